What follows belongs to an exercise in optimizing a design on an open flow for small area, a short achievable clock period and few clock cycles per item; a production flow would make more cautious choices.
RTL that was checked went through simulation tests only; none was proved equivalent to the original.
Runs are listed by start time; runs that overlapped did not see each other's results, and the first one shown may already differ from the original design.
Not every run is shown, and edits may drop behaviour that the tests do not exercise.
Only the layout flow was run in runs 3 to 5; the RTL was not checked for function there.

--- flow/run.sh ---
#!/bin/bash
# synth_recipe.tcl (not shown) runs the flow's synth.tcl, then flattens the netlist and writes it again
# the make line also repeats each setting of config.mk as NAME=value (left out here)
make -C /OpenROAD-flow-scripts/flow DESIGN_CONFIG=/design/flow/config.mk WORK_HOME=/design/flow/orfs CLKGATE_MAP_FILE= SYNTH_SCRIPT=/design/flow/synth_recipe.tcl finish
--- flow/config.mk ---
export PLATFORM = sky130hd
export DESIGN_NAME = gradient_row_span_generator
export DESIGN_NICKNAME = gradient_row_span_generator
export VERILOG_FILES = /design/flow/design.v
export SDC_FILE = /design/flow/constraint.sdc
export NUM_CORES = 4
export LEC_CHECK = 0
export CAP_MARGIN = 20
export CORE_MARGIN = 2
export CORE_UTILIZATION = 40
export SLEW_MARGIN = 20
--- flow/constraint.sdc ---
create_clock -name core_clock -period 8.5 [get_ports {clk_i}]
set_input_delay 1.7000 -clock core_clock [delete_from_list [all_inputs] [get_ports {clk_i}]]
set_output_delay 1.7000 -clock core_clock [all_outputs]
set_load 0.01 [all_outputs]
--- flow/design.v ---
package grsg_pkg;
  localparam int unsigned DimWidth     = 14;
  localparam int unsigned CoordWidth   = 16;
  localparam int unsigned RowWidth     = 15;
  localparam int unsigned ColorWidth   = 24;
  localparam int unsigned AddrWidth    = 26;
  localparam int unsigned NumChannels  = 3;
  localparam int unsigned ChanWidth    = 8;
  localparam int unsigned QuoWidth     = 8;
  localparam int unsigned NumWidth     = ChanWidth + RowWidth;
  localparam int unsigned RemWidth     = NumWidth + 1;
  localparam int unsigned InDataWidth  = 128;
  localparam int unsigned OutDataWidth = 64;
  localparam int unsigned CfgIdxWidth  = 2;
  localparam int unsigned DivBits      = 1 + AddrWidth + DimWidth + ColorWidth + NumChannels
                                       + RowWidth + NumChannels * (NumWidth + QuoWidth);
  localparam logic [DimWidth-1:0] FbWidthRst    = 14'd640;
  localparam logic [DimWidth-1:0] FbHeightRst   = 14'd480;
  localparam logic [DimWidth-1:0] LineStrideRst = 14'd640;
  typedef enum logic [CfgIdxWidth-1:0] {
    CfgFbWidth    = 2'd0,
    CfgFbHeight   = 2'd1,
    CfgLineStride = 2'd2
  } cfg_reg_e;
  typedef struct packed {
    logic [DimWidth-1:0] fb_width;
    logic [DimWidth-1:0] fb_height;
    logic [DimWidth-1:0] line_stride;
  } cfg_t;
  typedef struct packed {
    logic [CoordWidth-1:0] rect_x;
    logic [CoordWidth-1:0] rect_y;
    logic [CoordWidth-1:0] rect_width;
    logic [CoordWidth-1:0] rect_height;
    logic [ColorWidth-1:0] top_color;
    logic [ColorWidth-1:0] bottom_color;
    logic [RowWidth-1:0]   row_index;
  } rect_t;
  typedef struct packed {
    logic                  ok;
    logic [DimWidth-1:0]   py;
    logic [DimWidth-1:0]   x0;
    logic [DimWidth-1:0]   len;
    logic [RowWidth-1:0]   dvs;
    logic [RowWidth-1:0]   row;
    logic [ColorWidth-1:0] top_color;
    logic [ColorWidth-1:0] bottom_color;
  } clip_t;
  typedef struct packed {
    logic                                  ok;
    logic [AddrWidth-1:0]                  addr;
    logic [DimWidth-1:0]                   len;
    logic [ColorWidth-1:0]                 top_color;
    logic [NumChannels-1:0]                neg;
    logic [RowWidth-1:0]                   dvs;
    logic [NumChannels-1:0][NumWidth-1:0]  rem;
    logic [NumChannels-1:0][QuoWidth-1:0]  quo;
  } div_t;
  typedef struct packed {
    logic [ColorWidth-1:0] row_color;
    logic [DimWidth-1:0]   span_length;
    logic [AddrWidth-1:0]  start_address;
    logic                  span_valid;
  } span_t;
endpackage
module grsg_clip (
  input  logic           clk_i,
  input  logic           rst_ni,
  input  grsg_pkg::cfg_t  cfg_i,
  input  logic           valid_i,
  output logic           ready_o,
  input  grsg_pkg::rect_t data_i,
  output logic           valid_o,
  input  logic           ready_i,
  output grsg_pkg::clip_t data_o
);
  logic    in_valid_q;
  grsg_pkg::rect_t   in_q;
  logic    clip_valid_q;
  grsg_pkg::clip_t   clip_d, clip_q;
  logic    clip_ready;
  logic [grsg_pkg::CoordWidth:0]   py_s;
  logic [grsg_pkg::CoordWidth:0]   xe_s;
  logic [grsg_pkg::DimWidth-1:0]   x0;
  logic [grsg_pkg::DimWidth-1:0]   x1;
  logic                  ok_h;
  logic                  ok_y;
  logic                  ok_x;
  assign clip_ready = !clip_valid_q || ready_i;
  assign ready_o    = !in_valid_q || clip_ready;
  always_comb begin
    py_s = {in_q.rect_y[grsg_pkg::CoordWidth-1], in_q.rect_y} + {2'b00, in_q.row_index};
    xe_s = {in_q.rect_x[grsg_pkg::CoordWidth-1], in_q.rect_x}
         + {in_q.rect_width[grsg_pkg::CoordWidth-1], in_q.rect_width};
    ok_h = !in_q.rect_height[grsg_pkg::CoordWidth-1] && (in_q.rect_height != '0)
        && ({1'b0, in_q.row_index} < in_q.rect_height);
    ok_y = !py_s[grsg_pkg::CoordWidth]
        && (py_s[grsg_pkg::CoordWidth-1:0] < {2'b00, cfg_i.fb_height});
    if (in_q.rect_x[grsg_pkg::CoordWidth-1]) begin
      x0 = '0;
    end else if (in_q.rect_x > {2'b00, cfg_i.fb_width}) begin
      x0 = cfg_i.fb_width;
    end else begin
      x0 = in_q.rect_x[grsg_pkg::DimWidth-1:0];
    end
    if (xe_s[grsg_pkg::CoordWidth]) begin
      x1 = '0;
    end else if (xe_s[grsg_pkg::CoordWidth-1:0] > {2'b00, cfg_i.fb_width}) begin
      x1 = cfg_i.fb_width;
    end else begin
      x1 = xe_s[grsg_pkg::DimWidth-1:0];
    end
    ok_x = x1 > x0;
    clip_d.ok  = ok_h && ok_y && ok_x;
    clip_d.py  = py_s[grsg_pkg::DimWidth-1:0];
    clip_d.x0  = x0;
    clip_d.len = x1 - x0;
    if (!in_q.rect_height[grsg_pkg::CoordWidth-1] && (in_q.rect_height[grsg_pkg::RowWidth-1:0] > 15'd1)) begin
      clip_d.dvs = in_q.rect_height[grsg_pkg::RowWidth-1:0] - 15'd1;
    end else begin
      clip_d.dvs = 15'd1;
    end
    clip_d.row          = in_q.row_index;
    clip_d.top_color    = in_q.top_color;
    clip_d.bottom_color = in_q.bottom_color;
  end
  always_ff @(posedge clk_i or negedge rst_ni) begin
    if (!rst_ni) begin
      in_valid_q   <= 1'b0;
      clip_valid_q <= 1'b0;
    end else begin
      if (ready_o) begin
        in_valid_q <= valid_i;
      end
      if (clip_ready) begin
        clip_valid_q <= in_valid_q;
      end
    end
  end
  always_ff @(posedge clk_i) begin
    if (ready_o && valid_i) begin
      in_q <= data_i;
    end
    if (clip_ready && in_valid_q) begin
      clip_q <= clip_d;
    end
  end
  assign valid_o = clip_valid_q;
  assign data_o  = clip_q;
endmodule
module grsg_mul (
  input  logic           clk_i,
  input  logic           rst_ni,
  input  grsg_pkg::cfg_t  cfg_i,
  input  logic           valid_i,
  output logic           ready_o,
  input  grsg_pkg::clip_t data_i,
  output logic           valid_o,
  input  logic           ready_i,
  output grsg_pkg::div_t  data_o
);
  logic  valid_q;
  grsg_pkg::div_t  div_d, div_q;
  logic [2*grsg_pkg::DimWidth-1:0]                 prod;
  logic [2*grsg_pkg::DimWidth-1:0]                 sum;
  logic [grsg_pkg::NumChannels-1:0][grsg_pkg::ChanWidth-1:0] c0;
  logic [grsg_pkg::NumChannels-1:0][grsg_pkg::ChanWidth-1:0] c1;
  logic [grsg_pkg::NumChannels-1:0][grsg_pkg::ChanWidth-1:0] mag;
  assign ready_o = !valid_q || ready_i;
  always_comb begin
    prod = (2*grsg_pkg::DimWidth)'(data_i.py) * (2*grsg_pkg::DimWidth)'(cfg_i.line_stride);
    sum  = prod + {{grsg_pkg::DimWidth{1'b0}}, data_i.x0};
    div_d.ok        = data_i.ok;
    div_d.addr      = sum[grsg_pkg::AddrWidth-1:0];
    div_d.len       = data_i.len;
    div_d.top_color = data_i.top_color;
    div_d.dvs       = data_i.dvs;
    div_d.quo       = '0;
    for (int ch = 0; ch < grsg_pkg::NumChannels; ch++) begin
      c0[ch]          = data_i.top_color[ch*grsg_pkg::ChanWidth +: grsg_pkg::ChanWidth];
      c1[ch]          = data_i.bottom_color[ch*grsg_pkg::ChanWidth +: grsg_pkg::ChanWidth];
      div_d.neg[ch]   = c1[ch] < c0[ch];
      mag[ch]         = div_d.neg[ch] ? (c0[ch] - c1[ch]) : (c1[ch] - c0[ch]);
      div_d.rem[ch]   = grsg_pkg::NumWidth'(mag[ch]) * grsg_pkg::NumWidth'(data_i.row);
    end
  end
  always_ff @(posedge clk_i or negedge rst_ni) begin
    if (!rst_ni) begin
      valid_q <= 1'b0;
    end else if (ready_o) begin
      valid_q <= valid_i;
    end
  end
  always_ff @(posedge clk_i) begin
    if (ready_o && valid_i) begin
      div_q <= div_d;
    end
  end
  assign valid_o = valid_q;
  assign data_o  = div_q;
endmodule
module grsg_div_step #(
  parameter int unsigned Bit = 0
) (
  input  logic          clk_i,
  input  logic          rst_ni,
  input  logic          valid_i,
  output logic          ready_o,
  input  grsg_pkg::div_t data_i,
  output logic          valid_o,
  input  logic          ready_i,
  output grsg_pkg::div_t data_o
);
  logic  valid_q;
  grsg_pkg::div_t  div_d, div_q;
  logic [grsg_pkg::RemWidth-1:0]                   shifted;
  logic [grsg_pkg::NumChannels-1:0][grsg_pkg::RemWidth-1:0]  trial;
  assign ready_o = !valid_q || ready_i;
  always_comb begin
    div_d   = data_i;
    shifted = grsg_pkg::RemWidth'(data_i.dvs) << Bit;
    for (int ch = 0; ch < grsg_pkg::NumChannels; ch++) begin
      trial[ch] = {1'b0, data_i.rem[ch]} - shifted;
      if (!trial[ch][grsg_pkg::RemWidth-1]) begin
        div_d.rem[ch]      = trial[ch][grsg_pkg::NumWidth-1:0];
        div_d.quo[ch][Bit] = 1'b1;
      end
    end
  end
  always_ff @(posedge clk_i or negedge rst_ni) begin
    if (!rst_ni) begin
      valid_q <= 1'b0;
    end else if (ready_o) begin
      valid_q <= valid_i;
    end
  end
  always_ff @(posedge clk_i) begin
    if (ready_o && valid_i) begin
      div_q <= div_d;
    end
  end
  assign valid_o = valid_q;
  assign data_o  = div_q;
endmodule
module grsg_out (
  input  logic           clk_i,
  input  logic           rst_ni,
  input  logic           valid_i,
  output logic           ready_o,
  input  grsg_pkg::div_t  data_i,
  output logic           valid_o,
  input  logic           ready_i,
  output grsg_pkg::span_t data_o
);
  logic   valid_q;
  grsg_pkg::span_t  span_d, span_q;
  logic [grsg_pkg::NumChannels-1:0][grsg_pkg::ChanWidth-1:0] c0;
  logic [grsg_pkg::NumChannels-1:0][grsg_pkg::ChanWidth-1:0] col;
  assign ready_o = !valid_q || ready_i;
  always_comb begin
    for (int ch = 0; ch < grsg_pkg::NumChannels; ch++) begin
      c0[ch]  = data_i.top_color[ch*grsg_pkg::ChanWidth +: grsg_pkg::ChanWidth];
      col[ch] = data_i.neg[ch] ? (c0[ch] - data_i.quo[ch]) : (c0[ch] + data_i.quo[ch]);
    end
    if (data_i.ok) begin
      span_d.span_valid    = 1'b1;
      span_d.start_address = data_i.addr;
      span_d.span_length   = data_i.len;
      span_d.row_color     = col;
    end else begin
      span_d = '0;
    end
  end
  always_ff @(posedge clk_i or negedge rst_ni) begin
    if (!rst_ni) begin
      valid_q <= 1'b0;
    end else if (ready_o) begin
      valid_q <= valid_i;
    end
  end
  always_ff @(posedge clk_i) begin
    if (ready_o && valid_i) begin
      span_q <= span_d;
    end
  end
  assign valid_o = valid_q;
  assign data_o  = span_q;
endmodule
module gradient_row_span_generator #(
  parameter int unsigned FbMaxDim = 8192
) (
  input  logic                                  clk_i,
  input  logic                                  rst_ni,
  input  logic                                  s_axis_tvalid,
  output logic                                  s_axis_tready,
  input  logic [grsg_pkg::InDataWidth-1:0]      s_axis_tdata,
  output logic                                  m_axis_tvalid,
  input  logic                                  m_axis_tready,
  output logic [grsg_pkg::OutDataWidth-1:0]     m_axis_tdata,
  output logic                                  m_axis_tuser,
  input  logic                                  cfg_we_i,
  input  logic [grsg_pkg::CfgIdxWidth-1:0]      cfg_idx_i,
  input  logic [grsg_pkg::DimWidth-1:0]         cfg_wdata_i
);
  grsg_pkg::cfg_t                cfg_d, cfg_q;
  logic [grsg_pkg::DimWidth-1:0] wdata_sat;
  grsg_pkg::rect_t               in_data;
  logic   clip_valid, clip_ready;
  grsg_pkg::clip_t  clip_data;
  logic [grsg_pkg::QuoWidth:0] div_valid;
  logic [grsg_pkg::QuoWidth:0] div_ready;
  logic [grsg_pkg::QuoWidth:0][grsg_pkg::DivBits-1:0] div_data;
  grsg_pkg::span_t  span_data;
  assign wdata_sat = ({1'b0, cfg_wdata_i} > (grsg_pkg::DimWidth+1)'(FbMaxDim))
                   ? grsg_pkg::DimWidth'(FbMaxDim) : cfg_wdata_i;
  always_comb begin
    cfg_d = cfg_q;
    case (cfg_idx_i)
      grsg_pkg::CfgFbWidth:    cfg_d.fb_width    = wdata_sat;
      grsg_pkg::CfgFbHeight:   cfg_d.fb_height   = wdata_sat;
      grsg_pkg::CfgLineStride: cfg_d.line_stride = wdata_sat;
      default: ;
    endcase
  end
  always_ff @(posedge clk_i or negedge rst_ni) begin
    if (!rst_ni) begin
      cfg_q.fb_width    <= grsg_pkg::FbWidthRst;
      cfg_q.fb_height   <= grsg_pkg::FbHeightRst;
      cfg_q.line_stride <= grsg_pkg::LineStrideRst;
    end else if (cfg_we_i) begin
      cfg_q <= cfg_d;
    end
  end
  assign in_data.rect_x       = s_axis_tdata[15:0];
  assign in_data.rect_y       = s_axis_tdata[31:16];
  assign in_data.rect_width   = s_axis_tdata[47:32];
  assign in_data.rect_height  = s_axis_tdata[63:48];
  assign in_data.top_color    = s_axis_tdata[87:64];
  assign in_data.bottom_color = s_axis_tdata[111:88];
  assign in_data.row_index    = s_axis_tdata[126:112];
  grsg_clip u_clip (
    .clk_i   (clk_i),
    .rst_ni  (rst_ni),
    .cfg_i   (cfg_q),
    .valid_i (s_axis_tvalid),
    .ready_o (s_axis_tready),
    .data_i  (in_data),
    .valid_o (clip_valid),
    .ready_i (clip_ready),
    .data_o  (clip_data)
  );
  grsg_mul u_mul (
    .clk_i   (clk_i),
    .rst_ni  (rst_ni),
    .cfg_i   (cfg_q),
    .valid_i (clip_valid),
    .ready_o (clip_ready),
    .data_i  (clip_data),
    .valid_o (div_valid[0]),
    .ready_i (div_ready[0]),
    .data_o  (div_data[0])
  );
  for (genvar g = 0; g < grsg_pkg::QuoWidth; g++) begin : gen_div
    grsg_div_step #(
      .Bit (grsg_pkg::QuoWidth - 1 - g)
    ) u_div_step (
      .clk_i   (clk_i),
      .rst_ni  (rst_ni),
      .valid_i (div_valid[g]),
      .ready_o (div_ready[g]),
      .data_i  (div_data[g]),
      .valid_o (div_valid[g+1]),
      .ready_i (div_ready[g+1]),
      .data_o  (div_data[g+1])
    );
  end
  grsg_out u_out (
    .clk_i   (clk_i),
    .rst_ni  (rst_ni),
    .valid_i (div_valid[grsg_pkg::QuoWidth]),
    .ready_o (div_ready[grsg_pkg::QuoWidth]),
    .data_i  (div_data[grsg_pkg::QuoWidth]),
    .valid_o (m_axis_tvalid),
    .ready_i (m_axis_tready),
    .data_o  (span_data)
  );
  assign m_axis_tdata = {span_data.row_color, span_data.span_length, span_data.start_address};
  assign m_axis_tuser = span_data.span_valid;
endmodule
==> notes.md, run 1 <==
* Outcome: timing/DRC/antenna clean
* Post-route clock skew: 0.0581 ns
* DR pass1 iterations: 6
- Setup repair after global routing missed its margin: no
- The detailed router placed 58900 vias in this run.
- Last weighted congestion value of the routability-driven placer: 0.880
- Buffers inserted during clock tree synthesis total 186.
- The worst setup path is captured at a flip-flop.
- Clock period minus worst slack: 7.94 ns
* Largest driver fanout on the critical path: 15
* Boundary pin count: 216
- Static timing analysis puts the maximum clock frequency at 126 MHz.
- The area growth from synthesis to layout is 12.5%.
- Routed WL: 210000 um
- In the synthesized netlist the dominant register cell turns out to be edfxtp_1.
- Average cell area after synthesis: 12.4 sq um
- Share of the synthesized area in compound gates (AO/OA/AOI/OAI): 0.0831
- Number of antenna violations at the first check in global routing: 3
* Xor-xnor portion of the synthesized cell area: 0.0369
- In this run the critical register-to-register path is launched from u_clip.clip_q[8].
- Final critical-path share of the clock period: 0.934
* Number of cells on the worst hold path: 0
- Die X-Extent: 501 um
- Adder-Cell Fraction of Synth Area: 0.179
- Of the cells placed in the final design, the portion with a size suffix greater than 1 is 0.0693.
- The worst setup path is launched from a flip-flop.
* Via count of the first global-routing pass: 61700
* Clock slew at the register clock pins of the worst setup and hold paths: 0.06 ns
- After detailed routing, the average wire length per cell comes to 18.0 um.
- Total clock sinks: 1759
* Cell variety after synth: 87
- On the critical path the largest part of the delay comes from adder cells.
* End point of the critical path: u_mul.div_q[69]
- Dpl hpwl: 161000 um
- Together, buffers and inverters on the worst path number 5.
* Kind of critical path: flip-flop to flip-flop
- Yosys printed 12 warnings.
* Slew Viols, Final: 0
- The clock reaches the later pin of the worst-skew pair after 0.86 ns.
* Number of setup buffers added after CTS: 0
* Async set or reset register ratio after synthesis: 0.0307
- Deepest clock path buffer count: 3
* Setup TNS: 0 ns
* Slowest cell on crit path: o311ai_0
- Slowest Stage Delay on Critical Path: 0.63 ns
- CP required: 9.10 ns
- Tot GR Track Use: 0.169
- Entering global routing, the biggest net connects 159 pins.
- Simple-gate share of the synthesized area: 0.107
- For flop-to-flop paths, the worst setup slack is 0.56 ns.
* First-pass GRT wire length: 336000 um
* Min-delay worst type: flip-flop to flip-flop
- Buffers placed on the I/O ports in this run total 214.
* Worst R2R Path Depth: 28
- On the final layout, the worst hold slack is 0.388 ns.
- Most repeated library cell on the critical path: fa_1
* Number of nets at the end of the flow: 9597
* Critical path data arrival time: 8.54 ns
- By area, the combinational part of the netlist is dominated by adder cells.
- Maximum Capacitance Violations: 0
- In this run the number of cells on the critical path is 28.
* Final hold violation count: 0
- In this run the standard cell core region covers 246000 sq um.
- Measured against the total synthesized area, the mux share comes to 0.0228.
- Number of cells produced by synthesis: 7993
- The startpoint identified for the worst hold timing path is gen_div[6].u_div_step.div_q[154].
- For this configuration, the core starts out at a cell density of 0.402.
* Remaining Overflow, GRT: 0
* Clock tree from TritonCTS: done
- Number of placement rows: 182
- Slew Limit Headroom: 0.262
- Area of the die: 251000 sq um
* Capture point of the worst reg-to-reg path: u_mul.div_q[69]
- Final number of setup-violating endpoints: 0
- Critical path launch point: u_clip.clip_q[8]
- In this run the cell area of the synthesized design comes to 98700 sq um.
- After the first detailed-routing iteration, the DRC count stood at 3663.
* Transition time of the tightest slew-check pin: 1.11 ns
* Antenna-violating nets left: 0
* Clock tree root driver cell: clkbuf_16
- Nets in the synthesized netlist: 9303
* Sequential-to-total area share from yosys stat: 0.532
* Count of H-tree levels built during CTS: 4
- Vert. Die Dim: 501 um
- Yosys reg bits: 1759
- Cts-stage hold buffer count: 0
- Via density per instance: 5.05
* Count of flip-flops with a built-in enable after synthesis: 1705
- DR DRC count: 0
-- routing by layer --
metal	vias to the layer above	routed length, um	GRT usage
met5	-	18	0
met4	2	5480	0.0497
met3	305	7070	0.0226
met2	988	102000	0.290
met1	28800	95300	0.223
li1	28700	-	-
-- logic make-up after synthesis --
family	after synthesis
muxes	208
xor gates and xnor gates	416
and+or+nand+nor	2134
adders and majority gates	1161
buffers and inverters	1005
AOI/OAI and AO/OA	1310
DFF	1759
-- through the flow --
| step | utilization | worst slack, ns | cells | area, sq um |
|---|---|---|---|---|
| 2_1_floorplan | - | 1.61 | 7993 | 98700 |
| 3_3_place_gp | 0.427 | 0.644 | 11300 | 105000 |
| 3_5_place_dp | 0.427 | 0.668 | 11300 | 105000 |
| 4_1_cts | 0.452 | 0.633 | 11700 | 111000 |
| 5_1_grt | 0.452 | 0.0236 | 11700 | 111000 |
| 6_report | 0.452 | 0.561 | 11700 | 111000 |
-- final cells by class --
type                       count  area [sq um]
multi-input combinational   5229         42400
fill                       21900        135000
antenna                        1          2.50
clock inverter               124          1290
timing repair buffer         276          2730
tap                         3220          4030
inverter                     835          3130
sequential                  1759         52600
clock buffer                 223          4920
-- what timing repair did --
item,CTS,global route
gates resized for setup,0,1
setup endpoints to repair,0,1
hold endpoints to repair,0,0
-- cell usage after synthesis, types with 133 or more instances --
| master | n | area share |
|---|---|---|
| mux2_2 | 133 | 0.015 |
| nor2_1 | 498 | 0.019 |
| ha_1 | 740 | 0.094 |
| edfxtp_1 | 1705 | 0.52 |
| o21ai_0 | 320 | 0.016 |
| fa_1 | 421 | 0.085 |
| xnor2_1 | 261 | 0.023 |
| a21oi_1 | 419 | 0.021 |
| and2_1 | 343 | 0.022 |
| inv_1 | 834 | 0.032 |
| nor3_1 | 139 | 0.0070 |
| clkbuf_1 | 148 | 0.0056 |
| nand2_1 | 544 | 0.021 |
| nor2b_1 | 167 | 0.011 |
| xor2_1 | 155 | 0.014 |
-- worst min path at each step --
stage / slack, ns / endpoint
CTS: 0.38 / gen_div[7].u_div_step.div_q[154]
floorplan: 0.40 / gen_div[0].u_div_step.div_q[108]
global route: 0.39 / gen_div[7].u_div_step.div_q[154]
finish: 0.39 / gen_div[7].u_div_step.div_q[154]
detailed placement: 0.40 / gen_div[0].u_div_step.div_q[141]
global placement: 0.40 / gen_div[7].u_div_step.div_q[132]
-- placed cells by master, fill, tap and decap left out, types with 30 or more instances in the layout --
cell type	instances
nor2_1	495
nand2b_1	117
nor4_1	32
or2_2	36
o31ai_1	39
a211oi_1	44
clkbuf_16	190
nand2_1	544
clkdlybuf4s50_1	213
nand4_1	30
a21o_1	113
o21a_1	114
a21oi_1	418
buf_4	52
dfrtp_1	46
nor2b_1	163
nor3_1	138
fa_1	421
xor2_1	155
mux2i_1	75
o21ai_0	319
edfxtp_1	1705
a31oi_1	35
xnor2_1	260
nand3_1	100
and2_1	334
o21bai_1	36
clkinv_1	34
mux2_2	133
or3_1	37
inv_1	834
ha_1	740
-- sequential cells by signal, indices dropped and copies added (netlist names) --
register,cells
u_mul.div_q,152
u_clip.clip_valid_q,1
u_clip.clip_q,121
u_clip.in_q,127
gen_div.u_div_step.div_q,1240
gen_div.u_div_step.valid_q,8
u_out.valid_q,1
cfg_q,42
u_clip.in_valid_q,1
u_mul.valid_q,1
u_out.span_q,65
Testbench counts, summed over its fixed seeds: cycles 16,096, items 16,000.
Power of run 1 is not shown: the default activity estimate is doubtful for this run.
==> run 2: changes to the inputs <==
==> flow/design.v (replaced) <==
module gradient_row_span_generator #(
  parameter int unsigned FbMaxDim = 8192
) (
  input  logic          clk_i,
  input  logic          rst_ni,
  input  logic          s_axis_tvalid,
  output logic          s_axis_tready,
  input  logic [127:0]  s_axis_tdata,
  output logic          m_axis_tvalid,
  input  logic          m_axis_tready,
  output logic [63:0]   m_axis_tdata,
  output logic          m_axis_tuser,
  input  logic          cfg_we_i,
  input  logic [1:0]    cfg_idx_i,
  input  logic [13:0]   cfg_wdata_i
);
  localparam int NRank = 6;            
  localparam logic [7:0] DivReg = 8'b0101_0100;
  logic [13:0] fbw_q, fbh_q, str_q;
  logic [13:0] wsat;
  assign wsat = (cfg_wdata_i > 14'(FbMaxDim)) ? 14'(FbMaxDim) : cfg_wdata_i;
  always_ff @(posedge clk_i or negedge rst_ni) begin
    if (!rst_ni) begin
      fbw_q <= 14'd640;
      fbh_q <= 14'd480;
      str_q <= 14'd640;
    end else if (cfg_we_i) begin
      if (cfg_idx_i == 2'd0) fbw_q <= wsat;
      if (cfg_idx_i == 2'd1) fbh_q <= wsat;
      if (cfg_idx_i == 2'd2) str_q <= wsat;
    end
  end
  logic [NRank:1] vld_q;
  logic           adv;
  assign adv           = !vld_q[NRank] || m_axis_tready;
  assign s_axis_tready = adv;
  assign m_axis_tvalid = vld_q[NRank];
  always_ff @(posedge clk_i or negedge rst_ni) begin
    if (!rst_ni) vld_q <= '0;
    else if (adv) vld_q <= {vld_q[NRank-1:1], s_axis_tvalid};
  end
  logic signed [15:0] in_x, in_y, in_w, in_h;
  logic [14:0] in_j;
  logic [23:0] in_c0, in_c1;
  assign in_x  = s_axis_tdata[15:0];
  assign in_y  = s_axis_tdata[31:16];
  assign in_w  = s_axis_tdata[47:32];
  assign in_h  = s_axis_tdata[63:48];
  assign in_c0 = s_axis_tdata[87:64];
  assign in_c1 = s_axis_tdata[111:88];
  assign in_j  = s_axis_tdata[126:112];
  logic [16:0] s0_py, s0_xe;
  logic        s0_vis, s0_xe_ge;
  logic [14:0] s0_hm1, s0_d;
  logic [23:0] s0_mag;
  logic [2:0]  s0_neg;
  always_comb begin
    s0_py    = {in_y[15], in_y} + {2'b00, in_j};
    s0_xe    = {in_x[15], in_x} + {in_w[15], in_w};
    s0_xe_ge = !s0_xe[16] && (s0_xe[15:13] != 3'd0);
    s0_vis   = !in_h[15] && (in_j < in_h[14:0])            
            && (s0_py[16:13] == 4'd0)                       
            && !s0_xe[16] && (s0_xe[15:0] != 16'd0)         
            && (in_x[15] || (in_x[14:13] == 2'd0));         
    s0_hm1   = in_h[14:0] - 15'd1;
    s0_d     = {s0_hm1[14:1], s0_hm1[0] | (s0_hm1[14:1] == 14'd0)};
    for (int c = 0; c < 3; c++) begin
      s0_neg[c] = in_c1[8*c +: 8] < in_c0[8*c +: 8];
      s0_mag[8*c +: 8] = s0_neg[c] ? (in_c0[8*c +: 8] - in_c1[8*c +: 8])
                                   : (in_c1[8*c +: 8] - in_c0[8*c +: 8]);
    end
  end
  logic        r1_vis, r1_xe_ge;
  logic [12:0] r1_py, r1_x0, r1_xe;
  logic [14:0] r1_j, r1_d;
  logic [23:0] r1_c0, r1_mag;
  logic [2:0]  r1_neg;
  always_ff @(posedge clk_i) begin
    if (adv) begin
      r1_vis   <= s0_vis;
      r1_xe_ge <= s0_xe_ge;
      r1_py    <= s0_py[12:0];
      r1_x0    <= in_x[15] ? 13'd0 : in_x[12:0];
      r1_xe    <= s0_xe[12:0];
      r1_j     <= in_j;
      r1_d     <= s0_d;
      r1_c0    <= in_c0;
      r1_mag   <= s0_mag;
      r1_neg   <= s0_neg;
    end
  end
  logic [13:0] s1_x1;
  logic [14:0] s1_l;
  logic        s1_vis;
  logic [25:0] s1_addr;
  logic [2:0][22:0] s1_n;
  always_comb begin
    s1_x1   = (r1_xe_ge || ({1'b0, r1_xe} > fbw_q)) ? fbw_q : {1'b0, r1_xe};
    s1_l    = {1'b0, s1_x1} - {2'b00, r1_x0};
    s1_vis  = r1_vis && !s1_l[14] && (s1_l[13:0] != 14'd0) && ({1'b0, r1_py} < fbh_q);
    s1_addr = 26'(r1_py * str_q) + 26'(r1_x0);
    for (int c = 0; c < 3; c++) s1_n[c] = r1_mag[8*c +: 8] * r1_j;
  end
  logic [8:0]             dv_vis;
  logic [8:0][25:0]       dv_addr;
  logic [8:0][13:0]       dv_len;
  logic [8:0][14:0]       dv_d;
  logic [8:0][23:0]       dv_c0;
  logic [8:0][2:0]        dv_neg;
  logic [8:0][2:0][22:0]  dv_rem;
  logic [8:0][2:0][7:0]   dv_quo;
  always_ff @(posedge clk_i) begin
    if (adv) begin
      dv_vis[0]  <= s1_vis;
      dv_addr[0] <= s1_vis ? s1_addr : 26'd0;
      dv_len[0]  <= s1_vis ? s1_l[13:0] : 14'd0;
      dv_d[0]    <= r1_d;
      dv_c0[0]   <= r1_c0;
      dv_neg[0]  <= r1_neg;
      dv_rem[0]  <= s1_n;
    end
  end
  assign dv_quo[0] = '0;
  logic [8:1][2:0][22:0] st_rem;
  logic [8:1][2:0][7:0]  st_quo;
  logic [8:1][2:0][15:0] st_hi;
  logic [8:1][2:0][16:0] st_t;
  for (genvar s = 1; s <= 8; s++) begin : g_step
    localparam int B = 8 - s;         
    for (genvar c = 0; c < 3; c++) begin : g_ch
      assign st_hi[s][c] = dv_rem[s-1][c][B +: 16];
      assign st_t[s][c]  = {1'b0, st_hi[s][c]} - {2'b00, dv_d[s-1]};
      always_comb begin
        st_rem[s][c] = '0;
        st_quo[s][c] = dv_quo[s-1][c];
        st_quo[s][c][B] = !st_t[s][c][16];
        st_rem[s][c][B +: 15] = st_t[s][c][16] ? st_hi[s][c][14:0] : st_t[s][c][14:0];
        if (B > 0) st_rem[s][c][B-1:0] = dv_rem[s-1][c][B-1:0];
      end
    end
    if (s < 8 && DivReg[B]) begin : g_reg
      always_ff @(posedge clk_i) begin
        if (adv) begin
          dv_vis[s]  <= dv_vis[s-1];
          dv_addr[s] <= dv_addr[s-1];
          dv_len[s]  <= dv_len[s-1];
          dv_d[s]    <= dv_d[s-1];
          dv_c0[s]   <= dv_c0[s-1];
          dv_neg[s]  <= dv_neg[s-1];
          dv_rem[s]  <= st_rem[s];
          dv_quo[s]  <= st_quo[s];
        end
      end
    end else begin : g_comb
      assign dv_vis[s]  = dv_vis[s-1];
      assign dv_addr[s] = dv_addr[s-1];
      assign dv_len[s]  = dv_len[s-1];
      assign dv_d[s]    = dv_d[s-1];
      assign dv_c0[s]   = dv_c0[s-1];
      assign dv_neg[s]  = dv_neg[s-1];
      assign dv_rem[s]  = st_rem[s];
      assign dv_quo[s]  = st_quo[s];
    end
  end
  logic [23:0] col_d;
  always_comb begin
    for (int c = 0; c < 3; c++) begin
      col_d[8*c +: 8] = dv_neg[8][c] ? (dv_c0[8][8*c +: 8] - dv_quo[8][c])
                                     : (dv_c0[8][8*c +: 8] + dv_quo[8][c]);
    end
  end
  logic [64:0] out_q;
  always_ff @(posedge clk_i) begin
    if (adv) out_q <= {dv_vis[8], dv_vis[8] ? col_d : 24'd0, dv_len[8], dv_addr[8]};
  end
  assign m_axis_tdata = out_q[63:0];
  assign m_axis_tuser = out_q[64];
endmodule
==> run 2 against run 1 <==
Compared with the run above: critical path depth rose by 3; first-iteration DRC count fell by 18%; via count fell by 21%; sequential cell count fell by 916; routed wire length fell by 22%; still clean; register-to-register slack improved by 0.77 ns; maximum frequency rose by 11%; non-clock buffer count fell by 28; synthesized cell count fell by 20%; sequential share of layout area fell by 14 points.
==> notes.md, run 2 <==
- For this run, the register share of the synthesized area comes to 0.371.
- In the final design database the tool counted 7888 nets.
- Number of cells produced by synthesis: 6407
* Number of antenna violations at the first check in global routing: 8
- Min-delay worst type: flip-flop to flip-flop
* Biggest registers after layout: dv_rem (240), dv_addr (104), dv_c0 (96)
- Slew Limit Headroom: 0.236
* Endpoint class of the critical path: flip-flop
- Static timing analysis puts the maximum clock frequency at 139 MHz.
- First-pass GRT wire length: 257000 um
* Buf/Inv on CP: 3
- Slowest cell on crit path: edfxtp_1
- Once layout is done, the placed cells without fillers occupy 75200 sq um.
- Critical path's top delay family: compound AO/OA/AOI/OAI gates
- Dividing the detail-routed wire length by the instance count gives 18.3 um.
* Violation count after the first detailed-route iteration: 3009
- From synthesis to final layout, the design area changed by 11.4%.
- The hold violation total from the final report is 0.
- Slowest Stage Delay on Critical Path: 0.50 ns
* Dominant cells by area after synthesis: edfxtp_1 35%, ha_1 13%, fa_1 12%
- After clock tree synthesis, the clock-pin slew on the worst setup and hold paths is 0.07 ns.
- Number of setup buffers added after CTS: 0
* Via count: 46800
- Entering global routing, the biggest net connects 159 pins.
- Setup TNS: 0 ns
- Area of the die: 172000 sq um
- The longest clock path from root to sink contains 3 buffers.
- For this run, the number of Yosys warnings is 40.
- Synth area leader: edfxtp_1
- The later pin in the worst-skew pair is clocked with a latency of 0.74 ns.
* Final number of setup-violating endpoints: 0
- Most used flip-flop cell after synthesis: edfxtp_1
- By count the netlist is led by 795 x edfxtp_1, 727 x ha_1, 705 x inv_1.
- Crit path setup slack, layout: 1.33 ns
* Number of placement rows: 150
- Remaining Overflow, GRT: 0
- The critical path is of the flip-flop to flip-flop type.
* Total clock sinks: 843
- Routed WL: 163000 um
- Slew Viols, Final: 0
- TritonCTS built the clock tree.
- The library cells used most frequently in the layout, excluding fill and tap cells, are 795 x edfxtp_1, 727 x ha_1, 705 x inv_1.
- CTS Buf Count: 93
- Yosys reg bits: 843
- Yosys mapped a number of flops with a built-in enable equal to 795.
- Port Buffer Count: 214
- Max FFs per register: 240
- Via density per instance: 5.26
- In this run the vertical extent of the chip is 415 um.
- Ranked by flip-flop count, first place goes to dv_rem.
* Via count of the first global-routing pass: 46300
- Core region area: 167000 sq um
- Of the available clock period, the critical path in the final layout requires 0.843.
- Async set or reset register ratio after synthesis: 0.0569
- The smallest clock period supported by the final layout is computed as 7.17 ns.
* CP Launch Type: flip-flop
- Of the post-synthesis cell area, the dominant cell type holds 0.353.
- Fraction of final layout cells with drive strength greater than 1: 0.0648
- Maximum Capacitance Violations: 0
- Once detail routing completed, the nets flagged for antenna violations numbered 0.
* Cell variety after synth: 102
- DP Worst Slack: 1.37 ns
- Setup repair after global routing missed its margin: no
- Yosys instantiated no cell more often than edfxtp_1.
- STA puts the critical path data required time at 8.97 ns.
- After detailed routing, the number of remaining DRC violations is 0.
* Last weighted congestion value of the routability-driven placer: 0.897
- Most common library cell in the layout ignoring fill and taps: edfxtp_1
- Tot GR Track Use: 0.188
* Outcome: timing/DRC/antenna clean
* Fraction of the core area covered by cells at the end of the flow: 0.449
* Dpl hpwl: 127000 um
- Clock tree root driver cell: clkbuf_16
- The number of nets in the synthesized netlist is 7690.
- A synthesized cell averages 10.5 sq um.
- At the pin with the least slew margin, the transition time is 1.15 ns.
- In this run the horizontal extent of the chip is 415 um.
- Critical path data arrival time: 7.63 ns
- Summing every instance area after synthesis gives 67500 sq um.
- The clock tree synthesis step divided the H-tree into 3 levels.
- Boundary pin count: 216
* Count of instances resized after the clock tree is built: 0
- For this configuration, the core starts out at a cell density of 0.403.
- Post-route clock skew: 0.0443 ns
- The first TritonRoute pass finished after 5 iterations.
* Cts-stage hold buffer count: 0
* Largest driver fanout on the critical path: 9
- After detailed placement, the total cell area comes to 72100 sq um.
-- run 2: area by class of cell --
cell class	instances	area, sq um
diodes	7	17.5
well taps	2204	2760
flip-flops and latches	843	25100
clock inverters	70	753
clock buffers	106	2380
repair buffers	248	2420
fillers	15600	92200
multi-input cells	4704	39100
inverters	715	2690
-- run 2: routing by layer --
layer,routed length [um],track usage,vias to the layer above,share of wire
li1,-,-,22800,-
met1,74200,0.258,22700,0.45
met2,76400,0.310,1030,0.47
met3,7580,0.0188,249,0.046
met4,5080,0.0659,0,0.031
met5,0,0,-,0
-- run 2: cells by family (layout without fill, tap and decap cells) --
kind of cell / count (synthesis) / count (layout) / share of synthesized area
compound gates: 1237 / 1237 / 0.119
xor+xnor: 373 / 373 / 0.0484
fa+ha+maj: 1134 / 1134 / 0.255
buf+inv: 860 / 1139 / 0.0491
flops: 843 / 843 / 0.371
mux: 190 / 190 / 0.0318
other cells: 0 / 7 / 0
simple gates: 1770 / 1770 / 0.125
-- run 2: worst paths after layout --
path | start | to | slack (ns) | cells past startpoint
max in group asynchronous | rst_ni | str_q[6] | 6.96 | 2
min in group asynchronous | rst_ni | vld_q[1] | 1.06 | 2
worst min register to register | dv_rem[50] | dv_rem[188] | 0.41 | 0
worst max register to register | dv_d[90] | out_q[55] | 1.33 | 31
worst max-delay path | dv_d[90] | out_q[55] | 1.33 | 31
worst min-delay path | dv_rem[50] | dv_rem[188] | 0.41 | 0
-- run 2: worst register-to-register path, delay by kind of cell (launching register included) --
family,cells,cell delay (ns)
compound gates,15,3.01
flops,1,0.50
mux,2,0.61
fa+ha+maj,5,1.26
xor+xnor,2,0.24
simple gates,4,0.87
buf+inv,3,0.42
-- run 2: through the flow --
stage	hold slack (ns)	cells
floorplan	0.400	6407
global placement	0.401	8714
detailed placement	0.405	8714
CTS	0.399	8890
global route	0.415	8897
finish	0.409	8897
Testbench counts for the RTL of run 2, summed over its fixed seeds: cycles 16,048, items 16,000.
Power of run 2 is not shown: default switching activity piles up to over one toggle a cycle in this logic, so the estimate is an artifact.
==> run 3: changes to the inputs <==
--- a/flow/design.v
+++ b/flow/design.v
@@ -53,3 +53,3 @@
   logic        s0_vis, s0_xe_ge;
-  logic [14:0] s0_hm1, s0_d;
+  logic [14:0] s0_hm1, s0_d, s0_nd;
   logic [23:0] s0_mag;
@@ -66,2 +66,3 @@
     s0_d     = {s0_hm1[14:1], s0_hm1[0] | (s0_hm1[14:1] == 14'd0)};
+    s0_nd    = 15'd0 - s0_d;                               
     for (int c = 0; c < 3; c++) begin
@@ -85,3 +86,3 @@
       r1_j     <= in_j;
-      r1_d     <= s0_d;
+      r1_d     <= s0_nd;
       r1_c0    <= in_c0;
@@ -107,6 +108,5 @@
   logic [8:0][14:0]       dv_d;
-  logic [8:0][23:0]       dv_c0;
+  logic [8:0][23:0]       dv_c0;      
   logic [8:0][2:0]        dv_neg;
   logic [8:0][2:0][22:0]  dv_rem;
-  logic [8:0][2:0][7:0]   dv_quo;
   always_ff @(posedge clk_i) begin
@@ -122,5 +122,4 @@
   end
-  assign dv_quo[0] = '0;
   logic [8:1][2:0][22:0] st_rem;
-  logic [8:1][2:0][7:0]  st_quo;
+  logic [8:1][2:0][7:0]  st_col;
   logic [8:1][2:0][15:0] st_hi;
@@ -131,7 +130,7 @@
       assign st_hi[s][c] = dv_rem[s-1][c][B +: 16];
-      assign st_t[s][c]  = {1'b0, st_hi[s][c]} - {2'b00, dv_d[s-1]};
+      assign st_t[s][c]  = {1'b0, st_hi[s][c]} + {2'b11, dv_d[s-1]};    
       always_comb begin
         st_rem[s][c] = '0;
-        st_quo[s][c] = dv_quo[s-1][c];
-        st_quo[s][c][B] = !st_t[s][c][16];
+        st_col[s][c] = st_t[s][c][16] ? dv_c0[s-1][8*c +: 8]
+                     : dv_c0[s-1][8*c +: 8] + (dv_neg[s-1][c] ? 8'(-(1 << B)) : 8'(1 << B));
         st_rem[s][c][B +: 15] = st_t[s][c][16] ? st_hi[s][c][14:0] : st_t[s][c][14:0];
@@ -147,6 +146,5 @@
           dv_d[s]    <= dv_d[s-1];
-          dv_c0[s]   <= dv_c0[s-1];
+          dv_c0[s]   <= st_col[s];
           dv_neg[s]  <= dv_neg[s-1];
           dv_rem[s]  <= st_rem[s];
-          dv_quo[s]  <= st_quo[s];
         end
@@ -158,6 +156,5 @@
       assign dv_d[s]    = dv_d[s-1];
-      assign dv_c0[s]   = dv_c0[s-1];
+      assign dv_c0[s]   = st_col[s];
       assign dv_neg[s]  = dv_neg[s-1];
       assign dv_rem[s]  = st_rem[s];
-      assign dv_quo[s]  = st_quo[s];
     end
@@ -165,8 +162,3 @@
   logic [23:0] col_d;
-  always_comb begin
-    for (int c = 0; c < 3; c++) begin
-      col_d[8*c +: 8] = dv_neg[8][c] ? (dv_c0[8][8*c +: 8] - dv_quo[8][c])
-                                     : (dv_c0[8][8*c +: 8] + dv_quo[8][c]);
-    end
-  end
+  assign col_d = dv_c0[8];
   logic [64:0] out_q;
--- a/flow/config.mk
+++ b/flow/config.mk
@@ -10,2 +10,3 @@
 export CORE_UTILIZATION = 40
+export SETUP_SLACK_MARGIN = 3
 export SLEW_MARGIN = 20
==> run 3 against run 2 <==
Compared with the run above: non-clock buffer count up 306; via count rose by 5.7%; critical endpoint is now dv_addr[24]; hold slack got worse by 0.0034 ns; first-iteration DRC count grew 5.2%.
==> notes.md, run 3 <==
- Counting every instance in the synthesized netlist gives 6548.
- Data on the critical path is required at its endpoint by 8.97 ns.
- Multi-input logic area: 43300 sq um
* Via density per instance: 5.28
* Effective utilization at floorplan: 0.403
- Average cell area after synthesis: 10.5 sq um
* Largest net degree at the start of global routing: 156
- Top cells by count, synth: 764 x ha_1, 759 x edfxtp_1, 637 x inv_1
- On the final layout, the worst clock skew is 0.0333 ns.
- Cts-stage hold buffer count: 0
- Final number of setup-violating endpoints: 0
- Die X-Extent: 418 um
- Final hold violation count: 0
- Remaining Overflow, GRT: 0
* Synth area leader: edfxtp_1
- Across the whole layout, storage elements account for 24000 sq um.
- Most common cell in the synthesized netlist: ha_1
- Biggest registers after layout: dv_rem (240), dv_addr (104), dv_c0 (96)
- Register with the highest flop count: dv_rem
- In the synthesized netlist the dominant register cell turns out to be edfxtp_1.
- Slowest cell on crit path: edfxtp_1
* Min-delay worst type: flip-flop to flip-flop
- Max FFs per register: 240
- The area growth from synthesis to layout is 17.8%.
- Buffers inserted during clock tree synthesis total 92.
- In this run the clock root is driven by a clkbuf_16.
* Number of placement rows: 151
- For this run, the register share of the synthesized area comes to 0.350.
* Vert. Die Dim: 418 um
- Routed WL: 173000 um
- Slew Viols, Final: 0
* CP Launch Type: flip-flop
- Largest driver fanout on the critical path: 7
* Clock Latency Late Sink: 0.73 ns
- First-pass GRT wire length: 269000 um
* Most repeated library cell on the critical path: fa_1
- Number of synthesis warnings: 36
- Tot GR Track Use: 0.194
- The first detailed-routing pass ran for 5 iterations.
- Across the run, the number of max-cap violations was 0.
* Clock slew at the register clock pins of the worst setup and hold paths: 0.06 ns
- 216 I/O pins were placed.
* Transition time of the tightest slew-check pin: 1.12 ns
- Synthesis produced a netlist with a net count of 7883.
- Last weighted congestion value of the routability-driven placer: 0.875
- In the routed design, unresolved DRC markers number 0.
- Violation count after the first detailed-route iteration: 3166
- Core region area: 170000 sq um
- Counting along the longest clock path gives a buffer depth of 3.
* Number of nets at the end of the flow: 8385
- The critical path in this run is classified as flip-flop to flip-flop.
* Critical path's top delay family: adder cells
* Via count of the first global-routing pass: 48700
- The flow ran to the end and the layout has no timing, DRC or antenna violations.
- Async set or reset register ratio after synthesis: 0.0595
- Number of antenna violations at the first check in global routing: 22
- Counting flops and latches in the post-synthesis netlist gives 807.
* Port Buffer Count: 214
- Critical path data arrival time: 6.55 ns
- CP Cell Sequence: buf_4 -> and2_1 -> fa_1 -> inv_1 -> fa_1 -> inv_1 -> fa_1 -> fa_1 -> fa_1 -> inv_1 -> fa_1 -> inv_2 -> ha_4 -> a21o_1 -> a21o_1 -> a21oi_2 -> nand2b_4 -> a31oi_4 -> a31o_2 -> o41a_1 -> mux2i_1 -> a21oi_1 -> nor2_1
- The detailed router placed 49500 vias in this run.
- Final critical-path share of the clock period: 0.716
- Cell variety after synth: 95
- TritonCTS built the clock tree.
* Clock period minus worst slack: 6.08 ns
- By area the synthesized netlist is led by edfxtp_1 33%, ha_1 14%, fa_1 12%.
- Setup repair after global routing could not meet its margin everywhere.
* Slew Limit Headroom: 0.255
* Combined area of all synthesized cells: 68500 sq um
- In the layout the commonest cells are 759 x edfxtp_1, 736 x ha_1, 631 x inv_1.
* Fraction of final layout cells with drive strength greater than 1: 0.144
- After detailed routing, the average wire length per cell comes to 18.5 um.
- Fmax: 164 MHz
- Buf/Inv on CP: 5
- Detailed placement finished with a half-perimeter wire length of 126000 um.
- For the final routed database, the setup TNS stands at 0 ns.
- The filler cells instantiated in the layout total 15400.
- The tree built by TritonCTS fans out to 807 sinks.
- Slowest Stage Delay on Critical Path: 0.53 ns
* Endpoint class of the critical path: flip-flop
* Count of flip-flops with a built-in enable after synthesis: 759
- The detail route stage leaves a number of antenna-violating nets equal to 0.
* Portion of synthesized cell area occupied by the leading cell type: 0.333
* Most common library cell in the layout ignoring fill and taps: edfxtp_1
- Count of H-tree levels built during CTS: 3
* Area of the die: 175000 sq um
[run 3: repair_timing]
| item | 4_1_cts | 5_1_grt |
|---|---|---|
| gates cloned | 15 | 6 |
| gates resized for setup | 166 | 242 |
| setup buffers | 150 | 128 |
| setup endpoints to repair | 230 | 236 |
| pin swaps | 68 | 138 |
[run 3: metal layers]
layer / wire length [um] / track usage / vias up
met3: 7460 / 0.0226 / 265
met2: 80200 / 0.314 / 1056
met1: 79600 / 0.268 / 24100
li1: - / - / 24000
met5: 0 / 0 / -
met4: 5560 / 0.0717 / 0
[run 3: final timing paths]
path | from | endpoint | slack (ns) | cells past startpoint
setup / recovery | r1_py[3] | dv_addr[24] | 2.42 | 23
hold reg to reg | dv_addr[124] | dv_addr[176] | 0.41 | 0
min in group asynchronous | rst_ni | fbw_q[3] | 1.12 | 2
setup reg to reg | r1_py[3] | dv_addr[24] | 2.42 | 23
max in group asynchronous | rst_ni | str_q[8] | 6.91 | 2
hold / removal | dv_addr[124] | dv_addr[176] | 0.41 | 0
[run 3: area by class of cell]
class / count / share of cell area
multi-input combinational: 4957 / 0.536
timing repair buffer: 554 / 0.0638
sequential: 807 / 0.298
inverter: 638 / 0.0297
tap: 2218 / 0.0344
clock inverter: 65 / 0.00893
clock buffer: 103 / 0.0293
antenna: 17 / 0.000527
[run 3: cell families after synthesis]
family / after synthesis / synth area share
buffers and inverters: 797 / 0.0445
muxes: 223 / 0.0362
and+or+nand+nor: 1773 / 0.126
DFF: 807 / 0.350
AOI/OAI and AO/OA: 1290 / 0.120
adders and majority gates: 1186 / 0.263
xor gates and xnor gates: 472 / 0.0605
[run 3: through the flow]
| stage | worst slack [ns] | utilization | hold WS [ns] | instances | cell area (sq um) |
|---|---|---|---|---|---|
| floorplan | 2.74 | - | 0.400 | 6548 | 68700 |
| global placement | 1.66 | 0.432 | 0.401 | 8875 | 73400 |
| detailed placement | 1.62 | 0.432 | 0.405 | 8875 | 73400 |
| CTS | 2.48 | 0.462 | 0.399 | 9208 | 78500 |
| global route | 2.24 | 0.475 | 0.420 | 9354 | 80700 |
| finish | 2.42 | 0.475 | 0.406 | 9359 | 80700 |
[run 3: worst register-to-register path: stages, from the launching register on]
cell and delay (ns):
edfxtp_1 0.53, buf_4 0.21, and2_1 0.16, fa_1 0.48
inv_1 0.05, fa_1 0.49, inv_1 0.05, fa_1 0.49
fa_1 0.43, fa_1 0.49, inv_1 0.05, fa_1 0.49
inv_2 0.05, ha_4 0.21, a21o_1 0.19, a21o_1 0.17
a21oi_2 0.13, nand2b_4 0.15, a31oi_4 0.09, a31o_2 0.23
o41a_1 0.36, mux2i_1 0.14, a21oi_1 0.14, nor2_1 0.07
Power of run 3 is left out for the same reason.
==> run 4: changes to the inputs <==
==> flow/design.v (replaced) <==
module gradient_row_span_generator #(
  parameter int unsigned FbMaxDim = 8192
) (
  input  logic          clk_i,
  input  logic          rst_ni,
  input  logic          s_axis_tvalid,
  output logic          s_axis_tready,
  input  logic [127:0]  s_axis_tdata,
  output logic          m_axis_tvalid,
  input  logic          m_axis_tready,
  output logic [63:0]   m_axis_tdata,
  output logic          m_axis_tuser,
  input  logic          cfg_we_i,
  input  logic [1:0]    cfg_idx_i,
  input  logic [13:0]   cfg_wdata_i
);
  logic [13:0] fbw_q, fbh_q, str_q;
  logic [13:0] wsat;
  assign wsat = (cfg_wdata_i > 14'(FbMaxDim)) ? 14'(FbMaxDim) : cfg_wdata_i;
  always_ff @(posedge clk_i or negedge rst_ni) begin
    if (!rst_ni) begin
      fbw_q <= 14'd640;
      fbh_q <= 14'd480;
      str_q <= 14'd640;
    end else if (cfg_we_i) begin
      if (cfg_idx_i == 2'd0) fbw_q <= wsat;
      if (cfg_idx_i == 2'd1) fbh_q <= wsat;
      if (cfg_idx_i == 2'd2) str_q <= wsat;
    end
  end
  logic [7:2]  vld_q;
  logic        k_vld_q;
  logic [64:0] f_q, k_q;
  logic        adv;
  assign adv           = !k_vld_q;
  assign s_axis_tready = adv;
  assign m_axis_tvalid = k_vld_q || vld_q[7];
  assign {m_axis_tuser, m_axis_tdata} = k_vld_q ? k_q : f_q;
  always_ff @(posedge clk_i or negedge rst_ni) begin
    if (!rst_ni) begin
      vld_q   <= '0;
      k_vld_q <= 1'b0;
    end else begin
      if (adv) vld_q <= {vld_q[6:2], s_axis_tvalid};
      if (!k_vld_q) k_vld_q <= vld_q[7] && !m_axis_tready;
      else if (m_axis_tready) k_vld_q <= 1'b0;
    end
  end
  always_ff @(posedge clk_i) begin
    if (!k_vld_q) k_q <= f_q;
  end
  logic signed [15:0] in_x, in_y, in_w, in_h;
  logic [14:0] in_j;
  logic [23:0] in_c0, in_c1;
  assign in_x  = s_axis_tdata[15:0];
  assign in_y  = s_axis_tdata[31:16];
  assign in_w  = s_axis_tdata[47:32];
  assign in_h  = s_axis_tdata[63:48];
  assign in_c0 = s_axis_tdata[87:64];
  assign in_c1 = s_axis_tdata[111:88];
  assign in_j  = s_axis_tdata[126:112];
  logic [16:0] s0_py, s0_xe;
  logic        s0_vis, s0_xe_ge;
  logic [14:0] s0_nd;
  logic [23:0] s0_mag;
  logic [2:0]  s0_neg;
  always_comb begin
    s0_py    = {in_y[15], in_y} + {2'b00, in_j};
    s0_xe    = {in_x[15], in_x} + {in_w[15], in_w};
    s0_xe_ge = !s0_xe[16] && (s0_xe[15:13] != 3'd0);
    s0_vis   = !in_h[15] && (in_j < in_h[14:0])            
            && (s0_py[16:13] == 4'd0)                       
            && !s0_xe[16] && (s0_xe[15:0] != 16'd0)         
            && (in_x[15] || (in_x[14:13] == 2'd0));         
    s0_nd    = (in_h[14:0] == 15'd1) ? 15'h7fff : (15'd1 - in_h[14:0]);
    for (int c = 0; c < 3; c++) begin
      s0_neg[c] = in_c1[8*c +: 8] < in_c0[8*c +: 8];
      s0_mag[8*c +: 8] = s0_neg[c] ? (in_c0[8*c +: 8] - in_c1[8*c +: 8])
                                   : (in_c1[8*c +: 8] - in_c0[8*c +: 8]);
    end
  end
  logic        r2_vis, r2_xe_ge;
  logic [12:0] r2_py, r2_x0, r2_xe;
  logic [14:0] r2_j, r2_nd;
  logic [23:0] r2_c0, r2_mag;
  logic [2:0]  r2_neg;
  always_ff @(posedge clk_i) begin
    if (adv) begin
      r2_vis   <= s0_vis;
      r2_xe_ge <= s0_xe_ge;
      r2_py    <= s0_py[12:0];
      r2_x0    <= in_x[15] ? 13'd0 : in_x[12:0];
      r2_xe    <= s0_xe[12:0];
      r2_j     <= in_j;
      r2_nd    <= s0_nd;
      r2_c0    <= in_c0;
      r2_mag   <= s0_mag;
      r2_neg   <= s0_neg;
    end
  end
  logic [13:0] s2_x1;
  logic [14:0] s2_l;
  logic        s2_vis;
  logic [2:0][22:0] s2_n;
  logic [16:0] s2_n3d;
    always_comb begin
    s2_x1  = (r2_xe_ge || ({1'b0, r2_xe} > fbw_q)) ? fbw_q : {1'b0, r2_xe};
    s2_l   = {1'b0, s2_x1} - {2'b00, r2_x0};
    s2_vis = r2_vis && !s2_l[14] && (s2_l[13:0] != 14'd0) && ({1'b0, r2_py} < fbh_q);
    for (int c = 0; c < 3; c++) s2_n[c] = r2_mag[8*c +: 8] * r2_j;
    s2_n3d = {2'b11, r2_nd} + {1'b1, r2_nd, 1'b0};           
  end
  logic [19:0] s2_plo, s2_phi;
  assign s2_plo = 20'(r2_py * str_q[6:0]) + 20'(r2_x0);
  assign s2_phi = 20'(r2_py * str_q[13:7]);
  logic        r3_vis;
  logic [13:0] r3_len;
  logic [19:0] r3_plo, r3_phi;
  logic [2:0][22:0] r3_n;
  logic [23:0] r3_c0;
  logic [2:0]  r3_neg;
  logic [14:0] r3_nd;
  logic [16:0] r3_n3d;
  always_ff @(posedge clk_i) begin
    if (adv) begin
      r3_vis <= s2_vis;
      r3_len <= s2_vis ? s2_l[13:0] : 14'd0;
      r3_plo <= s2_plo;
      r3_phi <= s2_phi;
      r3_n   <= s2_n;
      r3_c0  <= r2_c0;
      r3_neg <= r2_neg;
      r3_nd  <= r2_nd;
      r3_n3d <= s2_n3d;
    end
  end
  logic [25:0] s3_addr;
  assign s3_addr = r3_vis ? (26'(r3_plo) + {r3_phi[18:0], 7'd0}) : 26'd0;
  logic [2:0][20:0] s3_rem;
  logic [2:0][1:0]  s3_q;
  for (genvar c = 0; c < 3; c++) begin : g_d3
    grsg_r4_step #(.K(3)) u_step (
      .rem_i (r3_n[c]), .nd_i (r3_nd), .n3d_i (r3_n3d), .rem_o (s3_rem[c]), .q_o (s3_q[c])
    );
  end
  logic        r4_vis;
  logic [13:0] r4_len;
  logic [25:0] r4_addr;
  logic [2:0][20:0] r4_rem;
  logic [2:0][1:0]  r4_q;
  logic [23:0] r4_c0;
  logic [2:0]  r4_neg;
  logic [14:0] r4_nd;
  logic [16:0] r4_n3d;
  always_ff @(posedge clk_i) begin
    if (adv) begin
      r4_vis  <= r3_vis;
      r4_len  <= r3_len;
      r4_addr <= s3_addr;
      r4_rem  <= s3_rem;
      r4_q    <= s3_q;
      r4_c0   <= r3_c0;
      r4_neg  <= r3_neg;
      r4_nd   <= r3_nd;
      r4_n3d  <= r3_n3d;
    end
  end
  logic [2:0][18:0] s4_rem;
  logic [2:0][1:0]  s4_q;
  for (genvar c = 0; c < 3; c++) begin : g_d2
    grsg_r4_step #(.K(2)) u_step (
      .rem_i (r4_rem[c]), .nd_i (r4_nd), .n3d_i (r4_n3d), .rem_o (s4_rem[c]), .q_o (s4_q[c])
    );
  end
  logic        r5_vis;
  logic [13:0] r5_len;
  logic [25:0] r5_addr;
  logic [2:0][18:0] r5_rem;
  logic [2:0][3:0]  r5_q;
  logic [23:0] r5_c0;
  logic [2:0]  r5_neg;
  logic [14:0] r5_nd;
  logic [16:0] r5_n3d;
  always_ff @(posedge clk_i) begin
    if (adv) begin
      r5_vis  <= r4_vis;
      r5_len  <= r4_len;
      r5_addr <= r4_addr;
      r5_rem  <= s4_rem;
      for (int c = 0; c < 3; c++) r5_q[c] <= {r4_q[c], s4_q[c]};
      r5_c0   <= r4_c0;
      r5_neg  <= r4_neg;
      r5_nd   <= r4_nd;
      r5_n3d  <= r4_n3d;
    end
  end
  logic [2:0][16:0] s5_rem;
  logic [2:0][1:0]  s5_q;
  for (genvar c = 0; c < 3; c++) begin : g_d1
    grsg_r4_step #(.K(1)) u_step (
      .rem_i (r5_rem[c]), .nd_i (r5_nd), .n3d_i (r5_n3d), .rem_o (s5_rem[c]), .q_o (s5_q[c])
    );
  end
  logic        r6_vis;
  logic [13:0] r6_len;
  logic [25:0] r6_addr;
  logic [2:0][16:0] r6_rem;
  logic [2:0][5:0]  r6_q;
  logic [23:0] r6_c0;
  logic [2:0]  r6_neg;
  logic [14:0] r6_nd;
  logic [16:0] r6_n3d;
  always_ff @(posedge clk_i) begin
    if (adv) begin
      r6_vis  <= r5_vis;
      r6_len  <= r5_len;
      r6_addr <= r5_addr;
      r6_rem  <= s5_rem;
      for (int c = 0; c < 3; c++) r6_q[c] <= {r5_q[c], s5_q[c]};
      r6_c0   <= r5_c0;
      r6_neg  <= r5_neg;
      r6_nd   <= r5_nd;
      r6_n3d  <= r5_n3d;
    end
  end
  logic [2:0][14:0] s6_rem_unused;
  logic [2:0][1:0]  s6_q;
  logic [23:0]      s6_col;
  for (genvar c = 0; c < 3; c++) begin : g_d0
    grsg_r4_step #(.K(0)) u_step (
      .rem_i (r6_rem[c]), .nd_i (r6_nd), .n3d_i (r6_n3d), .rem_o (s6_rem_unused[c]), .q_o (s6_q[c])
    );
    assign s6_col[8*c +: 8] = r6_neg[c] ? (r6_c0[8*c +: 8] - {r6_q[c], s6_q[c]})
                                        : (r6_c0[8*c +: 8] + {r6_q[c], s6_q[c]});
  end
  always_ff @(posedge clk_i) begin
    if (adv) f_q <= {r6_vis, r6_vis ? s6_col : 24'd0, r6_len, r6_addr};
  end
endmodule
module grsg_r4_step #(
  parameter int K = 0
) (
  input  logic [2*K+16:0] rem_i,
  input  logic [14:0]     nd_i,
  input  logic [16:0]     n3d_i,
  output logic [2*K+14:0] rem_o,
  output logic [1:0]      q_o
);
  logic [16:0] hi;
  logic [17:0] t1, t2, t3;
  logic [14:0] hi_o;
  assign hi = rem_i[2*K+16 : 2*K];
  assign t1 = {1'b0, hi} + {3'b111, nd_i};
  assign t2 = {1'b0, hi} + {2'b11, nd_i, 1'b0};
  assign t3 = {1'b0, hi} + {1'b1, n3d_i};
  always_comb begin
    if (!t3[17])      begin q_o = 2'd3; hi_o = t3[14:0]; end
    else if (!t2[17]) begin q_o = 2'd2; hi_o = t2[14:0]; end
    else if (!t1[17]) begin q_o = 2'd1; hi_o = t1[14:0]; end
    else              begin q_o = 2'd0; hi_o = hi[14:0]; end
  end
  if (K > 0) begin : g_lo
    assign rem_o = {hi_o, rem_i[2*K-1:0]};
  end else begin : g_nolo
    assign rem_o = hi_o;
  end
endmodule
==> run 4 against run 3 <==
Compared with the run above: core utilization is 2.4 points lower; first-iteration DRC count is 7.8% higher; routed wire length is 21% higher; critical path type unchanged; largest cell class unchanged.
==> notes.md, run 4 <==
* DR DRC count: 0
- The congestion estimate from routability-driven global placement came to 0.930.
* Buf/Inv on CP: 3
* Tot GR Track Use: 0.205
- The H-tree was split into 3 levels.
- No sink is reached through more buffers than the 3 on the longest clock path.
- Yosys reg bits: 986
- Ranked by total cell area, the synthesized netlist is headed by edfxtp_1 33%, ha_1 15%, fa_1 10%.
* Via count: 56700
- The commonest cells after synthesis are 932 x ha_1, 872 x edfxtp_1, 734 x inv_1.
- Endpoint class of the critical path: flip-flop
* Clock tree root driver cell: clkbuf_16
- The floorplan step defined a die boundary enclosing 202000 sq um.
- Routed WL: 210000 um
- Final number of setup-violating endpoints: 0
- For the worst-skew pair, the clock arrives at the later sink with an insertion delay of 0.77 ns.
- Leaving out fill and tap cells, the most frequent cell in the layout is ha_1.
* Setup repair after global routing missed its margin: yes
* Die X-Extent: 449 um
- The hold violation total from the final report was 0.
* Fraction of the core area covered by cells at the end of the flow: 0.451
- After synthesis the cells add up to 79200 sq um.
- Final critical-path share of the clock period: 0.627
- Counting flops with a built-in enable in the synthesized netlist gives 872.
- Layout Area Growth over Synthesis: 12.2%
- CP Cell Sequence: buf_4 -> and2_1 -> fa_1 -> fa_1 -> inv_1 -> fa_1 -> inv_1 -> fa_1 -> ha_1 -> o21ai_0 -> a21boi_0 -> o21ai_0 -> a221oi_2 -> a221o_1 -> a211oi_1 -> or4b_1 -> nand3_1
- Ranked by flip-flop count, first place goes to r3_n.
* Via count of the first global-routing pass: 56600
- Portion of synthesized cell area occupied by the leading cell type: 0.331
- Counting flops with an async set or reset pin after synthesis yields a share of 0.0497.
- Nets in the synthesized netlist: 9067
- Vert. Die Dim: 449 um
- Data arrives at the worst endpoint at 5.96 ns.
* Total clock sinks: 986
* Setup TNS: 0 ns
- Timing would allow up to 188 MHz.
* CP Launch Type: flip-flop
- The flow ran to the end and the layout has no timing, DRC or antenna violations.
- Core region area: 197000 sq um
- The setup path with the least slack is of type flip-flop to flip-flop.
* Average cell area after synthesis: 10.4 sq um
- After global routing the overflow that remains totals 0.
- Before CTS, the worst setup slack after placement is 2.66 ns.
- Slowest Stage Delay on Critical Path: 0.54 ns
- Maximum Capacitance Violations: 0
* Violation count after the first detailed-route iteration: 3414
- Slowest cell on crit path: fa_1
- Synth area leader: edfxtp_1
- After the last flow step, the layout net total stands at 9341.
- Internal reg-to-reg setup slack: 3.17 ns
* Biggest registers after layout: r3_n (69), f_q (65), k_q (65)
* Antenna-violating nets left: 0
- Of the cells placed in the final design, the portion with a size suffix greater than 1 is 0.0719.
- By instance count, the leading cell after synthesis is ha_1.
- Boundary pin count: 216
- Largest net degree at the start of global routing: 172
- For the pin with the worst max-slew slack, the measured transition is 1.12 ns.
- Broken down by cell family, the worst path's largest delay share belongs to adder cells.
* CP required: 9.13 ns
- In this run the worst path has a maximum fanout of 5.
- Number of cells produced by synthesis: 7591
- Most used flip-flop cell after synthesis: edfxtp_1
- Number of synthesis warnings: 5
* Slew Viols, Final: 0
* Max FFs per register: 69
- Slew Limit Headroom: 0.248
- Number of antenna violations at the first check in global routing: 15
- Counting distinct cell types in the post-synthesis netlist gives 95.
* Average detailed-routed wire length per instance: 19.8 um
- Most repeated library cell on the critical path: fa_1
- The floorplan has 163 rows.
- Dpl hpwl: 161000 um
- Most frequent cells in the layout: 932 x ha_1, 872 x edfxtp_1, 733 x inv_1
- For the finished layout, the period the worst path requires is 5.33 ns.
- Port buffering added 214 buffers.
- The share of the Yosys chip area taken by registers is 0.363.
* Clock slew at the register clock pins of the worst setup and hold paths: 0.07 ns
- The tightest min-delay check is of the flip-flop to flip-flop type.
- After layout, the worst setup slack is 3.17 ns.
* Via density per instance: 5.35
- The first detailed-routing pass ran for 5 iterations.
- For this configuration, the core starts out at a cell density of 0.402.
* Clock tree from TritonCTS: done
- First-pass GRT wire length: 323000 um
- CTS Buf Count: 109
* Post-route clock skew: 0.0336 ns
## run 4: worst paths after layout
path / startpoint / cells past startpoint / to
max in group asynchronous: rst_ni / 2 / k_vld_q
max reg2reg: r2_mag[3] / 17 / r3_n[21]
min: r4_len[11] / 0 / r5_len[11]
max: r2_mag[3] / 17 / r3_n[21]
min reg2reg: r4_len[11] / 0 / r5_len[11]
min in group asynchronous: rst_ni / 2 / str_q[12]
## run 4: timing repair
action                     CTS  global route
cloned                       0             0
setup endpoints to repair   16            31
gates resized for setup      5            24
setup buffers               42            34
hold buffers                 0             0
pin swaps                    0             1
## run 4: kinds of logic after synthesis
kind of cell    Yosys count  share of synthesized area
simple gates           2019                      0.125
buf+inv                 914                     0.0441
compound gates         1597                      0.131
flops                   986                      0.363
xor+xnor                478                     0.0529
fa+ha+maj              1327                      0.247
mux                     270                     0.0366
## run 4: area by class of cell
cell class              count  area [sq um]
fillers                 18200        108000
diodes                      2          5.00
inverters                 736          2770
well taps                2640          3300
clock buffers             135          2990
flip-flops and latches    986         28700
clock inverters            69           778
repair buffers            341          3210
multi-input cells        5691         47100
## run 4: through the flow
stage / instances / area, sq um / hold slack, ns
detailed placement: 10300 / 84300 / 0.405
global route: 10600 / 88900 / 0.402
floorplan: 7591 / 79200 / 0.400
global placement: 10300 / 84300 / 0.401
finish: 10600 / 88900 / 0.402
CTS: 10600 / 88500 / 0.401
## run 4: routing by layer
layer | up-vias | track usage | share of wire
li1 | 27500 | - | -
met1 | 27600 | 0.279 | 0.46
met2 | 1214 | 0.327 | 0.45
met3 | 340 | 0.0259 | 0.047
met4 | 2 | 0.0893 | 0.045
met5 | - | 0 | 0.000062
Power of run 4 is left out for the same reason.
==> run 5: changes to the inputs <==
==> flow/design.v: back to that of run 3 <==
--- a/flow/config.mk
+++ b/flow/config.mk
@@ -9,3 +9,4 @@
 export CORE_MARGIN = 2
-export CORE_UTILIZATION = 40
+export CORE_UTILIZATION = 65
+export PLACE_DENSITY = 0.8
 export SETUP_SLACK_MARGIN = 3
==> run 5 against run 4 <==
Compared with the run above: final cell count is 20% lower; clock-buffer cell count is 34 lower; critical path depth grew 9; largest cell class unchanged; worst setup slack lost 0.75 ns; first-iteration DRC count up 40%; sequential cell count decreased by 179; register-to-register slack got worse by 0.75 ns; sequential share of layout area shrank 2.2 points; non-clock buffer count rose by 218; clock skew up 0.0084 ns; synthesized area shrank 13%.
==> notes.md, run 5 <==
* Number of cells produced by synthesis: 6548
- Of the cells placed in the final design, the portion with a size suffix greater than 1 is 0.146.
* Total clock sinks: 807
* Clock tree root driver cell: clkbuf_16
- The floorplan step set the die height to 329 um.
- OpenSTA, run right after detailed placement, puts the worst setup slack at 1.36 ns.
- Last weighted congestion value of the routability-driven placer: 0.922
* Average detailed-routed wire length per instance: 20.5 um
* Min-delay worst type: flip-flop to flip-flop
- Portion of synthesized cell area occupied by the leading cell type: 0.333
- Critical path data arrival time: 6.54 ns
- Along the worst path, the maximum fanout reaches 5.
* First-pass GRT wire length: 268000 um
- Cell variety after synth: 95
- Number of nets at the end of the flow: 8391
* Area of the die: 108000 sq um
- Most common cell in the synthesized netlist: ha_1
- Sequential-to-total area share from yosys stat: 0.350
- edfxtp_1 takes more of the synthesized area than any other cell.
- Measured against its own limit, the worst slew margin works out to 0.269.
* Dpl hpwl: 119000 um
- Count of flip-flops with a built-in enable after synthesis: 759
- Deepest clock path buffer count: 3
- Most frequent cells in the layout: 759 x edfxtp_1, 734 x ha_1, 630 x inv_1
- Wires add up to 175000 um.
- Detailed routing inserted a total of 51700 vias.
* Final critical-path share of the clock period: 0.716
- Row generation in the floorplan step produced 119 rows.
* Top cells by count, synth: 764 x ha_1, 759 x edfxtp_1, 637 x inv_1
- After synthesis, the share of flip-flops with an asynchronous set or reset is 0.0595.
* Nets in the synthesized netlist: 7883
- During synthesis, Yosys emitted a total of 36 warnings.
* Transition time of the tightest slew-check pin: 1.10 ns
- Effective utilization at floorplan: 0.653
- For the worst setup path, the data required time is 8.95 ns.
- In the post-route analysis, the smallest setup slack over all paths is 2.42 ns.
* Register with the highest flop count: dv_rem
- STA classifies the critical path startpoint as a flip-flop.
- The worst setup path is captured at a flip-flop.
- Remaining Overflow, GRT: 0
- The total area inside the core boundary comes to 105000 sq um.
- Based on the critical path, the design can be clocked at up to 164 MHz.
* Yosys reg bits: 807
- The library cell used most frequently in the layout, excluding fill and tap cells, is edfxtp_1.
- The first routing iteration left 4771 violations.
* Die X-Extent: 329 um
- The count of nets left with antenna violations once routing finished came out at 0.
- Clock period minus worst slack: 6.08 ns
- The later pin in the worst-skew pair is clocked with a latency of 0.70 ns.
- Kind of critical path: flip-flop to flip-flop
- CTS Buf Count: 90
- Combined area of all synthesized cells: 68500 sq um
* Final Non-Filler Cells: 8524
- Across every metal layer, demand over resource in global routing totals 0.313.
- After synthesis, the cell types taking the most area are edfxtp_1 33%, ha_1 14%, fa_1 12%.
- Via density per instance: 6.07
* Final hold violation count: 0
- Average cell area after synthesis: 10.5 sq um
- Outcome: timing/DRC/antenna clean
* Clock slew at the register clock pins of the worst setup and hold paths: 0.07 ns
- Cts-stage hold buffer count: 0
- The H-tree was split into 3 levels.
- Port buffering added 214 buffers.
* Largest net degree at the start of global routing: 185
- Final number of setup-violating endpoints: 0
* Post-route clock skew: 0.0419 ns
* DR DRC count: 0
* Final hold slack: 0.380 ns
- Maximum Capacitance Violations: 0
- Biggest registers after layout: dv_rem (240), dv_addr (104), dv_c0 (96)
- Via count of the first global-routing pass: 50400
- Slew Viols, Final: 0
* Setup TNS: 0 ns
- Boundary pin count: 216
- Most used flip-flop cell after synthesis: edfxtp_1
- Max FFs per register: 240
- Clock tree from TritonCTS: done
- Before antenna repair, the detailed router went through 6 iterations.
- Layout Area Growth over Synthesis: 16.4%
- Setup repair after global routing missed its margin: yes
- Number of antenna violations at the first check in global routing: 11
* Instance count after placement with tap cells included: 8032
[run 5: changes by cell type after synthesis, moves of 60 or more]
cell and delta:
and2_1 -60, dfxtp_1 -65, edfxtp_1 -113, ha_1 -168
inv_1 -97, mux2i_1 -80, nand2_1 -84, nor2b_1 -73
o21a_1 -65, o21ai_0 -102
[run 5: timing repair]
| action | in CTS | in global routing |
|---|---|---|
| cloned | 17 | 7 |
| pin swaps | 81 | 135 |
| setup buffers | 174 | 125 |
| endpoints found under the setup margin | 240 | 239 |
| gates resized for setup | 176 | 249 |
[run 5: per-stage QoR]
stage	utilization	cell area, sq um
floorplan	-	68700
global placement	0.688	72200
detailed placement	0.688	72200
CTS	0.740	77600
global route	0.760	79800
finish	0.760	79800
[run 5: layout make-up]
class / count / area [sq um]
inverter: 638 / 2390
fill: 6807 / 25200
timing repair buffer: 559 / 5240
clock inverter: 55 / 686
multi-input combinational: 4960 / 43400
sequential: 807 / 24000
tap: 1391 / 1740
clock buffer: 101 / 2300
antenna: 13 / 32.5
[run 5: path summary, 6_finish.rpt]
check                           startpoint           to  slack, ns  cells past startpoint
worst max register to register    r1_py[1]  dv_addr[14]       2.42                     26
worst min-delay path             dv_c0[16]    dv_c0[64]       0.38                      0
worst max-delay path              r1_py[1]  dv_addr[14]       2.42                     26
max in group asynchronous           rst_ni     str_q[4]       6.85                      2
min in group asynchronous           rst_ni     fbw_q[4]       1.12                      2
worst min register to register   dv_c0[16]    dv_c0[64]       0.38                      0
[run 5: routing by layer]
metal,vias to the layer above,GRT usage,share of wire
met2,2129,0.491,0.46
met4,0,0.131,0.049
met3,481,0.0485,0.079
li1,24000,-,-
met1,25100,0.436,0.42
met5,-,0,0
[run 5: logic make-up (layout without fill, tap and decap cells)]
kind of cell / Yosys count / count (layout) / synth area share
simple gates: 1773 / 1783 / 0.126
compound gates: 1290 / 1296 / 0.120
fa+ha+maj: 1186 / 1186 / 0.263
flops: 807 / 807 / 0.350
buf+inv: 797 / 1353 / 0.0445
xor+xnor: 472 / 472 / 0.0605
mux: 223 / 223 / 0.0362
other cells: 0 / 13 / 0
[run 5: critical path, cell delays in order, from the launching register on]
cell	delay (ns)
edfxtp_1	0.48
buf_6	0.16
and2_4	0.15
fa_1	0.53
inv_1	0.05
fa_1	0.48
inv_1	0.05
fa_1	0.51
fa_1	0.43
fa_1	0.49
inv_1	0.05
fa_1	0.49
inv_2	0.05
ha_4	0.22
a21o_1	0.19
a21o_1	0.16
a21oi_2	0.15
buf_4	0.13
buf_6	0.08
buf_6	0.08
buf_6	0.08
buf_6	0.08
o31ai_4	0.06
a21o_1	0.20
a21oi_2	0.19
xor2_1	0.22
nor2_1	0.06
Power of run 5 is left out for the same reason.
==> run 6: changes to the inputs <==
==> flow/design.v (replaced) <==
module grsg_cmul (
  input  logic [7:0]  mag_i,
  input  logic [14:0] j_i,
  input  logic [16:0] j3_i,
  output logic [22:0] p_o
);
  logic [3:0][22:0] row;
  logic [22:0]      s1, c1, s2, c2;
  for (genvar k = 0; k < 4; k++) begin : g_row
    logic [16:0] sel;
    always_comb begin
      case (mag_i[2*k +: 2])
        2'd0: sel = 17'd0;
        2'd1: sel = {2'b00, j_i};
        2'd2: sel = {1'b0, j_i, 1'b0};
        default: sel = j3_i;
      endcase
    end
    assign row[k] = 23'(sel) << (2 * k);
  end
  assign s1  = row[0] ^ row[1] ^ row[2];
  assign c1  = 23'({(row[0] & row[1]) | (row[0] & row[2]) | (row[1] & row[2]), 1'b0});
  assign s2  = s1 ^ c1 ^ row[3];
  assign c2  = 23'({(s1 & c1) | (s1 & row[3]) | (c1 & row[3]), 1'b0});
  assign p_o = s2 + c2;
endmodule
module grsg_amul (
  input  logic [12:0] py_i,
  input  logic [12:0] x0_i,
  input  logic [13:0] s_i,
  input  logic [15:0] s3_i,
  output logic [20:0] lo_o,
  output logic [17:0] hi_o
);
  logic [6:0][15:0] sel;
  for (genvar k = 0; k < 7; k++) begin : g_sel
    logic [1:0] dg;
    assign dg = (k == 6) ? {1'b0, py_i[12]} : py_i[2*k +: 2];
    always_comb begin
      case (dg)
        2'd0: sel[k] = 16'd0;
        2'd1: sel[k] = {2'b00, s_i};
        2'd2: sel[k] = {1'b0, s_i, 1'b0};
        default: sel[k] = s3_i;
      endcase
    end
  end
  logic [20:0] l0, l1, l2, l3, l4, ls1, lc1, ls2, lc2, ls3, lc3;
  assign l0  = 21'(sel[0]);
  assign l1  = 21'(sel[1]) << 2;
  assign l2  = 21'(sel[2]) << 4;
  assign l3  = 21'(sel[3]) << 6;
  assign l4  = 21'(x0_i);
  assign ls1 = l0 ^ l1 ^ l2;
  assign lc1 = 21'({(l0 & l1) | (l0 & l2) | (l1 & l2), 1'b0});
  assign ls2 = ls1 ^ lc1 ^ l3;
  assign lc2 = 21'({(ls1 & lc1) | (ls1 & l3) | (lc1 & l3), 1'b0});
  assign ls3 = ls2 ^ lc2 ^ l4;
  assign lc3 = 21'({(ls2 & lc2) | (ls2 & l4) | (lc2 & l4), 1'b0});
  assign lo_o = ls3 + lc3;
  logic [17:0] h0, h1, h2, hs, hc;
  assign h0   = 18'(sel[4]);
  assign h1   = 18'(sel[5]) << 2;
  assign h2   = 18'(sel[6]) << 4;
  assign hs   = h0 ^ h1 ^ h2;
  assign hc   = 18'({(h0 & h1) | (h0 & h2) | (h1 & h2), 1'b0});
  assign hi_o = hs + hc;
endmodule
module grsg_r4_step #(
  parameter int B = 0
) (
  input  logic [B+16:0] rem_i,
  input  logic [14:0]   nd_i,
  input  logic [16:0]   n3d_i,
  output logic [B+14:0] rem_o,
  output logic [1:0]    q_o
);
  logic [16:0] hi;
  logic [17:0] t1, t2, t3;
  logic [14:0] hi_o;
  assign hi = rem_i[B+16 : B];
  assign t1 = {1'b0, hi} + {3'b111, nd_i};           
  assign t2 = {1'b0, hi} + {2'b11, nd_i, 1'b0};      
  assign t3 = {1'b0, hi} + {1'b1, n3d_i};            
  always_comb begin
    if (!t3[17])      begin q_o = 2'd3; hi_o = t3[14:0]; end
    else if (!t2[17]) begin q_o = 2'd2; hi_o = t2[14:0]; end
    else if (!t1[17]) begin q_o = 2'd1; hi_o = t1[14:0]; end
    else              begin q_o = 2'd0; hi_o = hi[14:0]; end
  end
  if (B > 0) begin : g_lo
    assign rem_o = {hi_o, rem_i[B-1:0]};
  end else begin : g_nolo
    assign rem_o = hi_o;
  end
endmodule
module grsg_r2_step #(
  parameter int B = 0
) (
  input  logic [B+15:0] rem_i,
  input  logic [14:0]   nd_i,
  output logic [B+14:0] rem_o,
  output logic          q_o
);
  logic [15:0] hi;
  logic [16:0] t;
  assign hi  = rem_i[B+15 : B];
  assign t   = {1'b0, hi} + {2'b11, nd_i};           
  assign q_o = !t[16];
  if (B > 0) begin : g_lo
    assign rem_o = {q_o ? t[14:0] : hi[14:0], rem_i[B-1:0]};
  end else begin : g_nolo
    assign rem_o = q_o ? t[14:0] : hi[14:0];
  end
endmodule
module gradient_row_span_generator #(
  parameter int unsigned FbMaxDim = 8192
) (
  input  logic          clk_i,
  input  logic          rst_ni,
  input  logic          s_axis_tvalid,
  output logic          s_axis_tready,
  input  logic [127:0]  s_axis_tdata,
  output logic          m_axis_tvalid,
  input  logic          m_axis_tready,
  output logic [63:0]   m_axis_tdata,
  output logic          m_axis_tuser,
  input  logic          cfg_we_i,
  input  logic [1:0]    cfg_idx_i,
  input  logic [13:0]   cfg_wdata_i
);
  logic [13:0] fbw_q, fbh_q, str_q;
  logic [15:0] str3_q;                  
  logic [13:0] wsat;
  assign wsat = (cfg_wdata_i > 14'(FbMaxDim)) ? 14'(FbMaxDim) : cfg_wdata_i;
  always_ff @(posedge clk_i or negedge rst_ni) begin
    if (!rst_ni) begin
      fbw_q <= 14'd640;
      fbh_q <= 14'd480;
      str_q <= 14'd640;
      str3_q <= 16'd1920;
    end else if (cfg_we_i) begin
      if (cfg_idx_i == 2'd0) fbw_q <= wsat;
      if (cfg_idx_i == 2'd1) fbh_q <= wsat;
      if (cfg_idx_i == 2'd2) begin
        str_q  <= wsat;
        str3_q <= {2'b00, wsat} + {1'b0, wsat, 1'b0};
      end
    end
  end
  logic [7:2]  vld_q;
  logic        k_vld_q;
  logic [64:0] f_q, k_q;
  logic        adv;
  assign adv           = !k_vld_q;
  assign s_axis_tready = adv;
  assign m_axis_tvalid = k_vld_q || vld_q[7];
  assign {m_axis_tuser, m_axis_tdata} = k_vld_q ? k_q : f_q;
  always_ff @(posedge clk_i or negedge rst_ni) begin
    if (!rst_ni) begin
      vld_q   <= '0;
      k_vld_q <= 1'b0;
    end else begin
      if (adv) vld_q <= {vld_q[6:2], s_axis_tvalid};
      if (!k_vld_q) k_vld_q <= vld_q[7] && !m_axis_tready;
      else if (m_axis_tready) k_vld_q <= 1'b0;
    end
  end
  always_ff @(posedge clk_i) begin
    if (!k_vld_q) k_q <= f_q;
  end
  logic signed [15:0] in_x, in_y, in_w, in_h;
  logic [14:0] in_j;
  logic [23:0] in_c0, in_c1;
  assign in_x  = s_axis_tdata[15:0];
  assign in_y  = s_axis_tdata[31:16];
  assign in_w  = s_axis_tdata[47:32];
  assign in_h  = s_axis_tdata[63:48];
  assign in_c0 = s_axis_tdata[87:64];
  assign in_c1 = s_axis_tdata[111:88];
  assign in_j  = s_axis_tdata[126:112];
  logic [16:0] s0_py, s0_xe;
  logic        s0_vis, s0_xe_ge;
  logic [14:0] s0_nd;
  logic [16:0] s0_j3;
  logic [23:0] s0_mag;
  logic [2:0]  s0_neg;
  always_comb begin
    s0_py    = {in_y[15], in_y} + {2'b00, in_j};
    s0_xe    = {in_x[15], in_x} + {in_w[15], in_w};
    s0_xe_ge = !s0_xe[16] && (s0_xe[15:13] != 3'd0);
    s0_vis   = !in_h[15] && (in_j < in_h[14:0])            
            && (s0_py[16:13] == 4'd0)                       
            && !s0_xe[16] && (s0_xe[15:0] != 16'd0)         
            && (in_x[15] || (in_x[14:13] == 2'd0));         
    s0_nd    = (in_h[14:0] == 15'd1) ? 15'h7fff : (15'd1 - in_h[14:0]);
    s0_j3    = {2'b00, in_j} + {1'b0, in_j, 1'b0};
    for (int c = 0; c < 3; c++) begin
      s0_neg[c] = in_c1[8*c +: 8] < in_c0[8*c +: 8];
      s0_mag[8*c +: 8] = s0_neg[c] ? (in_c0[8*c +: 8] - in_c1[8*c +: 8])
                                   : (in_c1[8*c +: 8] - in_c0[8*c +: 8]);
    end
  end
  logic        r2_vis, r2_xe_ge;
  logic [12:0] r2_py, r2_x0, r2_xe;
  logic [14:0] r2_j, r2_nd;
  logic [16:0] r2_j3;
  logic [23:0] r2_c0, r2_mag;
  logic [2:0]  r2_neg;
  always_ff @(posedge clk_i) begin
    if (adv) begin
      r2_vis   <= s0_vis;
      r2_xe_ge <= s0_xe_ge;
      r2_py    <= s0_py[12:0];
      r2_x0    <= in_x[15] ? 13'd0 : in_x[12:0];
      r2_xe    <= s0_xe[12:0];
      r2_j     <= in_j;
      r2_nd    <= s0_nd;
      r2_j3    <= s0_j3;
      r2_c0    <= in_c0;
      r2_mag   <= s0_mag;
      r2_neg   <= s0_neg;
    end
  end
  logic [13:0] s2_x1;
  logic [14:0] s2_l;
  logic        s2_vis;
  logic [2:0][22:0] s2_n;
  logic [16:0] s2_n3d;
    always_comb begin
    s2_x1  = (r2_xe_ge || ({1'b0, r2_xe} > fbw_q)) ? fbw_q : {1'b0, r2_xe};
    s2_l   = {1'b0, s2_x1} - {2'b00, r2_x0};
    s2_vis = r2_vis && !s2_l[14] && (s2_l[13:0] != 14'd0) && ({1'b0, r2_py} < fbh_q);
    s2_n3d = {2'b11, r2_nd} + {1'b1, r2_nd, 1'b0};           
  end
  for (genvar c = 0; c < 3; c++) begin : g_cmul
    grsg_cmul u_cmul (.mag_i (r2_mag[8*c +: 8]), .j_i (r2_j), .j3_i (r2_j3), .p_o (s2_n[c]));
  end
  logic [20:0] s2_plo;
  logic [17:0] s2_phi;
  grsg_amul u_amul (
    .py_i (r2_py), .x0_i (r2_x0), .s_i (str_q), .s3_i (str3_q), .lo_o (s2_plo), .hi_o (s2_phi)
  );
  logic        r3_vis;
  logic [13:0] r3_len;
  logic [20:0] r3_plo;
  logic [17:0] r3_phi;
  logic [2:0][22:0] r3_n;
  logic [23:0] r3_c0;
  logic [2:0]  r3_neg;
  logic [14:0] r3_nd;
  logic [16:0] r3_n3d;
  always_ff @(posedge clk_i) begin
    if (adv) begin
      r3_vis <= s2_vis;
      r3_len <= s2_vis ? s2_l[13:0] : 14'd0;
      r3_plo <= s2_plo;
      r3_phi <= s2_phi;
      r3_n   <= s2_n;
      r3_c0  <= r2_c0;
      r3_neg <= r2_neg;
      r3_nd  <= r2_nd;
      r3_n3d <= s2_n3d;
    end
  end
  logic [25:0] s3_addr;
  assign s3_addr = r3_vis ? (26'(r3_plo) + {r3_phi, 8'd0}) : 26'd0;
  logic [2:0][20:0] s3_rem;
  logic [2:0][1:0]  s3_q;
  for (genvar c = 0; c < 3; c++) begin : g_d3
    grsg_r4_step #(.B(6)) u_step (
      .rem_i (r3_n[c]), .nd_i (r3_nd), .n3d_i (r3_n3d), .rem_o (s3_rem[c]), .q_o (s3_q[c])
    );
  end
  logic        r4_vis;
  logic [13:0] r4_len;
  logic [25:0] r4_addr;
  logic [2:0][20:0] r4_rem;
  logic [2:0][1:0]  r4_q;
  logic [23:0] r4_c0;
  logic [2:0]  r4_neg;
  logic [14:0] r4_nd;
  logic [16:0] r4_n3d;
  always_ff @(posedge clk_i) begin
    if (adv) begin
      r4_vis  <= r3_vis;
      r4_len  <= r3_len;
      r4_addr <= s3_addr;
      r4_rem  <= s3_rem;
      r4_q    <= s3_q;
      r4_c0   <= r3_c0;
      r4_neg  <= r3_neg;
      r4_nd   <= r3_nd;
      r4_n3d  <= r3_n3d;
    end
  end
  logic [2:0][18:0] s4_rem;
  logic [2:0][1:0]  s4_q;
  for (genvar c = 0; c < 3; c++) begin : g_d2
    grsg_r4_step #(.B(4)) u_step (
      .rem_i (r4_rem[c]), .nd_i (r4_nd), .n3d_i (r4_n3d), .rem_o (s4_rem[c]), .q_o (s4_q[c])
    );
  end
  logic        r5_vis;
  logic [13:0] r5_len;
  logic [25:0] r5_addr;
  logic [2:0][18:0] r5_rem;
  logic [2:0][3:0]  r5_q;
  logic [23:0] r5_c0;
  logic [2:0]  r5_neg;
  logic [14:0] r5_nd;
  logic [16:0] r5_n3d;
  always_ff @(posedge clk_i) begin
    if (adv) begin
      r5_vis  <= r4_vis;
      r5_len  <= r4_len;
      r5_addr <= r4_addr;
      r5_rem  <= s4_rem;
      for (int c = 0; c < 3; c++) r5_q[c] <= {r4_q[c], s4_q[c]};
      r5_c0   <= r4_c0;
      r5_neg  <= r4_neg;
      r5_nd   <= r4_nd;
      r5_n3d  <= r4_n3d;
    end
  end
  logic [2:0][16:0] s5_rem;
  logic [2:0][1:0]  s5_q;
  for (genvar c = 0; c < 3; c++) begin : g_d1
    grsg_r4_step #(.B(2)) u_step (
      .rem_i (r5_rem[c]), .nd_i (r5_nd), .n3d_i (r5_n3d), .rem_o (s5_rem[c]), .q_o (s5_q[c])
    );
  end
  logic        r6_vis;
  logic [13:0] r6_len;
  logic [25:0] r6_addr;
  logic [2:0][16:0] r6_rem;
  logic [2:0][5:0]  r6_q;
  logic [23:0] r6_c0;
  logic [2:0]  r6_neg;
  logic [14:0] r6_nd;
  logic [16:0] r6_n3d;
  always_ff @(posedge clk_i) begin
    if (adv) begin
      r6_vis  <= r5_vis;
      r6_len  <= r5_len;
      r6_addr <= r5_addr;
      r6_rem  <= s5_rem;
      for (int c = 0; c < 3; c++) r6_q[c] <= {r5_q[c], s5_q[c]};
      r6_c0   <= r5_c0;
      r6_neg  <= r5_neg;
      r6_nd   <= r5_nd;
      r6_n3d  <= r5_n3d;
    end
  end
  logic [2:0][14:0] s6_rem_unused;
  logic [2:0][1:0]  s6_q;
  logic [23:0]      s6_col;
  for (genvar c = 0; c < 3; c++) begin : g_d0
    logic [7:0] base, inc, c1, c2, c3;
    grsg_r4_step #(.B(0)) u_step (
      .rem_i (r6_rem[c]), .nd_i (r6_nd), .n3d_i (r6_n3d), .rem_o (s6_rem_unused[c]), .q_o (s6_q[c])
    );
    assign inc  = r6_neg[c] ? 8'hff : 8'h01;
    assign base = r6_neg[c] ? (r6_c0[8*c +: 8] - {r6_q[c], 2'b00})
                            : (r6_c0[8*c +: 8] + {r6_q[c], 2'b00});
    assign c1   = base + inc;
    assign c2   = base + {inc[6:0], 1'b0};
    assign c3   = c1 + {inc[6:0], 1'b0};
    always_comb begin
      case (s6_q[c])
        2'd0: s6_col[8*c +: 8] = base;
        2'd1: s6_col[8*c +: 8] = c1;
        2'd2: s6_col[8*c +: 8] = c2;
        default: s6_col[8*c +: 8] = c3;
      endcase
    end
  end
  always_ff @(posedge clk_i) begin
    if (adv) f_q <= {r6_vis, r6_vis ? s6_col : 24'd0, r6_len, r6_addr};
  end
endmodule
--- a/flow/config.mk
+++ b/flow/config.mk
@@ -9,5 +9,4 @@
 export CORE_MARGIN = 2
-export CORE_UTILIZATION = 65
-export PLACE_DENSITY = 0.8
-export SETUP_SLACK_MARGIN = 3
+export CORE_UTILIZATION = 40
+export SETUP_SLACK_MARGIN = 4
 export SLEW_MARGIN = 20
==> run 6 against run 5 <==
Compared with the run above: highest routed layer is now met5; first-iteration DRC count down 13%; still clean; core utilization down 29 points; sequential share of layout area up 2.5 points; clock skew up 0.044 ns; global-route usage down 9.8 points; non-clock buffer count down 27; critical path depth up 1; sequential cell count up 210; routed wire length up 27%.
==> notes.md, run 6 <==
- Of the post-synthesis cell area, the dominant cell type holds 0.341.
- The final route contains 58600 vias.
- Top cells by count, synth: 915 x ha_1, 888 x edfxtp_1, 469 x a21oi_1
- Kind of critical path: flip-flop to flip-flop
- The initial utilization of the core area, before any placement, comes to 0.402.
- Max FFs per register: 69
* Clock tree root driver cell: clkbuf_16
- From synthesis to final layout, the design area changed by 16.1%.
- Average detailed-routed wire length per instance: 21.2 um
- Number of nets at the end of the flow: 9009
* Main combinational cell family by area after synthesis: adder cells
- In the global route stage, overall resource usage came out at 0.216.
* Maximum Capacitance Violations: 0
* Sequential-to-total area share from yosys stat: 0.379
- The multi-input combinational cells in the finished layout cover a total of 47400 sq um.
- The number of hold buffers added after CTS was 0.
- TritonCTS built the clock tree.
- Data on the critical path is required at its endpoint by 9.02 ns.
- In this run the count of I/O pins placed on the die edge is 216.
- The first global-routing pass estimated 334000 um of wire.
- The hold violation total from the final report came to 0.
- The worst setup path is captured at a flip-flop.
* Core region area: 195000 sq um
- Leaving out fill and tap cells, the most frequent cell in the layout is edfxtp_1.
* Most frequent cells in the layout: 888 x edfxtp_1, 882 x ha_1, 428 x a21oi_1
- CP Launch Type: flip-flop
- Adder-Cell Fraction of Synth Area: 0.193
* Routed WL: 221000 um
- The initialized floorplan defines 162 standard-cell rows.
* Dpl hpwl: 163000 um
* Average cell area after synthesis: 10.6 sq um
- Total clock sinks: 1017
- After global routing the overflow that remains totals 0.
- Final critical-path share of the clock period: 0.563
* Count of H-tree levels built during CTS: 3
* Synth area leader: edfxtp_1
* Last weighted congestion value of the routability-driven placer: 0.922
- Register with the highest flop count: r3_n
- Cell area reported after detailed placement: 83100 sq um
- Most used flip-flop cell after synthesis: edfxtp_1
- Fraction of final layout cells with drive strength greater than 1: 0.150
- Among all cell types in the netlist, the one instantiated most often is ha_1.
- Xor-xnor portion of the synthesized cell area: 0.0597
* Port Buffer Count: 214
- Yosys printed 7 warnings.
* Outcome: timing/DRC/antenna clean
* Vert. Die Dim: 446 um
- Of the total synthesized cell area, the portion taken by AND, OR, NAND and NOR gates is 0.0987.
* Post-route clock skew: 0.0859 ns
* Setup TNS: 0 ns
* Die X-Extent: 446 um
* Transition time of the tightest slew-check pin: 1.17 ns
- Fill cell count: 17700
* Largest driver fanout on the critical path: 8
- Area of the die: 199000 sq um
* Count of flip-flops with a built-in enable after synthesis: 888
* Clock slew at the register clock pins of the worst setup and hold paths: 0.07 ns
- Timing would allow up to 209 MHz.
* Number of antenna violations at the first check in global routing: 17
* Deepest clock path buffer count: 3
* Number of cells produced by synthesis: 7365
* Fraction of the core area covered by cells at the end of the flow: 0.466
* Critical path data arrival time: 5.31 ns
- The number of clock buffers added by TritonCTS is 111.
- In the routed layout, each cell is associated on average with a via count of 5.63.
* Dominant cells by area after synthesis: edfxtp_1 34%, ha_1 15%, mux2_2 5.5%
- Biggest registers after layout: r3_n (69), f_q (65), k_q (65)
* Multiplexer share of the synthesized area: 0.0707
* Yosys reg bits: 1017
- The later pin in the worst-skew pair is clocked with a latency of 0.80 ns.
* Clock period minus worst slack: 4.79 ns
- The detail route stage leaves a number of antenna-violating nets equal to 0.
* DR DRC count: 0
- Combined area of all synthesized cells: 78200 sq um
- The pre-antenna-repair detailed-routing pass consisted of 5 iterations.
- In this run, the number of DRC markers left after iteration 0 of detailed routing was 4163.
- Final Non-Filler Cells: 10400
- Setup violations remaining at the end of the flow were counted as 0.
- Summing all non-filler instances in the final layout gives an area of 90700 sq um.
* Largest net degree at the start of global routing: 198
- The number of global-route vias before repair is 57500.
- Sequential cell area in the final layout: 29600 sq um
* Setup repair after global routing missed its margin: yes
- Async set or reset register ratio after synthesis: 0.0629
- Nets in the synthesized netlist: 8610
- Slew Limit Headroom: 0.222
* Instance count after placement with tap cells included: 9939
* Min-delay worst type: flip-flop to flip-flop
- Share of the synthesized area in compound gates (AO/OA/AOI/OAI): 0.166
* Slew Viols, Final: 0
- Cell variety after synth: 97
## run 6: cell count changes after synthesis, moves of 148 or more
cell / change
fa_1: -241
and2_1: -230
inv_1: -204
mux2_2: +191
a22o_1: +182
ha_1: +151
nand2_1: -148
## run 6: worst max-delay path: stages (launching register included)
cell,delay (ns)
dfstp_2,0.56
inv_2,0.05
ha_4,0.20
a21o_1,0.15
a21o_1,0.16
a21oi_2,0.11
nor2b_1,0.06
o21ai_1,0.14
nand2b_1,0.08
a21oi_2,0.12
o21ai_1,0.09
a21oi_2,0.16
buf_6,0.14
buf_4,0.12
mux2i_2,0.23
fa_2,0.28
nor2b_4,0.05
o21ai_2,0.16
a21boi_1,0.08
o21a_1,0.20
o31a_1,0.30
a21bo_2,0.23
a31oi_4,0.16
nor2b_2,0.08
o311ai_4,0.25
buf_4,0.18
buf_12,0.13
a41oi_2,0.04
## run 6: layout make-up
type,count,share of cell area
Tap cell,2542,0.0351
Inverter,434,0.0180
Sequential cell,1017,0.326
Antenna cell,6,0.000165
Timing Repair Buffer,532,0.0547
Multi-Input combinational cell,5668,0.523
Clock inverter,71,0.00932
Clock buffer,138,0.0337
## run 6: cell families (layout without fill, tap and decap cells)
| logic type | Yosys count | in the layout |
|---|---|---|
| compound gates | 1950 | 1950 |
| xor+xnor | 533 | 533 |
| fa+ha+maj | 1096 | 1096 |
| buf+inv | 680 | 1175 |
| flops | 1017 | 1017 |
| mux | 503 | 503 |
| other cells | 0 | 6 |
| simple gates | 1586 | 1586 |
## run 6: timing repair
action / in CTS / in global routing
endpoints found under the setup margin: 159 / 58
pin swaps: 76 / 109
setup buffers: 161 / 89
cloned: 2 / 2
gates resized for setup: 197 / 142
## run 6: layer usage
metal,vias up,track usage,routed length [um]
met5,-,0,27
met4,4,0.0941,9720
met3,410,0.0287,12400
met2,1661,0.346,101000
met1,28300,0.291,98500
li1,28200,-,-
## run 6: path summary, 6_finish.rpt
check | depth (start not counted) | startpoint | end | slack (ns)
min in group asynchronous | 2 | rst_ni | fbw_q[2] | 1.10
hold / removal | 0 | r5_q[6] | r6_q[10] | 0.40
setup reg to reg | 27 | fbw_q[7] | r3_vis | 3.71
setup / recovery | 27 | fbw_q[7] | r3_vis | 3.71
max in group asynchronous | 2 | rst_ni | k_vld_q | 6.63
hold reg to reg | 0 | r5_q[6] | r6_q[10] | 0.40
## run 6: per-stage QoR
stage	worst slack, ns	hold WS (ns)
floorplan	-5.94	0.400
global placement	2.43	0.401
detailed placement	2.40	0.405
CTS	3.79	0.397
global route	3.42	0.394
finish	3.71	0.398
Testbench counts for the RTL of run 6, summed over its fixed seeds: cycles 16,048, items 16,000.
Power of run 6 is left out for the same reason.
==> run 7: changes to the inputs <==
--- a/flow/design.v
+++ b/flow/design.v
@@ -32,3 +32,3 @@
   output logic [20:0] lo_o,
-  output logic [17:0] hi_o
+  output logic [19:0] hi_o
 );
@@ -47,3 +47,3 @@
   end
-  logic [20:0] l0, l1, l2, l3, l4, ls1, lc1, ls2, lc2, ls3, lc3;
+  logic [20:0] l0, l1, l2, l3, ls1, lc1, ls2, lc2;
   assign l0  = 21'(sel[0]);
@@ -51,4 +51,3 @@
   assign l2  = 21'(sel[2]) << 4;
-  assign l3  = 21'(sel[3]) << 6;
-  assign l4  = 21'(x0_i);
+  assign l3  = 21'(x0_i);
   assign ls1 = l0 ^ l1 ^ l2;
@@ -57,12 +56,13 @@
   assign lc2 = 21'({(ls1 & lc1) | (ls1 & l3) | (lc1 & l3), 1'b0});
-  assign ls3 = ls2 ^ lc2 ^ l4;
-  assign lc3 = 21'({(ls2 & lc2) | (ls2 & l4) | (lc2 & l4), 1'b0});
-  assign lo_o = ls3 + lc3;
-  logic [17:0] h0, h1, h2, hs, hc;
-  assign h0   = 18'(sel[4]);
-  assign h1   = 18'(sel[5]) << 2;
-  assign h2   = 18'(sel[6]) << 4;
-  assign hs   = h0 ^ h1 ^ h2;
-  assign hc   = 18'({(h0 & h1) | (h0 & h2) | (h1 & h2), 1'b0});
-  assign hi_o = hs + hc;
+  assign lo_o = ls2 + lc2;
+  logic [19:0] h0, h1, h2, h3, hs1, hc1, hs2, hc2;
+  assign h0   = 20'(sel[3]);
+  assign h1   = 20'(sel[4]) << 2;
+  assign h2   = 20'(sel[5]) << 4;
+  assign h3   = 20'(sel[6]) << 6;
+  assign hs1  = h0 ^ h1 ^ h2;
+  assign hc1  = 20'({(h0 & h1) | (h0 & h2) | (h1 & h2), 1'b0});
+  assign hs2  = hs1 ^ hc1 ^ h3;
+  assign hc2  = 20'({(hs1 & hc1) | (hs1 & h3) | (hc1 & h3), 1'b0});
+  assign hi_o = hs2 + hc2;
 endmodule
@@ -140,3 +140,2 @@
       str_q <= 14'd640;
-      str3_q <= 16'd1920;
     end else if (cfg_we_i) begin
@@ -144,8 +143,9 @@
       if (cfg_idx_i == 2'd1) fbh_q <= wsat;
-      if (cfg_idx_i == 2'd2) begin
-        str_q  <= wsat;
-        str3_q <= {2'b00, wsat} + {1'b0, wsat, 1'b0};
-      end
+      if (cfg_idx_i == 2'd2) str_q <= wsat;
     end
   end
+  always_ff @(posedge clk_i or negedge rst_ni) begin
+    if (!rst_ni) str3_q <= 16'd1920;
+    else         str3_q <= {2'b00, str_q} + {1'b0, str_q, 1'b0};
+  end
   logic [7:2]  vld_q;
@@ -193,3 +193,2 @@
             && (s0_py[16:13] == 4'd0)                       
-            && !s0_xe[16] && (s0_xe[15:0] != 16'd0)         
             && (in_x[15] || (in_x[14:13] == 2'd0));         
@@ -215,3 +214,3 @@
       r2_x0    <= in_x[15] ? 13'd0 : in_x[12:0];
-      r2_xe    <= s0_xe[12:0];
+      r2_xe    <= s0_xe[16] ? 13'd0 : s0_xe[12:0];
       r2_j     <= in_j;
@@ -224,4 +223,3 @@
   end
-  logic [13:0] s2_x1;
-  logic [14:0] s2_l;
+  logic [14:0] s2_l, s2_lw, s2_le;
   logic        s2_vis;
@@ -230,4 +228,5 @@
     always_comb begin
-    s2_x1  = (r2_xe_ge || ({1'b0, r2_xe} > fbw_q)) ? fbw_q : {1'b0, r2_xe};
-    s2_l   = {1'b0, s2_x1} - {2'b00, r2_x0};
+    s2_lw  = {1'b0, fbw_q} - {2'b00, r2_x0};
+    s2_le  = {2'b00, r2_xe} - {2'b00, r2_x0};
+    s2_l   = (r2_xe_ge || ({1'b0, r2_xe} > fbw_q)) ? s2_lw : s2_le;
     s2_vis = r2_vis && !s2_l[14] && (s2_l[13:0] != 14'd0) && ({1'b0, r2_py} < fbh_q);
@@ -239,3 +238,3 @@
   logic [20:0] s2_plo;
-  logic [17:0] s2_phi;
+  logic [19:0] s2_phi;
   grsg_amul u_amul (
@@ -246,3 +245,3 @@
   logic [20:0] r3_plo;
-  logic [17:0] r3_phi;
+  logic [19:0] r3_phi;
   logic [2:0][22:0] r3_n;
@@ -255,3 +254,3 @@
       r3_vis <= s2_vis;
-      r3_len <= s2_vis ? s2_l[13:0] : 14'd0;
+      r3_len <= s2_l[13:0];
       r3_plo <= s2_plo;
@@ -266,3 +265,3 @@
   logic [25:0] s3_addr;
-  assign s3_addr = r3_vis ? (26'(r3_plo) + {r3_phi, 8'd0}) : 26'd0;
+  assign s3_addr = 26'(r3_plo) + {r3_phi, 6'd0};
   logic [2:0][20:0] s3_rem;
@@ -367,3 +366,3 @@
     assign c2   = base + {inc[6:0], 1'b0};
-    assign c3   = c1 + {inc[6:0], 1'b0};
+    assign c3   = base + (r6_neg[c] ? 8'hfd : 8'h03);
     always_comb begin
@@ -378,3 +377,3 @@
   always_ff @(posedge clk_i) begin
-    if (adv) f_q <= {r6_vis, r6_vis ? s6_col : 24'd0, r6_len, r6_addr};
+    if (adv) f_q <= r6_vis ? {1'b1, s6_col, r6_len, r6_addr} : 65'd0;
   end
--- a/flow/config.mk
+++ b/flow/config.mk
@@ -10,3 +10,3 @@
 export CORE_UTILIZATION = 40
-export SETUP_SLACK_MARGIN = 4
+export SETUP_SLACK_MARGIN = 3
 export SLEW_MARGIN = 20
==> run 7 against run 6 <==
Compared with the run above: synthesized area rose by 1.1%; cell area fell by 3.1%; final cell count is 0.29% lower; critical endpoint is now r3_phi[19].
==> notes.md, run 7 <==
- Number of synthesis warnings: 7
- Compared with the post-synthesis result, the final layout area differs by 11.3%.
- Fill cell count: 18200
- Setup repair after global routing left no endpoint under its margin.
* Number of cells produced by synthesis: 7490
* Portion of synthesized cell area occupied by the leading cell type: 0.338
- In the final layout, the share of cells above drive strength 1 is 0.0873.
- Detailed routing inserted a total of 58000 vias.
- Nets in the synthesized netlist: 8739
* Last weighted congestion value of the routability-driven placer: 0.918
- Fmax: 196 MHz
* Endpoint class of the critical path: flip-flop
* Critical path data arrival time: 5.62 ns
- Effective utilization at floorplan: 0.401
* Port Buffer Count: 214
- Entering global routing, the biggest net connects 169 pins.
- DR pass1 iterations: 5
* Transition time of the tightest slew-check pin: 1.09 ns
- TritonCTS created 111 clock buffers.
- After the first detailed-routing iteration, the DRC count stood at 4180.
- Clock slew at the register clock pins of the worst setup and hold paths: 0.06 ns
- The cell area that synthesis handed to floorplanning was 79000 sq um.
* Sequential cell area in the final layout: 29700 sq um
- Via density per instance: 5.59
* Most frequent cells in the layout: 917 x ha_1, 890 x edfxtp_1, 448 x nor2_1
- At the end of the flow the core is filled with cells to 0.447.
* Top cells by count, synth: 917 x ha_1, 890 x edfxtp_1, 448 x nor2_1
- The largest registers in the layout are r3_n (69), f_q (65), k_q (65).
- Dividing the detail-routed wire length by the instance count gives 21.1 um.
* Area of the die: 201000 sq um
- Async set or reset register ratio after synthesis: 0.0637
- Measured in cells, the most critical reg-to-reg path has a length of 16.
- Final hold violation count: 0
* Worst Hold Launch: r4_vis
- Across all register-to-register paths, the minimum setup slack is 3.41 ns.
* Crit path setup slack, layout: 3.41 ns
* Count of H-tree levels built during CTS: 3
- Prior to clock tree synthesis, the placed netlist has a worst setup slack of 2.97 ns.
* Via count of the first global-routing pass: 56600
- Headroom to the max-slew limit came out at 0.271.
- Startpoint of the most critical register-to-register path: r2_py[9]
- Core region area: 197000 sq um
- Clock period minus worst slack: 5.09 ns
- The count of final max-slew check failures was 0.
- Across the routed clock network, the largest skew measured is 0.0815 ns.
* CP required: 9.03 ns
- Yosys mapped a number of flops with a built-in enable equal to 890.
- Deepest clock path buffer count: 3
* Endpoint with the worst hold slack: r5_vis
* Tot GR Track Use: 0.214
- The net count of the finished layout is 8884.
- Final critical-path share of the clock period: 0.599
- After synthesis, the netlist uses 108 different library cells.
- The first global-routing pass estimated 335000 um of wire.
- Dpl hpwl: 169000 um
* Number of antenna violations at the first check in global routing: 10
- The die is 448 um tall.
- The multi-input combinational cells in the finished layout cover a total of 46900 sq um.
* Clock tree from TritonCTS: done
- Synth area leader: edfxtp_1
- The worst register-to-register path ends at r3_phi[19].
- Boundary pin count: 216
- Clock tree synthesis selected as its root buffer the cell clkbuf_16.
* Antenna-violating nets left: 0
* Final Non-Filler Cells: 10400
- Clock tree synthesis found a total of 1020 sinks.
- The flow ran to the end and the layout has no timing, DRC or antenna violations.
* Setup TNS: 0 ns
* Max FFs per register: 69
- Number of placement rows: 163
* Maximum Capacitance Violations: 0
* Die X-Extent: 448 um
- Of all nets on the critical path, the largest fanout is 21.
- CP Launch Type: flip-flop
- In the post-synthesis netlist, the cell with the most instances is ha_1.
- In the post-synthesis netlist, the biggest area contributors are edfxtp_1 34%, ha_1 15%, mux2_2 4.8%.
* Remaining Overflow, GRT: 0
- Min-delay worst type: flip-flop to flip-flop
- DR DRC count: 0
* Most used flip-flop cell after synthesis: edfxtp_1
* Routed WL: 219000 um
- Register with the highest flop count: r3_n
* Sequential-to-total area share from yosys stat: 0.376
* Final number of setup-violating endpoints: 0
* Average cell area after synthesis: 10.5 sq um
- Instance count after placement with tap cells included: 10200
- The synthesized design contains 1020 register bits.
- Most common library cell in the layout ignoring fill and taps: ha_1
- The setup path with the least slack is of type flip-flop to flip-flop.
- Number of cells on the worst hold path: 0
- The clock reaches the later pin of the worst-skew pair after 0.81 ns.
[run 7: worst max path at each step]
| stage | endpoint | start | depth (start not counted) |
|---|---|---|---|
| after CTS | r3_phi[19] | r2_py[9] | 16 |
| after floorplan | f_q[0] | k_vld_q | 3 |
| after detailed placement | r3_phi[19] | r2_py[6] | 15 |
| after global placement | r3_phi[19] | r2_py[6] | 15 |
| final | r3_phi[19] | r2_py[9] | 16 |
| after global routing | r3_n[68] | r2_mag[16] | 17 |
[run 7: layer usage]
metal / routed length, um / vias to the layer above / track usage
li1: - / 28300 / -
met1: 103000 / 27900 / 0.305
met2: 96200 / 1466 / 0.335
met3: 11200 / 346 / 0.0236
met4: 8090 / 2 / 0.0810
met5: 13 / - / 0
[run 7: layout make-up]
cell class | instances | area share
flip-flops and latches | 1020 | 0.338
multi-input cells | 5808 | 0.533
clock buffers | 134 | 0.0336
inverters | 407 | 0.0174
repair buffers | 287 | 0.0310
clock inverters | 75 | 0.00932
diodes | 7 | 0.000199
well taps | 2640 | 0.0376
[run 7: timing repair]
| item | 4_1_cts | 5_1_grt |
|---|---|---|
| setup endpoints to repair | 1 | 8 |
| setup buffers | 0 | 5 |
| gates resized for setup | 1 | 3 |
| hold buffers | 0 | 0 |
| pin swaps | 0 | 0 |
[run 7: stage by stage]
stage / area (sq um) / hold slack [ns]
after CTS: 87800 / 0.380
final: 87900 / 0.381
after global placement: 84000 / 0.400
after floorplan: 79000 / 0.400
after detailed placement: 84000 / 0.405
after global routing: 87900 / 0.387
[run 7: worst max-delay path, cell delays in order, from the launching register on]
cell       delay (ns)
edfxtp_1         0.32
buf_4            0.29
nor2b_2          0.64
a22oi_1          0.22
fa_1             0.54
inv_1            0.04
ha_1             0.33
ha_1             0.30
a21o_1           0.18
a21oi_1          0.24
o21bai_1         0.13
o31ai_1          0.29
o21ai_1          0.15
o41ai_1          0.60
o2111ai_1        0.21
a21oi_1          0.20
xnor2_1          0.11
[run 7: cell families after synthesis]
kind of cell / after synthesis / share of synthesized area
compound gates: 2045 / 0.176
xor+xnor: 527 / 0.0585
fa+ha+maj: 1100 / 0.192
buf+inv: 662 / 0.0318
flops: 1020 / 0.376
mux: 442 / 0.0615
simple gates: 1694 / 0.105
Testbench counts for the RTL of run 7, summed over its fixed seeds: cycles 16,048, items 16,000.
Power of run 7 is not shown: the default activity estimate is doubtful for this run.
==> run 8: changes to the inputs <==
--- a/flow/config.mk
+++ b/flow/config.mk
@@ -10,3 +10,4 @@
 export CORE_UTILIZATION = 40
-export SETUP_SLACK_MARGIN = 3
+export SETUP_SLACK_MARGIN = 4
 export SLEW_MARGIN = 20
+export TNS_END_PERCENT = 20
==> run 8 against run 7 <==
Compared with the run above: final cell count rose by 0.94%; sequential share of layout area is 0.47 points lower; sequential cell count unchanged; non-clock buffer count increased by 96; global-route usage grew 0.25 points; routed wire length increased by 1.8%; hold slack got worse by 0.0016 ns; cell area up 1.4%; maximum frequency rose by 12%; register-to-register slack better by 0.56 ns.
==> notes.md, run 8 <==
- Slowest cell on crit path: clkdlybuf4s50_1
* Via count: 58800
- Prior to clock tree synthesis, the placed netlist has a worst setup slack of 2.97 ns.
* Startpoint of the most critical register-to-register path: r2_mag[11]
- Final critical-path share of the clock period: 0.535
- Dpl hpwl: 169000 um
- In this run, placement finished with an instance count of 10200.
- Most repeated library cell on the critical path: a211oi_1
- Yosys instantiated no cell more often than ha_1.
- The critical path crosses 11 cells after its start point.
- STA classifies the critical path startpoint as an input port.
- On the worst path, the slowest cell contributes a delay of 0.70 ns.
* Remaining Overflow, GRT: 0
- Clock-pin slew was measured on the worst setup and hold paths at 0.06 ns.
* Combined area of all synthesized cells: 79000 sq um
- The count of final max-slew check failures was 0.
- Via count of the first global-routing pass: 57000
- Core region area: 197000 sq um
* Nets in the synthesized netlist: 8739
- The setup path with the least slack is of type input port to flip-flop.
- Buffers inserted during clock tree synthesis total 111.
* Final hold violation count: 0
- Critical path's top delay family: compound AO/OA/AOI/OAI gates
* CP Cell Sequence: clkdlybuf4s50_1 -> ha_1 -> a211oi_1 -> o21ai_1 -> a311o_1 -> o31ai_1 -> o21ai_1 -> a211oi_1 -> xor2_1 -> nand3_1 -> a211oi_1
- For this run, the total global-route usage over all layers was measured as 0.217.
- Fmax: 220 MHz
- Via density per instance: 5.61
- At the pin with the least slew margin, the transition time is 1.10 ns.
- Most common library cell in the layout ignoring fill and taps: ha_1
* Largest net degree at the start of global routing: 169
- For this design, the CTS-stage hold fixing added 0 buffers.
- In this run the deepest clock path goes through 3 buffers.
- DR DRC count: 0
- Number of nets at the end of the flow: 8982
* Async set or reset register ratio after synthesis: 0.0637
* Routed WL: 223000 um
- Most used flip-flop cell after synthesis: edfxtp_1
- Measured against its own limit, the worst slew margin works out to 0.264.
- Of the synthesized area, sequential elements account for 0.376.
- Port Buffer Count: 214
- For this configuration, the core starts out at a cell density of 0.401.
- Boundary pin count: 216
- The register with the most flip-flops in the final layout is r3_n.
- Most frequent cells in the layout: 914 x ha_1, 890 x edfxtp_1, 448 x nor2_1
- For the final database, setup skew stands at 0.0827 ns.
* Layout Area Growth over Synthesis: 12.9%
- The synthesized design contains 890 enable-type register cells.
- Capture point of the worst reg-to-reg path: r3_n[42]
- Dominant cells by area after synthesis: edfxtp_1 34%, ha_1 15%, mux2_2 4.8%
* Average detailed-routed wire length per instance: 21.2 um
- Top cells by count, synth: 917 x ha_1, 890 x edfxtp_1, 448 x nor2_1
- In the post-route analysis, the smallest setup slack over all paths is 3.95 ns.
* Total clock sinks: 1020
* Max FFs per register: 69
- Fraction of final layout cells with drive strength greater than 1: 0.104
- End point of the critical path: r2_vis
- Counting cells, the worst reg-to-reg path comes to 14.
- Vert. Die Dim: 448 um
- The initialized floorplan defines 163 standard-cell rows.
- In this run the worst path has a maximum fanout of 6.
- CP required: 9.13 ns
- Clock tree from TritonCTS: done
- Clock Latency Late Sink: 0.81 ns
- Setup repair after global routing missed its margin: yes
- Count of H-tree levels built during CTS: 3
* Number of cells produced by synthesis: 7490
* Area of the die: 201000 sq um
* Clock tree root driver cell: clkbuf_16
- DR pass1 iterations: 6
- First-pass GRT wire length: 338000 um
* Clock period minus worst slack: 4.55 ns
- The detail route stage leaves a number of antenna-violating nets equal to 0.
* Yosys reg bits: 1020
* Synth area leader: edfxtp_1
- Buf/Inv on CP: 1
- The tool flagged a number of max-cap violations equal to 0.
* Final Non-Filler Cells: 10500
- Synthesis instantiated 108 different standard cells from the library.
- Critical path launch point: s_axis_tdata[113]
- Biggest registers after layout: r3_n (69), f_q (65), k_q (65)
- The worst setup path is captured at a flip-flop.
* Violation count after the first detailed-route iteration: 4447
* Internal reg-to-reg setup slack: 3.97 ns
* Number of synthesis warnings: 7
- Number of antenna violations at the first check in global routing: 10
- Setup violations remaining at the end of the flow were counted as 0.
- The flow ran to the end and the layout has no timing, DRC or antenna violations.
- Critical path data arrival time: 5.17 ns
- Routability-driven placement finished with a final weighted congestion of 0.918.
- In this run the worst hold path is classified as flip-flop to flip-flop.
- The die is 448 um wide.
- Dividing the synthesized area by the synthesized cell count gives 10.5 sq um.
- Portion of synthesized cell area occupied by the leading cell type: 0.338
## run 8: cell families after synthesis
| kind of cell | after synthesis | synth area share |
|---|---|---|
| xor+xnor | 527 | 0.0585 |
| flops | 1020 | 0.376 |
| mux | 442 | 0.0615 |
| compound gates | 2045 | 0.176 |
| fa+ha+maj | 1100 | 0.192 |
| buf+inv | 662 | 0.0318 |
| simple gates | 1694 | 0.105 |
## run 8: worst min path at each step
| stage | start | to | slack [ns] | cells past startpoint |
|---|---|---|---|---|
| floorplan | r2_c0[0] | r3_c0[0] | 0.40 | 0 |
| global placement | r4_c0[6] | r5_c0[6] | 0.40 | 0 |
| detailed placement | r3_c0[12] | r4_c0[12] | 0.40 | 0 |
| CTS | r4_rem[0] | r5_rem[0] | 0.38 | 0 |
| global route | r4_rem[0] | r5_rem[0] | 0.39 | 0 |
| finish | r4_vis | r5_vis | 0.38 | 0 |
## run 8: metrics by stage
stage,hold slack [ns],instance area [sq um],util,setup TNS (ns)
3_5_place_dp,0.405,84000,0.427,0
6_report,0.379,89200,0.453,0
3_3_place_gp,0.400,84000,0.427,0
5_1_grt,0.387,89200,0.453,0
4_1_cts,0.380,88500,0.450,0
2_1_floorplan,0.400,79000,-,-5318.60
## run 8: area by class of cell
cell class                 instances  area, sq um
clock buffer                     134         2960
timing repair inverter             2         10.0
multi-input combinational       5808        47100
inverter                         407         1540
fill                           18100       108000
clock inverter                    75          820
sequential                      1020        29700
tap                             2640         3300
antenna                            7         17.5
timing repair buffer             383         3720
## run 8: worst register-to-register path: cells and delay by family (launching register included)
family | cells | cell delay (ns)
AO/OA/AOI/OAI | 7 | 1.49
adder cells (fa/ha/maj) | 3 | 1.27
flip-flops | 1 | 0.49
multiplexers | 1 | 0.37
buffers and inverters | 1 | 0.32
AND/OR/NAND/NOR | 1 | 0.20
XOR/XNOR | 1 | 0.08
## run 8: what timing repair did
item                                    CTS  global route
endpoints found under the setup margin  116            97
gates cloned                              2             2
gates resized for setup                  33            58
setup buffers                            58            41
pin swaps                                 1            11
## run 8: metal layers
| layer | GRT usage | up-vias | routed length (um) |
|---|---|---|---|
| li1 | - | 28500 | - |
| met1 | 0.308 | 28200 | 104000 |
| met2 | 0.339 | 1668 | 97800 |
| met3 | 0.0236 | 361 | 11900 |
| met4 | 0.0825 | 2 | 8710 |
| met5 | 0 | - | 13 |
Power of run 8 is not shown: the default activity estimate is doubtful for this run.
==> run 9: changes to the inputs <==
--- a/flow/config.mk
+++ b/flow/config.mk
@@ -10,2 +10,3 @@
 export CORE_UTILIZATION = 40
+export CTS_BUF_LIST = sky130_fd_sc_hd__clkbuf_4 sky130_fd_sc_hd__clkbuf_8
 export SETUP_SLACK_MARGIN = 4
==> run 9 against run 8 <==
Compared with the run above: clock skew decreased by 0.0057 ns; critical path type is now flip-flop to flip-flop; sequential cell count did not move; worst setup slack improved by 0.11 ns; non-clock buffer count is 5 higher; maximum frequency is 2.5% higher; routed wire length up 0.74%.
==> notes.md, run 9 <==
* Maximum Capacitance Violations: 0
* Clock tree from TritonCTS: done
- Fraction of final layout cells with drive strength greater than 1: 0.117
- Most used flip-flop cell after synthesis: edfxtp_1
* Boundary pin count: 216
- Final number of setup-violating endpoints: 0
* Cts-stage hold buffer count: 0
- Fraction of the core area covered by cells at the end of the flow: 0.454
- Post-route clock skew: 0.0769 ns
- From left edge to right edge, the die measures 448 um.
- Slew Limit Headroom: 0.273
- Number of placement rows: 163
- The register with the most flip-flops in the layout has 69 of them.
- Last weighted congestion value of the routability-driven placer: 0.918
- Dominant cells by area after synthesis: edfxtp_1 34%, ha_1 15%, mux2_2 4.8%
* Synth area leader: edfxtp_1
- Transition time of the tightest slew-check pin: 1.09 ns
* Remaining Overflow, GRT: 0
- Endpoint class of the critical path: flip-flop
- Clock slew at the register clock pins of the worst setup and hold paths: 0.06 ns
* Kind of critical path: flip-flop to flip-flop
- CP required: 9.13 ns
* Violation count after the first detailed-route iteration: 4514
- Of the available clock period, the critical path in the final layout requires 0.522.
- Buffers placed on the I/O ports in this run total 214.
- Clock Latency Late Sink: 0.99 ns
- The largest registers in the layout are r3_n (69), f_q (65), k_q (65).
* CP Launch Type: flip-flop
* Slew Viols, Final: 0
- For this configuration, the core starts out at a cell density of 0.401.
- Area of the die: 201000 sq um
- Most common cell in the synthesized netlist: ha_1
- Once layout is complete, the cells apart from fillers number 10600.
- Critical path data arrival time: 5.07 ns
* Yosys reg bits: 1020
* Slowest Stage Delay on Critical Path: 0.63 ns
- Number of cells produced by synthesis: 7490
* Clock period minus worst slack: 4.43 ns
- The routed design has 224000 um of wire.
* Nets in the synthesized netlist: 8739
* Fmax: 226 MHz
* Min-delay worst type: flip-flop to flip-flop
- The first global-routing pass estimated 341000 um of wire.
- Sequential-to-total area share from yosys stat: 0.376
* Adder-Cell Fraction of Synth Area: 0.192
- The count of nets left with antenna violations once routing finished came out at 0.
- The number of antenna violations at the first check in global routing was 10.
* Cell area reported after detailed placement: 84000 sq um
- CTS placed an instance of clkbuf_8 at the clock tree root.
- Deepest clock path buffer count: 3
* Vert. Die Dim: 448 um
- Portion of synthesized cell area occupied by the leading cell type: 0.338
- The hold violation total from the final report was 0.
* Most frequent cells in the layout: 915 x ha_1, 890 x edfxtp_1, 448 x nor2_1
- Layout Area Growth over Synthesis: 13.1%
* Largest driver fanout on the critical path: 16
* Tot GR Track Use: 0.219
- Async set or reset register ratio after synthesis: 0.0637
- The signal on the critical path passes through mux2_2 -> a22o_1 -> ha_1 -> fa_1 -> ha_1 -> a21o_1 -> a21oi_1 -> nor2b_1 -> o21a_1 -> o21ai_1 -> nor2b_1 -> o21a_1 -> o41ai_1 -> xnor2_1.
- At the end of the flow, the number of nets in the layout was 9055.
- Xor-xnor portion of the synthesized cell area: 0.0585
- Average cell area after synthesis: 10.5 sq um
- Of the total synthesized cell area, the portion taken by AND, OR, NAND and NOR gates is 0.105.
- DR DRC count: 0
- Fill cell count: 18100
- Share of the synthesized area in compound gates (AO/OA/AOI/OAI): 0.176
* Count of H-tree levels built during CTS: 4
- Average detailed-routed wire length per instance: 21.1 um
* Main combinational cell family by area after synthesis: adder cells
* Outcome: timing/DRC/antenna clean
- Entering global routing, the biggest net connects 169 pins.
- With fillers left out, the area of the finished cells amounts to 89300 sq um.
* Count of flip-flops with a built-in enable after synthesis: 890
- The routed layout has 59100 vias.
- Number of synthesis warnings: 7
* Via density per instance: 5.57
- The floorplan step defined a core boundary enclosing 197000 sq um.
- Via count of the first global-routing pass: 57700
- CTS Buf Count: 179
- Measured against the total synthesized area, the mux share comes to 0.0615.
* Setup repair after global routing missed its margin: yes
- Register with the highest flop count: r3_n
- Once placement completed, the tool counted placed cells totaling 10200.
- After synthesis, the most frequently instantiated cells are 917 x ha_1, 890 x edfxtp_1, 448 x nor2_1.
* Cell variety after synth: 108
* Dpl hpwl: 169000 um
- For flop-to-flop paths, the worst setup slack is 4.07 ns.
- Total clock sinks: 1020
- The largest individual stage delay along the critical path comes from the cell dfrtp_1.
* Most common library cell in the layout ignoring fill and taps: ha_1
* DR pass1 iterations: 5
- Combined area of all synthesized cells: 79000 sq um
==> run 9: worst max-delay path: cells and delay by family (launching register included) <==
family,cells,cell delay (ns)
compound gates,7,1.57
fa+ha+maj,3,1.12
flops,1,0.63
mux,1,0.39
xor+xnor,1,0.22
simple gates,2,0.15
==> run 9: worst paths after layout <==
path,end,start,cells past startpoint
setup / recovery,r3_plo[13],str_q[3],14
hold / removal,r5_addr[20],r4_addr[20],0
setup reg to reg,r3_plo[13],str_q[3],14
hold reg to reg,r5_addr[20],r4_addr[20],0
max in group asynchronous,k_vld_q,rst_ni,2
min in group asynchronous,fbw_q[4],rst_ni,2
==> run 9: stage by stage <==
stage               worst slack (ns)  hold slack, ns  TNS [ns]
detailed placement              2.97           0.405         0
CTS                             3.95           0.361         0
global placement                3.00           0.400         0
global route                    3.90           0.380         0
finish                          4.07           0.374         0
floorplan                      -5.97           0.400  -5318.60
==> run 9: kinds of logic (layout without fill, tap and decap cells) <==
group	Yosys count	in the layout
flip-flops	1020	1020
adder cells (fa/ha/maj)	1100	1100
AO/OA/AOI/OAI	2045	2045
buffers and inverters	662	1130
XOR/XNOR	527	527
multiplexers	442	442
other	0	9
AND/OR/NAND/NOR	1694	1694
==> run 9: timing repair <==
action / in CTS / in global routing
cloned: 2 / 2
resized for setup: 41 / 48
pin swaps: 3 / 10
endpoints found under the hold margin: 0 / 0
endpoints found under the setup margin: 117 / 45
setup buffers: 65 / 39
==> run 9: layer usage <==
| metal | up-vias | global-route usage | share of wire |
|---|---|---|---|
| met5 | - | 0 | 0.000045 |
| met4 | 2 | 0.0831 | 0.036 |
| met3 | 341 | 0.0287 | 0.052 |
| met2 | 1635 | 0.343 | 0.44 |
| met1 | 28400 | 0.308 | 0.47 |
| li1 | 28700 | - | - |
==> run 9: final cells by class <==
type	count	area, sq um	share of cell area
diodes	9	22.5	0.000252
clock buffers	236	2940	0.0329
clock inverters	97	931	0.0104
inverters	407	1540	0.0172
multi-input cells	5808	47100	0.528
flip-flops and latches	1020	29700	0.332
well taps	2640	3300	0.0370
repair buffers	388	3760	0.0422
repair inverters	2	10.0	0.000112
Power of run 9 is not shown: the default activity estimate is doubtful for this run.
==> run 10: changes to the inputs <==
--- a/flow/design.v
+++ b/flow/design.v
@@ -151,21 +151,11 @@
   logic [7:2]  vld_q;
-  logic        k_vld_q;
-  logic [64:0] f_q, k_q;
+  logic [64:0] f_q;
   logic        adv;
-  assign adv           = !k_vld_q;
+  assign adv           = !vld_q[7] || m_axis_tready;
   assign s_axis_tready = adv;
-  assign m_axis_tvalid = k_vld_q || vld_q[7];
-  assign {m_axis_tuser, m_axis_tdata} = k_vld_q ? k_q : f_q;
+  assign m_axis_tvalid = vld_q[7];
+  assign {m_axis_tuser, m_axis_tdata} = f_q;
   always_ff @(posedge clk_i or negedge rst_ni) begin
-    if (!rst_ni) begin
-      vld_q   <= '0;
-      k_vld_q <= 1'b0;
-    end else begin
-      if (adv) vld_q <= {vld_q[6:2], s_axis_tvalid};
-      if (!k_vld_q) k_vld_q <= vld_q[7] && !m_axis_tready;
-      else if (m_axis_tready) k_vld_q <= 1'b0;
-    end
-  end
-  always_ff @(posedge clk_i) begin
-    if (!k_vld_q) k_q <= f_q;
+    if (!rst_ni) vld_q <= '0;
+    else if (adv) vld_q <= {vld_q[6:2], s_axis_tvalid};
   end
--- a/flow/config.mk
+++ b/flow/config.mk
@@ -10,3 +10,2 @@
 export CORE_UTILIZATION = 40
-export CTS_BUF_LIST = sky130_fd_sc_hd__clkbuf_4 sky130_fd_sc_hd__clkbuf_8
 export SETUP_SLACK_MARGIN = 4
==> run 10 against run 9 <==
Compared with the run above: final cell count down 3.7%; maximum frequency down 1.7%; clock skew up 0.023 ns; critical endpoint is now r3_phi[18]; critical path depth up 3; cell area down 2.3%; global-route usage down 0.57 points; first-iteration DRC count down 5.1%; routed wire length down 3.8%; via count down 1.7%; hold slack better by 0.020 ns.
==> notes.md, run 10 <==
- Outcome: timing/DRC/antenna clean
- STA puts the critical path data arrival time at 5.04 ns.
* Kind of critical path: flip-flop to flip-flop
* Clock tree from TritonCTS: done
- The first global-routing pass estimated 330000 um of wire.
* Number of cells on the worst hold path: 0
* Largest driver fanout on the critical path: 21
- Setup repair after global routing missed its margin: yes
- For this run, the register share of the synthesized area comes to 0.367.
- Worst Hold Launch: r5_rem[39]
* Final standard cell area without fillers: 87200 sq um
- In this run the critical register-to-register path is launched from r2_py[10].
* Count of flip-flops with a built-in enable after synthesis: 890
- By area, the combinational part of the netlist is dominated by adder cells.
- Worst R2R Path Depth: 17
* Adder-Cell Fraction of Synth Area: 0.196
- CP required: 9.03 ns
- Ranked by flip-flop count, first place goes to r3_n.
* Setup TNS: 0 ns
- The worst hold path terminates at r6_rem[35].
- Counting instances in the post-synthesis netlist gives the leading cell types as 917 x ha_1, 890 x edfxtp_1, 418 x o21ai_0.
- On the worst path, the slowest cell contributes a delay of 0.53 ns.
- In the layout the commonest cells are 912 x ha_1, 890 x edfxtp_1, 405 x o21ai_0.
* Largest net degree at the start of global routing: 147
- Average detailed-routed wire length per instance: 21.1 um
- The initial utilization of the core area, before any placement, comes to 0.402.
- DR pass1 iterations: 6
- The routed layout has 58100 vias.
- Cell count along the critical path: 17
- Across the run, the number of max-cap violations was 0.
- Simple-gate share of the synthesized area: 0.108
* Cell area reported after detailed placement: 82100 sq um
* Combined area of all synthesized cells: 77200 sq um
- After synthesis, the share of flip-flops with an asynchronous set or reset is 0.0671.
* Core region area: 192000 sq um
- Measured against the total synthesized area, the mux share comes to 0.0583.
- Fill cell count: 17800
- In the post-synthesis netlist, the cell with the most instances is ha_1.
- The number of antenna violations at the first check in global routing came to 9.
- Min-delay worst type: flip-flop to flip-flop
- Final hold violation count: 0
- In the global route stage, overall resource usage came out at 0.214.
- Clock tree root driver cell: clkbuf_16
- In this run, synthesis produced a sequential element count of 954.
- Number of placement rows: 161
* Clock period minus worst slack: 4.51 ns
- Buf/Inv on CP: 4
- Number of cells produced by synthesis: 7352
- Summed over all layers, the global routing overflow is 0.
- During I/O placement, the number of pins put on the boundary was 216.
- Layout Area Growth over Synthesis: 12.9%
- CP Cell Sequence: buf_8 -> nor2b_1 -> buf_4 -> a22o_1 -> fa_1 -> inv_1 -> fa_1 -> inv_1 -> ha_4 -> a21o_1 -> a21oi_1 -> o21bai_1 -> a211o_1 -> nand3_1 -> and3_1 -> a21oi_1 -> o311ai_0
- Using the TritonRoute via totals, the vias-per-cell ratio works out to 5.68.
- Tracing the worst setup path back leads to its startpoint at r2_py[10].
- Most used flip-flop cell after synthesis: edfxtp_1
* Count of H-tree levels built during CTS: 3
- CP Launch Type: flip-flop
- Slew Limit Headroom: 0.253
* Clock slew at the register clock pins of the worst setup and hold paths: 0.06 ns
- Fraction of final layout cells with drive strength greater than 1: 0.105
- Cell variety after synth: 91
- Nets in the synthesized netlist: 8601
* Synth area leader: edfxtp_1
- Antenna-violating nets left: 0
- In this run the tool buffered the top-level ports with 214 buffer cells.
- Clock Latency Late Sink: 0.81 ns
- For this design, the slowest cell found on the critical path is fa_1.
* Deepest clock path buffer count: 3
* Vert. Die Dim: 443 um
- In the finished design, the share of the clock period the worst path needs comes to 0.530.
* Total clock sinks: 954
- Slew Viols, Final: 0
- Via count of the first global-routing pass: 56400
* Dominant cells by area after synthesis: edfxtp_1 35%, ha_1 15%, fa_1 4.7%
- Including well taps, the total number of placed cells is 9906.
* Capture point of the worst reg-to-reg path: r3_phi[18]
- The die is 443 um wide.
- Setup violations remaining at the end of the flow were counted as 0.
- After the flow finishes, the layout carries non-filler instances totaling 10200.
* Portion of synthesized cell area occupied by the leading cell type: 0.346
- Grouping stages by cell kind, the critical path spends the most delay in compound AO/OA/AOI/OAI gates.
- CTS Buf Count: 107
- The net count of the finished layout is 8851.
- Violation count after the first detailed-route iteration: 4282
- The HPWL after detailed placement is 161000 um.
- DR DRC count: 0
- Share of the synthesized area in compound gates (AO/OA/AOI/OAI): 0.182
- The worst setup path is captured at a flip-flop.
* Post-route clock skew: 0.100 ns
- Internal reg-to-reg setup slack: 3.99 ns
* Max FFs per register: 69
- In the final layout, the registers with the most flip-flops are r3_n (69), f_q (65), r4_rem (63).
* Most common library cell in the layout ignoring fill and taps: ha_1
- In this run, post-CTS hold repair placed 0 buffers.
- Last weighted congestion value of the routability-driven placer: 0.908
- Derived from the worst setup path, the maximum achievable clock frequency is 222 MHz.
* Xor-xnor portion of the synthesized cell area: 0.0572
- Average cell area after synthesis: 10.5 sq um
* Number of synthesis warnings: 7
- Transition time of the tightest slew-check pin: 1.11 ns
* Routed WL: 216000 um
* Area of the die: 197000 sq um
run 10: layout make-up:
type                    instances  area, sq um  share of cell area
diodes                          4         10.0            0.000115
clock buffers                 131         2840              0.0325
clock inverters                64          928              0.0106
inverters                     397         1490              0.0171
multi-input cells            5753        46700               0.536
flip-flops and latches        954        28400               0.325
well taps                    2526         3160              0.0362
repair buffers                389         3720              0.0426
run 10: per-layer routing:
metal | track usage | up-vias | share of wire
li1 | - | 28100 | -
met1 | 0.290 | 27900 | 0.45
met2 | 0.349 | 1646 | 0.46
met3 | 0.0218 | 398 | 0.048
met4 | 0.0864 | 2 | 0.041
met5 | 0 | - | 0.000051
run 10: worst register-to-register path: cells and delay by family, from the launching register on:
kind	cells	cell delay [ns]
and+or+nand+nor	3	0.43
AOI/OAI and AO/OA	7	1.66
buffers and inverters	4	0.51
DFF	1	0.40
adders and majority gates	3	1.24
run 10: stage by stage:
step	setup slack (ns)	hold slack, ns	util
after global routing	3.84	0.394	0.454
after global placement	3.02	0.402	0.427
after floorplan	2.81	0.400	-
final	3.99	0.394	0.454
after detailed placement	2.96	0.405	0.427
after CTS	3.74	0.387	0.452
run 10: worst max-delay path by stage:
| stage | slack, ns | end |
|---|---|---|
| detailed placement | 2.96 | r3_n[68] |
| global placement | 3.02 | r3_n[68] |
| floorplan | 2.81 | s_axis_tready |
| finish | 3.99 | r3_phi[18] |
| global route | 3.84 | r3_n[66] |
| CTS | 3.74 | r3_n[22] |
run 10: kinds of logic (layout without fill, tap and decap cells):
group           after synthesis  count (layout)
flops                       954             954
other cells                   0               4
compound gates             2058            2058
simple gates               1677            1679
fa+ha+maj                  1100            1100
buf+inv                     647             981
xor+xnor                    504             504
mux                         412             412
run 10: timing repair:
item,4_1_cts,5_1_grt
setup endpoints to repair,51,72
resized for setup,30,53
gates cloned,2,0
setup buffers,87,23
endpoints found under the hold margin,0,0
pin swaps,5,6
Testbench counts for the RTL of run 10, summed over its fixed seeds: cycles 16,048, items 16,000.
Power of run 10 is not shown: the default activity estimate is doubtful for this run.
==> run 11: changes to the inputs <==
--- a/flow/design.v
+++ b/flow/design.v
@@ -151,11 +151,21 @@
   logic [7:2]  vld_q;
-  logic [64:0] f_q;
+  logic        k_vld_q;
+  logic [64:0] f_q, k_q;
   logic        adv;
-  assign adv           = !vld_q[7] || m_axis_tready;
+  assign adv           = !k_vld_q;
   assign s_axis_tready = adv;
-  assign m_axis_tvalid = vld_q[7];
-  assign {m_axis_tuser, m_axis_tdata} = f_q;
+  assign m_axis_tvalid = k_vld_q || vld_q[7];
+  assign {m_axis_tuser, m_axis_tdata} = k_vld_q ? k_q : f_q;
   always_ff @(posedge clk_i or negedge rst_ni) begin
-    if (!rst_ni) vld_q <= '0;
-    else if (adv) vld_q <= {vld_q[6:2], s_axis_tvalid};
+    if (!rst_ni) begin
+      vld_q   <= '0;
+      k_vld_q <= 1'b0;
+    end else begin
+      if (adv) vld_q <= {vld_q[6:2], s_axis_tvalid};
+      if (!k_vld_q) k_vld_q <= vld_q[7] && !m_axis_tready;
+      else if (m_axis_tready) k_vld_q <= 1'b0;
+    end
+  end
+  always_ff @(posedge clk_i) begin
+    if (!k_vld_q) k_q <= f_q;
   end
--- a/flow/config.mk
+++ b/flow/config.mk
@@ -10,3 +10,4 @@
 export CORE_UTILIZATION = 40
-export SETUP_SLACK_MARGIN = 4
+export CTS_BUF_LIST = sky130_fd_sc_hd__clkbuf_4 sky130_fd_sc_hd__clkbuf_8
+export SETUP_SLACK_MARGIN = 4.5
 export SLEW_MARGIN = 20
==> run 11 against run 10 <==
Compared with the run above: still clean; worst setup slack gained 0.34 ns; synthesized cell count up 1.9%; critical path depth is 4 lower; clock skew fell by 0.021 ns; core utilization up 1.4 points; clock-buffer cell count grew 105; highest routed layer unchanged.
==> notes.md, run 11 <==
- The flow ran to the end and the layout has no timing, DRC or antenna violations.
* First-pass GRT wire length: 349000 um
* DP Worst Slack: 2.97 ns
- The H-tree was split into 4 levels.
- Max FFs per register: 69
- In the final layout, the registers with the most flip-flops are r3_n (69), f_q (65), k_q (65).
- From bottom edge to top edge, the die measures 448 um.
- Via count: 60200
- Layout Area Growth over Synthesis: 16.6%
- Hold repair after CTS inserted 0 buffers.
- Endpoint class of the critical path: flip-flop
- CP required: 9.19 ns
- Data on the critical path arrives at its endpoint at 4.86 ns.
- Summed over all layers, the global routing overflow is 0.
- Most common library cell in the layout ignoring fill and taps: edfxtp_1
* Boundary pin count: 216
* Largest net degree at the start of global routing: 169
- The longest clock path from root to sink contains 3 buffers.
* Most frequent cells in the layout: 890 x edfxtp_1, 878 x ha_1, 447 x nor2_1
- Clock slew at the register clock pins of the worst setup and hold paths: 0.06 ns
- The floorplan step defined a core boundary enclosing 197000 sq um.
- Count of flip-flops with a built-in enable after synthesis: 890
- TritonCTS built the clock tree.
- Final standard cell area without fillers: 92100 sq um
* Average detailed-routed wire length per instance: 21.4 um
- In the finished design, the share of the clock period the worst path needs comes to 0.491.
* Via density per instance: 5.58
- For this run, the register share of the synthesized area comes to 0.376.
- Clock tree root driver cell: clkbuf_8
* Clock Latency Late Sink: 0.99 ns
- Effective utilization at floorplan: 0.401
* Most used flip-flop cell after synthesis: edfxtp_1
- In the global route stage, overall resource usage came out at 0.225.
- After synthesis the netlist holds a flip-flop and latch count of 1020.
- In this run, the number of DRC markers left after iteration 0 of detailed routing was 4425.
* Slew Viols, Final: 0
- Number of synthesis warnings: 7
- Register with the highest flop count: r3_n
- Setup repair after global routing missed its margin: yes
* Cell variety after synth: 108
* Combined area of all synthesized cells: 79000 sq um
- The worst path needs 4.17 ns of the cycle, external delays included.
* Routed WL: 231000 um
- Portion of synthesized cell area occupied by the leading cell type: 0.338
* Fmax: 240 MHz
- The worst hold path belongs to the class flip-flop to flip-flop.
- The worst setup path is of the flip-flop to flip-flop kind.
- In this run, CTS created clock tree buffers numbering 179.
* DR pass1 iterations: 5
- The clock arrives with 0.0787 ns of skew.
- Top cells by count, synth: 917 x ha_1, 890 x edfxtp_1, 448 x nor2_1
- For the pin with the worst max-slew slack, the measured transition is 1.08 ns.
- The clock drives 1020 sinks.
- Port Buffer Count: 214
- Average cell area after synthesis: 10.5 sq um
- In this run the remaining antenna-violating nets after routing total 0.
- Setup violations remaining at the end of the flow were counted as 0.
* Number of antenna violations at the first check in global routing: 13
- At the end of routability-driven placement, the weighted congestion stood at 0.918.
- Along the worst path, the maximum fanout reaches 4.
* Number of cells produced by synthesis: 7490
- Crit path setup slack, layout: 4.33 ns
- CP Launch Type: flip-flop
* Cell area reported after detailed placement: 84000 sq um
- Number of placement rows: 163
* Async set or reset register ratio after synthesis: 0.0637
- Fraction of final layout cells with drive strength greater than 1: 0.164
- Sequential cell area in the final layout: 29700 sq um
* Synth area leader: edfxtp_1
- For this run, the post-layout net count is 9236.
* Slew Limit Headroom: 0.276
- Dominant cells by area after synthesis: edfxtp_1 34%, ha_1 15%, mux2_2 4.8%
* Dpl hpwl: 169000 um
- The die is 448 um wide.
* Nets in the synthesized netlist: 8739
- Maximum Capacitance Violations: 0
- Fill cells in the final layout number 17900.
- DR DRC count: 0
- Summing all multi-input logic gate instances after layout gives 48200 sq um.
* Final hold violation count: 0
* Most common cell in the synthesized netlist: ha_1
- The floorplan step defined a die boundary enclosing 201000 sq um.
- The number of global-route vias before repair was 58900.
## run 11: changes by cell type in the layout (fill, tap and decap cells not counted), sizes merged, moves of 20 or more
cell	delta
clkdlybuf4s50	-76
clkbuf	+106
o211ai	+55
and3	-21
dfxtp	+65
nor2	+46
or2	-20
mux2	+47
clkinv	+35
buf	+232
o21ai	-41
## run 11: logic make-up (layout without fill, tap and decap cells)
logic type / count (synthesis) / count (layout) / synth area share
simple gates: 1694 / 1696 / 0.105
flops: 1020 / 1020 / 0.376
other cells: 0 / 4 / 0
fa+ha+maj: 1100 / 1100 / 0.192
buf+inv: 662 / 1309 / 0.0318
compound gates: 2045 / 2045 / 0.176
xor+xnor: 527 / 527 / 0.0585
mux: 442 / 442 / 0.0615
## run 11: critical path, stage by stage, from the launching register on
cell and delay, ns:
edfxtp_1 0.48, buf_6 0.16, mux2_2 0.32, a22o_1 0.20
fa_1 0.56, fa_1 0.47, ha_4 0.20, or3_4 0.37
o221a_4 0.23, o21a_1 0.19, o21a_1 0.23, a41oi_2 0.25
nor2b_4 0.18, xnor2_1 0.06
## run 11: worst paths after layout
path / startpoint / end / slack, ns / depth (start not counted)
max: r2_mag[18] / r3_n[65] / 4.33 / 13
min: r4_addr[20] / r5_addr[20] / 0.37 / 0
max reg2reg: r2_mag[18] / r3_n[65] / 4.33 / 13
min reg2reg: r4_addr[20] / r5_addr[20] / 0.37 / 0
max in group asynchronous: rst_ni / k_vld_q / 6.79 / 2
min in group asynchronous: rst_ni / fbw_q[4] / 0.90 / 2
## run 11: repair_timing
action / in CTS / in global routing
setup buffers: 197 / 76
setup endpoints to repair: 537 / 248
gates resized for setup: 519 / 133
gates cloned: 13 / 3
endpoints found under the hold margin: 0 / 0
pin swaps: 103 / 125
## run 11: cell type report
type | instances | share of cell area
diodes | 4 | 0.000109
clock buffers | 236 | 0.0319
clock inverters | 97 | 0.0101
inverters | 407 | 0.0168
multi-input cells | 5810 | 0.524
flip-flops and latches | 1020 | 0.322
well taps | 2640 | 0.0359
repair buffers | 567 | 0.0590
repair inverters | 2 | 0.000109
## run 11: through the flow
step	TNS, ns	util	instances	hold WS [ns]
global placement	0	0.427	10200	0.400
global route	0	0.468	10800	0.380
CTS	0	0.462	10700	0.361
floorplan	-5318.60	-	7490	0.400
finish	0	0.468	10800	0.370
detailed placement	0	0.427	10200	0.405
## run 11: layer usage
layer | GRT usage | part of all wire | vias up
li1 | - | - | 29100
met1 | 0.314 | 0.46 | 28900
met2 | 0.354 | 0.45 | 1752
met3 | 0.0287 | 0.052 | 393
met4 | 0.0919 | 0.040 | 6
met5 | 0 | 0.00016 | -
Testbench counts for the RTL of run 11, summed over its fixed seeds: cycles 16,048, items 16,000.
Power of run 11 is not shown: the default activity estimate is doubtful for this run.
==> run 12: changes to the inputs <==
--- a/flow/design.v
+++ b/flow/design.v
@@ -151,21 +151,11 @@
   logic [7:2]  vld_q;
-  logic        k_vld_q;
-  logic [64:0] f_q, k_q;
+  logic [64:0] f_q;
   logic        adv;
-  assign adv           = !k_vld_q;
+  assign adv           = !vld_q[7] || m_axis_tready;
   assign s_axis_tready = adv;
-  assign m_axis_tvalid = k_vld_q || vld_q[7];
-  assign {m_axis_tuser, m_axis_tdata} = k_vld_q ? k_q : f_q;
+  assign m_axis_tvalid = vld_q[7];
+  assign {m_axis_tuser, m_axis_tdata} = f_q;
   always_ff @(posedge clk_i or negedge rst_ni) begin
-    if (!rst_ni) begin
-      vld_q   <= '0;
-      k_vld_q <= 1'b0;
-    end else begin
-      if (adv) vld_q <= {vld_q[6:2], s_axis_tvalid};
-      if (!k_vld_q) k_vld_q <= vld_q[7] && !m_axis_tready;
-      else if (m_axis_tready) k_vld_q <= 1'b0;
-    end
-  end
-  always_ff @(posedge clk_i) begin
-    if (!k_vld_q) k_q <= f_q;
+    if (!rst_ni) vld_q <= '0;
+    else if (adv) vld_q <= {vld_q[6:2], s_axis_tvalid};
   end
--- a/flow/config.mk
+++ b/flow/config.mk
@@ -11,3 +11,3 @@
 export CTS_BUF_LIST = sky130_fd_sc_hd__clkbuf_4 sky130_fd_sc_hd__clkbuf_8
-export SETUP_SLACK_MARGIN = 4.5
+export SETUP_SLACK_MARGIN = 4
 export SLEW_MARGIN = 20
==> run 12 against run 11 <==
Compared with the run above: register-to-register slack worse by 0.30 ns; core utilization down 1.5 points; worst setup slack worse by 0.30 ns; critical path depth down 3; final cell count down 4.3%; synthesized area down 2.2%; synthesized cell count down 1.8%; maximum frequency down 6.7%; sequential cell count down 66; routed wire length down 6.8%; largest cell class unchanged; highest routed layer unchanged.
==> notes.md, run 12 <==
* Kind of critical path: flip-flop to flip-flop
- Deepest clock path buffer count: 3
* Most frequent cells in the layout: 912 x ha_1, 890 x edfxtp_1, 409 x o21ai_0
- The area growth from synthesis to layout is 12.6%.
- The first global-routing pass estimated 330000 um of wire.
- Max FFs per register: 69
- Via count: 58300
- Multi-input logic area: 46700 sq um
- 216 I/O pins were placed.
- After synthesis, the largest family of logic cells by area is adder cells.
- Total clock sinks: 954
- Of the total synthesized cell area, the portion taken by full adders, half adders and majority gates is 0.196.
* Fill cell count: 17900
- Max-cap violations in this run came to 0.
* Nets in the synthesized netlist: 8601
- The hold violation total from the final report was 0.
- Traced cell by cell, the critical path runs through clkinvlp_4 -> fa_1 -> nor2b_1 -> o31a_1 -> o2111ai_1 -> a21boi_0 -> o41ai_1 -> o21a_1 -> o221ai_1 -> a31oi_1.
- Clock tree root driver cell: clkbuf_8
- CP required: 9.12 ns
* Clock period minus worst slack: 4.47 ns
- DR pass1 iterations: 6
- Final critical-path share of the clock period: 0.526
- Vert. Die Dim: 443 um
- Sequential cell area in the final layout: 28400 sq um
- Of the cells placed in the final design, the portion with a size suffix greater than 1 is 0.116.
- Detailed placement ended at an HPWL of 161000 um.
- Setup repair after global routing missed its margin: yes
- Antenna-violating nets left: 0
- The first routing iteration left 4187 violations.
- The synthesized-area fraction occupied by ao, oa, aoi and oai cells is 0.182.
* Via density per instance: 5.65
- The commonest cells after synthesis are 917 x ha_1, 890 x edfxtp_1, 418 x o21ai_0.
* Last weighted congestion value of the routability-driven placer: 0.908
- Yosys mapped a number of flops with a built-in enable equal to 890.
- Slew Viols, Final: 0
- Core region area: 192000 sq um
* Final number of setup-violating endpoints: 0
- Tot GR Track Use: 0.213
- Portion of synthesized cell area occupied by the leading cell type: 0.346
- For this run, the leading register cell type out of synthesis is edfxtp_1.
- The number of global-route vias before repair came to 56900.
* Number of nets at the end of the flow: 8905
- Of all nets on the critical path, the largest fanout is 15.
* Slowest Stage Delay on Critical Path: 0.68 ns
* Clock slew at the register clock pins of the worst setup and hold paths: 0.06 ns
- Average detailed-routed wire length per instance: 20.9 um
- Synthesis instantiated 91 different standard cells from the library.
- Count of H-tree levels built during CTS: 4
* Cts-stage hold buffer count: 0
- Synth area leader: edfxtp_1
- The final layout contains routed wiring with a total length of 216000 um.
* Endpoint class of the critical path: flip-flop
* Number of antenna violations at the first check in global routing: 10
* Slowest cell on crit path: edfxtp_1
* Setup TNS: 0 ns
- In the routed design, unresolved DRC markers number 0.
* Yosys reg bits: 954
- Dominant cells by area after synthesis: edfxtp_1 35%, ha_1 15%, fa_1 4.7%
- Xor-xnor portion of the synthesized cell area: 0.0572
- The number of clock buffers added by TritonCTS is 167.
* Largest net degree at the start of global routing: 147
- Each instance of the synthesized netlist takes up on average 10.5 sq um.
- CP Launch Type: flip-flop
* Most common library cell in the layout ignoring fill and taps: ha_1
* Transition time of the tightest slew-check pin: 1.18 ns
* Post-route clock skew: 0.0590 ns
- In the final layout, the registers with the most flip-flops are r3_n (69), f_q (65), r4_rem (63).
- Clock Latency Late Sink: 0.94 ns
- Area of the die: 197000 sq um
- The flow ran to the end and the layout has no timing, DRC or antenna violations.
* Async set or reset register ratio after synthesis: 0.0671
* Die X-Extent: 443 um
- Number of cells produced by synthesis: 7352
- The worst hold path belongs to the class flip-flop to flip-flop.
- Combined area of all synthesized cells: 77200 sq um
- Slew Limit Headroom: 0.209
- Remaining Overflow, GRT: 0
- The floorplan has 161 rows.
- Derived from the worst setup path, the maximum achievable clock frequency is 224 MHz.
- More flip-flops sit in one register than any other, and that register is r3_n.
* Most common cell in the synthesized netlist: ha_1
* Number of synthesis warnings: 7
* Multiplexer share of the synthesized area: 0.0583
- Critical path data arrival time: 5.09 ns
- Effective utilization at floorplan: 0.402
- Input and output buffers added on the ports amount to 214.
- Of the total synthesized cell area, the portion taken by AND, OR, NAND and NOR gates is 0.108.
- Clock tree from TritonCTS: done
* Sequential-to-total area share from yosys stat: 0.367
[run 12: cell types whose count changed in the layout (fill, tap and decap cells not counted), sizes merged, moves of 14 or more]
cell / delta
buf: -238
clkdlybuf4s50: +76
dfxtp: -65
o211ai: -55
mux2: -47
nor2: -46
o21ai: +41
clkbuf: -26
and3: +21
or2: +20
mux2i: +17
nand2b: -14
xnor2: -14
[run 12: stage by stage]
step / setup WS [ns] / cells / cell area [sq um] / hold slack (ns) / utilization
global route: 3.91 / 10300 / 87000 / 0.378 / 0.453
floorplan: 2.81 / 7352 / 77300 / 0.400 / -
CTS: 3.73 / 10300 / 86500 / 0.372 / 0.450
detailed placement: 2.96 / 9906 / 82100 / 0.405 / 0.427
global placement: 3.02 / 9906 / 82100 / 0.402 / 0.427
finish: 4.03 / 10300 / 87000 / 0.400 / 0.453
[run 12: cells by family after synthesis]
logic type / after synthesis
AOI/OAI and AO/OA: 2058
buffers and inverters: 647
and+or+nand+nor: 1677
xor gates and xnor gates: 504
DFF: 954
adders and majority gates: 1100
muxes: 412
[run 12: routing by layer]
metal / track usage / up-vias / routed length, um
li1: - / 28200 / -
met1: 0.288 / 28000 / 96800
met2: 0.346 / 1670 / 99300
met3: 0.0280 / 437 / 11000
met4: 0.0857 / 2 / 8440
met5: 0 / - / 11
[run 12: final timing paths]
path	start	end	slack, ns	cells past startpoint
max	r5_nd[1]	r6_rem[49]	4.03	10
min	r5_rem[39]	r6_rem[35]	0.40	0
max reg2reg	r5_nd[1]	r6_rem[49]	4.03	10
min reg2reg	r5_rem[39]	r6_rem[35]	0.40	0
max in group asynchronous	rst_ni	str_q[3]	6.93	2
min in group asynchronous	rst_ni	fbw_q[1]	0.92	2
[run 12: worst max-delay path: cells and delay by family (launching register included)]
family	cells	cell delay [ns]
AOI/OAI and AO/OA	7	2.72
DFF	1	0.68
buffers and inverters	1	0.40
adders and majority gates	1	0.27
and+or+nand+nor	1	0.07
[run 12: area by class of cell]
type | instances | share of cell area
diodes | 5 | 0.000144
flip-flops and latches | 954 | 0.326
inverters | 397 | 0.0172
clock inverters | 94 | 0.0104
multi-input cells | 5753 | 0.537
repair buffers | 383 | 0.0425
clock buffers | 211 | 0.0304
well taps | 2526 | 0.0363
[run 12: timing repair]
| item | CTS | global route |
|---|---|---|
| endpoints found under the setup margin | 52 | 52 |
| resized for setup | 27 | 48 |
| gates cloned | 2 | 0 |
| pin swaps | 2 | 11 |
| setup buffers | 73 | 31 |
Testbench counts for the RTL of run 12, summed over its fixed seeds: cycles 16,048, items 16,000.
Power of run 12 is not shown: the default activity estimate is doubtful for this run.
==> run 13: changes to the inputs <==
--- a/flow/config.mk
+++ b/flow/config.mk
@@ -11,3 +11,3 @@
 export CTS_BUF_LIST = sky130_fd_sc_hd__clkbuf_4 sky130_fd_sc_hd__clkbuf_8
-export SETUP_SLACK_MARGIN = 4
+export SETUP_SLACK_MARGIN = 5
 export SLEW_MARGIN = 20
==> run 13 against run 12 <==
Compared with the run above: synthesized cell count stayed put; clock-buffer cell count stayed put; critical path depth rose by 6; final cell count rose by 4.0%; cell area up 7.8%; die area is the same; highest routed layer unchanged; worst setup slack improved by 0.24 ns; via count grew 4.2%; clock skew down 0.0030 ns; sequential share of layout area is 2.3 points lower; routed wire length up 6.6%.
==> notes.md, run 13 <==
- The flow ran to the end and the layout has no timing, DRC or antenna violations.
- Transition time of the tightest slew-check pin: 1.24 ns
* Via count of the first global-routing pass: 58700
* Total length of routed met2 wires: 107000 um
- Combined area of all synthesized cells: 77200 sq um
* Effective utilization at floorplan: 0.402
* Via count: 60800
* Cts-stage hold buffer count: 0
- Area of the die: 197000 sq um
* Total clock sinks: 954
- After detailed routing, the average wire length per cell comes to 21.4 um.
- Number of placement rows: 161
- The die is 443 um tall.
- Die X-Extent: 443 um
- Cell variety after synth: 91
- During placement, the flow inserted port buffers numbering 214.
- Count of flip-flops with a built-in enable after synthesis: 890
- Dpl hpwl: 161000 um
- Setup repair after global routing could not meet its margin everywhere.
* Slew Limit Headroom: 0.167
- Max FFs per register: 69
* Deepest clock path buffer count: 3
* Routed length on met3: 12200 um
- Async set or reset register ratio after synthesis: 0.0671
* DR DRC count: 0
- Final number of setup-violating endpoints: 0
- The detailed router used layers up to and including met5.
* CP required: 9.16 ns
- Clock tree root driver cell: clkbuf_8
- Clock Latency Late Sink: 0.95 ns
- Synthesis produced 7352 cells.
- DR pass1 iterations: 6
* Boundary pin count: 216
- Setup TNS: 0 ns
* Slew Viols, Final: 0
- M1 wire length: 100000 um
- Fill cells in the final layout number 17400.
- The hold violation total from the final report came to 0.
- Endpoint class of the critical path: flip-flop
* Clock tree from TritonCTS: done
- Maximum Capacitance Violations: 0
- Of the available clock period, the critical path in the final layout requires 0.498.
* Antenna-violating nets left: 0
- Layout Area Growth over Synthesis: 21.4%
- After synthesis, the most frequently instantiated cells are 917 x ha_1, 890 x edfxtp_1, 418 x o21ai_0.
* Clock period minus worst slack: 4.23 ns
- Yosys reg bits: 954
* First-pass GRT wire length: 341000 um
- Violation count after the first detailed-route iteration: 4483
* Largest net degree at the start of global routing: 147
* Largest driver fanout on the critical path: 13
- The clock arrives with 0.0560 ns of skew.
- Number of nets at the end of the flow: 9314
* Most common library cell in the layout ignoring fill and taps: edfxtp_1
- Routed WL: 230000 um
* Nets in the synthesized netlist: 8601
- Fraction of final layout cells with drive strength greater than 1: 0.211
- The library cells used most frequently in the layout, excluding fill and tap cells, are 890 x edfxtp_1, 823 x ha_1, 429 x buf_4.
* Number of synthesis warnings: 7
- Clock slew at the register clock pins of the worst setup and hold paths: 0.06 ns
- Fmax: 236 MHz
- Summed over all instances, the cell type with the most area after synthesis is edfxtp_1.
* Portion of synthesized cell area occupied by the leading cell type: 0.346
* Kind of critical path: flip-flop to flip-flop
- The core region is 192000 sq um.
* Register with the highest flop count: r3_n
- Min-delay worst type: flip-flop to flip-flop
* Sequential-to-total area share from yosys stat: 0.367
* Via density per instance: 5.66
* Critical path data arrival time: 4.89 ns
* Average cell area after synthesis: 10.5 sq um
* Biggest registers after layout: r3_n (69), f_q (65), r4_rem (63)
- The most used flip-flop cell after synthesis is edfxtp_1.
- Remaining Overflow, GRT: 0
- CP Launch Type: flip-flop
- Most common cell in the synthesized netlist: ha_1
- Dominant cells by area after synthesis: edfxtp_1 35%, ha_1 15%, fa_1 4.7%
- The number of antenna violations at the first check in global routing is 11.
- Last weighted congestion value of the routability-driven placer: 0.908
* Count of H-tree levels built during CTS: 4
- In the global route stage, overall resource usage came out at 0.221.
- In this run, CTS created clock tree buffers numbering 167.
run 13: per-layer routing:
metal	GRT usage	vias to the layer above
li1	-	29000
met1	0.294	29300
met2	0.362	1906
met3	0.0286	515
met4	0.0953	2
met5	0	-
run 13: logic make-up (layout without fill, tap and decap cells):
kind of cell | count (synthesis) | in the layout | synth area share
fa+ha+maj | 1100 | 1100 | 0.196
mux | 412 | 412 | 0.0583
buf+inv | 647 | 1488 | 0.0320
xor+xnor | 504 | 504 | 0.0572
other cells | 0 | 8 | 0
simple gates | 1677 | 1679 | 0.108
flops | 954 | 954 | 0.367
compound gates | 2058 | 2064 | 0.182
run 13: metrics by stage:
step | setup slack [ns] | utilization | area [sq um] | hold WS, ns | std cells
5_1_grt | 4.19 | 0.488 | 93700 | 0.380 | 10700
3_3_place_gp | 3.02 | 0.427 | 82100 | 0.402 | 9906
4_1_cts | 4.19 | 0.470 | 90200 | 0.372 | 10500
6_report | 4.27 | 0.488 | 93700 | 0.398 | 10700
3_5_place_dp | 2.96 | 0.427 | 82100 | 0.405 | 9906
2_1_floorplan | 2.81 | - | 77300 | 0.400 | 7352
run 13: cell type report:
type	instances	area [sq um]	share of cell area
multi-input combinational	5759	49600	0.529
sequential	954	28400	0.303
antenna	8	20.0	0.000214
timing repair buffer	786	7510	0.0801
tap	2526	3160	0.0337
clock buffer	211	2650	0.0282
inverter	397	1510	0.0161
clock inverter	94	908	0.00969
run 13: worst paths after layout:
check	from	end	slack (ns)	depth (start not counted)
worst max-delay path	r2_py[2]	r3_plo[14]	4.27	16
worst min register to register	r5_rem[39]	r6_rem[35]	0.40	0
worst min-delay path	r5_rem[39]	r6_rem[35]	0.40	0
worst max register to register	r2_py[2]	r3_plo[14]	4.27	16
max in group asynchronous	rst_ni	str_q[5]	6.93	2
min in group asynchronous	rst_ni	fbw_q[0]	0.92	2
run 13: critical path, stage by stage (launching register included):
cell,delay [ns]
edfxtp_1,0.47
buf_6,0.17
nor2b_4,0.12
buf_6,0.16
a22o_1,0.25
fa_1,0.50
inv_1,0.05
fa_1,0.52
inv_2,0.05
ha_4,0.15
or2_4,0.25
a211o_1,0.29
a311oi_4,0.39
o21ai_2,0.10
a21o_1,0.18
a21oi_2,0.17
xnor2_2,0.11
run 13: timing repair:
| item | 4_1_cts | 5_1_grt |
|---|---|---|
| gates resized for setup | 508 | 375 |
| setup buffers | 295 | 200 |
| gates cloned | 9 | 11 |
| pin swaps | 238 | 225 |
| setup endpoints to repair | 660 | 561 |
Power of run 13 is left out: the tool's default activity adds up to more than one toggle a clock period on the data nets, which glitch-free logic cannot reach.
==> run 14: changes to the inputs <==
--- a/flow/config.mk
+++ b/flow/config.mk
@@ -9,5 +9,6 @@
 export CORE_MARGIN = 2
-export CORE_UTILIZATION = 40
+export CORE_UTILIZATION = 55
 export CTS_BUF_LIST = sky130_fd_sc_hd__clkbuf_4 sky130_fd_sc_hd__clkbuf_8
-export SETUP_SLACK_MARGIN = 5
+export PLACE_DENSITY = 0.75
+export SETUP_SLACK_MARGIN = 4.5
 export SLEW_MARGIN = 20
==> run 14 against run 13 <==
Compared with the run above: still clean on timing, DRC and antenna; die area is 27% lower; sequential share of layout area is 1.6 points higher; via count is 0.29% higher; cell area is 5.2% lower; clock-buffer cell count is 4 lower; synthesized area stayed put; global-route usage is 6.9 points higher; register-to-register slack worse by 0.13 ns; critical path type unchanged; largest cell class unchanged.
==> notes.md, run 14 <==
- The run finished with no timing, DRC or antenna violations.
- Nets in the synthesized netlist: 8601
- Last weighted congestion value of the routability-driven placer: 0.971
- Largest net degree at the start of global routing: 182
- The synthesized design contains 954 register bits.
* Clock period minus worst slack: 4.36 ns
- Number of placement rows: 137
- The register with the most flip-flops in the layout has 69 of them.
* CTS Buf Count: 160
- Transition time of the tightest slew-check pin: 1.05 ns
* Kind of critical path: flip-flop to flip-flop
- The number of buffers and inverters on the critical path is 2.
- Endpoint class of the critical path: flip-flop
- The share of synthesized area in the top cell type comes to 0.346.
- DR pass1 iterations: 6
- Final hold slack: 0.384 ns
- Counting every sink on the clock net gives 954.
- Effective utilization at floorplan: 0.554
- Tot GR Track Use: 0.291
- Average detailed-routed wire length per instance: 21.8 um
* Slowest Stage Delay on Critical Path: 0.58 ns
- Combined area of all synthesized cells: 77200 sq um
- The cell count after synthesis came out at 7352.
- The worst hold path belongs to the class flip-flop to flip-flop.
- Using the TritonRoute via totals, the vias-per-cell ratio works out to 6.20.
- Port Buffer Count: 214
- Setup repair after global routing could not meet its margin everywhere.
- The die is 379 um wide.
- The synthesized design contains 890 enable-type register cells.
- Slowest cell on crit path: fa_1
- Headroom to the max-slew limit came out at 0.280.
- Setup violations remaining at the end of the flow were counted as 0.
- Number of nets at the end of the flow: 9065
- Of all cell types, the one taking the most synthesized area is edfxtp_1.
* Dominant cells by area after synthesis: edfxtp_1 35%, ha_1 15%, fa_1 4.7%
- Clock slew at the register clock pins of the worst setup and hold paths: 0.07 ns
- For this run, asynchronously set or reset flops after synthesis account for 0.0671.
- The library cell used most frequently in the layout, excluding fill and tap cells, is edfxtp_1.
- Counting along the longest clock path gives a buffer depth of 3.
* Via count: 60900
* Critical path's top delay family: adder cells
* Number of synthesis warnings: 7
- Biggest registers after layout: r3_n (69), f_q (65), r4_rem (63)
- The clock tree synthesis step divided the H-tree into 4 levels.
- The worst setup path is launched from a flip-flop.
- Setup TNS: 0 ns
* Boundary pin count: 216
- Max-cap violations in this run came to 0.
* CP Cell Sequence: buf_6 -> buf_6 -> mux2_4 -> a22o_1 -> fa_1 -> fa_1 -> ha_4 -> a21oi_4 -> o21bai_4 -> o311a_1 -> nor2_2 -> o21ai_2 -> or4_4 -> a211o_1 -> nand3_2
- Timing would allow up to 229 MHz.
* Most used flip-flop cell after synthesis: edfxtp_1
- The detail route stage leaves a number of antenna-violating nets equal to 0.
* CP required: 9.30 ns
* Largest driver fanout on the critical path: 3
- After synthesis, the netlist uses 91 different library cells.
- Slew Viols, Final: 0
* DR DRC count: 0
- Via count of the first global-routing pass: 58200
* Clock Latency Late Sink: 0.96 ns
- Sequential-to-total area share from yosys stat: 0.367
- Most frequent cells in the layout: 890 x edfxtp_1, 870 x ha_1, 391 x nand2_1
- By instance count, the leading cell after synthesis is ha_1.
* Vert. Die Dim: 379 um
- r3_n holds more flip-flops than any other register.
- A synthesized cell averages 10.5 sq um.
- Wires add up to 214000 um.
- The die covers 143000 sq um.
- At the worst endpoint, the arrival time is 5.16 ns.
- The first global-routing pass estimated 325000 um of wire.
- Number of antenna violations at the first check in global routing: 15
- Counting the fill cells in the layout gives 10600.
- Post-route clock skew: 0.0815 ns
- Final critical-path share of the clock period: 0.513
- The detailed router finished its first iteration with 5778 violations.
- Clock tree synthesis selected as its root buffer the cell clkbuf_8.
* Final hold violation count: 0
- The HPWL after detailed placement is 153000 um.
- By count the netlist is led by 917 x ha_1, 890 x edfxtp_1, 418 x o21ai_0.
- Layout Area Growth over Synthesis: 15.1%
- Core region area: 139000 sq um
- Clock tree from TritonCTS: done
- For this run the aggregate overflow at the end of global routing stands at 0.
- Fraction of final layout cells with drive strength greater than 1: 0.157
==> run 14: cell types whose count changed in the layout (fill, tap and decap cells not counted), moves of 24 or more <==
| cell | change |
|---|---|
| ha_4 | -41 |
| buf_6 | -36 |
| dlymetal6s2s_1 | -25 |
| buf_4 | -171 |
| ha_1 | +47 |
| a21oi_1 | +24 |
| clkdlybuf4s50_1 | +42 |
==> run 14: layout make-up <==
class                   instances  area [sq um]  share of cell area
well taps                    1876          2350              0.0264
repair buffers                549          5160              0.0580
clock buffers                 207          2580              0.0290
multi-input cells            5754         47900               0.539
diodes                         14          35.0            0.000394
inverters                     397          1500              0.0169
clock inverters                84          1000              0.0112
flip-flops and latches        954         28400               0.319
==> run 14: per-stage QoR <==
stage / worst slack (ns) / instances / util / area (sq um)
2_1_floorplan: 2.81 / 7352 / - / 77300
3_3_place_gp: 3.03 / 9251 / 0.583 / 81300
3_5_place_dp: 2.98 / 9252 / 0.583 / 81300
4_1_cts: 4.12 / 9718 / 0.625 / 87100
5_1_grt: 4.04 / 9833 / 0.638 / 88900
6_report: 4.14 / 9835 / 0.638 / 88900
==> run 14: logic make-up after synthesis <==
family	Yosys count	share of synthesized area
compound gates	2058	0.182
xor+xnor	504	0.0572
fa+ha+maj	1100	0.196
buf+inv	647	0.0320
flops	954	0.367
mux	412	0.0583
simple gates	1677	0.108
==> run 14: repair_timing <==
item	4_1_cts	5_1_grt
gates cloned	3	2
gates resized for setup	221	192
endpoints found under the setup margin	207	198
hold buffers	0	0
setup buffers	172	101
pin swaps	105	110
==> run 14: final timing paths <==
check                      slack [ns]  cells past startpoint          end         from
min                              0.38                      0  r6_addr[22]  r5_addr[22]
min in group asynchronous        0.91                      2     fbw_q[0]       rst_ni
min reg2reg                      0.38                      0  r6_addr[22]  r5_addr[22]
max reg2reg                      4.14                     15     r3_n[67]   r2_mag[16]
max in group asynchronous        6.92                      2     str_q[2]       rst_ni
max                              4.14                     15     r3_n[67]   r2_mag[16]
==> run 14: layer usage <==
metal  part of all wire  track usage  vias up
li1                   -            -    28600
met1               0.42        0.392    29200
met2               0.46        0.463     2606
met3              0.077       0.0469      555
met4              0.046        0.127        0
met5                  0            0        -
==> run 14: worst reg2reg max path, cell delays in order (launching register included) <==
cell and delay [ns]:
edfxtp_1 0.52, buf_6 0.18, buf_6 0.10, mux2_4 0.28
a22o_1 0.20, fa_1 0.51, fa_1 0.58, ha_4 0.23
a21oi_4 0.16, o21bai_4 0.09, o311a_1 0.34, nor2_2 0.16
o21ai_2 0.08, or4_4 0.45, a211o_1 0.28, nand3_2 0.07
Power of run 14 is left out for the same reason.
==> run 15: changes to the inputs <==
--- a/flow/config.mk
+++ b/flow/config.mk
@@ -9,5 +9,4 @@
 export CORE_MARGIN = 2
-export CORE_UTILIZATION = 55
+export CORE_UTILIZATION = 40
 export CTS_BUF_LIST = sky130_fd_sc_hd__clkbuf_4 sky130_fd_sc_hd__clkbuf_8
-export PLACE_DENSITY = 0.75
 export SETUP_SLACK_MARGIN = 4.5
==> run 15 against run 14 <==
Compared with the run above: critical path depth is 1 higher; worst setup slack improved by 0.13 ns; sequential share of layout area fell by 0.49 points; critical path type unchanged; critical endpoint is now r3_plo[14]; largest cell class unchanged.
==> notes.md, run 15 <==
- For the worst-skew pair, the clock arrives at the later sink with an insertion delay of 0.94 ns.
- CP required: 9.15 ns
* Transition time of the tightest slew-check pin: 1.21 ns
- Final critical-path share of the clock period: 0.498
- Via density per instance: 5.66
- The die covers 197000 sq um.
- In this run, the number of DRC markers left after iteration 0 of detailed routing was 4265.
- Top cells by count, synth: 917 x ha_1, 890 x edfxtp_1, 418 x o21ai_0
- Multi-input logic area: 48000 sq um
- Outcome: timing/DRC/antenna clean
- During synthesis, Yosys emitted a total of 7 warnings.
* Min-delay worst type: flip-flop to flip-flop
- Slew Limit Headroom: 0.190
- Dpl hpwl: 161000 um
- Synthesis produced 7352 cells.
- Core region area: 192000 sq um
* Biggest registers after layout: r3_n (69), f_q (65), r4_rem (63)
* Combined area of all synthesized cells: 77200 sq um
* Sequential-to-total area share from yosys stat: 0.367
- The worst setup path is captured at a flip-flop.
- The top cell types in the final layout, fill and taps aside, are 890 x edfxtp_1, 865 x ha_1, 393 x nand2_1.
- Most used flip-flop cell after synthesis: edfxtp_1
* Die X-Extent: 443 um
- Worst Hold Launch: r5_rem[39]
* First-pass GRT wire length: 337000 um
- Together, buffers and inverters on the worst path number 4.
- The worst register-to-register path begins at r2_py[1].
- Boundary pin count: 216
- Via count: 59600
- CTS Buf Count: 167
* Port Buffer Count: 214
- Dominant cells by area after synthesis: edfxtp_1 35%, ha_1 15%, fa_1 4.7%
* Remaining Overflow, GRT: 0
* Effective utilization at floorplan: 0.402
- The signal on the critical path passes through buf_6 -> buf_4 -> mux2_2 -> a22o_1 -> fa_1 -> inv_1 -> fa_1 -> inv_2 -> ha_4 -> or2_4 -> a211o_1 -> a311oi_4 -> o21ai_2 -> a21o_1 -> a21oi_2 -> xnor2_2.
- Across the routed clock network, the largest skew measured is 0.0574 ns.
- Tracing the worst setup path back leads to its startpoint at r2_py[1].
* Clock tree from TritonCTS: done
* Synth area leader: edfxtp_1
- The number of antenna violations at the first check in global routing was 10.
- Counting I/O delays and the setup requirement, the final critical path takes 4.23 ns.
- The worst setup path is of the flip-flop to flip-flop kind.
- Fraction of final layout cells with drive strength greater than 1: 0.165
* Slew Viols, Final: 0
- The worst setup path is launched from a flip-flop.
* Via count of the first global-routing pass: 58000
- The floorplan step set the die height to 443 um.
- After clock tree synthesis, the clock-pin slew on the worst setup and hold paths is 0.06 ns.
- For the final routed database, the setup TNS stands at 0 ns.
- Final hold violation count: 0
- Entering global routing, the biggest net connects 147 pins.
- Last weighted congestion value of the routability-driven placer: 0.908
- Grouping stages by cell kind, the critical path spends the most delay in compound AO/OA/AOI/OAI gates.
* Yosys reg bits: 954
- After synthesis, the netlist uses 91 different library cells.
- Nets in the synthesized netlist: 8601
- Average cell area after synthesis: 10.5 sq um
- The first detailed-routing pass took 5 iterations.
- Deepest clock path buffer count: 3
- Fmax: 236 MHz
- Setup repair after global routing missed its margin: yes
* Max FFs per register: 69
- Largest driver fanout on the critical path: 5
- Number of nets at the end of the flow: 9115
- Slowest cell on crit path: edfxtp_1
- Total clock sinks: 954
* Count of flip-flops with a built-in enable after synthesis: 890
- Across the whole layout, storage elements account for 28400 sq um.
* Tot GR Track Use: 0.219
* Routed WL: 223000 um
* Clock tree root driver cell: clkbuf_8
* Layout Area Growth over Synthesis: 16.9%
* Most common cell in the synthesized netlist: ha_1
- By instance count, the cell type seen most on the critical path is fa_1.
- The floorplan has 161 rows.
* DR DRC count: 0
* Average detailed-routed wire length per instance: 21.1 um
- Maximum Capacitance Violations: 0
* Critical path data arrival time: 4.89 ns
- Register with the highest flop count: r3_n
- Counting flops with an async set or reset pin after synthesis yields a share of 0.0671.
- Portion of synthesized cell area occupied by the leading cell type: 0.346
- Fill cell count: 17600
- Count of H-tree levels built during CTS: 4
* Slowest Stage Delay on Critical Path: 0.54 ns
- Setup violations remaining at the end of the flow were counted as 0.
- Leaving out fill and tap cells, the most frequent cell in the layout is edfxtp_1.
- Antenna-violating nets left: 0
## run 15: cell count changes in the layout (fill, tap and decap cells not counted), moves of 6 or more
cell and change:
buf_12 +7, buf_4 +33, buf_6 -7, bufinv_16 -7
clkbuf_8 +6, clkinv_1 +10, diode_2 -10, nor2b_1 -7
o21ai_1 -6
## run 15: worst reg2reg max path: cells and delay by family (launching register included)
kind | cells | cell delay, ns
fa+ha+maj | 3 | 1.12
buf+inv | 4 | 0.36
flops | 1 | 0.54
compound gates | 6 | 1.27
mux | 1 | 0.31
xor+xnor | 1 | 0.12
simple gates | 1 | 0.23
## run 15: cell type report
| cell class | count | area share |
|---|---|---|
| antenna | 4 | 0.000111 |
| tap | 2526 | 0.0350 |
| timing repair buffer | 592 | 0.0630 |
| inverter | 397 | 0.0166 |
| multi-input combinational | 5754 | 0.532 |
| clock inverter | 94 | 0.0101 |
| sequential | 954 | 0.314 |
| clock buffer | 211 | 0.0293 |
## run 15: kinds of logic after synthesis
family                     count (synthesis)  synth area share
and+or+nand+nor                         1677             0.108
DFF                                      954             0.367
muxes                                    412            0.0583
buffers and inverters                    647            0.0320
adders and majority gates               1100             0.196
xor gates and xnor gates                 504            0.0572
AOI/OAI and AO/OA                       2058             0.182
## run 15: path summary, 6_finish.rpt
path	endpoint	slack [ns]	depth (start not counted)
setup / recovery	r3_plo[14]	4.27	16
hold / removal	r6_rem[35]	0.40	0
setup reg to reg	r3_plo[14]	4.27	16
hold reg to reg	r6_rem[35]	0.40	0
max in group asynchronous	str_q[0]	6.93	2
min in group asynchronous	fbw_q[0]	0.92	2
## run 15: layer usage
metal | GRT usage | up-vias | share of wire
li1 | - | 28700 | -
met1 | 0.292 | 28700 | 0.44
met2 | 0.355 | 1747 | 0.46
met3 | 0.0275 | 491 | 0.050
met4 | 0.0959 | 2 | 0.043
met5 | 0 | - | 0.000049
## run 15: per-stage QoR
stage / setup WS (ns) / hold slack [ns] / utilization / area (sq um) / cells
floorplan: 2.81 / 0.400 / - / 77300 / 7352
global route: 4.18 / 0.380 / 0.470 / 90300 / 10500
global placement: 3.02 / 0.402 / 0.427 / 82100 / 9906
detailed placement: 2.96 / 0.405 / 0.427 / 82100 / 9906
CTS: 4.19 / 0.372 / 0.462 / 88800 / 10400
finish: 4.27 / 0.404 / 0.470 / 90300 / 10500
## run 15: timing repair
action | in CTS | in global routing
hold buffers | 0 | 0
resized for setup | 288 | 148
cloned | 7 | 2
pin swaps | 136 | 100
setup buffers | 214 | 93
setup endpoints to repair | 344 | 384
Power of run 15 is not shown: the default activity estimate is doubtful for this run.
==> run 16: changes to the inputs <==
==> flow/flow/run.sh (new file) <==
#!/bin/bash
# The standard layout, with the port buffers made from sky130_fd_sc_hd__buf_2 cells.
# standard.sh's full output (synthesis through the final report) goes to standard.log;
# ORFS keeps each step's own log under orfs/logs/.
set -euo pipefail
export BUFFER_PORTS_ARGS="-buffer_cell sky130_fd_sc_hd__buf_2"
bash standard.sh > standard.log 2>&1
==> flow/standard.sh (new file) <==
#!/bin/bash
# synth_recipe.tcl (not shown) runs the flow's synth.tcl, then flattens the netlist and writes it again
# the make line also repeats each setting of config.mk as NAME=value (left out here)
make -C /OpenROAD-flow-scripts/flow DESIGN_CONFIG=/design/flow/config.mk WORK_HOME=/design/flow/orfs CLKGATE_MAP_FILE= SYNTH_SCRIPT=/design/flow/synth_recipe.tcl "${@:-finish}"
removed: flow/run.sh
==> run 16 against run 15 <==
Compared with the run above: still clean on timing, DRC and antenna; non-clock buffer count fell by 31; final cell count fell by 0.22%; core utilization fell by 0.86 points; hold slack got worse by 0.0043 ns; global-route usage fell by 0.24 points; routed wire length fell by 1.1%; die area did not move; critical endpoint is now r3_n[67]; largest cell class unchanged.
==> notes.md, run 16 <==
* Outcome: timing/DRC/antenna clean
* Sequential cell area in the final layout: 28400 sq um
- In the global route stage, met1 resource usage came out at 0.294.
- Clock tree root driver cell: clkbuf_8
* Tot GR Track Use: 0.216
* CP required: 9.28 ns
* Number of cells produced by synthesis: 7352
- Final critical-path share of the clock period: 0.507
- The slowest stage of the critical path belongs to the cell fa_1.
* Number of placement rows: 161
* Final hold violation count: 0
- The largest registers in the layout are r3_n (69), f_q (65), r4_rem (63).
* Synth area leader: edfxtp_1
- The share of synthesized area in the top cell type comes to 0.346.
* Vert. Die Dim: 443 um
- Violation count after the first detailed-route iteration: 4186
- The critical path ends at r3_n[67].
- For this run, global-route usage on met3 was measured as 0.0294.
- Slew Viols, Final: 0
- Deepest clock path buffer count: 3
- Via count: 59500
- Counting buffers and inverters, the worst setup path is 15 cells deep.
* Boundary pin count: 216
* Critical path data arrival time: 5.08 ns
- Critical path's top delay family: adder cells
- Critical path launch point: r2_mag[16]
- Remaining Overflow, GRT: 0
* Clock Latency Late Sink: 0.97 ns
* Most used flip-flop cell after synthesis: edfxtp_1
- Sequential-to-total area share from yosys stat: 0.367
* Largest net degree at the start of global routing: 181
- Detailed placement finished with a half-perimeter wire length of 161000 um.
* Last weighted congestion value of the routability-driven placer: 0.923
* Setup repair after global routing missed its margin: yes
- DR pass1 iterations: 5
* Via count of the first global-routing pass: 57700
* Number of synthesis warnings: 7
- Cell variety after synth: 91
* Buf/Inv on CP: 3
- Total clock sinks: 954
* Slew Limit Headroom: 0.191
- Buffers inserted during clock tree synthesis total 171.
* DR DRC count: 0
- TritonCTS built the clock tree.
- Routed WL: 220000 um
- The critical path in this run is classified as flip-flop to flip-flop.
- Multi-input logic area: 47700 sq um
- Async set or reset register ratio after synthesis: 0.0671
* Average cell area after synthesis: 10.5 sq um
* Met2 Resource Use GR: 0.345
- Average detailed-routed wire length per instance: 20.9 um
- Endpoint class of the critical path: flip-flop
- In the post-synthesis netlist, the biggest area contributors are edfxtp_1 35%, ha_1 15%, fa_1 4.7%.
- Post-route clock skew: 0.0679 ns
- Most common cell in the synthesized netlist: ha_1
- Along the worst path, the maximum fanout reaches 5.
- met2 is the most crowded layer.
- Setup violations remaining at the end of the flow were counted as 0.
- In this run the worst hold path is classified as flip-flop to flip-flop.
- Timing would allow up to 232 MHz.
* Fraction of final layout cells with drive strength greater than 1: 0.184
* Top cells by count, synth: 917 x ha_1, 890 x edfxtp_1, 418 x o21ai_0
* Startpoint of the most critical register-to-register path: r2_mag[16]
- The filler cells instantiated in the layout total 17800.
- The number of antenna violations at the first check in global routing came to 19.
- The H-tree generated during clock tree synthesis spans 4 levels.
* Combined area of all synthesized cells: 77200 sq um
- The register with the most flip-flops in the layout has 69 of them.
* CP Cell Sequence: buf_6 -> buf_4 -> mux2_2 -> a22o_1 -> fa_1 -> fa_1 -> ha_4 -> inv_4 -> o21bai_4 -> o311a_1 -> nor2_2 -> o21ai_2 -> or4_4 -> a211o_1 -> nand3_1
* Effective utilization at floorplan: 0.402
- In the final design database the tool counted 9086 nets.
* Fraction of the core area covered by cells at the end of the flow: 0.461
* Clock slew at the register clock pins of the worst setup and hold paths: 0.05 ns
- Core region area: 192000 sq um
- Worst R2R Path Depth: 15
- Buffers placed on the I/O ports in this run total 214.
* Most common library cell in the layout ignoring fill and taps: edfxtp_1
- Yosys reg bits: 954
- Worst Hold Launch: r5_c0[22]
- The largest single stage delay on the critical path is 0.60 ns.
- After detailed routing, the number of vias per cell comes to 5.66.
- The first global-routing pass estimated 334000 um of wire.
- Transition time of the tightest slew-check pin: 1.21 ns
* Layout Area Growth over Synthesis: 14.8%
- Clock period minus worst slack: 4.31 ns
- Most frequent cells in the layout: 890 x edfxtp_1, 871 x ha_1, 394 x nand2_1
* Count of flip-flops with a built-in enable after synthesis: 890
- Maximum Capacitance Violations: 0
- Capture point of the worst reg-to-reg path: r3_n[67]
- CP Launch Type: flip-flop
* Setup TNS: 0 ns
* Most repeated library cell on the critical path: fa_1
* Nets in the synthesized netlist: 8601
- Antenna-violating nets left: 0
* Internal reg-to-reg setup slack: 4.19 ns
- More flip-flops sit in one register than any other, and that register is r3_n.
* Area of the die: 197000 sq um
- From left edge to right edge, the die measures 443 um.
[run 16: cell counts after synthesis]
Identical to the previous run, type by type.
[run 16: kinds of logic after synthesis]
| group | count (synthesis) | synth area share |
|---|---|---|
| AO/OA/AOI/OAI | 2058 | 0.182 |
| XOR/XNOR | 504 | 0.0572 |
| adder cells (fa/ha/maj) | 1100 | 0.196 |
| buffers and inverters | 647 | 0.0320 |
| flip-flops | 954 | 0.367 |
| multiplexers | 412 | 0.0583 |
| AND/OR/NAND/NOR | 1677 | 0.108 |
[run 16: how the worst min path moves through the flow]
stage | slack, ns | depth (start not counted) | end
after floorplan | 0.40 | 0 | r3_c0[0]
after global routing | 0.40 | 0 | r6_c0[21]
after detailed placement | 0.40 | 0 | r3_c0[9]
after CTS | 0.40 | 0 | r6_c0[22]
after global placement | 0.40 | 0 | r5_len[13]
final | 0.40 | 0 | r6_c0[22]
[run 16: what timing repair did]
action / CTS / global route
cloned: 6 / 2
setup buffers: 163 / 107
setup endpoints to repair: 145 / 194
pin swaps: 95 / 122
hold buffers: 0 / 0
gates resized for setup: 211 / 150
[run 16: cell type report]
| class | count | share of cell area |
|---|---|---|
| well taps | 2526 | 0.0357 |
| inverters | 397 | 0.0171 |
| repair buffers | 561 | 0.0485 |
| clock inverters | 97 | 0.0103 |
| flip-flops and latches | 954 | 0.320 |
| repair inverters | 1 | 0.0000565 |
| multi-input cells | 5751 | 0.538 |
| clock buffers | 213 | 0.0302 |
| diodes | 9 | 0.000254 |
[run 16: worst register-to-register path, stage by stage, from the launching register on]
cell      delay [ns]
edfxtp_1        0.50
buf_6           0.18
buf_4           0.12
mux2_2          0.26
a22o_1          0.21
fa_1            0.51
fa_1            0.60
ha_4            0.23
inv_4           0.05
o21bai_4        0.08
o311a_1         0.39
nor2_2          0.14
o21ai_2         0.09
or4_4           0.46
a211o_1         0.28
nand3_1         0.08
[run 16: metrics by stage]
step           cell area (sq um)  setup WS, ns  cells  hold WS [ns]
2_1_floorplan              77300          2.81   7352         0.400
3_3_place_gp               81100          2.86   9911         0.401
6_report                   88600          4.19  10500         0.399
5_1_grt                    88600          4.07  10500         0.404
3_5_place_dp               81100          2.94   9911         0.405
4_1_cts                    87100          4.15  10400         0.401
[run 16: layer usage]
layer / wire [um] / up-vias
li1: - / 28600
met1: 99000 / 28600
met2: 100000 / 1764
met3: 11200 / 453
met4: 9520 / 2
met5: 11 / -
Power of run 16 is not shown: default switching activity piles up to over one toggle a cycle in this logic, so the estimate is an artifact.
==> run 17: changes to the inputs <==
==> flow/run.sh (new file) <==
#!/bin/bash
# synth_recipe.tcl (not shown) runs the flow's synth.tcl, then flattens the netlist and writes it again
# the make line also repeats each setting of config.mk as NAME=value (left out here)
make -C /OpenROAD-flow-scripts/flow DESIGN_CONFIG=/design/flow/config.mk WORK_HOME=/design/flow/orfs CLKGATE_MAP_FILE= SYNTH_SCRIPT=/design/flow/synth_recipe.tcl finish
--- a/flow/config.mk
+++ b/flow/config.mk
@@ -11,3 +11,3 @@
 export CTS_BUF_LIST = sky130_fd_sc_hd__clkbuf_4 sky130_fd_sc_hd__clkbuf_8
-export SETUP_SLACK_MARGIN = 4.5
+export SETUP_SLACK_MARGIN = 4.75
 export SLEW_MARGIN = 20
removed: flow/flow/run.sh
removed: flow/standard.sh
==> run 17 against run 16 <==
Compared with the run above: still clean; synthesized cell count unchanged; synthesized area unchanged; cell area up 3.6%; sequential cell count stayed put; via count is 1.3% higher; clock-buffer cell count is 2 lower; non-clock buffer count is 125 higher; first-iteration DRC count increased by 6.8%; hold slack better by 0.0020 ns; critical path type unchanged.
==> notes.md, run 17 <==
- The initial utilization of the core area, before any placement, comes to 0.402.
- Remaining Overflow, GRT: 0
- Combined area of all synthesized cells: 77200 sq um
* Routed WL: 226000 um
- Setup repair after global routing missed its margin: yes
* Number of nets at the end of the flow: 9211
- Core region area: 192000 sq um
- Clock slew at the register clock pins of the worst setup and hold paths: 0.06 ns
* Min-delay worst type: flip-flop to flip-flop
- In this run, post-CTS hold repair placed 0 buffers.
- DP Worst Slack: 2.96 ns
* Largest net degree at the start of global routing: 147
* Fmax: 237 MHz
- The floorplan step defined a die boundary enclosing 197000 sq um.
- Count of flip-flops with a built-in enable after synthesis: 890
* Average detailed-routed wire length per instance: 21.3 um
- Synth area leader: edfxtp_1
- Kind of critical path: flip-flop to flip-flop
- Among all cell types in the netlist, the one instantiated most often is ha_1.
* Sequential-to-total area share from yosys stat: 0.367
* Multi-input logic area: 48700 sq um
* Nets in the synthesized netlist: 8601
- Fill cell count: 17500
- Final hold slack: 0.401 ns
- Via density per instance: 5.67
- Setup TNS: 0 ns
- Number of synthesis warnings: 7
- At the end of routability-driven placement, the weighted congestion stood at 0.908.
- Critical path data arrival time: 4.87 ns
* Average cell area after synthesis: 10.5 sq um
- Number of placement rows: 161
- Slew Limit Headroom: 0.207
* CTS Buf Count: 167
- In this run the clock root is driven by a clkbuf_8.
* Antenna-violating nets left: 0
* Top cells by count, synth: 917 x ha_1, 890 x edfxtp_1, 418 x o21ai_0
* Biggest registers after layout: r3_n (69), f_q (65), r4_rem (63)
* Fraction of final layout cells with drive strength greater than 1: 0.187
* Number of cells produced by synthesis: 7352
* Tot GR Track Use: 0.220
- For this block, the via count after detailed routing is 60200.
- The first detailed-routing pass took 6 iterations.
- Violation count after the first detailed-route iteration: 4470
- Sequential cell area in the final layout: 28400 sq um
* Register with the highest flop count: r3_n
* Async set or reset register ratio after synthesis: 0.0671
- The number of antenna violations at the first check in global routing was 10.
* CP Launch Type: flip-flop
* Boundary pin count: 216
- Via count of the first global-routing pass: 58400
- In this run the vertical extent of the chip is 443 um.
- Across all setup checks in the final design, the least slack found is 4.29 ns.
* Fraction of the core area covered by cells at the end of the flow: 0.478
* Layout Area Growth over Synthesis: 18.9%
- Dominant cells by area after synthesis: edfxtp_1 35%, ha_1 15%, fa_1 4.7%
- Clock Latency Late Sink: 0.95 ns
- Maximum Capacitance Violations: 0
* Deepest clock path buffer count: 3
* Portion of synthesized cell area occupied by the leading cell type: 0.346
* CP required: 9.16 ns
* Most common library cell in the layout ignoring fill and taps: edfxtp_1
* Port Buffer Count: 214
- Endpoint class of the critical path: flip-flop
* Final number of setup-violating endpoints: 0
- Most used flip-flop cell after synthesis: edfxtp_1
- Outcome: timing/DRC/antenna clean
- In the routed design, unresolved DRC markers number 0.
- Transition time of the tightest slew-check pin: 1.18 ns
- For the final database, setup skew stands at 0.0599 ns.
* Clock period minus worst slack: 4.21 ns
- Yosys reg bits: 954
- In the finished design, the share of the clock period the worst path needs comes to 0.495.
- TritonCTS built the clock tree.
- The die is 443 um wide.
- First-pass GRT wire length: 340000 um
- The top cell types in the final layout, fill and taps aside, are 890 x edfxtp_1, 843 x ha_1, 391 x nand2_1.
- The H-tree was split into 4 levels.
- The hold violation total from the final report is 0.
* Dpl hpwl: 161000 um
- CTS saw 954 sinks.
- Largest driver fanout on the critical path: 5
- The count of final max-slew check failures was 0.
* Max FFs per register: 69
- Synthesis instantiated 91 different standard cells from the library.
-- run 17: cell counts after synthesis --
No cell type changed its count.
-- run 17: worst paths after layout --
path | startpoint | end | slack [ns] | depth (start not counted)
max in group asynchronous | rst_ni | str_q[0] | 6.92 | 2
setup / recovery | r2_py[1] | r3_plo[14] | 4.29 | 16
hold reg to reg | r5_rem[39] | r6_rem[35] | 0.40 | 0
setup reg to reg | r2_py[1] | r3_plo[14] | 4.29 | 16
min in group asynchronous | rst_ni | fbw_q[0] | 0.92 | 2
hold / removal | r5_rem[39] | r6_rem[35] | 0.40 | 0
-- run 17: area by class of cell --
| cell class | instances | share of cell area |
|---|---|---|
| Antenna cell | 5 | 0.000136 |
| Timing Repair Buffer | 686 | 0.0710 |
| Clock inverter | 94 | 0.00989 |
| Clock buffer | 211 | 0.0288 |
| Multi-Input combinational cell | 5755 | 0.531 |
| Timing Repair inverter | 1 | 0.0000545 |
| Tap cell | 2526 | 0.0344 |
| Sequential cell | 954 | 0.309 |
| Inverter | 397 | 0.0164 |
-- run 17: stage by stage --
stage / std cells / instance area, sq um
detailed placement: 9906 / 82100
CTS: 10500 / 89800
finish: 10600 / 91800
floorplan: 7352 / 77300
global route: 10600 / 91800
global placement: 9906 / 82100
-- run 17: layer usage --
layer | vias to the layer above | GRT usage | share of wire
met5 | - | 0 | 0.000049
met4 | 2 | 0.0974 | 0.045
met2 | 1863 | 0.359 | 0.46
li1 | 28800 | - | -
met1 | 29000 | 0.294 | 0.44
met3 | 517 | 0.0274 | 0.051
-- run 17: cell families after synthesis --
kind of cell | synth area share
AO/OA/AOI/OAI | 0.182
AND/OR/NAND/NOR | 0.108
adder cells (fa/ha/maj) | 0.196
flip-flops | 0.367
buffers and inverters | 0.0320
XOR/XNOR | 0.0572
multiplexers | 0.0583
-- run 17: worst max-delay path, stage by stage (launching register included) --
cell and delay (ns):
edfxtp_1 0.51, buf_6 0.17, buf_4 0.12, mux2_2 0.25, a22o_1 0.21, fa_1 0.48, inv_1 0.05, fa_1 0.50
inv_2 0.05, ha_4 0.15, or2_4 0.23, a211o_1 0.29, a311oi_4 0.35, o21ai_2 0.10, a21o_1 0.17, a21oi_2 0.16
xnor2_2 0.12
-- run 17: what timing repair did --
item,in CTS,in global routing
endpoints found under the setup margin,452,400
pin swaps,220,144
hold endpoints to repair,0,0
setup buffers,273,126
gates cloned,8,5
resized for setup,430,193
Power of run 17 is left out for the same reason.
==> run 18: changes to the inputs <==
--- a/flow/design.v
+++ b/flow/design.v
@@ -28,14 +28,11 @@
   input  logic [12:0] py_i,
-  input  logic [12:0] x0_i,
   input  logic [13:0] s_i,
   input  logic [15:0] s3_i,
-  output logic [20:0] lo_o,
+  output logic [19:0] lo_o,
   output logic [19:0] hi_o
 );
-  logic [6:0][15:0] sel;
-  for (genvar k = 0; k < 7; k++) begin : g_sel
-    logic [1:0] dg;
-    assign dg = (k == 6) ? {1'b0, py_i[12]} : py_i[2*k +: 2];
+  logic [5:0][15:0] sel;
+  for (genvar k = 0; k < 6; k++) begin : g_sel
     always_comb begin
-      case (dg)
+      case (py_i[2*k +: 2])
         2'd0: sel[k] = 16'd0;
@@ -47,13 +44,9 @@
   end
-  logic [20:0] l0, l1, l2, l3, ls1, lc1, ls2, lc2;
-  assign l0  = 21'(sel[0]);
-  assign l1  = 21'(sel[1]) << 2;
-  assign l2  = 21'(sel[2]) << 4;
-  assign l3  = 21'(x0_i);
-  assign ls1 = l0 ^ l1 ^ l2;
-  assign lc1 = 21'({(l0 & l1) | (l0 & l2) | (l1 & l2), 1'b0});
-  assign ls2 = ls1 ^ lc1 ^ l3;
-  assign lc2 = 21'({(ls1 & lc1) | (ls1 & l3) | (lc1 & l3), 1'b0});
-  assign lo_o = ls2 + lc2;
-  logic [19:0] h0, h1, h2, h3, hs1, hc1, hs2, hc2;
+  logic [19:0] l0, l1, l2, ls, lc, h0, h1, h2, hs, hc;
+  assign l0   = 20'(sel[0]);
+  assign l1   = 20'(sel[1]) << 2;
+  assign l2   = 20'(sel[2]) << 4;
+  assign ls   = l0 ^ l1 ^ l2;
+  assign lc   = 20'({(l0 & l1) | (l0 & l2) | (l1 & l2), 1'b0});
+  assign lo_o = ls + lc;
   assign h0   = 20'(sel[3]);
@@ -61,8 +54,5 @@
   assign h2   = 20'(sel[5]) << 4;
-  assign h3   = 20'(sel[6]) << 6;
-  assign hs1  = h0 ^ h1 ^ h2;
-  assign hc1  = 20'({(h0 & h1) | (h0 & h2) | (h1 & h2), 1'b0});
-  assign hs2  = hs1 ^ hc1 ^ h3;
-  assign hc2  = 20'({(hs1 & hc1) | (hs1 & h3) | (hc1 & h3), 1'b0});
-  assign hi_o = hs2 + hc2;
+  assign hs   = h0 ^ h1 ^ h2;
+  assign hc   = 20'({(h0 & h1) | (h0 & h2) | (h1 & h2), 1'b0});
+  assign hi_o = hs + hc;
 endmodule
@@ -227,6 +217,5 @@
   end
-  logic [20:0] s2_plo;
-  logic [19:0] s2_phi;
+  logic [19:0] s2_plo, s2_phi;
   grsg_amul u_amul (
-    .py_i (r2_py), .x0_i (r2_x0), .s_i (str_q), .s3_i (str3_q), .lo_o (s2_plo), .hi_o (s2_phi)
+    .py_i (r2_py), .s_i (str_q), .s3_i (str3_q), .lo_o (s2_plo), .hi_o (s2_phi)
   );
@@ -234,4 +223,5 @@
   logic [13:0] r3_len;
-  logic [20:0] r3_plo;
-  logic [19:0] r3_phi;
+  logic [19:0] r3_plo, r3_phi;
+  logic        r3_py12;
+  logic [12:0] r3_x0;
   logic [2:0][22:0] r3_n;
@@ -247,2 +237,4 @@
       r3_phi <= s2_phi;
+      r3_py12 <= r2_py[12];
+      r3_x0  <= r2_x0;
       r3_n   <= s2_n;
@@ -255,3 +247,3 @@
   logic [25:0] s3_addr;
-  assign s3_addr = 26'(r3_plo) + {r3_phi, 6'd0};
+  assign s3_addr = 26'(r3_plo) + {r3_phi, 6'd0} + (r3_py12 ? {str_q, 12'd0} : 26'd0) + 26'(r3_x0);
   logic [2:0][20:0] s3_rem;
--- a/flow/config.mk
+++ b/flow/config.mk
@@ -11,3 +11,3 @@
 export CTS_BUF_LIST = sky130_fd_sc_hd__clkbuf_4 sky130_fd_sc_hd__clkbuf_8
-export SETUP_SLACK_MARGIN = 4.75
+export SETUP_SLACK_MARGIN = 4.5
 export SLEW_MARGIN = 20
==> run 18 against run 17 <==
Compared with the run above: sequential cell count is 13 higher; register-to-register slack better by 0.03 ns; still clean; final cell count hardly changed; critical path type unchanged; clock skew is 0.0034 ns higher; routed wire length is 0.52% lower; synthesized cell count is 1.5% higher; clock-buffer cell count is 13 higher; synthesized area is 1.1% higher; critical path depth stayed put; global-route usage is 0.13 points lower; die area is 1.1% higher; maximum frequency is 0.71% higher.
==> notes.md, run 18 <==
* Routed WL: 225000 um
* Total length of routed met2 wires: 102000 um
- Number of placement rows: 162
- In this run the remaining antenna-violating nets after routing total 0.
- Most common library cell in the layout ignoring fill and taps: ha_1
- Core region area: 195000 sq um
- Dominant cells by area after synthesis: edfxtp_1 35%, ha_1 15%, fa_1 4.5%
* Clock tree root driver cell: clkbuf_8
- For the pin with the worst max-slew slack, the measured transition is 1.06 ns.
* Most frequent cells in the layout: 917 x ha_1, 903 x edfxtp_1, 471 x a21oi_1
- Share of the synthesized area in compound gates (AO/OA/AOI/OAI): 0.185
- Final hold slack: 0.389 ns
- The startpoint identified for the worst hold timing path is r3_c0[3].
- The detailed router used layers up to and including met4.
* Number of antenna violations at the first check in global routing: 11
- Across every metal layer, demand over resource in global routing totals 0.219.
- CP Launch Type: flip-flop
- Critical path's top delay family: adder cells
- The number of buffers and inverters on the critical path is 2.
* First-pass GRT wire length: 339000 um
* Number of nets at the end of the flow: 9220
- Multi-input logic area: 48400 sq um
- From synthesis to final layout, the design area changed by 16.0%.
* Clock slew at the register clock pins of the worst setup and hold paths: 0.06 ns
- Sorting the synthesized cells by how often they occur yields 945 x ha_1, 903 x edfxtp_1, 511 x a21oi_1.
- In this run, CTS created clock tree buffers numbering 173.
- Across the run, the number of max-cap violations was 0.
- In this run the number of H-tree levels came out at 4.
* Min-delay worst type: flip-flop to flip-flop
* Cell variety after synth: 93
* Xor-xnor portion of the synthesized cell area: 0.0581
- DR DRC count: 0
- Multiplexer share of the synthesized area: 0.0561
* Final critical-path share of the clock period: 0.492
- Clock tree from TritonCTS: done
* Fmax: 239 MHz
- After detailed routing, the average wire length per cell comes to 21.1 um.
* Critical path launch point: r2_mag[2]
- Most common cell in the synthesized netlist: ha_1
* Fill cell count: 17800
- Remaining Overflow, GRT: 0
- Via count: 60300
* Count of flip-flops with a built-in enable after synthesis: 903
- Of the synthesized area, sequential elements account for 0.368.
* Average cell area after synthesis: 10.5 sq um
* Largest driver fanout on the critical path: 3
- After synthesis, the largest family of logic cells by area is adder cells.
- Synthesis inferred 967 register bits.
- Entering global routing, the biggest net connects 168 pins.
* CP required: 9.20 ns
- 216 I/O pins were placed.
- Via count of the first global-routing pass: 58700
- Instance count after placement with tap cells included: 10000
- Most used flip-flop cell after synthesis: edfxtp_1
- Sequential cell area in the final layout: 28700 sq um
* Fraction of final layout cells with drive strength greater than 1: 0.150
- Nets in the synthesized netlist: 8732
- Kind of critical path: flip-flop to flip-flop
- In this run, the number of DRC markers left after iteration 0 of detailed routing was 4384.
- Register with the highest flop count: r3_n
* DR pass1 iterations: 5
* Via density per instance: 5.67
* Dpl hpwl: 165000 um
- Async set or reset register ratio after synthesis: 0.0662
- Portion of synthesized cell area occupied by the leading cell type: 0.347
- In this run the tightest slew margin relative to its limit is 0.288.
- Critical path data arrival time: 4.88 ns
* Routed length on met3: 11900 um
- The worst path meets setup with 4.32 ns of slack.
- Slowest cell on crit path: fa_1
- Of the total synthesized cell area, the portion taken by AND, OR, NAND and NOR gates is 0.106.
- The count of final max-slew check failures came to 0.
- Die X-Extent: 446 um
- M1 wire length: 101000 um
* CP Cell Sequence: buf_6 -> buf_6 -> mux2_2 -> a22o_1 -> fa_1 -> fa_1 -> ha_4 -> nor2b_1 -> o21a_1 -> o21ai_2 -> a211oi_2 -> or3_4 -> nand2_4 -> o2111ai_2 -> a21oi_2 -> xor2_1
* Post-route clock skew: 0.0634 ns
* Synth area leader: edfxtp_1
* Vert. Die Dim: 446 um
- The flow ran to the end and the layout has no timing, DRC or antenna violations.
- The congestion estimate from routability-driven global placement came to 0.884.
* Biggest registers after layout: r3_n (69), f_q (65), r4_rem (63)
- The die covers 199000 sq um.
* Cts-stage hold buffer count: 0
- Setup TNS: 0 ns
- The count of cells in the finished layout, fillers not included, comes to 10600.
* Number of synthesis warnings: 7
- Adder-Cell Fraction of Synth Area: 0.196
- Prior to clock tree synthesis, the placed netlist has a worst setup slack of 3.01 ns.
- The hold violation total from the final report came to 0.
* Slowest Stage Delay on Critical Path: 0.52 ns
- Max FFs per register: 69
* Deepest clock path buffer count: 3
- The worst setup path is captured at a flip-flop.
* Combined area of all synthesized cells: 78100 sq um
- The initial utilization of the core area, before any placement, comes to 0.401.
- Clock latency on the worst-skew pair, taken at its later pin, is 0.95 ns.
* Setup repair after global routing missed its margin: yes
- Synthesis handed over a netlist of 7463 instances.
- After layout, the minimum clock period comes to 4.18 ns.
- Final number of setup-violating endpoints: 0
- In this run the tool buffered the top-level ports with 214 buffer cells.
* Startpoint of the most critical register-to-register path: r2_mag[2]
- Total clock sinks: 967
==> run 18: layer usage <==
layer / global-route usage / vias up
li1: - / 29100
met1: 0.297 / 28900
met2: 0.351 / 1866
met3: 0.0293 / 448
met4: 0.0931 / 0
met5: 0 / -
==> run 18: path summary, 6_finish.rpt <==
path	to	slack [ns]	cells past startpoint
max in group asynchronous	str_q[4]	6.95	2
setup / recovery	r3_n[22]	4.32	16
min in group asynchronous	vld_q[7]	0.90	2
setup reg to reg	r3_n[22]	4.32	16
hold reg to reg	r4_c0[3]	0.39	0
hold / removal	r4_c0[3]	0.39	0
==> run 18: cell families (layout without fill, tap and decap cells) <==
logic type	Yosys count	in the layout
compound gates	2153	2155
simple gates	1678	1678
fa+ha+maj	1120	1120
flops	967	967
buf+inv	625	1252
xor+xnor	518	518
mux	402	402
other cells	0	3
==> run 18: area by class of cell <==
class	instances	share of cell area
clock buffer	224	0.0305
tap	2542	0.0351
clock inverter	92	0.00976
timing repair buffer	565	0.0587
multi-input combinational	5873	0.533
antenna	3	0.0000828
inverter	371	0.0154
sequential	967	0.317
==> run 18: through the flow <==
stage / util / instance area [sq um]
after detailed placement: 0.427 / 83100
after CTS: 0.460 / 89400
after floorplan: - / 78100
final: 0.466 / 90600
after global placement: 0.427 / 83100
after global routing: 0.466 / 90600
==> run 18: timing repair <==
action | 4_1_cts | 5_1_grt
pin swaps | 113 | 107
endpoints found under the setup margin | 285 | 470
setup buffers | 202 | 68
cloned | 3 | 4
resized for setup | 204 | 113
Testbench counts for the RTL of run 18, summed over its fixed seeds: cycles 16,048, items 16,000.
Power of run 18 is left out for the same reason.
==> run 19: changes to the inputs <==
==> flow/design.v: back to that of run 10 <==
--- a/flow/config.mk
+++ b/flow/config.mk
@@ -10,3 +10,5 @@
 export CORE_UTILIZATION = 40
-export CTS_BUF_LIST = sky130_fd_sc_hd__clkbuf_4 sky130_fd_sc_hd__clkbuf_8
+export CTS_BUF_LIST = sky130_fd_sc_hd__clkbuf_8
+export CTS_CLUSTER_DIAMETER = 100
+export CTS_CLUSTER_SIZE = 14
 export SETUP_SLACK_MARGIN = 4.5
==> run 19 against run 18 <==
Compared with the run above: synthesized area fell by 1.1%; first-iteration DRC count is 0.34% lower; critical path depth unchanged; final cell count shrank 2.5%; non-clock buffer count grew 45; core utilization down 0.55 points; cell area fell by 2.4%; synthesized cell count is 1.5% lower; register-to-register slack lost 0.06 ns; maximum frequency shrank 1.3%; routed wire length is 0.92% lower; highest routed layer is now met5.
==> notes.md, run 19 <==
* Outcome: timing/DRC/antenna clean
- Summing over every cut layer, the via total after detailed routing is 59000.
- The share of the Yosys chip area taken by registers is 0.367.
* Async set or reset register ratio after synthesis: 0.0671
* Startpoint of the most critical register-to-register path: r2_py[2]
- The die is 443 um wide.
* Number of placement rows: 161
* Vert. Die Dim: 443 um
- Using the TritonRoute via totals, the vias-per-cell ratio works out to 5.69.
- CTS built an H-tree with a depth of 3.
- DR pass1 iterations: 6
* Core region area: 192000 sq um
- In this run the tightest slew margin relative to its limit is 0.305.
- DP Worst Slack: 2.96 ns
- After synthesis the cells add up to 77200 sq um.
- Largest driver fanout on the critical path: 5
- STA puts the critical path data arrival time at 4.81 ns.
* Fill cell count: 17700
- The worst register-to-register path has a depth of 16.
- The cell sitting at the root of the clock tree is a clkbuf_8.
- From synthesis to final layout, the design area changed by 14.5%.
* Endpoint class of the critical path: flip-flop
- Across the routed clock network, the largest skew measured is 0.0751 ns.
* CP required: 9.07 ns
* Capture point of the worst reg-to-reg path: r3_plo[14]
- The register with the most flip-flops in the layout has 69 of them.
- Dpl hpwl: 161000 um
- Summed over all failing endpoints, the final setup total negative slack is 0 ns.
- Most common library cell in the layout ignoring fill and taps: edfxtp_1
* CTS Buf Count: 82
* Last weighted congestion value of the routability-driven placer: 0.908
* Number of antenna violations at the first check in global routing: 9
* Top cells by count, synth: 917 x ha_1, 890 x edfxtp_1, 418 x o21ai_0
* Routed WL: 223000 um
* First-pass GRT wire length: 335000 um
- Endpoint with the worst hold slack: r6_c0[2]
* Boundary pin count: 216
- The path class of the tightest hold or removal check is flip-flop to flip-flop.
* Instance count after placement with tap cells included: 9906
- Yosys reg bits: 954
* Clock slew at the register clock pins of the worst setup and hold paths: 0.10 ns
- Kind of critical path: flip-flop to flip-flop
- The largest registers in the layout are r3_n (69), f_q (65), r4_rem (63).
* Number of synthesis warnings: 7
- Port Buffer Count: 214
- Fmax: 236 MHz
* CP Launch Type: flip-flop
* Most frequent cells in the layout: 890 x edfxtp_1, 859 x ha_1, 409 x inv_1
- Average cell area after synthesis: 10.5 sq um
- Deepest clock path buffer count: 3
- Counting every sink on the clock net gives 954.
* Nets in the synthesized netlist: 8601
- Final critical-path share of the clock period: 0.499
* Cell area reported after detailed placement: 82100 sq um
- Largest net degree at the start of global routing: 147
- Once layout is done, the placed cells without fillers occupy 88500 sq um.
* Fraction of final layout cells with drive strength greater than 1: 0.150
* Portion of synthesized cell area occupied by the leading cell type: 0.346
* Violation count after the first detailed-route iteration: 4369
- TritonCTS built the clock tree.
- Clock Latency Late Sink: 0.89 ns
- Final hold violation count: 0
- Register with the highest flop count: r3_n
- Count of flip-flops with a built-in enable after synthesis: 890
- Cts-stage hold buffer count: 0
* Dominant cells by area after synthesis: edfxtp_1 35%, ha_1 15%, fa_1 4.7%
- Effective utilization at floorplan: 0.402
* Remaining Overflow, GRT: 0
- Most used flip-flop cell after synthesis: edfxtp_1
- Dividing the detail-routed wire length by the instance count gives 21.5 um.
- For the finished layout, the period the worst path requires is 4.24 ns.
- The detail route stage leaves a number of antenna-violating nets equal to 0.
- The synthesized design spends more area on one cell type than any other, namely edfxtp_1.
* Cell variety after synth: 91
* Transition time of the tightest slew-check pin: 1.04 ns
- DR DRC count: 0
- Across all setup checks in the final design, the least slack found is 4.26 ns.
- Internal reg-to-reg setup slack: 4.26 ns
* Most common cell in the synthesized netlist: ha_1
- Final Non-Filler Cells: 10400
* Number of cells on the worst hold path: 0
- The die covers 197000 sq um.
* Worst Hold Launch: r5_c0[2]
* Setup repair after global routing missed its margin: yes
- Number of cells produced by synthesis: 7352
* Via count of the first global-routing pass: 57100
* Slew Viols, Final: 0
- Across the run, the number of max-cap violations was 0.
* Number of nets at the end of the flow: 9049
- In the global route stage, overall resource usage came out at 0.217.
- Final number of setup-violating endpoints: 0
-- run 19: stage by stage --
| step | util | hold WS (ns) |
|---|---|---|
| 5_1_grt | 0.460 | 0.421 |
| 3_5_place_dp | 0.427 | 0.405 |
| 6_report | 0.460 | 0.409 |
| 3_3_place_gp | 0.427 | 0.402 |
| 4_1_cts | 0.451 | 0.408 |
| 2_1_floorplan | - | 0.400 |
-- run 19: metal layers --
layer	vias up	part of all wire	global-route usage
li1	28400	-	-
met1	28300	0.45	0.291
met2	1759	0.46	0.355
met3	450	0.048	0.0247
met4	2	0.047	0.0931
met5	-	0.000049	0
-- run 19: area by class of cell --
class	instances	area [sq um]	area share
multi-input combinational	5755	48100	0.544
sequential	954	28400	0.321
timing repair buffer	610	5930	0.0671
tap	2526	3160	0.0357
inverter	397	1500	0.0170
clock buffer	82	1130	0.0128
clock inverter	41	258	0.00291
antenna	3	7.51	0.0000849
-- run 19: how the worst max path moves through the flow --
| stage | from | endpoint | slack, ns | cells past startpoint |
|---|---|---|---|---|
| 2_1_floorplan | m_axis_tready | s_axis_tready | 2.81 | 2 |
| 3_3_place_gp | r2_mag[19] | r3_n[68] | 3.02 | 17 |
| 3_5_place_dp | r2_mag[19] | r3_n[68] | 2.96 | 17 |
| 4_1_cts | r2_py[6] | r3_phi[17] | 4.16 | 17 |
| 5_1_grt | r2_py[2] | r3_plo[14] | 4.14 | 16 |
| 6_report | r2_py[2] | r3_plo[14] | 4.26 | 16 |
-- run 19: worst max-delay path, stage by stage (launching register included) --
cell	delay (ns)
edfxtp_1	0.51
buf_6	0.17
buf_4	0.12
mux2_2	0.26
a22o_1	0.19
fa_1	0.50
inv_1	0.05
fa_1	0.49
inv_2	0.05
ha_4	0.15
or2_4	0.23
a211o_1	0.30
a311oi_4	0.32
o21ai_2	0.12
a21o_1	0.17
a21oi_2	0.16
xnor2_2	0.11
-- run 19: logic make-up after synthesis --
group,after synthesis,synth area share
flops,954,0.367
simple gates,1677,0.108
mux,412,0.0583
fa+ha+maj,1100,0.196
buf+inv,647,0.0320
xor+xnor,504,0.0572
compound gates,2058,0.182
-- run 19: repair_timing --
action	4_1_cts	5_1_grt
gates cloned	10	6
setup buffers	211	108
endpoints found under the hold margin	0	0
resized for setup	277	187
setup endpoints to repair	352	324
pin swaps	115	113
Testbench counts for the RTL of run 19, summed over its fixed seeds: cycles 16,048, items 16,000.
Power of run 19 is not shown: the default activity estimate is doubtful for this run.
==> run 20: changes to the inputs <==
==> flow/design.v: back to that of run 18 <==
==> run 20 against run 19 <==
Compared with the run above: critical path depth fell by 1; core utilization is 0.41 points lower; sequential share of layout area is 0.32 points higher; maximum frequency increased by 1.3%; highest routed layer is now met4.
==> notes.md, run 20 <==
- The flow ran to the end and the layout has no timing, DRC or antenna violations.
* Layout Area Growth over Synthesis: 13.7%
- Capture point of the worst reg-to-reg path: r3_n[22]
- The routed layout has 59400 vias.
- Core region area: 195000 sq um
- Most common cell in the synthesized netlist: ha_1
* Critical path's top delay family: adder cells
- Sequential-to-total area share from yosys stat: 0.368
- After the last flow step, the layout net total stands at 9125.
* Internal reg-to-reg setup slack: 4.31 ns
- Number of cells produced by synthesis: 7463
* Final Non-Filler Cells: 10400
- The critical path in this run is classified as flip-flop to flip-flop.
- Largest net degree at the start of global routing: 168
* Yosys reg bits: 967
- Largest driver fanout on the critical path: 10
- Combined area of all synthesized cells: 78100 sq um
- For the final database, setup skew stands at 0.0701 ns.
* Met2 Resource Use GR: 0.349
- Startpoint of the most critical register-to-register path: r2_mag[4]
- Headroom to the max-slew limit came out at 0.202.
* Average detailed-routed wire length per instance: 21.3 um
- Summing all multi-input logic gate instances after layout gives 48600 sq um.
- Summing all flip-flop and latch instances after layout gives 28700 sq um.
* Maximum Capacitance Violations: 0
- Setup repair after global routing missed its margin: yes
- Gr busiest metal: met2
- Counting distinct cell types in the post-synthesis netlist gives 93.
- Last weighted congestion value of the routability-driven placer: 0.884
- TritonCTS built the clock tree.
- DR pass1 iterations: 5
- The largest individual stage delay along the critical path comes from the cell fa_1.
- The die is 446 um tall.
- Fraction of final layout cells with drive strength greater than 1: 0.133
* Async set or reset register ratio after synthesis: 0.0662
* CP Cell Sequence: buf_6 -> buf_8 -> mux2_2 -> a22o_1 -> fa_1 -> fa_1 -> ha_4 -> and3_4 -> nand3_1 -> a211oi_2 -> or3_4 -> nand2_2 -> o2111ai_1 -> a21oi_1 -> xor2_1
* Remaining Overflow, GRT: 0
* Fmax: 239 MHz
* DR DRC count: 0
* Nets in the synthesized netlist: 8732
- Effective utilization at floorplan: 0.401
- Dominant cells by area after synthesis: edfxtp_1 35%, ha_1 15%, fa_1 4.5%
- The most critical setup path has its startpoint at r2_mag[4].
- Tot GR Track Use: 0.216
- Boundary pin count: 216
* Area of the die: 199000 sq um
* Average cell area after synthesis: 10.5 sq um
* Deepest clock path buffer count: 3
* Met1 routing resource usage after global routing: 0.297
- Number of cells on the worst hold path: 0
* CP Launch Type: flip-flop
- Worst Hold Launch: r2_neg[0]
- Endpoint with the worst hold slack: r3_neg[0]
* Most repeated library cell on the critical path: fa_1
- By count the netlist is led by 945 x ha_1, 903 x edfxtp_1, 511 x a21oi_1.
- Total clock sinks: 967
- Violation count after the first detailed-route iteration: 4467
* CTS Buf Count: 85
- The tree is rooted in a clkbuf_8.
* Slowest Stage Delay on Critical Path: 0.56 ns
- First-pass GRT wire length: 335000 um
- Of the post-synthesis cell area, the dominant cell type holds 0.347.
- The hold violation total from the final report is 0.
- Critical path data arrival time: 4.81 ns
* Number of placement rows: 162
* CP required: 9.13 ns
- The layout has 17900 filler cells.
* Worst R2R Path Depth: 15
* Routed WL: 222000 um
- For met3 alone, demand over resource in global routing was 0.0233.
- Clock-pin slew was measured on the worst setup and hold paths at 0.09 ns.
- Die X-Extent: 446 um
- Dpl hpwl: 165000 um
- The register with the most flip-flops in the layout has 69 of them.
- Count of flip-flops with a built-in enable after synthesis: 903
* Endpoint class of the critical path: flip-flop
- Via density per instance: 5.69
- Final number of setup-violating endpoints: 0
* Via count of the first global-routing pass: 57600
- The number of buffers and inverters on the critical path is 2.
- Including well taps, the total number of placed cells is 10000.
- Port Buffer Count: 214
- Final critical-path share of the clock period: 0.492
- Cts-stage hold buffer count: 0
- Number of antenna violations at the first check in global routing: 12
- The library cells used most frequently in the layout, excluding fill and tap cells, are 903 x edfxtp_1, 901 x ha_1, 466 x a21oi_1.
* Crit path setup slack, layout: 4.31 ns
- Slew Viols, Final: 0
- The worst path needs 4.19 ns of the cycle, external delays included.
- In this run the number of H-tree levels came out at 3.
- Min-delay worst type: flip-flop to flip-flop
- Number of synthesis warnings: 7
* Synth area leader: edfxtp_1
* Clock Latency Late Sink: 0.89 ns
* Setup TNS: 0 ns
- The register with the most flip-flops in the final layout is r3_n.
- At the placement stage, the worst setup path has a slack of 3.01 ns.
- The largest registers in the layout are r3_n (69), f_q (65), r4_rem (63).
* Transition time of the tightest slew-check pin: 1.19 ns
- Most used flip-flop cell after synthesis: edfxtp_1
- The detail route stage leaves a number of antenna-violating nets equal to 0.
* Most common library cell in the layout ignoring fill and taps: edfxtp_1
-- run 20: worst max path at each step --
stage | to | slack (ns) | cells past startpoint
after floorplan | s_axis_tready | 2.78 | 2
after global placement | r2_mag[5] | 2.98 | 14
after detailed placement | r2_mag[5] | 3.01 | 14
after global routing | r3_n[22] | 4.23 | 16
final | r3_n[22] | 4.31 | 15
after CTS | r3_n[22] | 4.35 | 16
-- run 20: per-stage QoR --
step	hold slack (ns)	area, sq um	util
finish	0.389	88800	0.456
global placement	0.400	83100	0.427
global route	0.383	88800	0.456
CTS	0.353	87200	0.448
detailed placement	0.405	83100	0.427
floorplan	0.400	78100	-
-- run 20: cells by family after synthesis --
kind of cell	count (synthesis)	synth area share
AOI/OAI and AO/OA	2153	0.185
and+or+nand+nor	1678	0.106
adders and majority gates	1120	0.196
DFF	967	0.368
buffers and inverters	625	0.0304
xor gates and xnor gates	518	0.0581
muxes	402	0.0561
-- run 20: repair_timing --
action	CTS	global route
endpoints found under the setup margin	435	382
setup buffers	173	90
cloned	5	2
pin swaps	122	133
resized for setup	210	178
-- run 20: worst register-to-register path, delay by kind of cell (launching register included) --
kind                     cells  cell delay, ns
AO/OA/AOI/OAI                4            0.79
XOR/XNOR                     1            0.15
adder cells (fa/ha/maj)      3            1.42
buffers and inverters        2            0.31
flip-flops                   1            0.39
multiplexers                 1            0.35
AND/OR/NAND/NOR              4            0.54
-- run 20: layout make-up --
type | count | area share
antenna | 4 | 0.000113
sequential | 967 | 0.324
tap | 2542 | 0.0358
multi-input combinational | 5872 | 0.547
inverter | 371 | 0.0157
timing repair buffer | 559 | 0.0608
clock inverter | 40 | 0.00340
clock buffer | 87 | 0.0135
-- run 20: metal layers --
layer | part of all wire | wire [um]
met5 | 0 | 0
met4 | 0.044 | 9780
met3 | 0.051 | 11400
met2 | 0.45 | 101000
met1 | 0.45 | 101000
Testbench counts for the RTL of run 20, summed over its fixed seeds: cycles 16,048, items 16,000.
Power of run 20 is not shown: default switching activity piles up to over one toggle a cycle in this logic, so the estimate is an artifact.
==> run 21: changes to the inputs <==
--- a/flow/config.mk
+++ b/flow/config.mk
@@ -15,2 +15,2 @@
 export SLEW_MARGIN = 20
-export TNS_END_PERCENT = 20
+export TNS_END_PERCENT = 5
==> run 21 against run 20 <==
Compared with the run above: still clean; cell area down 1.7%; maximum frequency fell by 0.69%; final cell count fell by 0.88%; first-iteration DRC count down 5.8%; die area unchanged; register-to-register slack got worse by 0.03 ns; routed wire length fell by 1.2%; clock skew down 0.0044 ns; critical path type unchanged.
==> notes.md, run 21 <==
- Outcome: timing/DRC/antenna clean
- The library cell used most frequently in the layout, excluding fill and tap cells, is ha_1.
- Most used flip-flop cell after synthesis: edfxtp_1
- Sequential cell area in the final layout: 28700 sq um
* Crit path setup slack, layout: 4.29 ns
- Average detailed-routed wire length per instance: 21.2 um
- Fraction of the core area covered by cells at the end of the flow: 0.448
* Number of placement rows: 162
* Maximum Capacitance Violations: 0
* Routed WL: 220000 um
- Die X-Extent: 446 um
- The most critical setup path has its startpoint at r3_x0[12].
- By area the synthesized netlist is led by edfxtp_1 35%, ha_1 15%, fa_1 4.5%.
- Clock tree root driver cell: clkbuf_8
- Min-delay worst type: flip-flop to flip-flop
- DP Worst Slack: 3.01 ns
* Cell variety after synth: 93
* Effective utilization at floorplan: 0.401
* CP required: 9.14 ns
- Deepest clock path buffer count: 3
- Biggest registers after layout: r3_n (69), f_q (65), r4_rem (63)
- Routed length on met3: 10700 um
* Internal reg-to-reg setup slack: 4.29 ns
* Via density per instance: 5.69
- Worst R2R Path Depth: 12
* Post-route clock skew: 0.0657 ns
- Nets in the synthesized netlist: 8732
- Via count of the first global-routing pass: 57300
- Setup repair after global routing missed its margin: yes
* Startpoint of the most critical register-to-register path: r3_x0[12]
- The register with the most flip-flops in the layout has 69 of them.
- The first global-routing pass estimated 334000 um of wire.
- Boundary pin count: 216
* Dpl hpwl: 165000 um
- The highest metal layer carrying signal wires in the routed design is met4.
* Instance count after placement with tap cells included: 10000
- Slew Viols, Final: 0
* CTS Buf Count: 85
- M1 wire length: 100000 um
- For this design, the sink count on the clock tree is 967.
- The worst setup path is launched from a flip-flop.
* Async set or reset register ratio after synthesis: 0.0662
* Top cells by count, synth: 945 x ha_1, 903 x edfxtp_1, 511 x a21oi_1
* Area of the die: 199000 sq um
- Number of nets at the end of the flow: 9034
- Leaving out fill and tap cells, the most frequent cells in the layout are 921 x ha_1, 903 x edfxtp_1, 481 x a21oi_1.
* Count of H-tree levels built during CTS: 3
* End point of the critical path: r4_addr[25]
- Clock-pin slew was measured on the worst setup and hold paths at 0.09 ns.
- Vert. Die Dim: 446 um
- The layout has 18000 filler cells.
* Remaining Overflow, GRT: 0
* Multi-input logic area: 47900 sq um
- The share of synthesized area in the top cell type comes to 0.347.
- The critical path is of the flip-flop to flip-flop type.
- Tot GR Track Use: 0.215
- Final number of setup-violating endpoints: 0
- Last weighted congestion value of the routability-driven placer: 0.884
- Summed over all instances, the cell type with the most area after synthesis is edfxtp_1.
* Layout Area Growth over Synthesis: 11.7%
* Clock Latency Late Sink: 0.89 ns
- The hold violation total from the final report was 0.
- Of all nets on the critical path, the largest fanout is 5.
- Setup TNS: 0 ns
- In this run, synthesis produced a sequential element count of 967.
- Critical path data arrival time: 4.85 ns
- Via count: 58900
- In this run the standard cell core region covers 195000 sq um.
- DR DRC count: 0
- Average cell area after synthesis: 10.5 sq um
- Most common cell in the synthesized netlist: ha_1
- Entering global routing, the biggest net connects 168 pins.
- For this run, the register share of the synthesized area comes to 0.368.
- For the pin with the worst max-slew slack, the measured transition is 0.985 ns.
- STA classifies the critical path endpoint as a flip-flop.
- The finished layout holds 10400 standard cells, fillers aside.
- Total length of routed met2 wires: 99800 um
* Count of flip-flops with a built-in enable after synthesis: 903
- Yosys printed 7 warnings.
* Number of antenna violations at the first check in global routing: 12
- Fraction of final layout cells with drive strength greater than 1: 0.112
- Combined area of all synthesized cells: 78100 sq um
- Fmax: 237 MHz
- Ranked by flip-flop count, first place goes to r3_n.
* Antenna-violating nets left: 0
- Number of cells produced by synthesis: 7463
- Capture point of the worst reg-to-reg path: r4_addr[25]
- Final critical-path share of the clock period: 0.496
- The first detailed-routing pass took 6 iterations.
- Violation count after the first detailed-route iteration: 4209
- After layout, the minimum clock period comes to 4.21 ns.
* Clock tree from TritonCTS: done
- Headroom to the max-slew limit came out at 0.343.
* Port Buffer Count: 214
[run 21: critical path, stage by stage (launching register included)]
cell and delay (ns):
edfxtp_1 0.55, fa_1 0.56, fa_1 0.46, ha_4 0.28, a21o_1 0.21, and4_1 0.23, o311a_1 0.35, a2111o_1 0.43
a31oi_2 0.19, nor2b_1 0.07, o21a_1 0.19, o41a_1 0.32, xnor2_1 0.13
[run 21: layout make-up]
type / count / share of cell area
antenna: 3 / 0.0000860
clock buffer: 87 / 0.0137
clock inverter: 40 / 0.00346
inverter: 371 / 0.0160
multi-input combinational: 5871 / 0.550
sequential: 967 / 0.329
tap: 2542 / 0.0365
timing repair buffer: 469 / 0.0514
[run 21: through the flow]
stage | cell area (sq um) | hold slack [ns]
after global placement | 83100 | 0.400
final | 87200 | 0.390
after global routing | 87200 | 0.383
after detailed placement | 83100 | 0.405
after CTS | 86500 | 0.353
after floorplan | 78100 | 0.400
[run 21: kinds of logic (layout without fill, tap and decap cells)]
group	Yosys count	after routing	share of synthesized area
AOI/OAI and AO/OA	2153	2153	0.185
xor gates and xnor gates	518	518	0.0581
adders and majority gates	1120	1120	0.196
buffers and inverters	625	967	0.0304
DFF	967	967	0.368
muxes	402	402	0.0561
other	0	3	0
and+or+nand+nor	1678	1678	0.106
[run 21: metal layers]
| metal | vias to the layer above | global-route usage |
|---|---|---|
| met2 | 1594 | 0.347 |
| li1 | 28600 | - |
| met4 | 0 | 0.0826 |
| met3 | 390 | 0.0229 |
| met1 | 28300 | 0.296 |
| met5 | - | 0 |
[run 21: worst min path at each step]
stage | to | depth (start not counted) | slack [ns] | from
2_1_floorplan | r3_c0[0] | 0 | 0.40 | r2_c0[0]
3_5_place_dp | r4_c0[14] | 0 | 0.40 | r3_c0[14]
4_1_cts | r3_c0[5] | 0 | 0.35 | r2_c0[5]
5_1_grt | r3_neg[0] | 0 | 0.38 | r2_neg[0]
6_report | r3_c0[4] | 0 | 0.39 | r2_c0[4]
3_3_place_gp | r4_len[3] | 0 | 0.40 | r3_len[3]
[run 21: repair_timing]
action                     in CTS  in global routing
gates resized for setup       139                 88
hold buffers                    0                  0
gates cloned                    3                  1
pin swaps                      84                 50
setup endpoints to repair     435                491
setup buffers                 140                 35
Power of run 21 is left out for the same reason.
==> run 22: changes to the inputs <==
--- a/flow/config.mk
+++ b/flow/config.mk
@@ -15,2 +15,2 @@
 export SLEW_MARGIN = 20
-export TNS_END_PERCENT = 5
+export TNS_END_PERCENT = 50
==> run 22 against run 21 <==
Compared with the run above: synthesized cell count stayed put; hold slack worse by 0.00093 ns; clock-buffer cell count unchanged; highest routed layer unchanged; routed wire length rose by 1.5%; synthesized area did not move; maximum frequency increased by 1.1%; register-to-register slack better by 0.04 ns; die area unchanged; cell area increased by 2.0%; critical path type unchanged; still clean on timing, DRC and antenna; critical path depth increased by 3; final cell count increased by 1.1%; clock skew is 0.0090 ns higher.
==> notes.md, run 22 <==
- The run finished with no timing, DRC or antenna violations.
* Via density per instance: 5.70
* DR pass1 iterations: 5
- After synthesis the netlist holds a flip-flop and latch count of 967.
- Boundary pin count: 216
- The top cell types in the final layout, fill and taps aside, are 903 x ha_1, 903 x edfxtp_1, 466 x a21oi_1.
- In this run the vertical extent of the chip is 446 um.
- By instance count, the leading cell after synthesis is ha_1.
* Sequential-to-total area share from yosys stat: 0.368
- Routed length on met3: 10600 um
- Sorting the synthesized cells by area gives the leading types as edfxtp_1 35%, ha_1 15%, fa_1 4.5%.
* Critical path data arrival time: 4.80 ns
- The synthesized design contains 903 enable-type register cells.
- Setup repair after global routing could not meet its margin everywhere.
- The hold violation total from the final report came to 0.
- The routed design uses 102000 um of met2 wire.
* Number of nets at the end of the flow: 9147
* Worst R2R Path Depth: 15
* Maximum Capacitance Violations: 0
* Largest net degree at the start of global routing: 168
- The tree is rooted in a clkbuf_8.
* Internal reg-to-reg setup slack: 4.33 ns
* Cell count along the critical path: 15
- Final number of setup-violating endpoints: 0
- Die X-Extent: 446 um
- The slowest stage of the critical path is the fa_1 cell.
- Number of cells produced by synthesis: 7463
- Following the worst setup path forward leads to its endpoint at r3_n[22].
- Portion of synthesized cell area occupied by the leading cell type: 0.347
* Biggest registers after layout: r3_n (69), f_q (65), r4_rem (63)
- The cell area that synthesis handed to floorplanning was 78100 sq um.
- Slew Viols, Final: 0
- Fraction of final layout cells with drive strength greater than 1: 0.136
- After global routing the overflow that remains totals 0.
- The biggest area contributor in the post-synthesis netlist is edfxtp_1.
- The congestion estimate from routability-driven global placement came to 0.884.
- The detailed router put a total of 101000 um of wire on met1.
- Port buffering added 214 buffers.
- Most repeated library cell on the critical path: fa_1
- Antenna-violating nets left: 0
* Transition time of the tightest slew-check pin: 1.17 ns
* Max FFs per register: 69
* Routed WL: 223000 um
- By startpoint and endpoint, the worst setup path is classified as flip-flop to flip-flop.
* Startpoint of the most critical register-to-register path: r2_mag[4]
* Buf/Inv on CP: 2
- After detailed routing, the number of remaining DRC violations is 0.
* Clock slew at the register clock pins of the worst setup and hold paths: 0.09 ns
- Clock period minus worst slack: 4.17 ns
* Register with the highest flop count: r3_n
* Number of antenna violations at the first check in global routing: 12
- Most used flip-flop cell after synthesis: edfxtp_1
- Async set or reset register ratio after synthesis: 0.0662
- In this run the core area contains 162 standard-cell rows.
- Total clock sinks: 967
* Critical path's top delay family: adder cells
* Deepest clock path buffer count: 3
* CP Cell Sequence: buf_6 -> buf_8 -> mux2_2 -> a22o_1 -> fa_1 -> fa_1 -> ha_4 -> and3_4 -> nand3_1 -> a211oi_2 -> or3_4 -> nand2_2 -> o2111ai_1 -> a21oi_1 -> xor2_1
* Dpl hpwl: 165000 um
* Largest driver fanout on the critical path: 10
- The H-tree was split into 3 levels.
- Endpoint class of the critical path: flip-flop
- Cell area reported after detailed placement: 83100 sq um
- STA puts the critical path data required time at 9.13 ns.
- Dividing the detail-routed wire length by the instance count gives 21.3 um.
- First-pass GRT wire length: 335000 um
* Top cells by count, synth: 945 x ha_1, 903 x edfxtp_1, 511 x a21oi_1
- In this run the mean area of a mapped cell was 10.5 sq um.
* Setup TNS: 0 ns
* Nets in the synthesized netlist: 8732
- STA classifies the critical path startpoint as a flip-flop.
- Cell variety after synth: 93
- For the worst-skew pair, the clock arrives at the later sink with an insertion delay of 0.89 ns.
- After filler insertion, the fill cell instance count of the layout stands at 17800.
- Capture point of the worst reg-to-reg path: r3_n[22]
- For this run, the slowest stage of the critical path takes 0.56 ns.
- Core region area: 195000 sq um
- The worst pin sits at a relative slew slack of 0.213.
- During synthesis, Yosys emitted a total of 7 warnings.
- The detailed router finished its first iteration with 4376 violations.
- From synthesis to final layout, the design area changed by 14.0%.
* Highest routed layer: met4
* Final critical-path share of the clock period: 0.491
- After routing the design area is 89000 sq um.
* Via count of the first global-routing pass: 57600
- Counting the buffers created by CTS gives 85.
- Across every metal layer, demand over resource in global routing totals 0.216.
- The worst hold path belongs to the class flip-flop to flip-flop.
- The initial utilization of the core area, before any placement, comes to 0.401.
- Fmax: 240 MHz
- Across the routed clock network, the largest skew measured is 0.0747 ns.
- TritonCTS built the clock tree.
- The routed layout has 59600 vias.
- The most critical setup path has its startpoint at r2_mag[4].
- Sequential cell area in the final layout: 28700 sq um
- Multi-input logic area: 48600 sq um
- The die covers 199000 sq um.
-- run 22: area by class of cell --
type                    count  area share
flip-flops and latches    967       0.323
inverters                 371      0.0157
clock inverters            40     0.00339
clock buffers              87      0.0135
repair buffers            580      0.0625
multi-input cells        5873       0.546
well taps                2542      0.0357
diodes                      3   0.0000843
-- run 22: metal layers --
metal | up-vias | track usage
li1 | 28800 | -
met1 | 28700 | 0.297
met2 | 1700 | 0.349
met3 | 409 | 0.0233
met4 | 0 | 0.0849
met5 | - | 0
-- run 22: logic make-up (layout without fill, tap and decap cells) --
| group | count (synthesis) | count (layout) | synth area share |
|---|---|---|---|
| compound gates | 2153 | 2155 | 0.185 |
| xor+xnor | 518 | 518 | 0.0581 |
| fa+ha+maj | 1120 | 1120 | 0.196 |
| buf+inv | 625 | 1078 | 0.0304 |
| flops | 967 | 967 | 0.368 |
| mux | 402 | 402 | 0.0561 |
| other cells | 0 | 3 | 0 |
| simple gates | 1678 | 1678 | 0.106 |
-- run 22: through the flow --
| step | worst slack [ns] | std cells | utilization | hold WS, ns |
|---|---|---|---|---|
| after global placement | 2.98 | 10000 | 0.427 | 0.400 |
| final | 4.33 | 10500 | 0.458 | 0.389 |
| after detailed placement | 3.01 | 10000 | 0.427 | 0.405 |
| after global routing | 4.23 | 10500 | 0.458 | 0.383 |
| after floorplan | 2.78 | 7463 | - | 0.400 |
| after CTS | 4.35 | 10300 | 0.448 | 0.353 |
-- run 22: worst register-to-register path, cell delays in order, from the launching register on --
cell	delay [ns]
edfxtp_1	0.39
buf_6	0.15
buf_8	0.15
mux2_2	0.34
a22o_1	0.20
fa_1	0.54
fa_1	0.56
ha_4	0.32
and3_4	0.20
nand3_1	0.09
a211oi_2	0.27
or3_4	0.18
nand2_2	0.06
o2111ai_1	0.21
a21oi_1	0.11
xor2_1	0.15
-- run 22: what timing repair did --
item,in CTS,in global routing
gates resized for setup,215,186
setup buffers,177,108
endpoints found under the setup margin,435,379
hold buffers,0,0
cloned,5,2
pin swaps,122,153
-- run 22: how the worst min path moves through the flow --
stage                    from   endpoint  depth (start not counted)
floorplan            r2_c0[0]   r3_c0[0]                          0
global placement    r3_len[3]  r4_len[3]                          0
detailed placement  r3_c0[14]  r4_c0[14]                          0
CTS                  r2_c0[5]   r3_c0[5]                          0
global route        r2_neg[0]  r3_neg[0]                          0
finish              r2_neg[0]  r3_neg[0]                          0
Power of run 22 is left out for the same reason.

re-timing with driven ports:
The flow's constraints put no driver on any port. The routed layouts listed below were extracted and timed again, unchanged, in two steps.
Step 1 (the two cells are an assumption about what drives the block):
set clk [get_ports {clk_i}]
set_driving_cell -lib_cell sky130_fd_sc_hd__clkbuf_16 $clk
set_driving_cell -lib_cell sky130_fd_sc_hd__buf_2 [delete_from_list [all_inputs] $clk]
Step 2 adds t to the input delays and takes it off the output delays; t is the mean of the earliest and latest rising clock arrival at the registers after step 1. Input paths then give back, and output paths get back, about the clock's delay inside the block.
a / b / c = ideal / step 1 / step 2; a / b = the first two.
| run | t (ns) | setup WS [ns] | hold slack, ns | worst setup path after step 2 |
|---|---|---|---|---|
| run 1 | 0.919 | 0.561 / 0.561 / 0.561 | 0.388 / 0.388 / 0.388 | register to register |
| run 2 | 0.791 | 1.331 / 1.331 / 1.331 | 0.409 / 0.409 / 0.409 | register to register |
| run 3 | 0.786 | 2.415 / 2.415 / 2.415 | 0.406 / 0.406 / 0.406 | register to register |
| run 4 | 0.838 | 3.170 / 3.170 / 2.934 | 0.402 / 0.402 / 0.402 | input to register |
| run 5 | 0.762 | 2.417 / 2.417 / 2.417 | 0.380 / 0.380 / 0.380 | register to register |
| run 6 | 0.832 | 3.711 / 3.711 / 3.392 | 0.398 / 0.398 / 0.398 | input to register |
| run 7 | 0.855 | 3.407 / 3.363 / 3.170 | 0.381 / 0.381 / 0.381 | input to register |
| run 8 | 0.855 | 3.954 / 3.967 / 3.155 | 0.379 / 0.379 / 0.379 | input to register |
| run 9 | 1.026 | 4.066 / 4.018 / 3.165 | 0.374 / 0.374 / 0.374 | input to register |
| run 10 | 0.849 | 3.991 / 3.991 / 3.244 | 0.394 / 0.394 / 0.394 | input to register |
| run 11 | 1.030 | 4.327 / 4.304 / 3.561 | 0.370 / 0.370 / 0.370 | input to register |
| run 12 | 1.002 | 4.028 / 4.027 / 3.190 | 0.400 / 0.400 / 0.400 | input to register |
| run 13 | 1.011 | 4.271 / 4.271 / 3.680 | 0.398 / 0.398 / 0.398 | input to register |
| run 14 | 0.988 | 4.136 / 4.136 / 3.410 | 0.384 / 0.384 / 0.384 | input to register |
| run 15 | 1.003 | 4.266 / 4.266 / 3.397 | 0.404 / 0.404 / 0.404 | input to register |
| run 16 | 1.013 | 4.192 / 4.192 / 3.356 | 0.399 / 0.399 / 0.399 | input to register |
| run 17 | 1.004 | 4.289 / 4.289 / 3.550 | 0.401 / 0.401 / 0.401 | input to register |
| run 18 | 0.998 | 4.318 / 4.318 / 3.387 | 0.389 / 0.389 / 0.389 | input to register |
| run 19 | 0.946 | 4.261 / 4.261 / 3.558 | 0.409 / 0.409 / 0.409 | input to register |
| run 20 | 0.926 | 4.314 / 4.314 / 3.551 | 0.389 / 0.389 / 0.389 | input to register |
| run 21 | 0.925 | 4.285 / 4.285 / 3.430 | 0.390 / 0.390 / 0.390 | input to register |
| run 22 | 0.925 | 4.330 / 4.330 / 3.512 | 0.389 / 0.389 / 0.389 | input to register |
After both steps every run listed still meets setup and hold. For run 18, which loses most, drivers alone change the setup slack by 0.000 ns; drivers and shift together by -0.931 ns.
